What follows belongs to an exercise in optimizing a design on an open flow for small area, a short achievable clock period and few clock cycles per item; a production flow would make more cautious choices. Where RTL was checked, it was by simulation tests only, not by an equivalence proof against the original. Order is by start time. A run may have started before the one above it ended, and the first run may already hold edits. Not every run is shown, and edits may drop behaviour that the tests do not exercise. The RTL of runs 2 to 5 and 7 to 9 was laid out without a check of its function. No activity file was given, so power comes from the tool's default toggle rates.

==> flow/design.v <==
`default_nettype none
package bim_pkg;
   localparam int TS_W        = 48;
   localparam int CFG_W       = 32;
   localparam int FC_W        = 8;
   localparam int IVL_W       = 32;
   localparam int OFS_W       = 33;
   localparam int CNT_OUT_W   = 4;
   localparam int KIND_W      = 2;
   localparam int CSR_IDX_W   = 1;
   localparam int REQ_DATA_W  = 56;
   localparam int REQ_USER_W  = 2;
   localparam int RSP_DATA_W  = 152;
   localparam int RSP_USER_W  = 2;
   localparam logic [3:0] SUBTYPE_ACTION = 4'hD;
   localparam logic [CFG_W-1:0] EXPECTED_INTERVAL_RESET = 32'd1000000;
   localparam logic [CFG_W-1:0] BURST_TIMEOUT_RESET     = 32'd200000;
   localparam logic [CSR_IDX_W-1:0] CSR_EXPECTED_INTERVAL = 1'b0;
   localparam logic [CSR_IDX_W-1:0] CSR_BURST_TIMEOUT     = 1'b1;
   typedef enum logic [KIND_W-1:0] {
      KIND_FIRST_START = 2'd0,
      KIND_INTERVAL    = 2'd1,
      KIND_BURST_END   = 2'd2
   } kind_type;
   typedef enum logic [2:0] {
      ST_IDLE,
      ST_ELAPSED,
      ST_DECIDE,
      ST_ACCUM,
      ST_DIV_START,
      ST_DIV_WAIT,
      ST_PUBLISH
   } bim_state_type;
   typedef struct packed {
      logic load;
      logic calc_elapsed;
      logic end_burst;
      logic first_start;
      logic update;
      logic accumulate;
      logic div_start;
      logic publish;
   } bim_cmd_type;
   typedef struct packed {
      logic is_check;
      logic qualifies;
      logic burst_active;
      logic has_previous;
      logic timeout_hit;
      logic div_busy;
      logic out_free;
   } bim_status_type;
endpackage
`default_nettype wire
`default_nettype none
module bim_div #(
   parameter int SUM_W = 36,
   parameter int CNT_W = 4
) (
   input  wire logic             clock,
   input  wire logic             reset,
   input  wire logic             start,
   input  wire logic [SUM_W-1:0] dividend,
   input  wire logic [CNT_W-1:0] divisor,
   output logic                  busy,
   output logic [SUM_W-1:0]      quotient
);
   localparam int STEP_W = $clog2(SUM_W + 1);
   logic [CNT_W-1:0]  rem_ff, rem_in;
   logic [SUM_W-1:0]  quo_ff, quo_in;
   logic [STEP_W-1:0] step_ff, step_in;
   logic              busy_ff, busy_in;
   logic [CNT_W:0]    shifted;
   logic              fits;
   always_comb begin
      shifted = {rem_ff, quo_ff[SUM_W-1]};
      fits    = shifted >= {1'b0, divisor};
      rem_in  = rem_ff;
      quo_in  = quo_ff;
      step_in = step_ff;
      busy_in = busy_ff;
      if (start) begin
         rem_in  = '0;
         quo_in  = dividend;
         step_in = STEP_W'(SUM_W);
         busy_in = 1'b1;
      end else if (busy_ff) begin
         rem_in  = fits ? CNT_W'(shifted - {1'b0, divisor}) : shifted[CNT_W-1:0];
         quo_in  = {quo_ff[SUM_W-2:0], fits};
         step_in = step_ff - 1'b1;
         busy_in = step_ff != STEP_W'(1);
      end
   end
   always_ff @(posedge clock) begin
      if (reset) begin
         busy_ff <= 1'b0;
         step_ff <= '0;
      end else begin
         busy_ff <= busy_in;
         step_ff <= step_in;
      end
   end
   always_ff @(posedge clock) begin
      rem_ff <= rem_in;
      quo_ff <= quo_in;
   end
   assign busy     = busy_ff;
   assign quotient = quo_ff;
endmodule
`default_nettype wire
`default_nettype none
import bim_pkg::*;
module bim_dp #(
   parameter int RING_DEPTH = 10
) (
   input  wire logic                             clock,
   input  wire logic                             reset,
   input  wire bim_pkg::bim_cmd_type             cmd,
   output bim_pkg::bim_status_type               status,
   input  wire logic                             csr_we,
   input  wire logic [bim_pkg::CSR_IDX_W-1:0]    csr_index,
   input  wire logic [bim_pkg::CFG_W-1:0]        csr_wdata,
   input  wire logic                             req_opcode,
   input  wire logic                             req_is_management,
   input  wire logic [bim_pkg::FC_W-1:0]         req_frame_control_byte,
   input  wire logic [bim_pkg::TS_W-1:0]         req_timestamp,
   input  wire logic                             rsp_tready,
   output logic                                  rsp_valid,
   output logic [bim_pkg::KIND_W-1:0]            rsp_event_kind,
   output logic [bim_pkg::TS_W-1:0]              rsp_start_time,
   output logic [bim_pkg::IVL_W-1:0]             rsp_interval,
   output logic signed [bim_pkg::OFS_W-1:0]      rsp_instant_offset,
   output logic signed [bim_pkg::OFS_W-1:0]      rsp_average_offset,
   output logic [bim_pkg::CNT_OUT_W-1:0]         rsp_sample_count
);
   localparam int CNT_W = $clog2(RING_DEPTH + 1);
   localparam int IDX_W = (RING_DEPTH > 1) ? $clog2(RING_DEPTH) : 1;
   localparam int SUM_W = IVL_W + CNT_W;
   logic [CFG_W-1:0] expected_ff, expected_in;
   logic [CFG_W-1:0] timeout_ff, timeout_in;
   logic             opcode_ff, mgmt_ff;
   logic [FC_W-1:0]  fc_ff;
   logic [TS_W-1:0]  now_ff;
   logic             active_ff, active_in;
   logic             has_prev_ff, has_prev_in;
   logic [TS_W-1:0]  prev_ff, prev_in;
   logic [CNT_W-1:0] count_ff, count_in;
   logic [IDX_W-1:0] pos_ff, pos_in;
   logic [SUM_W-1:0] sum_ff, sum_in;
   logic [TS_W-1:0]  elapsed_ff;
   logic [IVL_W-1:0] ivl_ff;
   logic [IVL_W-1:0] old_ff;
   bim_pkg::kind_type kind_ff;
   logic             ring_full;
   logic [IVL_W-1:0] ring_mem [RING_DEPTH];
   logic             div_busy;
   logic [SUM_W-1:0] quotient;
   logic                    valid_ff, valid_in;
   logic [KIND_W-1:0]       out_kind_ff;
   logic [TS_W-1:0]         out_start_ff;
   logic [IVL_W-1:0]        out_ivl_ff;
   logic signed [OFS_W-1:0] out_inst_ff, out_avg_ff;
   logic [CNT_OUT_W-1:0]    out_count_ff;
   logic                    is_interval;
   assign ring_full   = count_ff == CNT_W'(RING_DEPTH);
   assign is_interval = kind_ff == KIND_INTERVAL;
   always_comb begin
      expected_in = expected_ff;
      timeout_in  = timeout_ff;
      if (csr_we) begin
         case (csr_index)
            CSR_EXPECTED_INTERVAL: expected_in = csr_wdata;
            CSR_BURST_TIMEOUT:     timeout_in  = csr_wdata;
            default: ;
         endcase
      end
   end
   always_comb begin
      active_in   = active_ff;
      has_prev_in = has_prev_ff;
      prev_in     = prev_ff;
      count_in    = count_ff;
      pos_in      = pos_ff;
      sum_in      = sum_ff;
      if (cmd.end_burst) begin
         active_in = 1'b0;
      end
      if (cmd.first_start) begin
         active_in   = 1'b1;
         has_prev_in = 1'b1;
         prev_in     = now_ff;
      end
      if (cmd.update) begin
         active_in = 1'b1;
         prev_in   = now_ff;
         if (ring_full) begin
            sum_in = sum_ff - {{CNT_W{1'b0}}, old_ff};
         end else begin
            count_in = count_ff + 1'b1;
         end
      end
      if (cmd.accumulate) begin
         sum_in = sum_ff + {{CNT_W{1'b0}}, ivl_ff};
         pos_in = (pos_ff == IDX_W'(RING_DEPTH - 1)) ? '0 : pos_ff + 1'b1;
      end
   end
   assign valid_in = cmd.publish ? 1'b1 : (rsp_tready ? 1'b0 : valid_ff);
   always_ff @(posedge clock) begin
      if (reset) begin
         expected_ff <= EXPECTED_INTERVAL_RESET;
         timeout_ff  <= BURST_TIMEOUT_RESET;
         active_ff   <= 1'b0;
         has_prev_ff <= 1'b0;
         prev_ff     <= '0;
         count_ff    <= '0;
         pos_ff      <= '0;
         sum_ff      <= '0;
         valid_ff    <= 1'b0;
      end else begin
         expected_ff <= expected_in;
         timeout_ff  <= timeout_in;
         active_ff   <= active_in;
         has_prev_ff <= has_prev_in;
         prev_ff     <= prev_in;
         count_ff    <= count_in;
         pos_ff      <= pos_in;
         sum_ff      <= sum_in;
         valid_ff    <= valid_in;
      end
   end
   always_ff @(posedge clock) begin
      if (cmd.load) begin
         opcode_ff <= req_opcode;
         mgmt_ff   <= req_is_management;
         fc_ff     <= req_frame_control_byte;
         now_ff    <= req_timestamp;
      end
      if (cmd.calc_elapsed) begin
         elapsed_ff <= now_ff - prev_ff;
      end
      if (cmd.end_burst) begin
         kind_ff <= KIND_BURST_END;
      end
      if (cmd.first_start) begin
         kind_ff <= KIND_FIRST_START;
      end
      if (cmd.update) begin
         kind_ff <= KIND_INTERVAL;
         ivl_ff  <= (|elapsed_ff[TS_W-1:IVL_W]) ? '1 : elapsed_ff[IVL_W-1:0];
      end
      if (cmd.publish) begin
         out_kind_ff  <= kind_ff;
         out_start_ff <= prev_ff;
         out_ivl_ff   <= is_interval ? ivl_ff : '0;
         out_inst_ff  <= is_interval ? $signed({1'b0, ivl_ff} - {1'b0, expected_ff}) : '0;
         out_avg_ff   <= is_interval ?
                         $signed({1'b0, quotient[IVL_W-1:0]} - {1'b0, expected_ff}) : '0;
         out_count_ff <= CNT_OUT_W'(count_ff);
      end
   end
   always_ff @(posedge clock) begin
      if (cmd.accumulate) begin
         ring_mem[pos_ff] <= ivl_ff;
      end
      old_ff <= ring_mem[pos_ff];
   end
   bim_div #(
      .SUM_W (SUM_W),
      .CNT_W (CNT_W)
   ) u_div (
      .clock    (clock),
      .reset    (reset),
      .start    (cmd.div_start),
      .dividend (sum_ff),
      .divisor  (count_ff),
      .busy     (div_busy),
      .quotient (quotient)
   );
   always_comb begin
      status.is_check     = opcode_ff;
      status.qualifies    = mgmt_ff && (fc_ff[FC_W-1:FC_W-4] == SUBTYPE_ACTION);
      status.burst_active = active_ff;
      status.has_previous = has_prev_ff;
      status.timeout_hit  = elapsed_ff >= {{(TS_W - CFG_W){1'b0}}, timeout_ff};
      status.div_busy     = div_busy;
      status.out_free     = !valid_ff || rsp_tready;
   end
   assign rsp_valid          = valid_ff;
   assign rsp_event_kind     = out_kind_ff;
   assign rsp_start_time     = out_start_ff;
   assign rsp_interval       = out_ivl_ff;
   assign rsp_instant_offset = out_inst_ff;
   assign rsp_average_offset = out_avg_ff;
   assign rsp_sample_count   = out_count_ff;
endmodule
`default_nettype wire
`default_nettype none
import bim_pkg::*;
module bim_ctrl (
   input  wire logic                    clock,
   input  wire logic                    reset,
   input  wire logic                    req_tvalid,
   output logic                         req_tready,
   input  wire bim_pkg::bim_status_type status,
   output bim_pkg::bim_cmd_type         cmd
);
   bim_pkg::bim_state_type state_ff, state_in;
   logic          end_now, start_now;
   assign end_now   = status.is_check && status.burst_active && status.timeout_hit;
   assign start_now = !status.is_check && status.qualifies && !status.burst_active;
   always_comb begin
      state_in = state_ff;
      case (state_ff)
         ST_IDLE: begin
            if (req_tvalid) begin
               state_in = ST_ELAPSED;
            end
         end
         ST_ELAPSED: state_in = ST_DECIDE;
         ST_DECIDE: begin
            if (end_now) begin
               state_in = ST_PUBLISH;
            end else if (start_now) begin
               state_in = status.has_previous ? ST_ACCUM : ST_PUBLISH;
            end else begin
               state_in = ST_IDLE;
            end
         end
         ST_ACCUM:     state_in = ST_DIV_START;
         ST_DIV_START: state_in = ST_DIV_WAIT;
         ST_DIV_WAIT: begin
            if (!status.div_busy) begin
               state_in = ST_PUBLISH;
            end
         end
         ST_PUBLISH: begin
            if (status.out_free) begin
               state_in = ST_IDLE;
            end
         end
         default: state_in = ST_IDLE;
      endcase
   end
   always_comb begin
      cmd        = '0;
      req_tready = 1'b0;
      case (state_ff)
         ST_IDLE: begin
            req_tready = 1'b1;
            cmd.load   = req_tvalid;
         end
         ST_ELAPSED: cmd.calc_elapsed = 1'b1;
         ST_DECIDE: begin
            cmd.end_burst   = end_now;
            cmd.first_start = start_now && !status.has_previous;
            cmd.update      = start_now && status.has_previous;
         end
         ST_ACCUM:     cmd.accumulate = 1'b1;
         ST_DIV_START: cmd.div_start  = 1'b1;
         ST_DIV_WAIT:  ;
         ST_PUBLISH:   cmd.publish    = status.out_free;
         default: ;
      endcase
   end
   always_ff @(posedge clock) begin
      if (reset) begin
         state_ff <= ST_IDLE;
      end else begin
         state_ff <= state_in;
      end
   end
endmodule
`default_nettype wire
`default_nettype none
import bim_pkg::*;
module burst_interval_monitor #(
   parameter int RING_DEPTH = 10
) (
   input  wire logic                             clock,
   input  wire logic                             reset,
   input  wire logic                             req_tvalid,
   output logic                                  req_tready,
   input  wire logic [bim_pkg::REQ_DATA_W-1:0]   req_tdata,
   input  wire logic [bim_pkg::REQ_USER_W-1:0]   req_tuser,
   output logic                                  rsp_tvalid,
   input  wire logic                             rsp_tready,
   output logic [bim_pkg::RSP_DATA_W-1:0]        rsp_tdata,
   output logic [bim_pkg::RSP_USER_W-1:0]        rsp_tuser,
   input  wire logic                             csr_we,
   input  wire logic [bim_pkg::CSR_IDX_W-1:0]    csr_index,
   input  wire logic [bim_pkg::CFG_W-1:0]        csr_wdata
);
   bim_pkg::bim_cmd_type             cmd;
   bim_pkg::bim_status_type          status;
   logic [KIND_W-1:0]       event_kind;
   logic [TS_W-1:0]         start_time;
   logic [IVL_W-1:0]        interval;
   logic signed [OFS_W-1:0] instant_offset;
   logic signed [OFS_W-1:0] average_offset;
   logic [CNT_OUT_W-1:0]    sample_count;
   bim_ctrl u_ctrl (
      .clock      (clock),
      .reset      (reset),
      .req_tvalid (req_tvalid),
      .req_tready (req_tready),
      .status     (status),
      .cmd        (cmd)
   );
   bim_dp #(
      .RING_DEPTH (RING_DEPTH)
   ) u_dp (
      .clock                  (clock),
      .reset                  (reset),
      .cmd                    (cmd),
      .status                 (status),
      .csr_we                 (csr_we),
      .csr_index              (csr_index),
      .csr_wdata              (csr_wdata),
      .req_opcode             (req_tuser[0]),
      .req_is_management      (req_tuser[1]),
      .req_frame_control_byte (req_tdata[FC_W-1:0]),
      .req_timestamp          (req_tdata[FC_W+TS_W-1:FC_W]),
      .rsp_tready             (rsp_tready),
      .rsp_valid              (rsp_tvalid),
      .rsp_event_kind         (event_kind),
      .rsp_start_time         (start_time),
      .rsp_interval           (interval),
      .rsp_instant_offset     (instant_offset),
      .rsp_average_offset     (average_offset),
      .rsp_sample_count       (sample_count)
   );
   assign rsp_tdata = {2'b00, sample_count, average_offset, instant_offset,
                       interval, start_time};
   assign rsp_tuser = event_kind;
endmodule
`default_nettype wire
==> flow/constraint.sdc <==
create_clock -name core_clock -period 6.0 [get_ports {clock}]
set_input_delay 1.2000 -clock core_clock [delete_from_list [all_inputs] [get_ports {clock}]]
set_output_delay 1.2000 -clock core_clock [all_outputs]
set_load 0.01 [all_outputs]
==> flow/run.sh <==
#!/bin/bash
# synth_recipe.tcl (not shown) runs the flow's synth.tcl, then flattens the netlist and writes it again
# the make line also repeats each setting of config.mk as NAME=value (left out here)
make -C /OpenROAD-flow-scripts/flow DESIGN_CONFIG=/design/flow/config.mk WORK_HOME=/design/flow/orfs CLKGATE_MAP_FILE= SYNTH_SCRIPT=/design/flow/synth_recipe.tcl finish
==> flow/config.mk <==
export PLATFORM = sky130hd
export DESIGN_NAME = burst_interval_monitor
export DESIGN_NICKNAME = burst_interval_monitor
export VERILOG_FILES = /design/flow/design.v
export SDC_FILE = /design/flow/constraint.sdc
export NUM_CORES = 4
export LEC_CHECK = 0
export CAP_MARGIN = 20
export CORE_MARGIN = 2
export CORE_UTILIZATION = 40
export SLEW_MARGIN = 20
==> results.cfg, run 1 <==
[outcome]
run_status = no timing/DRC/antenna violations

[detailed_routing]
finalWirelength_um = 102000
dr_total_vias = 26400
firstDrtPassIters = 5
route.detailed.wl_per_inst_um = 20.4
drc_errors = 0
detail_route.vias_per_cell = 5.29
drt_iter0_markers = 2214
ant_nets = 0

[synthesis]
synth_sequential_area_ratio_pct = 59.3
post_synth_inst_count = 3389
number_of_enable_type_register_cells_in_the_synthesized_netlist = 642
synth_ff_type = edfxtp_1
async_flop_share_pct = 0
ys_warn_count = 3
synth_seq_cells = 849
syn-mean-instance-area_um2 = 11.7
mappedNetlistArea_mm2 = 0.0395
post_synth_num_cell_types = 73

[timing]
worst_clock_skew_ns = 0.0275
finalCritPeriodShare_pct = 78.2
timing_worst_slew_pin_value_ns = 1.04
report.final.hold_viol_count = 0
layout_setup_ws_ns = 1.31
max-slew-margin-rel_pct = 30.5
finalSetupViolCount = 0
rsz_0062_raised_after_global_routing = false
finalCriticalPeriod_ns = 4.69
fmax_mhz = 213
slew_violations = 0
timing.setup.tns_ns = 0

[worst_setup_path]
critical_path.cell_chain = nor4_1 > nand2_1 > nor4_2 > nand2_1 > xnor2_1 > a21oi_1 > ha_1 > and3_1 > a21o_1 > a221o_1 > a31o_2 > a31o_2 > o31ai_1 > o311ai_1 > xnor2_1 > or3_1 > a21oi_1
slowest_stage = nor4_2
cp_data_required_time_ns = 6.58
worst_setup_path_end_kind = flip-flop
slowest_stage_delay_on_critical_path_ns = 0.47
critPathMaxFanout = 6
critical_path.startpoint_type = flip-flop
critical_path_arrival_ns = 5.27
worstSetupPathType = reg -> reg
cp_num_buf_inv = 0
critical_path.top_delay_family = compound AO/OA/AOI/OAI gates

[clocking]
clk_path_buf_depth = 3
ctsResizeCount = 0
post-cts-setup-buffers = 0
clkTransAtPathRegs_ns = 0.06
cts_made_buffers = 93
clock_sinks = 849
htreeDepth = 3
cts_tree = built
clkLatencyLatePin_ns = 0.67
cts_hold_repair.buffers = 0
cts.root.buffer_cell = clkbuf_16

[worst_hold_path]
worst_hold_path_type = reg -> reg

[placed_design]
place_congestion = 0.885
portBuffers = 245
detailed_placement_wirelength_estimate_um = 72300
detailedPlace.worstSlack_ns = 1.41

[floorplanning]
die_w_um = 318
die-area_mm2 = 0.101
initial_util_pct = 40.3
die_h_um = 318
io_pins = 252
coreArea_mm2 = 0.0981
fp-row-count = 115

[final_layout]
drive_gt1_share_pct = 8.69
final_util_pct = 47.6
area_growth_syn_to_layout_pct = 18.1
finalNetCount = 3917

[power]
p_leak_nw = 15.0
ir_worst_vdd_mv = 0.237
powerDensity_mw_per_mm2 = 280

[global_routing]
grt_antenna_before_repair = 21
maximum_number_of_pins_on_one_net_before_global_route_repair = 92
grt_pass1_wl_um = 157000
globalRouteOverflowTotal = 0
via_count_of_the_first_global_routing_pass = 26400
grt.total_usage_pct = 20.0

[flow_run]
max_cap_viol_count = 0
-- per-layer routing --
metal  track usage (%)  vias to the layer above  wire, µm
li1                  -                    12800         -
met3              4.03                      159      5800
met4              4.54                       34      2120
met2              33.9                      621     49200
met5                 0                        -       207
met1              26.4                    12800     44700
-- worst register-to-register path, stage by stage (launching register included) --
cell	delay (ns)
dfxtp_1	0.33
nor4_1	0.36
nand2_1	0.23
nor4_2	0.47
nand2_1	0.13
xnor2_1	0.16
a21oi_1	0.09
ha_1	0.39
and3_1	0.22
a21o_1	0.18
a221o_1	0.34
a31o_2	0.25
a31o_2	0.27
o31ai_1	0.37
o311ai_1	0.19
xnor2_1	0.16
or3_1	0.32
a21oi_1	0.14
-- power by group --
part | leakage [nW] | total [mW] | internal [mW] | switching [mW]
Combinational | 7.07 | 0.783 | 0.327 | 0.456
Clock | 1.54 | 5.89 | 3.48 | 2.40
Sequential | 6.38 | 6.41 | 6.36 | 0.0552
Total | 15.0 | 13.1 | 10.2 | 2.91
-- sequential cells by signal (all words and copies together), names as in the netlist, 33 cells and up --
name and count:
u_dp.ring_mem 320, u_dp.elapsed_ff 48, u_dp.now_ff 48, u_dp.out_start_ff 48
u_dp.prev_ff 48, u_dp.sum_ff 36, u_dp.u_div.quo_ff 36, u_dp.out_avg_ff 33
u_dp.out_inst_ff 33
-- worst paths after layout --
kind / start / endpoint / slack [ns] / cells past startpoint
min reg2reg: u_dp.prev_ff[23] / u_dp.out_start_ff[23] / 0.45 / 0
max reg2reg: u_dp.old_ff[3] / u_dp.sum_ff[35] / 1.31 / 17
min: u_dp.prev_ff[23] / u_dp.out_start_ff[23] / 0.45 / 0
max: u_dp.old_ff[3] / u_dp.sum_ff[35] / 1.31 / 17
-- final cells by class --
class	instances	area [µm²]
Tap cell	1287	1610
Inverter	169	634
Multi-Input combinational cell	2230	15000
Timing Repair Buffer	285	2780
Antenna cell	2	5.00
Clock inverter	41	554
Clock buffer	133	2640
Sequential cell	849	23400
Fill cell	8978	51500
-- metrics by stage --
| stage | hold slack [ns] | total power [mW] | area (µm²) | instances |
|---|---|---|---|---|
| after floorplan | 0.422 | 7.06 | 39500 | 3390 |
| after global placement | 0.440 | 7.31 | 43500 | 4820 |
| final | 0.447 | 13.1 | 46700 | 4996 |
| after detailed placement | 0.440 | 7.31 | 43500 | 4820 |
| after CTS | 0.454 | 13.2 | 46700 | 4994 |
| after global routing | 0.461 | 13.5 | 46700 | 4996 |
-- kinds of logic after synthesis --
| logic type | Yosys count | share of synthesized area [%] |
|---|---|---|
| simple gates | 1049 | 12.2 |
| xor+xnor | 151 | 3.35 |
| compound gates | 736 | 11.4 |
| buf+inv | 311 | 2.99 |
| mux | 99 | 4.54 |
| flops | 849 | 59.3 |
| other cells | 1 | 0.00949 |
| fa+ha+maj | 193 | 6.21 |
-- synthesized netlist by cell type, types with 22 or more instances --
| master | n | share of area [%] |
|---|---|---|
| o21ai_0 | 89 | 1.1 |
| dfxtp_1 | 207 | 10 |
| xnor2_1 | 89 | 2.0 |
| xor2_1 | 62 | 1.4 |
| nand2_1 | 458 | 4.4 |
| and3_1 | 22 | 0.35 |
| nand2b_1 | 30 | 0.48 |
| inv_1 | 169 | 1.6 |
| mux2i_1 | 34 | 0.86 |
| nand3_1 | 42 | 0.53 |
| mux4_2 | 64 | 3.6 |
| edfxtp_1 | 642 | 49 |
| a21oi_1 | 338 | 4.3 |
| ha_1 | 188 | 6.0 |
| nor3_1 | 63 | 0.80 |
| nor2b_1 | 61 | 0.97 |
| and2_1 | 39 | 0.62 |
| clkbuf_1 | 119 | 1.1 |
| a21o_1 | 82 | 1.6 |
| a211oi_1 | 52 | 0.99 |
| o21a_1 | 24 | 0.46 |
| or2_2 | 36 | 0.57 |
| nor2_1 | 218 | 2.1 |
-- cell usage in the layout (no fill, tap or decap), drive strengths merged, types with 19 or more instances in the layout --
master	n
edfxtp	642
nand2	458
a21oi	340
clkdlybuf4s50	244
nor2	219
dfxtp	207
ha	188
inv	172
clkbuf	133
o21ai	92
xnor2	89
a21o	82
mux4	64
nor3	63
xor2	62
nor2b	61
a211oi	52
nand3	42
buf	41
and2	39
or2	36
mux2i	34
nand2b	30
o21a	24
clkinv	23
and3	22
a31oi	21
nand4	21
nor4	20
o21bai	19
Testbench counts, summed over its fixed seeds: cycles 29,551, items 2,424.
==> run 2, diff against run 1 <==
==> flow/design.v (replaced) <==
`default_nettype none
package bim_pkg;
   localparam int TS_W        = 48;
   localparam int CFG_W       = 32;
   localparam int FC_W        = 8;
   localparam int IVL_W       = 32;
   localparam int OFS_W       = 33;
   localparam int CNT_OUT_W   = 4;
   localparam int KIND_W      = 2;
   localparam int CSR_IDX_W   = 1;
   localparam int REQ_DATA_W  = 56;
   localparam int REQ_USER_W  = 2;
   localparam int RSP_DATA_W  = 152;
   localparam int RSP_USER_W  = 2;
   localparam int RING_DEPTH  = 10;
   localparam int SUM_W       = 36;
   localparam logic [3:0] SUBTYPE_ACTION = 4'hD;
   localparam logic [CFG_W-1:0] EXPECTED_INTERVAL_RESET = 32'd1000000;
   localparam logic [CFG_W-1:0] BURST_TIMEOUT_RESET     = 32'd200000;
   localparam logic [CSR_IDX_W-1:0] CSR_EXPECTED_INTERVAL = 1'b0;
   localparam logic [CSR_IDX_W-1:0] CSR_BURST_TIMEOUT     = 1'b1;
endpackage
`default_nettype wire
`default_nettype none
module bim_div #(
   parameter int BPC = 4
) (
   input  wire logic        clock,
   input  wire logic        reset,
   input  wire logic        claim,      
   input  wire logic        load,
   input  wire logic [35:0] dividend,
   input  wire logic [3:0]  divisor,
   output logic             done,
   output logic [31:0]      quotient,
   output logic [3:0]       count
);
   localparam int ITER   = 32 / BPC;
   localparam int STEP_W = $clog2(ITER + 1);
   logic [3:0]        rem_ff, rem_nx;
   logic [31:0]       quo_ff, quo_nx;
   logic [3:0]        dvs_ff;
   logic [STEP_W-1:0] step_ff;
   logic              busy_ff, done_ff;
   logic [4:0]        t;
   always_comb begin
      rem_nx = rem_ff;
      quo_nx = quo_ff;
      for (int i = 0; i < BPC; i++) begin
         t      = {rem_nx, quo_nx[31]};
         quo_nx = {quo_nx[30:0], t >= {1'b0, dvs_ff}};
         rem_nx = (t >= {1'b0, dvs_ff}) ? 4'(t - {1'b0, dvs_ff}) : t[3:0];
      end
   end
   always_ff @(posedge clock) begin
      if (reset || claim) begin
         busy_ff <= 1'b0;
         done_ff <= 1'b0;
         step_ff <= '0;
      end else if (load) begin
         busy_ff <= 1'b1;
         done_ff <= 1'b0;
         step_ff <= STEP_W'(ITER - 1);
      end else if (busy_ff) begin
         step_ff <= step_ff - 1'b1;
         if (step_ff == '0) begin
            busy_ff <= 1'b0;
            done_ff <= 1'b1;
         end
      end
   end
   always_ff @(posedge clock) begin
      if (load) begin
         rem_ff <= dividend[35:32];
         quo_ff <= dividend[31:0];
         dvs_ff <= divisor;
      end else if (busy_ff) begin
         rem_ff <= rem_nx;
         quo_ff <= quo_nx;
      end
   end
   assign done     = done_ff;
   assign quotient = quo_ff;
   assign count    = dvs_ff;
endmodule
`default_nettype wire
`default_nettype none
import bim_pkg::*;
module burst_interval_monitor (
   input  wire logic                             clock,
   input  wire logic                             reset,
   input  wire logic                             req_tvalid,
   output logic                                  req_tready,
   input  wire logic [bim_pkg::REQ_DATA_W-1:0]   req_tdata,
   input  wire logic [bim_pkg::REQ_USER_W-1:0]   req_tuser,
   output logic                                  rsp_tvalid,
   input  wire logic                             rsp_tready,
   output logic [bim_pkg::RSP_DATA_W-1:0]        rsp_tdata,
   output logic [bim_pkg::RSP_USER_W-1:0]        rsp_tuser,
   input  wire logic                             csr_we,
   input  wire logic [bim_pkg::CSR_IDX_W-1:0]    csr_index,
   input  wire logic [bim_pkg::CFG_W-1:0]        csr_wdata
);
   localparam int BPC = 4;
   logic [CFG_W-1:0] expected_ff, timeout_ff;
   logic             r_valid, r_op, r_qual;
   logic [TS_W-1:0]  r_ts;
   logic             active_ff, has_prev_ff;
   logic [TS_W-1:0]  last_ff, prev_last_ff;
   logic [3:0]       n_ff;
   logic [IVL_W-1:0] ring [RING_DEPTH];
   logic [SUM_W-1:0] dm_ff;         
   logic             load_ff;       
   logic             new_sp, new_ep, new_k1, new_div;
   logic             old_sp, old_ep, old_k1, old_div;
   logic [1:0]       div_claim, div_load, div_done;
   logic [31:0]      div_q   [2];
   logic [3:0]       div_cnt [2];
   logic             old_busy, stall, go;
   logic [TS_W-1:0]  elapsed;
   logic             hit, is_end, is_start, push;
   logic [IVL_W-1:0] ivl;
   assign old_busy   = old_sp | old_ep;
   assign stall      = r_valid & !r_op & r_qual & !active_ff & old_busy;
   assign req_tready = !stall;
   assign go         = r_valid & !stall;
   assign elapsed  = r_ts - last_ff;
   assign hit      = elapsed >= {{(TS_W - CFG_W){1'b0}}, timeout_ff};
   assign is_end   = go & r_op & active_ff & hit;
   assign is_start = go & !r_op & r_qual & !active_ff;
   assign push     = is_start & has_prev_ff;
   assign ivl      = (|elapsed[TS_W-1:IVL_W]) ? '1 : elapsed[IVL_W-1:0];
   logic             h_old, h_sp, h_k1, h_div, h_ivl;
   logic             take;
   logic [IVL_W-1:0] h_interval, h_q;
   assign h_old = old_busy;
   assign h_sp  = h_old ? old_sp  : new_sp;
   assign h_k1  = h_old ? old_k1  : new_k1;
   assign h_div = h_old ? old_div : new_div;
   assign h_ivl = h_sp & h_k1;
   assign rsp_tvalid = h_sp ? (!h_k1 | div_done[h_div]) : (h_old ? old_ep : new_ep);
   assign take       = rsp_tvalid & rsp_tready;
   assign h_interval = h_ivl ? (h_old ? ring[1] : ring[0]) : '0;
   assign h_q        = div_q[h_div];
   logic [OFS_W-1:0] h_inst, h_avg;
   assign h_inst = h_ivl ? ({1'b0, h_interval} - {1'b0, expected_ff}) : '0;
   assign h_avg  = h_ivl ? ({1'b0, h_q} - {1'b0, expected_ff}) : '0;
   assign rsp_tuser = h_sp ? {1'b0, h_k1} : 2'd2;
   assign rsp_tdata = {2'b00,
                       h_k1 ? div_cnt[h_div] : 4'd0,
                       h_avg,
                       h_inst,
                       h_interval,
                       h_old ? prev_last_ff : last_ff};
   logic new_sp_t, new_ep_t, old_sp_t, old_ep_t;
   assign old_sp_t = old_sp & !(take & h_old & old_sp);
   assign old_ep_t = old_ep & !(take & h_old & !old_sp);
   assign new_sp_t = new_sp & !(take & !h_old & new_sp);
   assign new_ep_t = new_ep & !(take & !h_old & !new_sp);
   always_ff @(posedge clock) begin
      if (reset) begin
         expected_ff <= EXPECTED_INTERVAL_RESET;
         timeout_ff  <= BURST_TIMEOUT_RESET;
      end else if (csr_we) begin
         if (csr_index == CSR_EXPECTED_INTERVAL) expected_ff <= csr_wdata;
         else                                    timeout_ff  <= csr_wdata;
      end
   end
   always_ff @(posedge clock) begin
      if (reset) begin
         r_valid <= 1'b0;
      end else if (!stall) begin
         r_valid <= req_tvalid;
      end
   end
   always_ff @(posedge clock) begin
      if (!stall) begin
         r_op   <= req_tuser[0];
         r_qual <= req_tuser[1] && (req_tdata[FC_W-1:FC_W-4] == SUBTYPE_ACTION);
         r_ts   <= req_tdata[FC_W+TS_W-1:FC_W];
      end
   end
   always_ff @(posedge clock) begin
      if (reset) begin
         active_ff   <= 1'b0;
         has_prev_ff <= 1'b0;
         last_ff     <= '0;
         n_ff        <= '0;
         load_ff     <= 1'b0;
         new_sp      <= 1'b0;
         new_ep      <= 1'b0;
         new_k1      <= 1'b0;
         new_div     <= 1'b0;
         old_sp      <= 1'b0;
         old_ep      <= 1'b0;
         old_k1      <= 1'b0;
         old_div     <= 1'b0;
      end else begin
         load_ff <= push;
         old_sp  <= old_sp_t;
         old_ep  <= old_ep_t;
         new_sp  <= new_sp_t;
         new_ep  <= new_ep_t;
         if (is_end) begin
            active_ff <= 1'b0;
            new_ep    <= 1'b1;
         end
         if (is_start) begin
            active_ff   <= 1'b1;
            has_prev_ff <= 1'b1;
            last_ff     <= r_ts;
            old_sp      <= new_sp_t;
            old_ep      <= new_ep_t;
            old_k1      <= new_k1;
            old_div     <= new_div;
            new_sp      <= 1'b1;
            new_ep      <= 1'b0;
            new_k1      <= has_prev_ff;
         end
         if (push) begin
            n_ff    <= (n_ff == 4'(RING_DEPTH)) ? n_ff : n_ff + 1'b1;
            new_div <= !new_div;
         end
      end
   end
   always_ff @(posedge clock) begin
      if (is_start) begin
         prev_last_ff <= last_ff;
      end
   end
   always_ff @(posedge clock) begin
      if (push) begin
         ring[0] <= ivl;
         for (int i = 1; i < RING_DEPTH; i++) ring[i] <= ring[i-1];
      end
   end
   logic [SUM_W-1:0] sum;
   assign sum = dm_ff + {{(SUM_W - IVL_W){1'b0}}, ring[0]};
   always_ff @(posedge clock) begin
      if (reset) begin
         dm_ff <= '0;
      end else if (load_ff) begin
         dm_ff <= sum - ((n_ff == 4'(RING_DEPTH)) ?
                         {{(SUM_W - IVL_W){1'b0}}, ring[RING_DEPTH-1]} : '0);
      end
   end
   assign div_claim[0] = push &  new_div;
   assign div_claim[1] = push & !new_div;
   assign div_load[0]  = load_ff & !new_div;
   assign div_load[1]  = load_ff &  new_div;
   for (genvar g = 0; g < 2; g++) begin : g_div
      bim_div #(
         .BPC (BPC)
      ) u_div (
         .clock    (clock),
         .reset    (reset),
         .claim    (div_claim[g]),
         .load     (div_load[g]),
         .dividend (sum),
         .divisor  (n_ff),
         .done     (div_done[g]),
         .quotient (div_q[g]),
         .count    (div_cnt[g])
      );
   end
endmodule
`default_nettype wire
==> results.cfg, run 2 <==
[detailed_routing]
drc_errors = 0
firstDrtPassIters = 5
finalWirelength_um = 102000
drt_iter0_markers = 1982
detail_route.vias_per_cell = 5.29
ant_nets = 0
route.detailed.wl_per_inst_um = 19.8
dr_total_vias = 27200

[outcome]
run_status = no timing/DRC/antenna violations

[final_layout]
drive_gt1_share_pct = 14.1
finalNetCount = 4271
final_util_pct = 50.2
layout_top_registers = ring: 320 flops, g_div.u_div.quo_ff: 64 flops
registers.top_by_ff_count = ring
area_growth_syn_to_layout_pct = 24.2
final_common_cell = nand2_1
largest_register_ff_count = 320
antennaDiodeCount = 0
layout.cells.most_common_list = 565 x nand2_1, 498 x edfxtp_1, 305 x a21oi_1, 227 x ha_1, 222 x clkdlybuf4s50_1

[synthesis]
async_flop_share_pct = 0
synth_most_common_cell = nand2_1
synth_top_area_share_pct = 41.9
ys_warn_count = 6
synth_seq_cells = 674
mappedNetlistArea_mm2 = 0.0357
synthTopCellsByArea = edfxtp_1 42%, dfxtp_1 9.9%, ha_1 8.5%, nand2_1 6.0%, a21oi_1 4.7%
number_of_enable_type_register_cells_in_the_synthesized_netlist = 498
syn-mean-instance-area_um2 = 10.2
synth_sequential_area_ratio_pct = 51.8
synth.top_cells.by_count = 571 x nand2_1, 498 x edfxtp_1, 336 x a21oi_1, 243 x ha_1, 218 x nor2_1
post_synth_inst_count = 3496
yosys.area.top_type = edfxtp_1
synth_ff_type = edfxtp_1
post_synth_num_cell_types = 81

[floorplanning]
io_pins = 252
initial_util_pct = 40.4
fp-row-count = 109
die_w_um = 303
die-area_mm2 = 0.0916
die_h_um = 303
coreArea_mm2 = 0.0884

[power]
power.internal_mw = 8.26
p_sw_share_pct = 22.4
power.share.clock_pct = 46.6
total_power_mw = 10.6
ir_worst_vdd_mv = 0.222
seq_power_share_pct = 47.1
p_leak_nw = 16.9
power.net_switching_mw = 2.38
power.combinational.fraction_pct = 6.3
powerDensity_mw_per_mm2 = 240

[flow_run]
max_cap_viol_count = 0

[clocking]
cts_tree = built
clock_sinks = 674
clk_path_buf_depth = 3
cts_hold_repair.buffers = 0
cts.root.buffer_cell = clkbuf_16
clkTransAtPathRegs_ns = 0.06
clkLatencyLatePin_ns = 0.64
htreeDepth = 3
cts_made_buffers = 77

[timing]
timing.setup.tns_ns = 0
worst_clock_skew_ns = 0.0350
slew_violations = 0
fmax_mhz = 169
finalCriticalPeriod_ns = 5.91
finalCritPeriodShare_pct = 98.4
report.final.hold_viol_count = 0
rsz_0062_raised_after_global_routing = true
max-slew-margin-rel_pct = 34.6
fin_worst_hold_slack_ns = 0.410
layout_setup_ws_ns = 0.0947
timing_worst_slew_pin_value_ns = 0.979
finalSetupViolCount = 0

[worst_setup_path]
worstSetupPathType = reg -> out
cp_data_required_time_ns = 4.80
critPathMaxFanout = 6
timing.reg2reg.setup_slack_ns = 0.23
crit_top_cell = a21boi_2
slowest_stage = clkdlybuf4s50_1
cp_num_buf_inv = 3
critical_path.top_delay_family = compound AO/OA/AOI/OAI gates
critical_path.startpoint_type = flip-flop
critical_path.cell_chain = or2_4 > mux2i_4 > buf_12 > mux2i_1 > ha_2 > fa_2 > nor2b_4 > o21ai_2 > a21boi_2 > o211ai_1 > a21boi_2 > buf_4 > o31a_1 > a21bo_2 > xnor2_1 > nor2_2 > clkdlybuf4s50_1
critical_path_arrival_ns = 4.71
worst_setup_path_end_kind = output pin
slowest_stage_delay_on_critical_path_ns = 0.61

[placed_design]
detailedPlace.worstSlack_ns = -0.134
portBuffers = 245
place_congestion = 0.901
detailed_placement_wirelength_estimate_um = 75900

[global_routing]
maximum_number_of_pins_on_one_net_before_global_route_repair = 134
via_count_of_the_first_global_routing_pass = 26100
grt.total_usage_pct = 21.8
grt_antenna_before_repair = 4
grt_pass1_wl_um = 152000
globalRouteOverflowTotal = 0

[worst_hold_path]
worst_hold_path_type = reg -> reg
run 2: changes by cell type after synthesis, sizes merged, moves of 22 or more:
cell	delta
mux2	+42
inv	+43
and2	-25
ha	+55
nand4b	+26
nand2	+113
nor2b	-23
mux4	-64
dfxtp	-31
edfxtp	-144
a211oi	-22
a21o	+28
o21ai	+111
run 2: cells by family after synthesis:
logic type | Yosys count | share of synthesized area [%]
compound gates | 873 | 15.0
xor+xnor | 157 | 3.85
fa+ha+maj | 256 | 9.25
buf+inv | 343 | 3.70
flops | 674 | 51.8
mux | 83 | 2.48
other cells | 1 | 0.0105
simple gates | 1109 | 14.0
run 2: area by class of cell:
cell class	instances	area, µm²
clock inverters	46	541
flip-flops and latches	674	18500
inverters	215	816
clock buffers	95	2140
multi-input cells	2481	16700
well taps	1165	1460
repair buffers	470	4220
fillers	8170	44000
run 2: stage by stage:
stage                     area (µm²)  std cells
after CTS                      43800       5130
after floorplan                35800       3497
after global placement         40800       4976
final                          44300       5146
after detailed placement       40800       4976
after global routing           44300       5146
run 2: layer usage:
layer | GRT usage (%) | routed length, µm | vias to the layer above
li1 | - | - | 13400
met1 | 29.5 | 45400 | 13000
met2 | 34.4 | 45800 | 683
met3 | 4.92 | 7270 | 149
met4 | 7.65 | 3140 | 6
met5 | 0 | 39 | -
run 2: timing repair:
| item | CTS | global route |
|---|---|---|
| setup buffers | 11 | 16 |
| cloned | 2 | 0 |
| gates resized for setup | 94 | 103 |
| pin swaps | 21 | 53 |
| endpoints found under the setup margin | 39 | 47 |
run 2: power groups by stage:
stage | Combinational, mW | Clock (mW) | Sequential [mW]
floorplan | 0.425 | 0 | 5.10
global placement | 0.640 | 0 | 5.11
detailed placement | 0.644 | 0 | 5.11
CTS | 0.656 | 5.06 | 5.01
global route | 0.741 | 5.23 | 5.01
finish | 0.672 | 4.96 | 5.01
run 2: worst paths after layout:
check	start	end	cells past startpoint
worst min register to register	ring[8][22]	ring[9][22]	0
worst max register to register	ring[0][5]	dm_ff[35]	24
worst min-delay path	ring[8][22]	ring[9][22]	0
worst max-delay path	old_ep	rsp_tdata[127]	17
==> run 3, diff against run 2 <==
==> flow/design.v (replaced) <==
`default_nettype none
package bim_pkg;
   localparam int TS_W        = 48;
   localparam int CFG_W       = 32;
   localparam int FC_W        = 8;
   localparam int IVL_W       = 32;
   localparam int OFS_W       = 33;
   localparam int CNT_OUT_W   = 4;
   localparam int KIND_W      = 2;
   localparam int CSR_IDX_W   = 1;
   localparam int REQ_DATA_W  = 56;
   localparam int REQ_USER_W  = 2;
   localparam int RSP_DATA_W  = 152;
   localparam int RSP_USER_W  = 2;
   localparam int RING_DEPTH  = 10;
   localparam int SUM_W       = 36;
   localparam logic [3:0] SUBTYPE_ACTION = 4'hD;
   localparam logic [CFG_W-1:0] EXPECTED_INTERVAL_RESET = 32'd1000000;
   localparam logic [CFG_W-1:0] BURST_TIMEOUT_RESET     = 32'd200000;
   localparam logic [CSR_IDX_W-1:0] CSR_EXPECTED_INTERVAL = 1'b0;
   localparam logic [CSR_IDX_W-1:0] CSR_BURST_TIMEOUT     = 1'b1;
endpackage
`default_nettype wire
`default_nettype none
module bim_div #(
   parameter int B1 = 5,
   parameter int B  = 9
) (
   input  wire logic        clock,
   input  wire logic        reset,
   input  wire logic        load,
   input  wire logic        consume,
   input  wire logic [35:0] dividend,
   input  wire logic [3:0]  divisor,
   input  wire logic [32:0] inst_in,
   output logic             busy,
   output logic             done,
   output logic [31:0]      quotient,
   output logic [32:0]      inst
);
   localparam int ITER   = (32 - B1) / B;
   localparam int STEP_W = (ITER > 1) ? $clog2(ITER) : 1;
   function automatic logic [9:0] bit_step(input logic [4:0] ms, input logic [8:0] r,
                                           input logic b);
      logic [8:0] rn;
      logic       rm, qb;
      rn = '0;
      qb = 1'b0;
      for (int j = 0; j < 9; j++) begin
         rm = 1'b0;
         for (int mi = 0; mi < 5; mi++) begin
            if (j < 2*mi + 1) rm = rm | (ms[mi] & r[(j + 2*mi + 1) >> 1]);
         end
         rn[j] = (b == 1'(j & 1)) ? r[j >> 1] : rm;
         for (int mi = 0; mi < 5; mi++) begin
            if (j >= 2*mi + 1) rn[j] = rn[j] & !ms[mi];
         end
      end
      for (int mi = 0; mi < 5; mi++) begin
         for (int i = 0; i < 2*mi + 1; i++) begin
            if (2*i + 32'(b) >= 2*mi + 1) qb = qb | (ms[mi] & r[i]);
         end
      end
      bit_step = {qb, rn};
   endfunction
   logic [31:0]       quo_ff, quo_nx, quo_ld;
   logic [8:0]        rem_ff, rem_nx, rem_ld;
   logic [4:0]        ms_ff, ms_in;
   logic [32:0]       inst_ff;
   logic [1:0]        sh_in;
   logic [STEP_W-1:0] step_ff;
   logic              busy_ff, done_ff;
   always_comb begin
      case (divisor)
         4'd2:    begin sh_in = 2'd1; ms_in = 5'b00001; end
         4'd3:    begin sh_in = 2'd0; ms_in = 5'b00010; end
         4'd4:    begin sh_in = 2'd2; ms_in = 5'b00001; end
         4'd5:    begin sh_in = 2'd0; ms_in = 5'b00100; end
         4'd6:    begin sh_in = 2'd1; ms_in = 5'b00010; end
         4'd7:    begin sh_in = 2'd0; ms_in = 5'b01000; end
         4'd8:    begin sh_in = 2'd3; ms_in = 5'b00001; end
         4'd9:    begin sh_in = 2'd0; ms_in = 5'b10000; end
         4'd10:   begin sh_in = 2'd1; ms_in = 5'b00100; end
         default: begin sh_in = 2'd0; ms_in = 5'b00001; end
      endcase
   end
   logic [35:0] sh_sum;
   logic [9:0]  st;
   always_comb begin
      sh_sum = dividend >> sh_in;
      rem_ld = '0;
      for (int i = 0; i < 9; i++) rem_ld[i] = (sh_sum[35:32] == 4'(i));
      quo_ld = sh_sum[31:0];
      for (int k = 0; k < B1; k++) begin
         st     = bit_step(ms_in, rem_ld, quo_ld[31]);
         quo_ld = {quo_ld[30:0], st[9]};
         rem_ld = st[8:0];
      end
   end
   always_comb begin
      rem_nx = rem_ff;
      quo_nx = quo_ff;
      for (int k = 0; k < B; k++) begin
         st     = bit_step(ms_ff, rem_nx, quo_nx[31]);
         quo_nx = {quo_nx[30:0], st[9]};
         rem_nx = st[8:0];
      end
   end
   always_ff @(posedge clock) begin
      if (reset) begin
         busy_ff <= 1'b0;
         done_ff <= 1'b0;
         step_ff <= '0;
      end else if (load) begin
         busy_ff <= 1'b1;
         done_ff <= 1'b0;
         step_ff <= '0;
      end else if (busy_ff) begin
         step_ff <= step_ff + 1'b1;
         if (step_ff == STEP_W'(ITER - 1)) begin
            busy_ff <= 1'b0;
            done_ff <= 1'b1;
         end
      end else if (consume) begin
         done_ff <= 1'b0;
      end
   end
   always_ff @(posedge clock) begin
      if (load) begin
         quo_ff  <= quo_ld;
         rem_ff  <= rem_ld;
         ms_ff   <= ms_in;
         inst_ff <= inst_in;
      end else if (busy_ff) begin
         quo_ff <= quo_nx;
         rem_ff <= rem_nx;
      end
   end
   assign busy     = busy_ff;
   assign done     = done_ff;
   assign quotient = quo_ff;
   assign inst     = inst_ff;
endmodule
`default_nettype wire
`default_nettype none
import bim_pkg::*;
module burst_interval_monitor (
   input  wire logic                             clock,
   input  wire logic                             reset,
   input  wire logic                             req_tvalid,
   output logic                                  req_tready,
   input  wire logic [bim_pkg::REQ_DATA_W-1:0]   req_tdata,
   input  wire logic [bim_pkg::REQ_USER_W-1:0]   req_tuser,
   output logic                                  rsp_tvalid,
   input  wire logic                             rsp_tready,
   output logic [bim_pkg::RSP_DATA_W-1:0]        rsp_tdata,
   output logic [bim_pkg::RSP_USER_W-1:0]        rsp_tuser,
   input  wire logic                             csr_we,
   input  wire logic [bim_pkg::CSR_IDX_W-1:0]    csr_index,
   input  wire logic [bim_pkg::CFG_W-1:0]        csr_wdata
);
   logic [CFG_W-1:0] expected_ff, timeout_ff;
   logic             r_valid, r_op, r_qual;
   logic [TS_W-1:0]  r_ts;
   logic             active_ff, has_prev_ff;
   logic [TS_W-1:0]  last_ff, prev_last_ff;
   logic [3:0]       n_ff;
   logic [IVL_W-1:0] ring [RING_DEPTH];
   logic [SUM_W-1:0] dm_ff;         
   logic             load_pend;     
   logic             new_sp, new_ep, new_k1;
   logic             old_sp, old_ep, old_k1;
   logic [3:0]       old_cnt;
   logic             div_load, div_busy, div_done, div_consume;
   logic [IVL_W-1:0] div_q;
   logic [OFS_W-1:0] div_inst;
   logic             old_busy, stall, go;
   logic [TS_W-1:0]  elapsed;
   logic             hit, is_end, is_start, push;
   logic [IVL_W-1:0] ivl;
   assign old_busy   = old_sp | old_ep;
   assign stall      = r_valid & !r_op & r_qual & !active_ff & (old_busy | load_pend);
   assign req_tready = !stall;
   assign go         = r_valid & !stall;
   assign elapsed = r_ts - last_ff;
   assign ivl     = (|elapsed[TS_W-1:IVL_W]) ? '1 : elapsed[IVL_W-1:0];
   logic [TS_W+1:0]  w;
   logic             c1;
   assign c1  = r_ts >= last_ff;
   assign w   = {2'b00, r_ts} + {2'b00, ~last_ff} +
                {2'b00, {(TS_W - CFG_W){1'b1}}, ~timeout_ff} + (TS_W+2)'(2);
   assign hit = c1 ? w[TS_W+1] : (w[TS_W+1] | w[TS_W]);
   assign is_end   = go & r_op & active_ff & hit;
   assign is_start = go & !r_op & r_qual & !active_ff;
   assign push     = is_start & has_prev_ff;
   logic             h_old, h_sp, h_k1, h_ivl, take;
   logic [IVL_W-1:0] h_interval;
   assign h_old = old_busy;
   assign h_sp  = h_old ? old_sp : new_sp;
   assign h_k1  = h_old ? old_k1 : new_k1;
   assign h_ivl = h_sp & h_k1;
   assign rsp_tvalid  = h_sp ? (!h_k1 | div_done) : (h_old ? old_ep : new_ep);
   assign take        = rsp_tvalid & rsp_tready;
   assign div_consume = take & h_ivl;
   assign h_interval = h_ivl ? (h_old ? ring[1] : ring[0]) : '0;
   assign rsp_tuser = h_sp ? {1'b0, h_k1} : 2'd2;
   assign rsp_tdata = {2'b00,
                       h_old ? old_cnt : n_ff,
                       h_ivl ? OFS_W'({1'b0, div_q} - {1'b0, expected_ff}) : '0,
                       h_ivl ? div_inst : '0,
                       h_interval,
                       h_old ? prev_last_ff : last_ff};
   logic new_sp_t, new_ep_t, old_sp_t, old_ep_t;
   assign old_sp_t = old_sp & !(take & h_old & old_sp);
   assign old_ep_t = old_ep & !(take & h_old & !old_sp);
   assign new_sp_t = new_sp & !(take & !h_old & new_sp);
   assign new_ep_t = new_ep & !(take & !h_old & !new_sp);
   always_ff @(posedge clock) begin
      if (reset) begin
         expected_ff <= EXPECTED_INTERVAL_RESET;
         timeout_ff  <= BURST_TIMEOUT_RESET;
      end else if (csr_we) begin
         if (csr_index == CSR_EXPECTED_INTERVAL) expected_ff <= csr_wdata;
         else                                    timeout_ff  <= csr_wdata;
      end
   end
   always_ff @(posedge clock) begin
      if (reset) begin
         r_valid <= 1'b0;
      end else if (!stall) begin
         r_valid <= req_tvalid;
      end
   end
   always_ff @(posedge clock) begin
      if (!stall) begin
         r_op   <= req_tuser[0];
         r_qual <= req_tuser[1] && (req_tdata[FC_W-1:FC_W-4] == SUBTYPE_ACTION);
         r_ts   <= req_tdata[FC_W+TS_W-1:FC_W];
      end
   end
   always_ff @(posedge clock) begin
      if (reset) begin
         active_ff   <= 1'b0;
         has_prev_ff <= 1'b0;
         last_ff     <= '0;
         n_ff        <= '0;
         load_pend   <= 1'b0;
         new_sp      <= 1'b0;
         new_ep      <= 1'b0;
         new_k1      <= 1'b0;
         old_sp      <= 1'b0;
         old_ep      <= 1'b0;
         old_k1      <= 1'b0;
      end else begin
         if (div_load) load_pend <= 1'b0;
         if (push)     load_pend <= 1'b1;
         old_sp <= old_sp_t;
         old_ep <= old_ep_t;
         new_sp <= new_sp_t;
         new_ep <= new_ep_t;
         if (is_end) begin
            active_ff <= 1'b0;
            new_ep    <= 1'b1;
         end
         if (is_start) begin
            active_ff   <= 1'b1;
            has_prev_ff <= 1'b1;
            last_ff     <= r_ts;
            old_sp      <= new_sp_t;
            old_ep      <= new_ep_t;
            old_k1      <= new_k1;
            new_sp      <= 1'b1;
            new_ep      <= 1'b0;
            new_k1      <= has_prev_ff;
         end
         if (push) begin
            n_ff <= (n_ff == 4'(RING_DEPTH)) ? n_ff : n_ff + 1'b1;
         end
      end
   end
   always_ff @(posedge clock) begin
      if (is_start) begin
         prev_last_ff <= last_ff;
         old_cnt      <= n_ff;
      end
   end
   always_ff @(posedge clock) begin
      if (push) begin
         ring[0] <= ivl;
         for (int i = 1; i < RING_DEPTH; i++) ring[i] <= ring[i-1];
      end
   end
   logic [SUM_W-1:0] sum, drop;
   assign sum      = dm_ff + {{(SUM_W - IVL_W){1'b0}}, ring[0]};
   assign drop     = (n_ff == 4'(RING_DEPTH)) ? {{(SUM_W - IVL_W){1'b0}}, ring[RING_DEPTH-1]} : '0;
   assign div_load = load_pend & !div_busy & (!div_done | div_consume);
   always_ff @(posedge clock) begin
      if (reset) begin
         dm_ff <= '0;
      end else if (div_load) begin
         dm_ff <= dm_ff + {{(SUM_W - IVL_W){1'b0}}, ring[0]} - drop;
      end
   end
   bim_div u_div (
      .clock    (clock),
      .reset    (reset),
      .load     (div_load),
      .consume  (div_consume),
      .dividend (sum),
      .divisor  (n_ff),
      .inst_in  ({1'b0, ring[0]} - {1'b0, expected_ff}),
      .busy     (div_busy),
      .done     (div_done),
      .quotient (div_q),
      .inst     (div_inst)
   );
endmodule
`default_nettype wire
--- a/flow/config.mk
+++ b/flow/config.mk
@@ -6,6 +6,8 @@
 export NUM_CORES = 4
 export LEC_CHECK = 0
+export ABC_AREA = 1
 export CAP_MARGIN = 20
 export CORE_MARGIN = 2
 export CORE_UTILIZATION = 40
+export SETUP_SLACK_MARGIN = 2.0
 export SLEW_MARGIN = 20
==> results.cfg, run 3 <==
[outcome]
run_status = no timing/DRC/antenna violations

[final_layout]
drive_gt1_share_pct = 22.7
finalNetCount = 5171
postLayoutCellArea_mm2 = 0.0505
largest_register_ff_count = 320
layout.cells.most_common_list = 675 x nand2_1, 501 x edfxtp_1, 461 x inv_1, 346 x a21oi_1
stdcell_count = 6125
final_common_cell = nand2_1
area_growth_syn_to_layout_pct = 31.8
n_fill_cell = 8541
registers.top_by_ff_count = ring

[worst_setup_path]
critPathMaxFanout = 3
critical_path.top_delay_family = simple AND/OR/NAND/NOR gates
slowest_stage_delay_on_critical_path_ns = 0.37
critical_path_arrival_ns = 4.45
slowest_stage = edfxtp_1
worst_setup_path_end_kind = output pin
crit_top_cell = nand2_1
critical_path.startpoint_type = flip-flop
timing.reg2reg.setup_slack_ns = 1.21
cp_data_required_time_ns = 4.80
worstSetupPathType = reg -> out
cp_num_buf_inv = 5

[clocking]
cts_hold_repair.buffers = 0
clkLatencyLatePin_ns = 0.69
clk_path_buf_depth = 3
htreeDepth = 3
cts_tree = built
clkTransAtPathRegs_ns = 0.06
cts.root.buffer_cell = clkbuf_16
clock_sinks = 674
cts_made_buffers = 79

[placed_design]
detailedPlace.worstSlack_ns = 0.425
placedCellCount = 5669
placed_area_mm2 = 0.0425
detailed_placement_wirelength_estimate_um = 87100
place_congestion = 0.917
portBuffers = 245

[floorplanning]
initial_util_pct = 40.3
die_h_um = 314
die_w_um = 314
die-area_mm2 = 0.0983
fp-row-count = 113
coreArea_mm2 = 0.0950
io_pins = 252

[power]
p_leak_nw = 20.2
total_power_mw = 10.7
powerDensity_mw_per_mm2 = 211
ir_worst_vdd_mv = 0.187

[global_routing]
globalRouteMet3Util_pct = 5.39
via_count_of_the_first_global_routing_pass = 30600
globalRoute.busiestLayer = met2
grt_pass1_wl_um = 182000
maximum_number_of_pins_on_one_net_before_global_route_repair = 168
global_route_met1_usage_pct = 34.1
grt_antenna_before_repair = 3
globalRouteOverflowTotal = 0
grtUsageMet2_pct = 36.7
grt.total_usage_pct = 24.4

[timing]
finalSetupViolCount = 0
report.final.hold_viol_count = 0
finalCritPeriodShare_pct = 94.1
fmax_mhz = 177
worst_clock_skew_ns = 0.0322
timing_worst_slew_pin_value_ns = 1.07
rsz_0062_raised_after_global_routing = true
layout_setup_ws_ns = 0.352
slew_violations = 0
finalCriticalPeriod_ns = 5.65
max-slew-margin-rel_pct = 28.5

[synthesis]
synth-compound-area-share_pct = 13.5
synthSimpleGateAreaFrac_pct = 17.8
ys_warn_count = 13
mappedNetlistArea_mm2 = 0.0383
syn-mean-instance-area_um2 = 9.03
yosys.area.top_type = edfxtp_1
synth.top_cells.by_count = 785 x nand2_1, 501 x edfxtp_1, 491 x inv_1, 404 x a21oi_1, 299 x o21ai_0
synth_seq_cells = 674
number_of_enable_type_register_cells_in_the_synthesized_netlist = 501
synth_sequential_area_ratio_pct = 48.3
synth_most_common_cell = nand2_1
post_synth_num_cell_types = 75
combinational_family_with_the_most_area_after_synthesis = simple AND/OR/NAND/NOR gates
synth_ff_type = edfxtp_1
post_synth_inst_count = 4242
synth_fa_ha_area_share_pct = 9.96
synth.mux.area_fraction_pct = 0.496
synthTopCellsByArea = edfxtp_1 39%, dfxtp_1 9.0%, ha_1 8.1%, nand2_1 7.7%, a21oi_1 5.3%
post_synth_xor_area_fraction_pct = 3.27
async_flop_share_pct = 0
synth_top_area_share_pct = 39.3

[flow_run]
max_cap_viol_count = 0

[worst_hold_path]
worst_hold_path_type = reg -> reg

[detailed_routing]
drc_errors = 0
detail_route.vias_per_cell = 5.32
dr_total_vias = 32600
route.detailed.wl_per_inst_um = 20.5
firstDrtPassIters = 7
ant_nets = 0
drt_iter0_markers = 2845
finalWirelength_um = 126000
## run 3: changes by cell type after synthesis, moves of 30 or more
cell / previous run / this run
a21o_1: 110 / 11
a21oi_1: 336 / 404
inv_1: 211 / 491
mux2_2: 43 / 0
nand2_1: 571 / 785
nand2b_1: 30 / 0
nand3_1: 38 / 260
nand4_1: 24 / 74
nor2_1: 218 / 282
nor2b_1: 38 / 0
o21ai_0: 198 / 299
o21ai_1: 4 / 34
xnor2_1: 93 / 46
xor2_1: 64 / 95
## run 3: per-stage QoR
stage	utilization [%]	setup TNS [ns]	hold slack [ns]
2_1_floorplan	-	-12.29	0.400
3_3_place_gp	44.7	0	0.400
3_5_place_dp	44.7	0	0.405
4_1_cts	50.5	0	0.416
5_1_grt	53.2	-0.00849	0.416
6_report	53.2	0	0.412
## run 3: routing by layer
metal  vias up  share of wire [%]
li1      15700                  -
met1     15600                 44
met2      1109                 44
met3       255                8.0
met4         2                4.1
met5         -             0.0088
## run 3: worst paths after layout
| path | from | to | cells past startpoint |
|---|---|---|---|
| setup / recovery | u_div.quo_ff[0] | rsp_tdata[137] | 34 |
| hold / removal | ring[3][1] | ring[4][1] | 0 |
| setup reg to reg | ring[0][4] | dm_ff[32] | 31 |
| hold reg to reg | ring[3][1] | ring[4][1] | 0 |
## run 3: power by group
group | switching, mW | internal, mW | total [mW]
clock | 2.08 | 2.72 | 4.81
sequential | 0.0300 | 5.00 | 5.03
combinational | 0.478 | 0.338 | 0.816
## run 3: timing repair
| item | 4_1_cts | 5_1_grt |
|---|---|---|
| cloned | 4 | 4 |
| setup buffers | 190 | 108 |
| pin swaps | 117 | 188 |
| resized for setup | 362 | 396 |
| endpoints found under the setup margin | 166 | 275 |
## run 3: area by class of cell
class                   count  area, µm²  share of cell area, %
diodes                      2       5.00                0.00991
clock inverters            44        449                  0.889
flip-flops and latches    674      18500                   36.7
multi-input cells        2917      20100                   39.9
clock buffers             104       2130                   4.22
repair buffers            602       5690                   11.3
well taps                1265       1580                   3.13
inverters                 517       1990                   3.95
## run 3: worst register-to-register path, delay by kind of cell (launching register included)
kind            cells  cell delay (ns)
simple gates       14             1.33
fa+ha+maj           2             0.66
xor+xnor            2             0.36
buf+inv             3             0.22
flops               1             0.54
compound gates     10             1.58
## run 3: kinds of logic after synthesis
family                     after synthesis
muxes                                   19
adders and majority gates              284
and+or+nand+nor                       1545
DFF                                    674
buffers and inverters                  653
AOI/OAI and AO/OA                      924
xor gates and xnor gates               142
other                                    1
==> run 4, diff against run 3 <==
--- a/flow/config.mk
+++ b/flow/config.mk
@@ -6,5 +6,4 @@
 export NUM_CORES = 4
 export LEC_CHECK = 0
-export ABC_AREA = 1
 export CAP_MARGIN = 20
 export CORE_MARGIN = 2
==> results.cfg, run 4 <==
[placed_design]
portBuffers = 245
placedCellCount = 5639
placed_area_mm2 = 0.0450
place_congestion = 0.920
detailed_placement_wirelength_estimate_um = 96200

[global_routing]
grt_antenna_before_repair = 1
globalRouteOverflowTotal = 0
grtUsageMet2_pct = 41.8
grt.total_usage_pct = 25.2
grt_pass1_wl_um = 197000
maximum_number_of_pins_on_one_net_before_global_route_repair = 208
via_count_of_the_first_global_routing_pass = 32000
globalRoute.busiestLayer = met2
globalRouteMet3Util_pct = 3.43
global_route_met1_usage_pct = 33.8

[final_layout]
stdcell_count = 6024
largest_register_ff_count = 320
area_growth_syn_to_layout_pct = 33.0
n_fill_cell = 8705
finalNetCount = 5055
registers.top_by_ff_count = ring
final_common_cell = nand2_1
layout.cells.most_common_list = 607 x nand2_1, 501 x edfxtp_1, 343 x buf_4, 310 x a21oi_1, 234 x inv_1
postLayoutCellArea_mm2 = 0.0526
drive_gt1_share_pct = 23.3

[synthesis]
number_of_enable_type_register_cells_in_the_synthesized_netlist = 501
synth_fa_ha_area_share_pct = 9.68
ys_warn_count = 13
combinational_family_with_the_most_area_after_synthesis = compound AO/OA/AOI/OAI gates
synth.top_cells.by_count = 615 x nand2_1, 501 x edfxtp_1, 373 x a21oi_1, 252 x nor2_1, 249 x ha_1
synth_ff_type = edfxtp_1
post_synth_num_cell_types = 114
post_synth_inst_count = 4092
post_synth_xor_area_fraction_pct = 2.90
synthSimpleGateAreaFrac_pct = 16.5
async_flop_share_pct = 0
synth_seq_cells = 674
mappedNetlistArea_mm2 = 0.0395
synth_most_common_cell = nand2_1
synth-compound-area-share_pct = 18.5
yosys.area.top_type = edfxtp_1
syn-mean-instance-area_um2 = 9.66
synth_top_area_share_pct = 38.1
synth.mux.area_fraction_pct = 1.54
synthTopCellsByArea = edfxtp_1 38%, dfxtp_1 8.8%, ha_1 7.9%, nand2_1 5.8%, a21oi_1 4.7%
synth_sequential_area_ratio_pct = 46.8

[floorplanning]
initial_util_pct = 40.3
die-area_mm2 = 0.101
die_h_um = 318
io_pins = 252
coreArea_mm2 = 0.0981
fp-row-count = 115
die_w_um = 318

[outcome]
run_status = no timing/DRC/antenna violations

[worst_setup_path]
worstSetupPathType = reg -> out
critPathMaxFanout = 3
critical_path.startpoint_type = flip-flop
cp_data_required_time_ns = 4.80
worst_setup_path_end_kind = output pin
critical_path_arrival_ns = 4.42

[detailed_routing]
detail_route.vias_per_cell = 5.68
route.detailed.wl_per_inst_um = 22.2
drc_errors = 0
ant_nets = 0
drt_iter0_markers = 2935
dr_total_vias = 34200
finalWirelength_um = 134000
firstDrtPassIters = 5

[clocking]
clkLatencyLatePin_ns = 0.64
clk_path_buf_depth = 3
cts_made_buffers = 76
clkTransAtPathRegs_ns = 0.06
cts.root.buffer_cell = clkbuf_16
cts_hold_repair.buffers = 0
htreeDepth = 3
cts_tree = built
clock_sinks = 674

[flow_run]
max_cap_viol_count = 0

[timing]
max-slew-margin-rel_pct = 26.9
finalCriticalPeriod_ns = 5.62
finalCritPeriodShare_pct = 93.7
timing.setup.tns_ns = 0
slew_violations = 0
fmax_mhz = 178
rsz_0062_raised_after_global_routing = true
finalSetupViolCount = 0
worst_clock_skew_ns = 0.0418
report.final.hold_viol_count = 0
timing_worst_slew_pin_value_ns = 1.10

[power]
ir_worst_vdd_mv = 0.209
powerDensity_mw_per_mm2 = 198
power.net_switching_mw = 2.39
power.internal_mw = 8.02
power.share.clock_pct = 44.6
p_sw_share_pct = 23.0
p_leak_nw = 19.2
power.combinational.fraction_pct = 7.1
total_power_mw = 10.4
seq_power_share_pct = 48.3

[worst_hold_path]
worst_hold_path_type = reg -> reg
## run 4: final timing paths
| check | startpoint | endpoint | slack [ns] | cells after the start |
|---|---|---|---|---|
| setup / recovery | u_div.quo_ff[1] | rsp_tdata[143] | 0.38 | 20 |
| hold / removal | ring[6][0] | ring[7][0] | 0.40 | 0 |
| setup reg to reg | ring[0][0] | dm_ff[32] | 0.51 | 26 |
| hold reg to reg | ring[6][0] | ring[7][0] | 0.40 | 0 |
## run 4: final cells by class
type                            count  area [µm²]  share of cell area, %
Timing Repair Buffer              673        6010                   11.4
Sequential cell                   674       18500                   35.2
Clock inverter                     40         412                  0.783
Clock buffer                       99        2040                   3.88
Multi-Input combinational cell   3000       23000                   43.8
Antenna cell                        1        2.50                0.00476
Inverter                          250         951                   1.81
Tap cell                         1287        1610                   3.06
## run 4: cells by family after synthesis
group,after synthesis
mux,55
fa+ha+maj,285
simple gates,1397
buf+inv,426
flops,674
compound gates,1123
other cells,1
xor+xnor,131
## run 4: timing repair
action	in CTS	in global routing
resized for setup	468	251
cloned	4	3
endpoints found under the setup margin	222	534
pin swaps	224	186
setup buffers	169	68
## run 4: routing by layer
metal,wire length (µm),vias up
li1,-,16100
met1,57400,16700
met2,63300,1184
met3,8020,255
met4,5020,0
met5,0,-
## run 4: critical path, stage by stage (launching register included)
cell,delay (ns)
edfxtp_1,0.43
buf_6,0.16
fa_2,0.37
a21oi_2,0.14
o21bai_2,0.08
a21o_1,0.18
a21oi_2,0.14
o21a_1,0.17
o21ai_2,0.07
or4_4,0.45
a31oi_4,0.21
a21o_1,0.20
o2111ai_2,0.17
nand3_2,0.13
nand3_2,0.07
o211ai_1,0.16
buf_4,0.18
o21ai_4,0.08
xnor2_2,0.16
nor2_1,0.11
buf_2,0.14
## run 4: metrics by stage
stage | hold slack (ns) | utilization (%) | worst slack (ns)
final | 0.402 | 53.6 | 0.379
after global routing | 0.412 | 53.6 | 0.115
after CTS | 0.407 | 51.9 | 0.342
after detailed placement | 0.405 | 45.8 | 0.322
after global placement | 0.400 | 45.8 | 0.363
after floorplan | 0.400 | - | -0.0742
## run 4: power by group through the flow
stage,combinational (mW),sequential (mW),clock (mW)
after floorplan,0.398,5.12,0
after global placement,0.612,5.13,0
after detailed placement,0.615,5.13,0
after CTS,0.688,5.03,4.72
after global routing,0.805,5.03,4.91
final,0.740,5.03,4.64
==> run 5, diff against run 4 <==
--- a/flow/design.v
+++ b/flow/design.v
@@ -33,9 +33,7 @@
    input  wire logic [35:0] dividend,
    input  wire logic [3:0]  divisor,
-   input  wire logic [32:0] inst_in,
    output logic             busy,
    output logic             done,
-   output logic [31:0]      quotient,
-   output logic [32:0]      inst
+   output logic [31:0]      quotient
 );
    localparam int ITER   = (32 - B1) / B;
@@ -67,5 +65,4 @@
    logic [8:0]        rem_ff, rem_nx, rem_ld;
    logic [4:0]        ms_ff, ms_in;
-   logic [32:0]       inst_ff;
    logic [1:0]        sh_in;
    logic [STEP_W-1:0] step_ff;
@@ -86,24 +83,25 @@
    end
    logic [35:0] sh_sum;
+   logic [8:0]  blk_r;
+   logic [31:0] blk_q;
+   logic [4:0]  blk_ms;
    logic [9:0]  st;
+   logic [8:0]  r_at [B+1];
+   logic [B-1:0] qb;
    always_comb begin
       sh_sum = dividend >> sh_in;
-      rem_ld = '0;
       for (int i = 0; i < 9; i++) rem_ld[i] = (sh_sum[35:32] == 4'(i));
-      quo_ld = sh_sum[31:0];
-      for (int k = 0; k < B1; k++) begin
-         st     = bit_step(ms_in, rem_ld, quo_ld[31]);
-         quo_ld = {quo_ld[30:0], st[9]};
-         rem_ld = st[8:0];
-      end
-   end
-   always_comb begin
-      rem_nx = rem_ff;
-      quo_nx = quo_ff;
+      blk_ms = load ? ms_in  : ms_ff;
+      blk_r  = load ? rem_ld : rem_ff;
+      blk_q  = load ? sh_sum[31:0] : quo_ff;
+      r_at[0] = blk_r;
       for (int k = 0; k < B; k++) begin
-         st     = bit_step(ms_ff, rem_nx, quo_nx[31]);
-         quo_nx = {quo_nx[30:0], st[9]};
-         rem_nx = st[8:0];
-      end
+         st          = bit_step(blk_ms, r_at[k], blk_q[31-k]);
+         qb[B-1-k]   = st[9];
+         r_at[k+1]   = st[8:0];
+      end
+      quo_ld = {sh_sum[31-B1:0], qb[B-1 -: B1]};
+      quo_nx = {quo_ff[31-B:0], qb};
+      rem_nx = r_at[B];
    end
    always_ff @(posedge clock) begin
@@ -129,7 +127,6 @@
       if (load) begin
          quo_ff  <= quo_ld;
-         rem_ff  <= rem_ld;
+         rem_ff  <= r_at[B1];
          ms_ff   <= ms_in;
-         inst_ff <= inst_in;
       end else if (busy_ff) begin
          quo_ff <= quo_nx;
@@ -140,5 +137,47 @@
    assign done     = done_ff;
    assign quotient = quo_ff;
-   assign inst     = inst_ff;
+endmodule
+`default_nettype wire
+`default_nettype none
+module bim_add #(
+   parameter int W = 32
+) (
+   input  wire logic [W-1:0] a,
+   input  wire logic [W-1:0] b,
+   input  wire logic         ci,
+   output logic [W-1:0]      s,
+   output logic              co
+);
+   localparam int N = W + 1;
+   localparam int L = $clog2(N);
+   logic [N-1:0] g0, p0, g, p;
+   always_comb begin
+      g0[0] = ci;
+      p0[0] = 1'b0;
+      for (int i = 0; i < W; i++) begin
+         g0[i+1] = a[i] & b[i];
+         p0[i+1] = a[i] ^ b[i];
+      end
+      g = g0;
+      p = p0;
+      for (int l = 0; l < L; l++) begin
+         for (int i = 0; i < N; i++) begin
+            if ((i % (2 << l)) == (2 << l) - 1 && i - (1 << l) >= 0) begin
+               g[i] = g[i] | (p[i] & g[i - (1 << l)]);
+               p[i] = p[i] & p[i - (1 << l)];
+            end
+         end
+      end
+      for (int l = L - 2; l >= 0; l--) begin
+         for (int i = 0; i < N; i++) begin
+            if (i >= (2 << l) && ((i + 1) % (2 << l)) == (1 << l)) begin
+               g[i] = g[i] | (p[i] & g[i - (1 << l)]);
+               p[i] = p[i] & p[i - (1 << l)];
+            end
+         end
+      end
+      for (int i = 0; i < W; i++) s[i] = p0[i+1] ^ g[i];
+      co = g[W];
+   end
 endmodule
 `default_nettype wire
@@ -163,9 +202,13 @@
    logic             r_valid, r_op, r_qual;
    logic [TS_W-1:0]  r_ts;
+   assign r_valid = req_tvalid;
+   assign r_op    = req_tuser[0];
+   assign r_qual  = req_tuser[1] && (req_tdata[FC_W-1:FC_W-4] == SUBTYPE_ACTION);
+   assign r_ts    = req_tdata[FC_W+TS_W-1:FC_W];
    logic             active_ff, has_prev_ff;
    logic [TS_W-1:0]  last_ff, prev_last_ff;
    logic [3:0]       n_ff;
    logic [IVL_W-1:0] ring [RING_DEPTH];
-   logic [SUM_W-1:0] dm_ff;         
+   logic [SUM_W-1:0] sum_ff;        
    logic             load_pend;     
    logic             new_sp, new_ep, new_k1;
@@ -174,21 +217,27 @@
    logic             div_load, div_busy, div_done, div_consume;
    logic [IVL_W-1:0] div_q;
-   logic [OFS_W-1:0] div_inst;
    logic             old_busy, stall, go;
+   logic             new_sp_t, new_ep_t, old_sp_t, old_ep_t;
    logic [TS_W-1:0]  elapsed;
    logic             hit, is_end, is_start, push;
    logic [IVL_W-1:0] ivl;
    assign old_busy   = old_sp | old_ep;
-   assign stall      = r_valid & !r_op & r_qual & !active_ff & (old_busy | load_pend);
+   assign stall      = r_valid & !r_op & r_qual & !active_ff & (old_sp_t | old_ep_t | load_pend);
    assign req_tready = !stall;
    assign go         = r_valid & !stall;
-   assign elapsed = r_ts - last_ff;
+   logic             c1;            
+   bim_add #(.W(TS_W)) u_elapsed (
+      .a (r_ts), .b (~last_ff), .ci (1'b1), .s (elapsed), .co (c1)
+   );
    assign ivl     = (|elapsed[TS_W-1:IVL_W]) ? '1 : elapsed[IVL_W-1:0];
-   logic [TS_W+1:0]  w;
-   logic             c1;
-   assign c1  = r_ts >= last_ff;
-   assign w   = {2'b00, r_ts} + {2'b00, ~last_ff} +
-                {2'b00, {(TS_W - CFG_W){1'b1}}, ~timeout_ff} + (TS_W+2)'(2);
-   assign hit = c1 ? w[TS_W+1] : (w[TS_W+1] | w[TS_W]);
+   logic [TS_W-1:0]  tx, ty, tn, w_lo;
+   logic             w48, w49;
+   assign tn = {{(TS_W - CFG_W){1'b1}}, ~timeout_ff};
+   assign tx = r_ts ^ ~last_ff ^ tn;
+   assign ty = (r_ts & ~last_ff) | (r_ts & tn) | (~last_ff & tn);
+   bim_add #(.W(TS_W+1)) u_hit (
+      .a ({1'b0, tx}), .b ({ty, 1'b1}), .ci (1'b1), .s ({w48, w_lo}), .co (w49)
+   );
+   assign hit = c1 ? w49 : (w49 | w48);
    assign is_end   = go & r_op & active_ff & hit;
    assign is_start = go & !r_op & r_qual & !active_ff;
@@ -204,12 +253,18 @@
    assign div_consume = take & h_ivl;
    assign h_interval = h_ivl ? (h_old ? ring[1] : ring[0]) : '0;
+   logic [OFS_W-1:0] h_avg, h_inst;
+   bim_add #(.W(OFS_W)) u_avg (
+      .a ({1'b0, div_q}), .b (~{1'b0, expected_ff}), .ci (1'b1), .s (h_avg), .co ()
+   );
+   bim_add #(.W(OFS_W)) u_inst (
+      .a ({1'b0, h_interval}), .b (~{1'b0, expected_ff}), .ci (1'b1), .s (h_inst), .co ()
+   );
    assign rsp_tuser = h_sp ? {1'b0, h_k1} : 2'd2;
    assign rsp_tdata = {2'b00,
                        h_old ? old_cnt : n_ff,
-                       h_ivl ? OFS_W'({1'b0, div_q} - {1'b0, expected_ff}) : '0,
-                       h_ivl ? div_inst : '0,
+                       h_ivl ? h_avg  : '0,
+                       h_ivl ? h_inst : '0,
                        h_interval,
                        h_old ? prev_last_ff : last_ff};
-   logic new_sp_t, new_ep_t, old_sp_t, old_ep_t;
    assign old_sp_t = old_sp & !(take & h_old & old_sp);
    assign old_ep_t = old_ep & !(take & h_old & !old_sp);
@@ -227,21 +282,6 @@
    always_ff @(posedge clock) begin
       if (reset) begin
-         r_valid <= 1'b0;
-      end else if (!stall) begin
-         r_valid <= req_tvalid;
-      end
-   end
-   always_ff @(posedge clock) begin
-      if (!stall) begin
-         r_op   <= req_tuser[0];
-         r_qual <= req_tuser[1] && (req_tdata[FC_W-1:FC_W-4] == SUBTYPE_ACTION);
-         r_ts   <= req_tdata[FC_W+TS_W-1:FC_W];
-      end
-   end
-   always_ff @(posedge clock) begin
-      if (reset) begin
          active_ff   <= 1'b0;
          has_prev_ff <= 1'b0;
-         last_ff     <= '0;
          n_ff        <= '0;
          load_pend   <= 1'b0;
@@ -291,13 +331,16 @@
       end
    end
-   logic [SUM_W-1:0] sum, drop;
-   assign sum      = dm_ff + {{(SUM_W - IVL_W){1'b0}}, ring[0]};
-   assign drop     = (n_ff == 4'(RING_DEPTH)) ? {{(SUM_W - IVL_W){1'b0}}, ring[RING_DEPTH-1]} : '0;
+   logic [SUM_W-1:0] sum;
+   bim_add #(.W(SUM_W)) u_sum (
+      .a (sum_ff), .b ({{(SUM_W - IVL_W){1'b0}}, ring[0]}), .ci (1'b0), .s (sum), .co ()
+   );
    assign div_load = load_pend & !div_busy & (!div_done | div_consume);
    always_ff @(posedge clock) begin
       if (reset) begin
-         dm_ff <= '0;
+         sum_ff <= '0;
       end else if (div_load) begin
-         dm_ff <= dm_ff + {{(SUM_W - IVL_W){1'b0}}, ring[0]} - drop;
+         sum_ff <= sum;
+      end else if (push && n_ff == 4'(RING_DEPTH)) begin
+         sum_ff <= sum_ff - {{(SUM_W - IVL_W){1'b0}}, ring[RING_DEPTH-1]};
       end
    end
@@ -309,9 +352,7 @@
       .dividend (sum),
       .divisor  (n_ff),
-      .inst_in  ({1'b0, ring[0]} - {1'b0, expected_ff}),
       .busy     (div_busy),
       .done     (div_done),
-      .quotient (div_q),
-      .inst     (div_inst)
+      .quotient (div_q)
    );
 endmodule
--- a/flow/config.mk
+++ b/flow/config.mk
@@ -6,7 +6,9 @@
 export NUM_CORES = 4
 export LEC_CHECK = 0
-export CAP_MARGIN = 20
+export ABC_AREA = 1
+export CAP_MARGIN = 5
 export CORE_MARGIN = 2
-export CORE_UTILIZATION = 40
-export SETUP_SLACK_MARGIN = 2.0
-export SLEW_MARGIN = 20
+export CORE_UTILIZATION = 55
+export GPL_ROUTABILITY_DRIVEN = 0
+export SETUP_SLACK_MARGIN = 0.3
+export SLEW_MARGIN = 5
==> results.cfg, run 5 <==
[synthesis]
post_synth_num_cell_types = 67
synth_top_area_share_pct = 41.1
synth_seq_cells = 590
synth_most_common_cell = nand2_1
ys_warn_count = 8
yosys.area.top_type = edfxtp_1
post_synth_inst_count = 3541
synth_sequential_area_ratio_pct = 48.8
synth.top_cells.by_count = 659 x nand2_1, 496 x inv_1, 461 x edfxtp_1, 274 x o21ai_0, 246 x ha_1
syn-mean-instance-area_um2 = 9.51
mappedNetlistArea_mm2 = 0.0337
synthTopCellsByArea = edfxtp_1 41%, ha_1 9.1%, dfxtp_1 7.7%, nand2_1 7.3%, fa_1 6.2%
synth_ff_type = edfxtp_1
async_flop_share_pct = 0
number_of_enable_type_register_cells_in_the_synthesized_netlist = 461

[timing]
finalCritPeriodShare_pct = 111
slew_violations = 0
rsz_0062_raised_after_global_routing = true
finalCriticalPeriod_ns = 6.63
finalSetupViolCount = 62
worst_clock_skew_ns = 0.0237
timing_worst_slew_pin_value_ns = 1.11
report.final.hold_viol_count = 0
fmax_mhz = 151
max-slew-margin-rel_pct = 25.7
layout_setup_ws_ns = -0.632
timing.setup.tns_ns = -13.79

[outcome]
run_status = finished with violations
layout.failed_checks = negative setup slack

[final_layout]
layout_top_registers = ring: 320 flops, last_ff: 48 flops, prev_last_ff: 48 flops
layout.cells.most_common_list = 533 x nand2_1, 521 x buf_4, 464 x inv_1, 461 x edfxtp_1, 227 x o21ai_0
registers.top_by_ff_count = ring
stdcell_count = 5160
n_fill_cell = 4118
final_common_cell = nand2_1
drive_gt1_share_pct = 28.2
largest_register_ff_count = 320
finalNetCount = 4768
area_growth_syn_to_layout_pct = 36.2

[floorplanning]
coreArea_mm2 = 0.0605
die_h_um = 251
initial_util_pct = 55.7
die_w_um = 251
io_pins = 252
die-area_mm2 = 0.0632
fp-row-count = 90

[power]
seq_power_share_pct = 44.9
powerDensity_mw_per_mm2 = 215
p_leak_nw = 19.9
power.combinational.fraction_pct = 14.3
power.net_switching_mw = 2.54
ir_worst_vdd_mv = 0.198
power.internal_mw = 7.30
power.share.clock_pct = 40.9
total_power_mw = 9.84
p_sw_share_pct = 25.8

[global_routing]
via_count_of_the_first_global_routing_pass = 29400
grt_pass1_wl_um = 161000
grt.total_usage_pct = 33.0
grt_antenna_before_repair = 3
maximum_number_of_pins_on_one_net_before_global_route_repair = 146
globalRouteOverflowTotal = 0

[worst_hold_path]
worst_hold_path_type = reg -> reg
hold_path_end = ring[4][31]
timing.hold.worst_path_depth = 0
hold_path.startpoint = ring[3][31]

[placed_design]
detailed_placement_wirelength_estimate_um = 75100
portBuffers = 245
placedCellCount = 4839

[worst_setup_path]
ff2ff_path_depth = 46
worst_setup_path_end_kind = output pin
critPathMaxFanout = 5
worst_r2r_endpoint = u_div.quo_ff[0]
timing.reg2reg.setup_slack_ns = -0.58
worstSetupPathType = reg -> out
critical_path.startpoint_type = flip-flop
critical_path_arrival_ns = 5.43
slowest_stage = fa_2
reg2reg_from = ring[0][12]
cp_data_required_time_ns = 4.80
crit_top_cell = nor2_2
slowest_stage_delay_on_critical_path_ns = 0.45

[clocking]
cts.root.buffer_cell = clkbuf_16
clkLatencyLatePin_ns = 0.63
cts_tree = built
clock_sinks = 590
clkTransAtPathRegs_ns = 0.06
cts_made_buffers = 66
clk_path_buf_depth = 3
htreeDepth = 3

[detailed_routing]
route.detailed.wl_per_inst_um = 20.9
drt_iter0_markers = 2666
ant_nets = 0
finalWirelength_um = 108000
firstDrtPassIters = 8
detail_route.vias_per_cell = 5.73
drc_errors = 0
dr_total_vias = 29600

[flow_run]
max_cap_viol_count = 0
## run 5: final cells by class
type                    count  area, µm²  share of cell area (%)
flip-flops and latches    590      16400                    35.8
multi-input cells        2309      17200                    37.5
clock buffers              90       1820                    3.98
repair buffers            828       7070                    15.4
inverters                 527       2020                    4.41
clock inverters            31        310                   0.677
diodes                      3       7.51                  0.0164
well taps                 782        978                    2.13
## run 5: worst max path at each step
stage | start | to | slack (ns) | cells past startpoint
finish | old_sp | rsp_tdata[111] | -0.63 | 31
global route | ring[0][11] | u_div.quo_ff[0] | -0.87 | 47
CTS | old_sp | rsp_tdata[111] | -0.83 | 31
detailed placement | req_tdata[10] | ring[0][29] | -1.03 | 37
global placement | req_tdata[10] | ring[0][10] | -0.96 | 37
floorplan | req_tdata[5] | sum_ff[11] | -2.42 | 12
## run 5: logic make-up (layout without fill, tap and decap cells)
| group | Yosys count | count (layout) | synth area share, % |
|---|---|---|---|
| and+or+nand+nor | 1219 | 1219 | 15.6 |
| AOI/OAI and AO/OA | 674 | 674 | 11.3 |
| buffers and inverters | 643 | 1476 | 7.28 |
| DFF | 590 | 590 | 48.8 |
| adders and majority gates | 350 | 350 | 15.3 |
| xor gates and xnor gates | 62 | 62 | 1.61 |
| muxes | 2 | 2 | 0.0595 |
| other | 1 | 5 | 0.0111 |
## run 5: layer usage
| layer | up-vias | GRT usage (%) | wire (µm) |
|---|---|---|---|
| met5 | - | 0 | 0 |
| met4 | 0 | 14.5 | 5090 |
| met3 | 353 | 6.02 | 9590 |
| met2 | 1415 | 51.4 | 48700 |
| met1 | 14200 | 45.5 | 44600 |
| li1 | 13600 | - | - |
## run 5: metrics by stage
stage	utilization (%)	worst slack, ns	area (µm²)	hold WS (ns)
after global placement	65.8	-0.959	39800	0.400
after floorplan	-	-2.42	33900	0.400
after detailed placement	65.8	-1.03	39800	0.405
after CTS	73.6	-0.829	44500	0.400
final	75.8	-0.632	45900	0.407
after global routing	75.8	-0.874	45900	0.404
## run 5: power by group through the flow
stage	sequential, mW	clock [mW]	combinational [mW]
3_3_place_gp	4.50	0	1.02
5_1_grt	4.41	4.21	1.50
2_1_floorplan	4.50	0	0.589
4_1_cts	4.41	4.08	1.24
3_5_place_dp	4.50	0	1.05
6_report	4.41	4.02	1.40
## run 5: what timing repair did
item,in CTS,in global routing
cloned,2,1
hold endpoints to repair,0,0
setup buffers,150,44
gates resized for setup,504,269
hold buffers,0,0
setup endpoints to repair,88,97
pin swaps,156,160
## run 5: critical path: cells and delay by family, from the launching register on
family | cells | cell delay [ns]
flops | 1 | 0.39
buf+inv | 5 | 0.53
compound gates | 12 | 1.90
simple gates | 12 | 1.26
fa+ha+maj | 2 | 0.71
==> run 6, diff against run 5 <==
--- a/flow/design.v
+++ b/flow/design.v
@@ -33,7 +33,9 @@
    input  wire logic [35:0] dividend,
    input  wire logic [3:0]  divisor,
+   input  wire logic [32:0] inst_in,
    output logic             busy,
    output logic             done,
-   output logic [31:0]      quotient
+   output logic [31:0]      quotient,
+   output logic [32:0]      inst
 );
    localparam int ITER   = (32 - B1) / B;
@@ -65,4 +67,5 @@
    logic [8:0]        rem_ff, rem_nx, rem_ld;
    logic [4:0]        ms_ff, ms_in;
+   logic [32:0]       inst_ff;
    logic [1:0]        sh_in;
    logic [STEP_W-1:0] step_ff;
@@ -83,25 +86,24 @@
    end
    logic [35:0] sh_sum;
-   logic [8:0]  blk_r;
-   logic [31:0] blk_q;
-   logic [4:0]  blk_ms;
-   logic [9:0]  st;
-   logic [8:0]  r_at [B+1];
-   logic [B-1:0] qb;
+   logic [9:0]  st_ld, st_nx;
    always_comb begin
       sh_sum = dividend >> sh_in;
+      rem_ld = '0;
       for (int i = 0; i < 9; i++) rem_ld[i] = (sh_sum[35:32] == 4'(i));
-      blk_ms = load ? ms_in  : ms_ff;
-      blk_r  = load ? rem_ld : rem_ff;
-      blk_q  = load ? sh_sum[31:0] : quo_ff;
-      r_at[0] = blk_r;
+      quo_ld = sh_sum[31:0];
+      for (int k = 0; k < B1; k++) begin
+         st_ld     = bit_step(ms_in, rem_ld, quo_ld[31]);
+         quo_ld = {quo_ld[30:0], st_ld[9]};
+         rem_ld = st_ld[8:0];
+      end
+   end
+   always_comb begin
+      rem_nx = rem_ff;
+      quo_nx = quo_ff;
       for (int k = 0; k < B; k++) begin
-         st          = bit_step(blk_ms, r_at[k], blk_q[31-k]);
-         qb[B-1-k]   = st[9];
-         r_at[k+1]   = st[8:0];
-      end
-      quo_ld = {sh_sum[31-B1:0], qb[B-1 -: B1]};
-      quo_nx = {quo_ff[31-B:0], qb};
-      rem_nx = r_at[B];
+         st_nx     = bit_step(ms_ff, rem_nx, quo_nx[31]);
+         quo_nx = {quo_nx[30:0], st_nx[9]};
+         rem_nx = st_nx[8:0];
+      end
    end
    always_ff @(posedge clock) begin
@@ -127,6 +129,7 @@
       if (load) begin
          quo_ff  <= quo_ld;
-         rem_ff  <= r_at[B1];
+         rem_ff  <= rem_ld;
          ms_ff   <= ms_in;
+         inst_ff <= inst_in;
       end else if (busy_ff) begin
          quo_ff <= quo_nx;
@@ -137,47 +140,5 @@
    assign done     = done_ff;
    assign quotient = quo_ff;
-endmodule
-`default_nettype wire
-`default_nettype none
-module bim_add #(
-   parameter int W = 32
-) (
-   input  wire logic [W-1:0] a,
-   input  wire logic [W-1:0] b,
-   input  wire logic         ci,
-   output logic [W-1:0]      s,
-   output logic              co
-);
-   localparam int N = W + 1;
-   localparam int L = $clog2(N);
-   logic [N-1:0] g0, p0, g, p;
-   always_comb begin
-      g0[0] = ci;
-      p0[0] = 1'b0;
-      for (int i = 0; i < W; i++) begin
-         g0[i+1] = a[i] & b[i];
-         p0[i+1] = a[i] ^ b[i];
-      end
-      g = g0;
-      p = p0;
-      for (int l = 0; l < L; l++) begin
-         for (int i = 0; i < N; i++) begin
-            if ((i % (2 << l)) == (2 << l) - 1 && i - (1 << l) >= 0) begin
-               g[i] = g[i] | (p[i] & g[i - (1 << l)]);
-               p[i] = p[i] & p[i - (1 << l)];
-            end
-         end
-      end
-      for (int l = L - 2; l >= 0; l--) begin
-         for (int i = 0; i < N; i++) begin
-            if (i >= (2 << l) && ((i + 1) % (2 << l)) == (1 << l)) begin
-               g[i] = g[i] | (p[i] & g[i - (1 << l)]);
-               p[i] = p[i] & p[i - (1 << l)];
-            end
-         end
-      end
-      for (int i = 0; i < W; i++) s[i] = p0[i+1] ^ g[i];
-      co = g[W];
-   end
+   assign inst     = inst_ff;
 endmodule
 `default_nettype wire
@@ -217,4 +178,5 @@
    logic             div_load, div_busy, div_done, div_consume;
    logic [IVL_W-1:0] div_q;
+   logic [OFS_W-1:0] div_inst;
    logic             old_busy, stall, go;
    logic             new_sp_t, new_ep_t, old_sp_t, old_ep_t;
@@ -226,18 +188,13 @@
    assign req_tready = !stall;
    assign go         = r_valid & !stall;
-   logic             c1;            
-   bim_add #(.W(TS_W)) u_elapsed (
-      .a (r_ts), .b (~last_ff), .ci (1'b1), .s (elapsed), .co (c1)
-   );
+   logic             borrow;
+   assign {borrow, elapsed} = {1'b0, r_ts} - {1'b0, last_ff};
    assign ivl     = (|elapsed[TS_W-1:IVL_W]) ? '1 : elapsed[IVL_W-1:0];
-   logic [TS_W-1:0]  tx, ty, tn, w_lo;
-   logic             w48, w49;
-   assign tn = {{(TS_W - CFG_W){1'b1}}, ~timeout_ff};
-   assign tx = r_ts ^ ~last_ff ^ tn;
-   assign ty = (r_ts & ~last_ff) | (r_ts & tn) | (~last_ff & tn);
-   bim_add #(.W(TS_W+1)) u_hit (
-      .a ({1'b0, tx}), .b ({ty, 1'b1}), .ci (1'b1), .s ({w48, w_lo}), .co (w49)
-   );
-   assign hit = c1 ? w49 : (w49 | w48);
+   logic [TS_W+1:0]  w;
+   logic             c1;
+   assign c1  = !borrow;
+   assign w   = {2'b00, r_ts} + {2'b00, ~last_ff} +
+                {2'b00, {(TS_W - CFG_W){1'b1}}, ~timeout_ff} + (TS_W+2)'(2);
+   assign hit = c1 ? w[TS_W+1] : (w[TS_W+1] | w[TS_W]);
    assign is_end   = go & r_op & active_ff & hit;
    assign is_start = go & !r_op & r_qual & !active_ff;
@@ -253,16 +210,9 @@
    assign div_consume = take & h_ivl;
    assign h_interval = h_ivl ? (h_old ? ring[1] : ring[0]) : '0;
-   logic [OFS_W-1:0] h_avg, h_inst;
-   bim_add #(.W(OFS_W)) u_avg (
-      .a ({1'b0, div_q}), .b (~{1'b0, expected_ff}), .ci (1'b1), .s (h_avg), .co ()
-   );
-   bim_add #(.W(OFS_W)) u_inst (
-      .a ({1'b0, h_interval}), .b (~{1'b0, expected_ff}), .ci (1'b1), .s (h_inst), .co ()
-   );
    assign rsp_tuser = h_sp ? {1'b0, h_k1} : 2'd2;
    assign rsp_tdata = {2'b00,
                        h_old ? old_cnt : n_ff,
-                       h_ivl ? h_avg  : '0,
-                       h_ivl ? h_inst : '0,
+                       h_ivl ? OFS_W'({1'b0, div_q} - {1'b0, expected_ff}) : '0,
+                       h_ivl ? div_inst : '0,
                        h_interval,
                        h_old ? prev_last_ff : last_ff};
@@ -284,4 +234,5 @@
          active_ff   <= 1'b0;
          has_prev_ff <= 1'b0;
+         last_ff     <= '0;
          n_ff        <= '0;
          load_pend   <= 1'b0;
@@ -332,7 +283,5 @@
    end
    logic [SUM_W-1:0] sum;
-   bim_add #(.W(SUM_W)) u_sum (
-      .a (sum_ff), .b ({{(SUM_W - IVL_W){1'b0}}, ring[0]}), .ci (1'b0), .s (sum), .co ()
-   );
+   assign sum      = sum_ff + {{(SUM_W - IVL_W){1'b0}}, ring[0]};
    assign div_load = load_pend & !div_busy & (!div_done | div_consume);
    always_ff @(posedge clock) begin
@@ -352,7 +301,9 @@
       .dividend (sum),
       .divisor  (n_ff),
+      .inst_in  ({1'b0, ring[0]} - {1'b0, expected_ff}),
       .busy     (div_busy),
       .done     (div_done),
-      .quotient (div_q)
+      .quotient (div_q),
+      .inst     (div_inst)
    );
 endmodule
==> results.cfg, run 6 <==
[timing]
max-slew-margin-rel_pct = 27.5
worst_clock_skew_ns = 0.0236
finalCriticalPeriod_ns = 5.55
layout_setup_ws_ns = 0.446
slew_violations = 0
finalSetupViolCount = 0
report.final.hold_viol_count = 0
finalCritPeriodShare_pct = 92.6
fmax_mhz = 180
rsz_0062_raised_after_global_routing = true
timing_worst_slew_pin_value_ns = 1.09

[worst_setup_path]
cp_data_required_time_ns = 4.80
slowest_stage = dfxtp_1
critical_path_arrival_ns = 4.35
critPathMaxFanout = 4
slowest_stage_delay_on_critical_path_ns = 0.44
worstSetupPathType = reg -> out
worst_setup_path_end_kind = output pin
crit_top_cell = nand2_1
critical_path.startpoint_type = flip-flop

[synthesis]
yosys.area.top_type = edfxtp_1
synthSimpleGateAreaFrac_pct = 20.3
post_synth_num_cell_types = 72
ys_warn_count = 3
combinational_family_with_the_most_area_after_synthesis = simple AND/OR/NAND/NOR gates
synth_sequential_area_ratio_pct = 45.1
syn-mean-instance-area_um2 = 8.58
post_synth_xor_area_fraction_pct = 2.84
number_of_enable_type_register_cells_in_the_synthesized_netlist = 451
synth_seq_cells = 623
synth.top_cells.by_count = 889 x nand2_1, 507 x inv_1, 451 x edfxtp_1, 449 x a21oi_1, 325 x o21ai_0
synth_ff_type = edfxtp_1
synth.mux.area_fraction_pct = 0.0299
synth_most_common_cell = nand2_1
synth_fa_ha_area_share_pct = 10.1
async_flop_share_pct = 0
synth_top_area_share_pct = 36.0
synthTopCellsByArea = edfxtp_1 36%, dfxtp_1 9.1%, nand2_1 8.9%, ha_1 8.3%, a21oi_1 6.0%
post_synth_inst_count = 4385
synth-compound-area-share_pct = 14.5
mappedNetlistArea_mm2 = 0.0376

[final_layout]
final_util_pct = 64.5
area_growth_syn_to_layout_pct = 15.8
layout.cells.most_common_list = 879 x nand2_1, 498 x inv_1, 451 x edfxtp_1, 443 x a21oi_1, 314 x o21ai_0
registers.top_by_ff_count = ring
layout_top_registers = ring: 320 flops, last_ff: 48 flops, prev_last_ff: 48 flops
final_common_cell = nand2_1
drive_gt1_share_pct = 8.82
finalNetCount = 5006
largest_register_ff_count = 320
postLayoutCellArea_mm2 = 0.0436

[detailed_routing]
drc_errors = 0
drt_iter0_markers = 2857
firstDrtPassIters = 6
route.detailed.wl_per_inst_um = 19.8
ant_nets = 0
dr_total_vias = 31500
finalWirelength_um = 110000
detail_route.vias_per_cell = 5.67

[floorplanning]
io_pins = 252
die_h_um = 266
fp-row-count = 95
coreArea_mm2 = 0.0675
initial_util_pct = 55.7
die_w_um = 266
die-area_mm2 = 0.0705

[placed_design]
detailedPlace.worstSlack_ns = 0.110
placed_area_mm2 = 0.0411
portBuffers = 245
detailed_placement_wirelength_estimate_um = 83000

[power]
power.share.clock_pct = 44.3
ir_worst_vdd_mv = 0.224
power.combinational.fraction_pct = 7.4
seq_power_share_pct = 48.2
p_sw_share_pct = 23.1
power.internal_mw = 7.34
powerDensity_mw_per_mm2 = 219
p_leak_nw = 18.0
power.net_switching_mw = 2.21

[global_routing]
maximum_number_of_pins_on_one_net_before_global_route_repair = 177
grt_pass1_wl_um = 169000
via_count_of_the_first_global_routing_pass = 29700
globalRouteOverflowTotal = 0
grt_antenna_before_repair = 1
grt.total_usage_pct = 31.0

[flow_run]
max_cap_viol_count = 0

[clocking]
clkLatencyLatePin_ns = 0.62
cts_made_buffers = 69
cts.root.buffer_cell = clkbuf_16
cts_tree = built
htreeDepth = 3
clock_sinks = 623
cts_hold_repair.buffers = 0
clk_path_buf_depth = 3
clkTransAtPathRegs_ns = 0.06

[worst_hold_path]
worst_hold_path_type = reg -> reg

[outcome]
run_status = no timing/DRC/antenna violations
-- run 6: layer usage --
metal	wire length, µm	global-route usage (%)
met5	0	0
met4	4670	12.5
met3	7280	4.86
met2	49300	49.3
met1	48500	42.7
-- run 6: final cells by class --
class / instances / area (µm²)
Multi-Input combinational cell: 3083 / 18200
Fill cell: 5817 / 23900
Clock buffer: 87 / 1850
Sequential cell: 623 / 17000
Antenna cell: 1 / 2.50
Tap cell: 873 / 1090
Clock inverter: 39 / 420
Inverter: 533 / 2020
Timing Repair Buffer: 316 / 3020
-- run 6: repair_timing --
action | 4_1_cts | 5_1_grt
setup buffers | 10 | 10
setup endpoints to repair | 12 | 16
resized for setup | 24 | 35
pin swaps | 5 | 13
-- run 6: through the flow --
step	total power [mW]	std cells	hold WS [ns]	setup TNS, ns
6_report	9.55	5555	0.415	0
3_5_place_dp	5.37	5408	0.405	0
4_1_cts	9.61	5544	0.411	0
2_1_floorplan	5.14	4386	0.400	-379.26
3_3_place_gp	5.37	5408	0.400	0
5_1_grt	9.85	5554	0.412	0
-- run 6: logic make-up (layout without fill, tap and decap cells) --
kind of cell             after synthesis  after routing
other                                  1              3
AO/OA/AOI/OAI                        977            977
buffers and inverters                680            975
multiplexers                           1              1
XOR/XNOR                             122            122
adder cells (fa/ha/maj)              284            284
AND/OR/NAND/NOR                     1697           1697
flip-flops                           623            623
-- run 6: worst paths after layout --
path | startpoint | end | depth (start not counted) | slack [ns]
max | expected_ff[0] | rsp_tdata[143] | 31 | 0.45
min | ring[5][19] | ring[6][19] | 0 | 0.41
max reg2reg | ring[0][0] | u_div.quo_ff[0] | 37 | 0.85
min reg2reg | ring[5][19] | ring[6][19] | 0 | 0.41
-- run 6: power by group through the flow --
stage | Sequential (mW) | Clock, mW | Combinational, mW
5_1_grt | 4.61 | 4.45 | 0.796
6_report | 4.61 | 4.24 | 0.711
3_5_place_dp | 4.70 | 0 | 0.679
2_1_floorplan | 4.69 | 0 | 0.449
4_1_cts | 4.60 | 4.31 | 0.694
3_3_place_gp | 4.70 | 0 | 0.671
-- run 6: worst max-delay path: cells and delay by family (launching register included) --
kind	cells	cell delay (ns)
compound gates	12	1.55
simple gates	12	0.87
fa+ha+maj	2	0.50
flops	1	0.44
buf+inv	5	0.34
Testbench counts for the RTL of run 6, summed over its fixed seeds: cycles 2,536, items 2,424.
==> run 7, diff against run 6 <==
--- a/flow/design.v
+++ b/flow/design.v
@@ -33,9 +33,7 @@
    input  wire logic [35:0] dividend,
    input  wire logic [3:0]  divisor,
-   input  wire logic [32:0] inst_in,
    output logic             busy,
    output logic             done,
-   output logic [31:0]      quotient,
-   output logic [32:0]      inst
+   output logic [31:0]      quotient
 );
    localparam int ITER   = (32 - B1) / B;
@@ -67,5 +65,4 @@
    logic [8:0]        rem_ff, rem_nx, rem_ld;
    logic [4:0]        ms_ff, ms_in;
-   logic [32:0]       inst_ff;
    logic [1:0]        sh_in;
    logic [STEP_W-1:0] step_ff;
@@ -131,5 +128,4 @@
          rem_ff  <= rem_ld;
          ms_ff   <= ms_in;
-         inst_ff <= inst_in;
       end else if (busy_ff) begin
          quo_ff <= quo_nx;
@@ -140,5 +136,47 @@
    assign done     = done_ff;
    assign quotient = quo_ff;
-   assign inst     = inst_ff;
+endmodule
+`default_nettype wire
+`default_nettype none
+module bim_add #(
+   parameter int W = 32
+) (
+   input  wire logic [W-1:0] a,
+   input  wire logic [W-1:0] b,
+   input  wire logic         ci,
+   output logic [W-1:0]      s,
+   output logic              co
+);
+   localparam int N = W + 1;
+   localparam int L = $clog2(N);
+   logic [N-1:0] g0, p0, g, p;
+   always_comb begin
+      g0[0] = ci;
+      p0[0] = 1'b0;
+      for (int i = 0; i < W; i++) begin
+         g0[i+1] = a[i] & b[i];
+         p0[i+1] = a[i] ^ b[i];
+      end
+      g = g0;
+      p = p0;
+      for (int l = 0; l < L; l++) begin
+         for (int i = 0; i < N; i++) begin
+            if ((i % (2 << l)) == (2 << l) - 1 && i - (1 << l) >= 0) begin
+               g[i] = g[i] | (p[i] & g[i - (1 << l)]);
+               p[i] = p[i] & p[i - (1 << l)];
+            end
+         end
+      end
+      for (int l = L - 2; l >= 0; l--) begin
+         for (int i = 0; i < N; i++) begin
+            if (i >= (2 << l) && ((i + 1) % (2 << l)) == (1 << l)) begin
+               g[i] = g[i] | (p[i] & g[i - (1 << l)]);
+               p[i] = p[i] & p[i - (1 << l)];
+            end
+         end
+      end
+      for (int i = 0; i < W; i++) s[i] = p0[i+1] ^ g[i];
+      co = g[W];
+   end
 endmodule
 `default_nettype wire
@@ -178,5 +216,4 @@
    logic             div_load, div_busy, div_done, div_consume;
    logic [IVL_W-1:0] div_q;
-   logic [OFS_W-1:0] div_inst;
    logic             old_busy, stall, go;
    logic             new_sp_t, new_ep_t, old_sp_t, old_ep_t;
@@ -188,13 +225,18 @@
    assign req_tready = !stall;
    assign go         = r_valid & !stall;
-   logic             borrow;
-   assign {borrow, elapsed} = {1'b0, r_ts} - {1'b0, last_ff};
+   logic             c1;            
+   bim_add #(.W(TS_W)) u_elapsed (
+      .a (r_ts), .b (~last_ff), .ci (1'b1), .s (elapsed), .co (c1)
+   );
    assign ivl     = (|elapsed[TS_W-1:IVL_W]) ? '1 : elapsed[IVL_W-1:0];
-   logic [TS_W+1:0]  w;
-   logic             c1;
-   assign c1  = !borrow;
-   assign w   = {2'b00, r_ts} + {2'b00, ~last_ff} +
-                {2'b00, {(TS_W - CFG_W){1'b1}}, ~timeout_ff} + (TS_W+2)'(2);
-   assign hit = c1 ? w[TS_W+1] : (w[TS_W+1] | w[TS_W]);
+   logic [TS_W-1:0]  tx, ty, tn, w_lo;
+   logic             w48, w49;
+   assign tn = {{(TS_W - CFG_W){1'b1}}, ~timeout_ff};
+   assign tx = r_ts ^ ~last_ff ^ tn;
+   assign ty = (r_ts & ~last_ff) | (r_ts & tn) | (~last_ff & tn);
+   bim_add #(.W(TS_W+1)) u_hit (
+      .a ({1'b0, tx}), .b ({ty, 1'b1}), .ci (1'b1), .s ({w48, w_lo}), .co (w49)
+   );
+   assign hit = c1 ? w49 : (w49 | w48);
    assign is_end   = go & r_op & active_ff & hit;
    assign is_start = go & !r_op & r_qual & !active_ff;
@@ -210,9 +252,16 @@
    assign div_consume = take & h_ivl;
    assign h_interval = h_ivl ? (h_old ? ring[1] : ring[0]) : '0;
+   logic [OFS_W-1:0] h_avg, h_inst;
+   bim_add #(.W(OFS_W)) u_avg (
+      .a ({1'b0, div_q}), .b (~{1'b0, expected_ff}), .ci (1'b1), .s (h_avg), .co ()
+   );
+   bim_add #(.W(OFS_W)) u_inst (
+      .a ({1'b0, h_interval}), .b (~{1'b0, expected_ff}), .ci (1'b1), .s (h_inst), .co ()
+   );
    assign rsp_tuser = h_sp ? {1'b0, h_k1} : 2'd2;
    assign rsp_tdata = {2'b00,
                        h_old ? old_cnt : n_ff,
-                       h_ivl ? OFS_W'({1'b0, div_q} - {1'b0, expected_ff}) : '0,
-                       h_ivl ? div_inst : '0,
+                       h_ivl ? h_avg  : '0,
+                       h_ivl ? h_inst : '0,
                        h_interval,
                        h_old ? prev_last_ff : last_ff};
@@ -234,5 +283,4 @@
          active_ff   <= 1'b0;
          has_prev_ff <= 1'b0;
-         last_ff     <= '0;
          n_ff        <= '0;
          load_pend   <= 1'b0;
@@ -283,5 +331,7 @@
    end
    logic [SUM_W-1:0] sum;
-   assign sum      = sum_ff + {{(SUM_W - IVL_W){1'b0}}, ring[0]};
+   bim_add #(.W(SUM_W)) u_sum (
+      .a (sum_ff), .b ({{(SUM_W - IVL_W){1'b0}}, ring[0]}), .ci (1'b0), .s (sum), .co ()
+   );
    assign div_load = load_pend & !div_busy & (!div_done | div_consume);
    always_ff @(posedge clock) begin
@@ -301,9 +351,7 @@
       .dividend (sum),
       .divisor  (n_ff),
-      .inst_in  ({1'b0, ring[0]} - {1'b0, expected_ff}),
       .busy     (div_busy),
       .done     (div_done),
-      .quotient (div_q),
-      .inst     (div_inst)
+      .quotient (div_q)
    );
 endmodule
==> results.cfg, run 7 <==
[clocking]
clk_path_buf_depth = 3
htreeDepth = 3
cts_made_buffers = 68
cts_tree = built
clkTransAtPathRegs_ns = 0.06
clock_sinks = 590
cts.root.buffer_cell = clkbuf_16
clkLatencyLatePin_ns = 0.63
cts_hold_repair.buffers = 0

[power]
power.net_switching_mw = 2.11
total_power_mw = 9.07
p_leak_nw = 18.3
power.combinational.fraction_pct = 7.2
powerDensity_mw_per_mm2 = 213
power.share.clock_pct = 44.3
power.internal_mw = 6.95
p_sw_share_pct = 23.3
ir_worst_vdd_mv = 0.225
seq_power_share_pct = 48.6

[detailed_routing]
finalWirelength_um = 103000
drt_iter0_markers = 2944
firstDrtPassIters = 8
route.detailed.wl_per_inst_um = 20.3
ant_nets = 0
drc_errors = 0
dr_total_vias = 28900
detail_route.vias_per_cell = 5.69

[global_routing]
via_count_of_the_first_global_routing_pass = 28300
grt_pass1_wl_um = 159000
grt_antenna_before_repair = 0
globalRouteOverflowTotal = 0
grt.total_usage_pct = 30.9
maximum_number_of_pins_on_one_net_before_global_route_repair = 190

[timing]
worst_clock_skew_ns = 0.0226
fmax_mhz = 158
slew_violations = 0
finalSetupViolCount = 12
max-slew-margin-rel_pct = 26.9
layout_setup_ws_ns = -0.311
report.final.hold_viol_count = 0
finalCritPeriodShare_pct = 105
rsz_0062_raised_after_global_routing = true
timing.setup.tns_ns = -1.87
timing_worst_slew_pin_value_ns = 1.10
finalCriticalPeriod_ns = 6.31

[final_layout]
finalNetCount = 4626
registers.top_by_ff_count = ring
n_fill_cell = 4930
area_growth_syn_to_layout_pct = 21.8
layout_top_registers = ring: 320 flops, last_ff: 48 flops, prev_last_ff: 48 flops
final_util_pct = 67.7
layout.cells.most_common_list = 695 x nand2_1, 485 x inv_1, 466 x edfxtp_1, 258 x o21ai_0, 238 x nor2_1
drive_gt1_share_pct = 14.5
antennaDiodeCount = 0
largest_register_ff_count = 320
final_common_cell = nand2_1

[floorplanning]
fp-row-count = 92
die_w_um = 256
die_h_um = 256
die-area_mm2 = 0.0657
io_pins = 252
coreArea_mm2 = 0.0630
initial_util_pct = 55.6

[worst_setup_path]
critical_path.startpoint_type = flip-flop
critPathMaxFanout = 5
slowest_stage_delay_on_critical_path_ns = 0.46
worst_r2r_endpoint = u_div.quo_ff[0]
reg2reg_from = ring[0][6]
worstSetupPathType = reg -> out
critical_path.top_delay_family = compound AO/OA/AOI/OAI gates
crit_start = old_sp
cp_num_buf_inv = 4
slowest_stage = fa_1
critical_path_arrival_ns = 5.11
crit_top_cell = nor2_2
endpoint = rsp_tdata[111]
critical_path_cell_count = 28
cp_data_required_time_ns = 4.80
worst_setup_path_end_kind = output pin
timing.reg2reg.setup_slack_ns = 0.62
ff2ff_path_depth = 30

[synthesis]
synth_ff_type = edfxtp_1
synth_most_common_cell = nand2_1
syn-mean-instance-area_um2 = 9.26
mappedNetlistArea_mm2 = 0.0350
number_of_enable_type_register_cells_in_the_synthesized_netlist = 466
synth_seq_cells = 590
async_flop_share_pct = 0
ys_warn_count = 7
post_synth_num_cell_types = 62
synthTopCellsByArea = edfxtp_1 40%, ha_1 8.8%, nand2_1 7.6%, dfxtp_1 7.1%, fa_1 6.0%
yosys.area.top_type = edfxtp_1
synth_sequential_area_ratio_pct = 47.1
post_synth_inst_count = 3778
synth_top_area_share_pct = 40.0
synth.top_cells.by_count = 713 x nand2_1, 512 x inv_1, 466 x edfxtp_1, 268 x o21ai_0, 263 x nor2_1

[worst_hold_path]
worst_hold_path_type = reg -> reg

[placed_design]
detailedPlace.worstSlack_ns = -0.602
portBuffers = 245
detailed_placement_wirelength_estimate_um = 75400

[outcome]
layout.failed_checks = negative setup slack
run_status = finished with violations

[flow_run]
max_cap_viol_count = 0
==> run 7: cell types whose count changed in the layout (fill, tap and decap cells not counted), sizes merged, moves of 29 or more <==
cell | previous run | this run
a21oi | 460 | 219
buf | 73 | 233
clkdlybuf4s50 | 234 | 204
dfxtp | 172 | 124
fa | 35 | 104
nand2 | 920 | 745
nand3 | 322 | 238
nor2 | 315 | 282
o21ai | 356 | 299
xnor2 | 45 | 16
==> run 7: layer usage <==
layer | track usage (%) | vias up | routed length, µm
met5 | 0 | - | 0
met4 | 11.2 | 0 | 3930
met3 | 4.96 | 217 | 8610
met2 | 46.7 | 1277 | 45500
met1 | 45.1 | 13800 | 45300
li1 | - | 13600 | -
==> run 7: layout make-up <==
cell class,count,area [µm²],share of cell area (%)
Inverter,538,2050,4.80
Timing Repair Buffer,458,4150,9.73
Clock buffer,94,1850,4.34
Tap cell,846,1060,2.48
Clock inverter,32,285,0.670
Sequential cell,590,16500,38.7
Multi-Input combinational cell,2524,16700,39.3
==> run 7: stage by stage <==
step | hold WS, ns | cells | cell area (µm²)
5_1_grt | 0.417 | 5082 | 42600
2_1_floorplan | 0.400 | 3779 | 35100
3_3_place_gp | 0.400 | 4897 | 39300
4_1_cts | 0.409 | 5056 | 42000
6_report | 0.408 | 5082 | 42600
3_5_place_dp | 0.405 | 4897 | 39300
==> run 7: cells by family (layout without fill, tap and decap cells) <==
family	Yosys count	after routing	synth area share, %
AOI/OAI and AO/OA	696	696	11.4
and+or+nand+nor	1406	1406	17.7
xor gates and xnor gates	70	70	1.75
DFF	590	590	47.1
other	1	2	0.0107
buffers and inverters	665	1122	7.31
adders and majority gates	350	350	14.7
==> run 7: power groups by stage <==
stage	sequential, mW	clock [mW]	combinational, mW
after floorplan	4.49	0	0.327
after global placement	4.49	0	0.550
after global routing	4.40	4.24	0.718
after detailed placement	4.49	0	0.568
after CTS	4.40	4.09	0.606
final	4.40	4.02	0.649
==> run 7: worst min path at each step <==
stage,depth (start not counted),to,start,slack (ns)
detailed placement,0,ring[3][2],ring[2][2],0.40
global placement,0,ring[4][0],ring[3][0],0.40
CTS,0,ring[7][13],ring[6][13],0.41
finish,0,ring[9][25],ring[8][25],0.41
floorplan,0,ring[3][0],ring[2][0],0.40
global route,0,ring[4][23],ring[3][23],0.42
==> run 7: repair_timing <==
item / in CTS / in global routing
cloned: 0 / 3
resized for setup: 173 / 127
setup buffers: 33 / 23
pin swaps: 57 / 79
setup endpoints to repair: 69 / 82
==> run 8, diff against run 7 <==
--- a/flow/design.v
+++ b/flow/design.v
@@ -33,7 +33,9 @@
    input  wire logic [35:0] dividend,
    input  wire logic [3:0]  divisor,
+   input  wire logic [32:0] inst_in,
    output logic             busy,
    output logic             done,
-   output logic [31:0]      quotient
+   output logic [31:0]      quotient,
+   output logic [32:0]      inst
 );
    localparam int ITER   = (32 - B1) / B;
@@ -65,4 +67,5 @@
    logic [8:0]        rem_ff, rem_nx, rem_ld;
    logic [4:0]        ms_ff, ms_in;
+   logic [32:0]       inst_ff;
    logic [1:0]        sh_in;
    logic [STEP_W-1:0] step_ff;
@@ -128,4 +131,5 @@
          rem_ff  <= rem_ld;
          ms_ff   <= ms_in;
+         inst_ff <= inst_in;
       end else if (busy_ff) begin
          quo_ff <= quo_nx;
@@ -136,4 +140,5 @@
    assign done     = done_ff;
    assign quotient = quo_ff;
+   assign inst     = inst_ff;
 endmodule
 `default_nettype wire
@@ -148,35 +153,13 @@
    output logic              co
 );
-   localparam int N = W + 1;
-   localparam int L = $clog2(N);
-   logic [N-1:0] g0, p0, g, p;
-   always_comb begin
-      g0[0] = ci;
-      p0[0] = 1'b0;
-      for (int i = 0; i < W; i++) begin
-         g0[i+1] = a[i] & b[i];
-         p0[i+1] = a[i] ^ b[i];
-      end
-      g = g0;
-      p = p0;
-      for (int l = 0; l < L; l++) begin
-         for (int i = 0; i < N; i++) begin
-            if ((i % (2 << l)) == (2 << l) - 1 && i - (1 << l) >= 0) begin
-               g[i] = g[i] | (p[i] & g[i - (1 << l)]);
-               p[i] = p[i] & p[i - (1 << l)];
-            end
-         end
-      end
-      for (int l = L - 2; l >= 0; l--) begin
-         for (int i = 0; i < N; i++) begin
-            if (i >= (2 << l) && ((i + 1) % (2 << l)) == (1 << l)) begin
-               g[i] = g[i] | (p[i] & g[i - (1 << l)]);
-               p[i] = p[i] & p[i - (1 << l)];
-            end
-         end
-      end
-      for (int i = 0; i < W; i++) s[i] = p0[i+1] ^ g[i];
-      co = g[W];
-   end
+   localparam int WL = W / 2;
+   localparam int WH = W - WL;
+   logic [WL:0] lo;
+   logic [WH:0] hi0, hi1;
+   assign lo  = {1'b0, a[WL-1:0]} + {1'b0, b[WL-1:0]} + {{WL{1'b0}}, ci};
+   assign hi0 = {1'b0, a[W-1:WL]} + {1'b0, b[W-1:WL]};
+   assign hi1 = {1'b0, a[W-1:WL]} + {1'b0, b[W-1:WL]} + {{WH{1'b0}}, 1'b1};
+   assign s  = {lo[WL] ? hi1[WH-1:0] : hi0[WH-1:0], lo[WL-1:0]};
+   assign co = lo[WL] ? hi1[WH] : hi0[WH];
 endmodule
 `default_nettype wire
@@ -216,4 +199,5 @@
    logic             div_load, div_busy, div_done, div_consume;
    logic [IVL_W-1:0] div_q;
+   logic [OFS_W-1:0] div_inst;
    logic             old_busy, stall, go;
    logic             new_sp_t, new_ep_t, old_sp_t, old_ep_t;
@@ -230,13 +214,8 @@
    );
    assign ivl     = (|elapsed[TS_W-1:IVL_W]) ? '1 : elapsed[IVL_W-1:0];
-   logic [TS_W-1:0]  tx, ty, tn, w_lo;
-   logic             w48, w49;
-   assign tn = {{(TS_W - CFG_W){1'b1}}, ~timeout_ff};
-   assign tx = r_ts ^ ~last_ff ^ tn;
-   assign ty = (r_ts & ~last_ff) | (r_ts & tn) | (~last_ff & tn);
-   bim_add #(.W(TS_W+1)) u_hit (
-      .a ({1'b0, tx}), .b ({ty, 1'b1}), .ci (1'b1), .s ({w48, w_lo}), .co (w49)
-   );
-   assign hit = c1 ? w49 : (w49 | w48);
+   logic [TS_W+1:0]  w;
+   assign w   = {2'b00, r_ts} + {2'b00, ~last_ff} +
+                {2'b00, {(TS_W - CFG_W){1'b1}}, ~timeout_ff} + (TS_W+2)'(2);
+   assign hit = c1 ? w[TS_W+1] : (w[TS_W+1] | w[TS_W]);
    assign is_end   = go & r_op & active_ff & hit;
    assign is_start = go & !r_op & r_qual & !active_ff;
@@ -252,16 +231,13 @@
    assign div_consume = take & h_ivl;
    assign h_interval = h_ivl ? (h_old ? ring[1] : ring[0]) : '0;
-   logic [OFS_W-1:0] h_avg, h_inst;
+   logic [OFS_W-1:0] h_avg;
    bim_add #(.W(OFS_W)) u_avg (
       .a ({1'b0, div_q}), .b (~{1'b0, expected_ff}), .ci (1'b1), .s (h_avg), .co ()
    );
-   bim_add #(.W(OFS_W)) u_inst (
-      .a ({1'b0, h_interval}), .b (~{1'b0, expected_ff}), .ci (1'b1), .s (h_inst), .co ()
-   );
    assign rsp_tuser = h_sp ? {1'b0, h_k1} : 2'd2;
    assign rsp_tdata = {2'b00,
                        h_old ? old_cnt : n_ff,
-                       h_ivl ? h_avg  : '0,
-                       h_ivl ? h_inst : '0,
+                       h_ivl ? h_avg : '0,
+                       h_ivl ? div_inst : '0,
                        h_interval,
                        h_old ? prev_last_ff : last_ff};
@@ -331,7 +307,5 @@
    end
    logic [SUM_W-1:0] sum;
-   bim_add #(.W(SUM_W)) u_sum (
-      .a (sum_ff), .b ({{(SUM_W - IVL_W){1'b0}}, ring[0]}), .ci (1'b0), .s (sum), .co ()
-   );
+   assign sum      = sum_ff + {{(SUM_W - IVL_W){1'b0}}, ring[0]};
    assign div_load = load_pend & !div_busy & (!div_done | div_consume);
    always_ff @(posedge clock) begin
@@ -351,7 +325,9 @@
       .dividend (sum),
       .divisor  (n_ff),
+      .inst_in  ({1'b0, ring[0]} - {1'b0, expected_ff}),
       .busy     (div_busy),
       .done     (div_done),
-      .quotient (div_q)
+      .quotient (div_q),
+      .inst     (div_inst)
    );
 endmodule
==> results.cfg, run 8 <==
[power]
power.combinational.fraction_pct = 7.2
powerDensity_mw_per_mm2 = 219
total_power_mw = 9.69
p_leak_nw = 19.2
power.share.clock_pct = 44.7
power.net_switching_mw = 2.23
p_sw_share_pct = 23.0
seq_power_share_pct = 48.1
power.internal_mw = 7.46
ir_worst_vdd_mv = 0.236

[synthesis]
yosys.area.top_type = edfxtp_1
synthTopCellsByArea = edfxtp_1 39%, nand2_1 8.7%, ha_1 8.2%, dfxtp_1 6.5%, inv_1 5.9%
mappedNetlistArea_mm2 = 0.0382
synth_seq_cells = 623
post_synth_inst_count = 4422
ys_warn_count = 3
async_flop_share_pct = 0
synth_top_area_share_pct = 39.2
syn-mean-instance-area_um2 = 8.64
synth_most_common_cell = nand2_1
number_of_enable_type_register_cells_in_the_synthesized_netlist = 499
synth_sequential_area_ratio_pct = 45.7
synth.top_cells.by_count = 890 x nand2_1, 599 x inv_1, 499 x edfxtp_1, 322 x a21oi_1, 321 x nor2_1
synth_ff_type = edfxtp_1
post_synth_num_cell_types = 74

[final_layout]
area_growth_syn_to_layout_pct = 16.0
postLayoutCellArea_mm2 = 0.0443
final_util_pct = 64.5
layout.cells.most_common_list = 882 x nand2_1, 590 x inv_1, 499 x edfxtp_1, 319 x a21oi_1, 315 x nor2_1
drive_gt1_share_pct = 8.76
n_fill_cell = 6027
registers.top_by_ff_count = ring
layout_top_registers = ring: 320 flops, last_ff: 48 flops, prev_last_ff: 48 flops
finalNetCount = 5055
final_common_cell = nand2_1
largest_register_ff_count = 320

[clocking]
cts_hold_repair.buffers = 0
cts_tree = built
clock_sinks = 623
clkLatencyLatePin_ns = 0.63
cts.root.buffer_cell = clkbuf_16
cts_made_buffers = 70
htreeDepth = 3
clkTransAtPathRegs_ns = 0.06
clk_path_buf_depth = 3

[worst_hold_path]
hold_path_end = ring[7][2]
timing.hold.worst_path_depth = 0
hold_path.startpoint = ring[6][2]
worst_hold_path_type = reg -> reg

[timing]
rsz_0062_raised_after_global_routing = true
fin_worst_hold_slack_ns = 0.388
max-slew-margin-rel_pct = 24.9
finalCriticalPeriod_ns = 5.57
timing_worst_slew_pin_value_ns = 1.13
worst_clock_skew_ns = 0.0348
slew_violations = 0
layout_setup_ws_ns = 0.435
report.final.hold_viol_count = 0
finalSetupViolCount = 0
fmax_mhz = 180
finalCritPeriodShare_pct = 92.8

[global_routing]
grt.total_usage_pct = 30.5
globalRouteOverflowTotal = 0
via_count_of_the_first_global_routing_pass = 29600
grt_pass1_wl_um = 167000
maximum_number_of_pins_on_one_net_before_global_route_repair = 165
grt_antenna_before_repair = 4

[worst_setup_path]
slowest_stage = edfxtp_1
critPathMaxFanout = 5
ff2ff_path_depth = 37
crit_start = u_div.quo_ff[0]
slowest_stage_delay_on_critical_path_ns = 0.38
worst_setup_path_end_kind = output pin
worst_r2r_endpoint = u_div.quo_ff[0]
timing.reg2reg.setup_slack_ns = 0.81
crit_top_cell = nand2_1
worstSetupPathType = reg -> out
cp_data_required_time_ns = 4.80
reg2reg_from = ring[0][0]
critical_path.startpoint_type = flip-flop
critical_path_arrival_ns = 4.37

[floorplanning]
die-area_mm2 = 0.0716
die_h_um = 267
fp-row-count = 96
io_pins = 252
coreArea_mm2 = 0.0687
initial_util_pct = 55.6
die_w_um = 267

[detailed_routing]
drt_iter0_markers = 2991
route.detailed.wl_per_inst_um = 19.3
drc_errors = 0
firstDrtPassIters = 6
finalWirelength_um = 109000
ant_nets = 0
detail_route.vias_per_cell = 5.55
dr_total_vias = 31400

[outcome]
run_status = no timing/DRC/antenna violations

[placed_design]
portBuffers = 245
detailedPlace.worstSlack_ns = 0.106
detailed_placement_wirelength_estimate_um = 82100
placed_area_mm2 = 0.0418

[flow_run]
max_cap_viol_count = 0
## run 8: cell types whose count changed after synthesis, sizes merged, moves of 33 or more
| cell | previous run | this run |
|---|---|---|
| a21oi | 219 | 333 |
| edfxtp | 466 | 499 |
| fa | 104 | 37 |
| inv | 525 | 621 |
| nand2 | 745 | 920 |
| nand3 | 238 | 308 |
| nand4 | 81 | 124 |
| nor2 | 282 | 359 |
| xor2 | 54 | 101 |
## run 8: area by class of cell
class	instances	area, µm²	share of cell area, %
clock inverters	40	423	0.955
diodes	2	5.00	0.0113
multi-input cells	3033	18000	40.6
well taps	931	1160	2.63
clock buffers	88	1910	4.32
inverters	631	2380	5.38
flip-flops and latches	623	17500	39.4
repair buffers	312	2940	6.63
## run 8: per-layer routing
layer,global-route usage [%],routed length (µm),vias up
met5,0,26,-
met4,12.3,4830,4
met3,5.14,8220,204
met2,49.4,49600,1052
met1,40.8,46500,14600
li1,-,-,15500
## run 8: worst max-delay path by stage
stage                     slack [ns]  cells after the start        endpoint
final                           0.43                     31  rsp_tdata[138]
after CTS                       0.19                     32  rsp_tdata[145]
after detailed placement        0.11                     28     ring[0][18]
after floorplan                -2.60                     13  u_div.ms_in[0]
after global placement          0.13                     28     ring[0][17]
after global routing            0.12                     32  rsp_tdata[145]
## run 8: critical path: cells and delay by family (launching register included)
kind | cells | cell delay (ns)
AOI/OAI and AO/OA | 9 | 1.22
and+or+nand+nor | 14 | 1.12
buffers and inverters | 6 | 0.55
adders and majority gates | 2 | 0.48
DFF | 1 | 0.38
## run 8: power groups by stage
stage               logic [mW]  clock network [mW]  registers [mW]
detailed placement       0.669                   0            4.75
global placement         0.659                   0            4.75
finish                   0.695                4.34            4.66
global route             0.782                4.56            4.66
CTS                      0.679                4.41            4.66
floorplan                0.446                   0            4.75
## run 8: kinds of logic after synthesis
logic type / Yosys count / share of synthesized area (%)
AO/OA/AOI/OAI: 801 / 11.9
other: 1 / 0.00982
flip-flops: 623 / 45.7
XOR/XNOR: 141 / 3.23
adder cells (fa/ha/maj): 288 / 10.2
multiplexers: 5 / 0.131
buffers and inverters: 767 / 7.81
AND/OR/NAND/NOR: 1796 / 21.1
## run 8: timing repair
action                                  in CTS  in global routing
setup buffers                                2                  7
endpoints found under the setup margin      17                 51
pin swaps                                    6                 15
gates resized for setup                     32                 67
## run 8: metrics by stage
step                instances  setup TNS (ns)
finish                   5660               0
global route             5658               0
CTS                      5651               0
detailed placement       5521               0
global placement         5521               0
floorplan                4423         -423.03
==> run 9, diff against run 8 <==
--- a/flow/design.v
+++ b/flow/design.v
@@ -307,5 +307,7 @@
    end
    logic [SUM_W-1:0] sum;
-   assign sum      = sum_ff + {{(SUM_W - IVL_W){1'b0}}, ring[0]};
+   bim_add #(.W(SUM_W)) u_sum (
+      .a (sum_ff), .b ({{(SUM_W - IVL_W){1'b0}}, ring[0]}), .ci (1'b0), .s (sum), .co ()
+   );
    assign div_load = load_pend & !div_busy & (!div_done | div_consume);
    always_ff @(posedge clock) begin
--- a/flow/config.mk
+++ b/flow/config.mk
@@ -11,4 +11,4 @@
 export CORE_UTILIZATION = 55
 export GPL_ROUTABILITY_DRIVEN = 0
-export SETUP_SLACK_MARGIN = 0.3
+export SETUP_SLACK_MARGIN = 1.0
 export SLEW_MARGIN = 5
==> results.cfg, run 9 <==
[outcome]
run_status = finished with violations
layout.failed_checks = negative setup slack

[detailed_routing]
dr_total_vias = 32700
detail_route.vias_per_cell = 5.69
finalWirelength_um = 115000
drc_errors = 0
route.detailed.wl_per_inst_um = 19.9
firstDrtPassIters = 8
drt_iter0_markers = 3399
ant_nets = 0

[floorplanning]
coreArea_mm2 = 0.0685
die-area_mm2 = 0.0713
die_h_um = 267
die_w_um = 267
fp-row-count = 96
initial_util_pct = 55.5
io_pins = 252

[power]
ir_worst_vdd_mv = 0.226
power.net_switching_mw = 2.37
powerDensity_mw_per_mm2 = 210
seq_power_share_pct = 47.7
power.combinational.fraction_pct = 7.9
power.share.clock_pct = 44.4
power.internal_mw = 7.40
p_leak_nw = 20.0
p_sw_share_pct = 24.3

[timing]
finalCriticalPeriod_ns = 6.01
finalSetupViolCount = 1
rsz_0062_raised_after_global_routing = true
fmax_mhz = 167
fin_worst_hold_slack_ns = 0.412
max-slew-margin-rel_pct = 24.6
finalCritPeriodShare_pct = 100
report.final.hold_viol_count = 0
timing_worst_slew_pin_value_ns = 1.10
worst_clock_skew_ns = 0.0301
layout_setup_ws_ns = -0.00507
timing.setup.tns_ns = -0.00507
slew_violations = 0

[final_layout]
largest_register_ff_count = 320
final_util_pct = 67.9
registers.top_by_ff_count = ring
layout_top_registers = ring: 320 flops, last_ff: 48 flops, prev_last_ff: 48 flops
finalNetCount = 5201
n_fill_cell = 5594
final_common_cell = nand2_1
stdcell_count = 5755
area_growth_syn_to_layout_pct = 22.3
layout.cells.most_common_list = 808 x nand2_1, 601 x inv_1, 499 x edfxtp_1, 300 x a21oi_1, 291 x nor2_1
drive_gt1_share_pct = 15.0

[worst_hold_path]
hold_path.startpoint = ring[2][25]
worst_hold_path_type = reg -> reg

[synthesis]
synth_most_common_cell = nand2_1
ys_warn_count = 3
synthTopCellsByArea = edfxtp_1 39%, nand2_1 8.6%, ha_1 8.3%, dfxtp_1 6.5%, inv_1 6.1%
post_synth_inst_count = 4422
yosys.area.top_type = edfxtp_1
synth_sequential_area_ratio_pct = 45.9
mappedNetlistArea_mm2 = 0.0380
async_flop_share_pct = 0
synth_ff_type = edfxtp_1
synth_seq_cells = 623
number_of_enable_type_register_cells_in_the_synthesized_netlist = 499
synth.top_cells.by_count = 869 x nand2_1, 623 x inv_1, 499 x edfxtp_1, 330 x nand3_1, 329 x nor2_1
synth_top_area_share_pct = 39.4
post_synth_num_cell_types = 67
syn-mean-instance-area_um2 = 8.60

[worst_setup_path]
slowest_stage_delay_on_critical_path_ns = 0.34
worst_setup_path_end_kind = output pin
critical_path_arrival_ns = 4.81
critPathMaxFanout = 3
critical_path.startpoint_type = flip-flop
worstSetupPathType = reg -> out
cp_data_required_time_ns = 4.80
timing.reg2reg.setup_slack_ns = 0.96
crit_start = u_div.quo_ff[0]
reg2reg_from = ring[0][18]
slowest_stage = edfxtp_1

[placed_design]
detailed_placement_wirelength_estimate_um = 82800
placedCellCount = 5484
detailedPlace.worstSlack_ns = -0.0783
portBuffers = 245

[flow_run]
max_cap_viol_count = 0

[clocking]
clock_sinks = 623
cts.root.buffer_cell = clkbuf_16
cts_made_buffers = 70
clkTransAtPathRegs_ns = 0.06
htreeDepth = 3
clk_path_buf_depth = 3
cts_tree = built
cts_hold_repair.buffers = 0
clkLatencyLatePin_ns = 0.66

[global_routing]
grt_pass1_wl_um = 170000
globalRouteOverflowTotal = 0
via_count_of_the_first_global_routing_pass = 29600
grt_antenna_before_repair = 4
maximum_number_of_pins_on_one_net_before_global_route_repair = 189
grt.total_usage_pct = 31.2
run 9: layout make-up:
cell class,count,area (µm²),area share (%)
multi-input combinational,3019,19000,40.9
sequential,623,17500,37.6
timing repair buffer,447,4110,8.83
inverter,654,2480,5.33
clock buffer,95,1930,4.14
tap,882,1100,2.37
clock inverter,33,413,0.888
antenna,2,5.00,0.0108
run 9: kinds of logic (layout without fill, tap and decap cells):
family	after synthesis	count (layout)	share of synthesized area, %
AOI/OAI and AO/OA	775	775	11.3
and+or+nand+nor	1799	1799	21.0
adders and majority gates	290	290	10.3
buffers and inverters	781	1229	7.92
other	1	4	0.00986
xor gates and xnor gates	144	144	3.32
muxes	9	9	0.237
DFF	623	623	45.9
run 9: worst paths after layout:
| kind | end | depth (start not counted) |
|---|---|---|
| worst max-delay path | rsp_tdata[143] | 37 |
| worst min-delay path | ring[3][25] | 0 |
| worst max register to register | u_div.rem_ff[2] | 36 |
| worst min register to register | ring[3][25] | 0 |
run 9: what timing repair did:
action                                  CTS  global route
endpoints found under the setup margin   65            80
cloned                                    4             1
pin swaps                                39           124
setup buffers                            66            70
gates resized for setup                 171           309
run 9: worst max-delay path, delay by kind of cell, from the launching register on:
family | cells | cell delay (ns)
and+or+nand+nor | 22 | 2.08
AOI/OAI and AO/OA | 7 | 0.83
buffers and inverters | 6 | 0.54
adders and majority gates | 2 | 0.36
DFF | 1 | 0.34
run 9: power by group through the flow:
stage | combinational [mW] | clock, mW | sequential, mW
6_report | 0.776 | 4.33 | 4.66
3_5_place_dp | 0.666 | 0 | 4.75
5_1_grt | 0.858 | 4.57 | 4.66
2_1_floorplan | 0.429 | 0 | 4.75
4_1_cts | 0.725 | 4.41 | 4.66
3_3_place_gp | 0.656 | 0 | 4.75
run 9: per-layer routing:
metal | track usage (%) | part of all wire, % | wire length, µm
met2 | 48.2 | 44 | 51000
met5 | 0 | 0.033 | 38
met1 | 44.7 | 43 | 49700
met4 | 10.5 | 3.9 | 4420
met3 | 4.85 | 8.3 | 9530
run 9: through the flow:
step,area (µm²),power [mW]
5_1_grt,46500,10.1
6_report,46500,9.77
3_3_place_gp,41600,5.41
3_5_place_dp,41600,5.42
2_1_floorplan,38100,5.18
4_1_cts,44800,9.79
==> run 10, diff against run 9 <==
--- a/flow/design.v
+++ b/flow/design.v
@@ -144,25 +144,4 @@
 `default_nettype wire
 `default_nettype none
-module bim_add #(
-   parameter int W = 32
-) (
-   input  wire logic [W-1:0] a,
-   input  wire logic [W-1:0] b,
-   input  wire logic         ci,
-   output logic [W-1:0]      s,
-   output logic              co
-);
-   localparam int WL = W / 2;
-   localparam int WH = W - WL;
-   logic [WL:0] lo;
-   logic [WH:0] hi0, hi1;
-   assign lo  = {1'b0, a[WL-1:0]} + {1'b0, b[WL-1:0]} + {{WL{1'b0}}, ci};
-   assign hi0 = {1'b0, a[W-1:WL]} + {1'b0, b[W-1:WL]};
-   assign hi1 = {1'b0, a[W-1:WL]} + {1'b0, b[W-1:WL]} + {{WH{1'b0}}, 1'b1};
-   assign s  = {lo[WL] ? hi1[WH-1:0] : hi0[WH-1:0], lo[WL-1:0]};
-   assign co = lo[WL] ? hi1[WH] : hi0[WH];
-endmodule
-`default_nettype wire
-`default_nettype none
 import bim_pkg::*;
 module burst_interval_monitor (
@@ -209,10 +188,10 @@
    assign req_tready = !stall;
    assign go         = r_valid & !stall;
-   logic             c1;            
-   bim_add #(.W(TS_W)) u_elapsed (
-      .a (r_ts), .b (~last_ff), .ci (1'b1), .s (elapsed), .co (c1)
-   );
+   logic             borrow;
+   assign {borrow, elapsed} = {1'b0, r_ts} - {1'b0, last_ff};
    assign ivl     = (|elapsed[TS_W-1:IVL_W]) ? '1 : elapsed[IVL_W-1:0];
    logic [TS_W+1:0]  w;
+   logic             c1;
+   assign c1  = !borrow;
    assign w   = {2'b00, r_ts} + {2'b00, ~last_ff} +
                 {2'b00, {(TS_W - CFG_W){1'b1}}, ~timeout_ff} + (TS_W+2)'(2);
@@ -231,12 +210,8 @@
    assign div_consume = take & h_ivl;
    assign h_interval = h_ivl ? (h_old ? ring[1] : ring[0]) : '0;
-   logic [OFS_W-1:0] h_avg;
-   bim_add #(.W(OFS_W)) u_avg (
-      .a ({1'b0, div_q}), .b (~{1'b0, expected_ff}), .ci (1'b1), .s (h_avg), .co ()
-   );
    assign rsp_tuser = h_sp ? {1'b0, h_k1} : 2'd2;
    assign rsp_tdata = {2'b00,
                        h_old ? old_cnt : n_ff,
-                       h_ivl ? h_avg : '0,
+                       h_ivl ? OFS_W'({1'b0, div_q} - {1'b0, expected_ff}) : '0,
                        h_ivl ? div_inst : '0,
                        h_interval,
@@ -307,7 +282,5 @@
    end
    logic [SUM_W-1:0] sum;
-   bim_add #(.W(SUM_W)) u_sum (
-      .a (sum_ff), .b ({{(SUM_W - IVL_W){1'b0}}, ring[0]}), .ci (1'b0), .s (sum), .co ()
-   );
+   assign sum      = sum_ff + {{(SUM_W - IVL_W){1'b0}}, ring[0]};
    assign div_load = load_pend & !div_busy & (!div_done | div_consume);
    always_ff @(posedge clock) begin
==> results.cfg, run 10 <==
[floorplanning]
initial_util_pct = 55.6
io_pins = 252
coreArea_mm2 = 0.0672
fp-row-count = 95
die_h_um = 264
die_w_um = 264
die-area_mm2 = 0.0699

[synthesis]
synth_most_common_cell = nand2_1
synthTopCellsByArea = edfxtp_1 40%, nand2_1 9.1%, ha_1 8.3%, dfxtp_1 6.7%, a21oi_1 5.4%
synth_sequential_area_ratio_pct = 46.8
post_synth_num_cell_types = 64
post_synth_inst_count = 4302
syn-mean-instance-area_um2 = 8.67
mappedNetlistArea_mm2 = 0.0373
ys_warn_count = 3
yosys.area.top_type = edfxtp_1
synth_top_area_share_pct = 40.2
number_of_enable_type_register_cells_in_the_synthesized_netlist = 499
synth_ff_type = edfxtp_1
async_flop_share_pct = 0
synth.top_cells.by_count = 900 x nand2_1, 526 x inv_1, 499 x edfxtp_1, 402 x a21oi_1, 300 x nor2_1
synth_seq_cells = 623

[detailed_routing]
firstDrtPassIters = 9
route.detailed.wl_per_inst_um = 19.4
drt_iter0_markers = 2866
detail_route.vias_per_cell = 5.62
dr_total_vias = 31300
drc_errors = 0
ant_nets = 0
finalWirelength_um = 108000

[timing]
timing.setup.tns_ns = 0
finalCriticalPeriod_ns = 5.84
max-slew-margin-rel_pct = 38.0
slew_violations = 0
timing_worst_slew_pin_value_ns = 0.930
fmax_mhz = 171
worst_clock_skew_ns = 0.0302
rsz_0062_raised_after_global_routing = true
finalCritPeriodShare_pct = 97.3
finalSetupViolCount = 0
report.final.hold_viol_count = 0

[clocking]
cts.root.buffer_cell = clkbuf_16
clkLatencyLatePin_ns = 0.65
cts_made_buffers = 72
clkTransAtPathRegs_ns = 0.06
htreeDepth = 3
clk_path_buf_depth = 3
cts_tree = built
clock_sinks = 623

[global_routing]
maximum_number_of_pins_on_one_net_before_global_route_repair = 167
grt_antenna_before_repair = 2
via_count_of_the_first_global_routing_pass = 29000
grt_pass1_wl_um = 163000
grt.total_usage_pct = 29.9
globalRouteOverflowTotal = 0

[placed_design]
detailed_placement_wirelength_estimate_um = 79200
placed_area_mm2 = 0.0409
portBuffers = 245
placedCellCount = 5346

[final_layout]
registers.top_by_ff_count = ring
layout_top_registers = ring: 320 flops, last_ff: 48 flops, prev_last_ff: 48 flops
postLayoutCellArea_mm2 = 0.0450
stdcell_count = 5560
layout.cells.most_common_list = 866 x nand2_1, 513 x inv_1, 499 x edfxtp_1, 382 x a21oi_1, 277 x nor2_1
finalNetCount = 5009
area_growth_syn_to_layout_pct = 20.6
final_common_cell = nand2_1
drive_gt1_share_pct = 12.0
largest_register_ff_count = 320
final_util_pct = 67.0
antennaDiodeCount = 0

[power]
p_leak_nw = 18.9
ir_worst_vdd_mv = 0.229
powerDensity_mw_per_mm2 = 219
total_power_mw = 9.84

[worst_setup_path]
slowest_stage = edfxtp_1
worst_setup_path_end_kind = output pin
worstSetupPathType = reg -> out
critical_path_arrival_ns = 4.64
cp_data_required_time_ns = 4.80
crit_top_cell = nand2_1
critical_path.startpoint_type = flip-flop
critPathMaxFanout = 3
slowest_stage_delay_on_critical_path_ns = 0.38

[worst_hold_path]
worst_hold_path_type = reg -> reg

[flow_run]
max_cap_viol_count = 0

[outcome]
run_status = no timing/DRC/antenna violations
## run 10: cells by family (layout without fill, tap and decap cells)
family,after synthesis,after routing,share of synthesized area [%]
AO/OA/AOI/OAI,895,896,13.3
XOR/XNOR,118,118,2.77
adder cells (fa/ha/maj),284,284,10.2
buffers and inverters,685,1068,7.10
flip-flops,623,623,46.8
multiplexers,3,3,0.0805
other,1,2,0.0101
AND/OR/NAND/NOR,1693,1693,19.7
## run 10: power by group
group          switching, mW  internal, mW  leakage [nW]  total, mW
clock                   1.86          2.69          1.21       4.54
sequential           0.00820          4.64          5.57       4.65
combinational          0.376         0.268          12.2      0.645
## run 10: area by class of cell
class	count	area (µm²)
clock inverter	40	549
multi-input combinational	2996	18300
tap	873	1090
fill	5518	22100
timing repair buffer	383	3560
sequential	623	17500
inverter	553	2080
clock buffer	92	1950
## run 10: metal layers
layer  routed length (µm)  GRT usage (%)
met1                48600           43.8
met3                 8490           4.75
met5                    0              0
met4                 3500           9.35
met2                47300           45.7
## run 10: stage by stage
stage	setup WS, ns	hold slack, ns
5_1_grt	-0.154	0.396
4_1_cts	0.0936	0.383
2_1_floorplan	-2.47	0.400
3_3_place_gp	0.0188	0.400
6_report	0.160	0.393
3_5_place_dp	0.0254	0.405
## run 10: what timing repair did
action / 4_1_cts / 5_1_grt
hold buffers: 0 / 0
endpoints found under the setup margin: 61 / 70
setup buffers: 16 / 63
gates resized for setup: 100 / 187
gates cloned: 2 / 1
pin swaps: 18 / 64
## run 10: critical path: cells and delay by family (launching register included)
kind            cells  cell delay (ns)
compound gates     11             1.62
fa+ha+maj           2             0.47
buf+inv             6             0.52
simple gates       15             0.99
flops               1             0.38
## run 10: worst paths after layout
kind | start | endpoint | slack (ns) | cells past startpoint
worst max-delay path | u_div.quo_ff[0] | rsp_tdata[143] | 0.16 | 34
worst min-delay path | ring[3][15] | ring[4][15] | 0.39 | 0
worst max register to register | ring[0][7] | u_div.quo_ff[0] | 1.17 | 31
worst min register to register | ring[3][15] | ring[4][15] | 0.39 | 0
Testbench counts for the RTL of run 10, summed over its fixed seeds: cycles 2,536, items 2,424.
==> run 11, diff against run 10 <==
--- a/flow/config.mk
+++ b/flow/config.mk
@@ -11,4 +11,4 @@
 export CORE_UTILIZATION = 55
 export GPL_ROUTABILITY_DRIVEN = 0
-export SETUP_SLACK_MARGIN = 1.0
+export SETUP_SLACK_MARGIN = 0.6
 export SLEW_MARGIN = 5
==> results.cfg, run 11 <==
[outcome]
run_status = no timing/DRC/antenna violations

[final_layout]
layout.cells.most_common_list = 882 x nand2_1, 514 x inv_1, 499 x edfxtp_1, 388 x a21oi_1, 293 x nor2_1
drive_gt1_share_pct = 8.84
largest_register_ff_count = 320
area_growth_syn_to_layout_pct = 17.7
seq_area_mm2 = 0.0175
final_util_pct = 65.4
finalNetCount = 4960
layout_top_registers = ring: 320 flops, last_ff: 48 flops, prev_last_ff: 48 flops
n_fill_cell = 5709
multi_input_area_mm2 = 0.0176
postLayoutCellArea_mm2 = 0.0439
antennaDiodeCount = 0
final_common_cell = nand2_1
registers.top_by_ff_count = ring

[clocking]
htreeDepth = 3
cts_made_buffers = 72
clk_path_buf_depth = 3
clkLatencyLatePin_ns = 0.65
cts_hold_repair.buffers = 0
cts_tree = built
cts.root.buffer_cell = clkbuf_16
clock_sinks = 623
clkTransAtPathRegs_ns = 0.06

[worst_setup_path]
critical_path_arrival_ns = 4.58
crit_top_cell = nand2_1
crit_start = u_div.quo_ff[0]
timing.reg2reg.setup_slack_ns = 0.92
slowest_stage = edfxtp_1
critical_path.startpoint_type = flip-flop
worst_setup_path_end_kind = output pin
cp_data_required_time_ns = 4.80
worstSetupPathType = reg -> out
cp_num_buf_inv = 6
critical_path.top_delay_family = compound AO/OA/AOI/OAI gates
critPathMaxFanout = 3
slowest_stage_delay_on_critical_path_ns = 0.38
reg2reg_from = ring[0][0]

[power]
ir_worst_vdd_mv = 0.229
p_leak_nw = 18.7
powerDensity_mw_per_mm2 = 224
total_power_mw = 9.84

[timing]
finalSetupViolCount = 0
max-slew-margin-rel_pct = 37.4
fin_worst_hold_slack_ns = 0.387
finalCritPeriodShare_pct = 96.3
report.final.hold_viol_count = 0
worst_clock_skew_ns = 0.0333
timing_worst_slew_pin_value_ns = 0.938
finalCriticalPeriod_ns = 5.78
rsz_0062_raised_after_global_routing = true
slew_violations = 0
fmax_mhz = 173
layout_setup_ws_ns = 0.224

[detailed_routing]
route.detailed.wl_per_inst_um = 19.3
ant_nets = 0
finalWirelength_um = 106000
detail_route.vias_per_cell = 5.64
firstDrtPassIters = 8
dr_total_vias = 31100
drc_errors = 0
drt_iter0_markers = 2678

[global_routing]
grtUsageMet2_pct = 45.1
maximum_number_of_pins_on_one_net_before_global_route_repair = 167
grt_antenna_before_repair = 2
global_route_met1_usage_pct = 43.7
globalRouteMet3Util_pct = 4.82
globalRouteOverflowTotal = 0
globalRoute.busiestLayer = met2
grt_pass1_wl_um = 162000
via_count_of_the_first_global_routing_pass = 28800
grt.total_usage_pct = 29.7

[synthesis]
synth.top_cells.by_count = 900 x nand2_1, 526 x inv_1, 499 x edfxtp_1, 402 x a21oi_1, 300 x nor2_1
synth_seq_cells = 623
ys_warn_count = 3
number_of_enable_type_register_cells_in_the_synthesized_netlist = 499
synth_top_area_share_pct = 40.2
async_flop_share_pct = 0
synth_sequential_area_ratio_pct = 46.8
yosys.area.top_type = edfxtp_1
synthTopCellsByArea = edfxtp_1 40%, nand2_1 9.1%, ha_1 8.3%, dfxtp_1 6.7%, a21oi_1 5.4%
mappedNetlistArea_mm2 = 0.0373
post_synth_num_cell_types = 64
synth_ff_type = edfxtp_1
synth_most_common_cell = nand2_1
post_synth_inst_count = 4302
syn-mean-instance-area_um2 = 8.67

[floorplanning]
die_h_um = 264
io_pins = 252
fp-row-count = 95
initial_util_pct = 55.6
coreArea_mm2 = 0.0672
die-area_mm2 = 0.0699
die_w_um = 264

[placed_design]
portBuffers = 245
placed_area_mm2 = 0.0409
detailed_placement_wirelength_estimate_um = 79200
detailedPlace.worstSlack_ns = 0.0254

[worst_hold_path]
hold_path.startpoint = ring[3][15]
worst_hold_path_type = reg -> reg

[flow_run]
max_cap_viol_count = 0
-- run 11: cell types whose count changed in the layout (fill, tap and decap cells not counted), sizes merged --
cell	previous run	this run
buf	150	95
clkdlybuf4s50	219	232
clkbuf	97	95
dlygate4sd2	3	1
dlymetal6s2s	6	4
a21boi	17	16
-- run 11: per-layer routing --
layer	vias up	routed length (µm)
met5	-	0
met4	0	3380
met3	169	8290
met2	1090	46400
met1	14600	48200
li1	15200	-
-- run 11: final timing paths --
kind	endpoint	cells past startpoint
worst min-delay path	ring[4][15]	0
worst min register to register	ring[4][15]	0
worst max register to register	u_div.quo_ff[1]	33
worst max-delay path	rsp_tdata[143]	34
-- run 11: metrics by stage --
step | TNS [ns] | instances
after floorplan | -392.00 | 4303
after global placement | 0 | 5346
after detailed placement | 0 | 5346
after CTS | 0 | 5484
after global routing | -0.253 | 5511
final | 0 | 5511
-- run 11: worst reg2reg max path, delay by kind of cell (launching register included) --
family	cells	cell delay (ns)
compound gates	1	0.35
fa+ha+maj	2	0.57
flops	1	0.50
buf+inv	3	0.26
simple gates	27	3.14
-- run 11: repair_timing --
| item | 4_1_cts | 5_1_grt |
|---|---|---|
| setup buffers | 6 | 24 |
| setup endpoints to repair | 16 | 63 |
| pin swaps | 8 | 29 |
| resized for setup | 56 | 67 |
| gates cloned | 0 | 3 |
-- run 11: cells by family (layout without fill, tap and decap cells) --
family | Yosys count | in the layout | share of synthesized area, %
buffers and inverters | 685 | 1020 | 7.10
AOI/OAI and AO/OA | 895 | 895 | 13.3
DFF | 623 | 623 | 46.8
adders and majority gates | 284 | 284 | 10.2
xor gates and xnor gates | 118 | 118 | 2.77
other | 1 | 2 | 0.0101
muxes | 3 | 3 | 0.0805
and+or+nand+nor | 1693 | 1693 | 19.7
-- run 11: power by group --
part / switching, mW / total (mW) / internal (mW)
logic: 0.375 / 0.640 / 0.265
clock network: 1.86 / 4.55 / 2.69
registers: 0.00826 / 4.65 / 4.64
total: 2.24 / 9.84 / 7.60
-- run 11: final cells by class --
type	instances	area share, %
multi-input cells	2995	40.0
flip-flops and latches	623	39.8
repair buffers	335	7.34
inverters	553	4.74
clock buffers	92	4.43
well taps	873	2.49
clock inverters	40	1.25
==> run 12, diff against run 11 <==
--- a/flow/config.mk
+++ b/flow/config.mk
@@ -7,8 +7,8 @@
 export LEC_CHECK = 0
 export ABC_AREA = 1
-export CAP_MARGIN = 5
+export CAP_MARGIN = 0
 export CORE_MARGIN = 2
 export CORE_UTILIZATION = 55
 export GPL_ROUTABILITY_DRIVEN = 0
-export SETUP_SLACK_MARGIN = 0.6
-export SLEW_MARGIN = 5
+export SETUP_SLACK_MARGIN = 0.3
+export SLEW_MARGIN = 0
==> results.cfg, run 12 <==
[outcome]
run_status = no timing/DRC/antenna violations

[timing]
timing_worst_slew_pin_value_ns = 0.937
max-slew-margin-rel_pct = 37.5
finalCritPeriodShare_pct = 98.1
report.final.hold_viol_count = 0
rsz_0062_raised_after_global_routing = true
slew_violations = 0
worst_clock_skew_ns = 0.0330
fmax_mhz = 170
finalSetupViolCount = 0
layout_setup_ws_ns = 0.117
finalCriticalPeriod_ns = 5.88

[floorplanning]
coreArea_mm2 = 0.0672
die_h_um = 264
io_pins = 252
fp-row-count = 95
die_w_um = 264
initial_util_pct = 55.6
die-area_mm2 = 0.0699

[final_layout]
layout_top_registers = ring: 320 flops, last_ff: 48 flops, prev_last_ff: 48 flops
area_growth_syn_to_layout_pct = 17.0
registers.top_by_ff_count = ring
drive_gt1_share_pct = 7.88
largest_register_ff_count = 320
final_common_cell = nand2_1
finalNetCount = 4942
layout.cells.most_common_list = 889 x nand2_1, 516 x inv_1, 499 x edfxtp_1, 392 x a21oi_1, 293 x nor2_1

[clocking]
clkLatencyLatePin_ns = 0.65
cts_hold_repair.buffers = 0
clk_path_buf_depth = 3
cts_tree = built
cts_made_buffers = 72
cts.root.buffer_cell = clkbuf_16
htreeDepth = 3
clkTransAtPathRegs_ns = 0.06
clock_sinks = 623

[power]
p_sw_share_pct = 22.7
total_power_mw = 9.82
power.internal_mw = 7.59
ir_worst_vdd_mv = 0.229
power.share.clock_pct = 46.3
p_leak_nw = 18.5
power.net_switching_mw = 2.23
powerDensity_mw_per_mm2 = 225
seq_power_share_pct = 47.4
power.combinational.fraction_pct = 6.3

[synthesis]
synth_seq_cells = 623
synthTopCellsByArea = edfxtp_1 40%, nand2_1 9.1%, ha_1 8.3%, dfxtp_1 6.7%, a21oi_1 5.4%
async_flop_share_pct = 0
ys_warn_count = 3
yosys.area.top_type = edfxtp_1
synth.mux.area_fraction_pct = 0.0805
synth_most_common_cell = nand2_1
mappedNetlistArea_mm2 = 0.0373
syn-mean-instance-area_um2 = 8.67
combinational_family_with_the_most_area_after_synthesis = simple AND/OR/NAND/NOR gates
number_of_enable_type_register_cells_in_the_synthesized_netlist = 499
synth_fa_ha_area_share_pct = 10.2
synthSimpleGateAreaFrac_pct = 19.7
post_synth_xor_area_fraction_pct = 2.77
post_synth_num_cell_types = 64
synth-compound-area-share_pct = 13.3
post_synth_inst_count = 4302
synth_sequential_area_ratio_pct = 46.8
synth_ff_type = edfxtp_1
synth.top_cells.by_count = 900 x nand2_1, 526 x inv_1, 499 x edfxtp_1, 402 x a21oi_1, 300 x nor2_1
synth_top_area_share_pct = 40.2

[detailed_routing]
finalWirelength_um = 106000
ant_nets = 0
drc_errors = 0
drt_iter0_markers = 2764
route.detailed.wl_per_inst_um = 19.2
dr_total_vias = 30800
detail_route.vias_per_cell = 5.61
firstDrtPassIters = 6

[placed_design]
detailedPlace.worstSlack_ns = 0.0254
detailed_placement_wirelength_estimate_um = 79200
portBuffers = 245

[worst_setup_path]
critical_path_arrival_ns = 4.68
reg2reg_from = ring[0][0]
worstSetupPathType = reg -> out
cp_data_required_time_ns = 4.80
crit_top_cell = nand2_1
timing.reg2reg.setup_slack_ns = 0.77
critPathMaxFanout = 3
crit_start = u_div.quo_ff[0]
slowest_stage_delay_on_critical_path_ns = 0.39
worst_setup_path_end_kind = output pin
critical_path.startpoint_type = flip-flop
slowest_stage = fa_2

[global_routing]
globalRouteOverflowTotal = 0
grt.total_usage_pct = 29.7
via_count_of_the_first_global_routing_pass = 28800
grt_pass1_wl_um = 162000
maximum_number_of_pins_on_one_net_before_global_route_repair = 167
grt_antenna_before_repair = 3

[flow_run]
max_cap_viol_count = 0

[worst_hold_path]
hold_path.startpoint = ring[3][15]
worst_hold_path_type = reg -> reg
==> run 12: cell counts after synthesis <==
Identical to the previous run, type by type.
==> run 12: stage by stage <==
step                      utilization, %  cells  cell area, µm²  hold WS [ns]  setup TNS (ns)
after floorplan                        -   4303           37400         0.400         -392.00
after global placement              60.9   5346           40900         0.400               0
after detailed placement            60.9   5346           40900         0.405               0
after CTS                           64.8   5484           43500         0.383               0
after global routing                65.0   5493           43700         0.397          -0.521
final                               65.0   5494           43700         0.387               0
==> run 12: path summary, 6_finish.rpt <==
kind,cells past startpoint,endpoint
worst max-delay path,34,rsp_tdata[143]
worst min register to register,0,ring[4][15]
worst max register to register,39,u_div.quo_ff[0]
worst min-delay path,0,ring[4][15]
==> run 12: routing by layer <==
| metal | part of all wire [%] | up-vias | GRT usage (%) | wire length, µm |
|---|---|---|---|---|
| met5 | 0 | - | 0 | 0 |
| met3 | 7.3 | 173 | 4.97 | 7660 |
| met1 | 46 | 14400 | 43.6 | 48600 |
| met4 | 3.2 | 0 | 9.54 | 3400 |
| met2 | 43 | 1040 | 45.0 | 45800 |
| li1 | - | 15200 | - | - |
==> run 12: what timing repair did <==
item	CTS	global route
setup buffers	6	9
gates cloned	0	0
pin swaps	8	13
setup endpoints to repair	10	19
resized for setup	48	31
endpoints found under the hold margin	0	0
==> run 12: cell type report <==
| cell class | instances | area (µm²) |
|---|---|---|
| fill | 5730 | 23500 |
| multi-input combinational | 2995 | 17500 |
| sequential | 623 | 17500 |
| timing repair buffer | 317 | 3050 |
| inverter | 553 | 2080 |
| clock buffer | 92 | 1950 |
| tap | 873 | 1090 |
| clock inverter | 40 | 549 |
| antenna | 1 | 2.50 |
==> run 12: power groups by stage <==
stage	Combinational (mW)	Clock (mW)	Sequential (mW)
2_1_floorplan	0.391	0	4.74
3_3_place_gp	0.590	0	4.74
3_5_place_dp	0.596	0	4.74
4_1_cts	0.612	4.64	4.65
5_1_grt	0.702	4.79	4.65
6_report	0.623	4.54	4.65
==> run 12: logic make-up after synthesis <==
family	count (synthesis)
xor gates and xnor gates	118
AOI/OAI and AO/OA	895
and+or+nand+nor	1693
adders and majority gates	284
buffers and inverters	685
muxes	3
DFF	623
other	1
==> run 12: critical path: cells and delay by family (launching register included) <==
kind                       cells  cell delay (ns)
AOI/OAI and AO/OA             11             1.67
adders and majority gates      2             0.51
buffers and inverters          6             0.48
DFF                            1             0.38
and+or+nand+nor               15             1.00
==> run 13, diff against run 12 <==
--- a/flow/config.mk
+++ b/flow/config.mk
@@ -7,8 +7,8 @@
 export LEC_CHECK = 0
 export ABC_AREA = 1
-export CAP_MARGIN = 0
+export CAP_MARGIN = 5
 export CORE_MARGIN = 2
 export CORE_UTILIZATION = 55
 export GPL_ROUTABILITY_DRIVEN = 0
 export SETUP_SLACK_MARGIN = 0.3
-export SLEW_MARGIN = 0
+export SLEW_MARGIN = 5
==> results.cfg, run 13 <==
[timing]
finalCritPeriodShare_pct = 98.1
fmax_mhz = 170
finalCriticalPeriod_ns = 5.88
finalSetupViolCount = 0
rsz_0062_raised_after_global_routing = true
slew_violations = 0
worst_clock_skew_ns = 0.0330
timing_worst_slew_pin_value_ns = 0.937
timing.setup.tns_ns = 0
report.final.hold_viol_count = 0
fin_worst_hold_slack_ns = 0.387
layout_setup_ws_ns = 0.117
max-slew-margin-rel_pct = 37.5

[power]
powerDensity_mw_per_mm2 = 225
ir_worst_vdd_mv = 0.229
p_leak_nw = 18.5
total_power_mw = 9.82

[clocking]
cts_hold_repair.buffers = 0
clk_path_buf_depth = 3
htreeDepth = 3
clkTransAtPathRegs_ns = 0.06
clock_sinks = 623
cts_made_buffers = 72
clkLatencyLatePin_ns = 0.65
cts_tree = built
cts.root.buffer_cell = clkbuf_16

[synthesis]
synth.top_cells.by_count = 900 x nand2_1, 526 x inv_1, 499 x edfxtp_1, 402 x a21oi_1, 300 x nor2_1
synth_sequential_area_ratio_pct = 46.8
synth_seq_cells = 623
synth_top_area_share_pct = 40.2
post_synth_num_cell_types = 64
synthTopCellsByArea = edfxtp_1 40%, nand2_1 9.1%, ha_1 8.3%, dfxtp_1 6.7%, a21oi_1 5.4%
ys_warn_count = 3
async_flop_share_pct = 0
synth_most_common_cell = nand2_1
post_synth_inst_count = 4302
mappedNetlistArea_mm2 = 0.0373
synth_ff_type = edfxtp_1
yosys.area.top_type = edfxtp_1
number_of_enable_type_register_cells_in_the_synthesized_netlist = 499
syn-mean-instance-area_um2 = 8.67

[final_layout]
finalNetCount = 4942
layout_top_registers = ring: 320 flops, last_ff: 48 flops, prev_last_ff: 48 flops
largest_register_ff_count = 320
registers.top_by_ff_count = ring
n_fill_cell = 5730
layout.cells.most_common_list = 889 x nand2_1, 516 x inv_1, 499 x edfxtp_1, 392 x a21oi_1, 293 x nor2_1
drive_gt1_share_pct = 7.88
final_common_cell = nand2_1
area_growth_syn_to_layout_pct = 17.0

[worst_setup_path]
cp_data_required_time_ns = 4.80
critical_path.startpoint_type = flip-flop
critical_path_arrival_ns = 4.68
ff2ff_path_depth = 39
worstSetupPathType = reg -> out
slowest_stage = fa_2
crit_top_cell = nand2_1
critPathMaxFanout = 3
reg2reg_from = ring[0][0]
worst_setup_path_end_kind = output pin
slowest_stage_delay_on_critical_path_ns = 0.39
crit_start = u_div.quo_ff[0]

[detailed_routing]
dr_total_vias = 30800
drt_iter0_markers = 2764
drc_errors = 0
route.detailed.wl_per_inst_um = 19.2
ant_nets = 0
detail_route.vias_per_cell = 5.61
finalWirelength_um = 106000
firstDrtPassIters = 6

[worst_hold_path]
worst_hold_path_type = reg -> reg
timing.hold.worst_path_depth = 0
hold_path.startpoint = ring[3][15]

[global_routing]
grt.total_usage_pct = 29.7
grt_pass1_wl_um = 162000
globalRouteOverflowTotal = 0
maximum_number_of_pins_on_one_net_before_global_route_repair = 167
via_count_of_the_first_global_routing_pass = 28800
grt_antenna_before_repair = 3

[floorplanning]
fp-row-count = 95
io_pins = 252
coreArea_mm2 = 0.0672
initial_util_pct = 55.6
die-area_mm2 = 0.0699
die_h_um = 264
die_w_um = 264

[placed_design]
detailedPlace.worstSlack_ns = 0.0254
detailed_placement_wirelength_estimate_um = 79200
portBuffers = 245

[flow_run]
max_cap_viol_count = 0

[outcome]
run_status = no timing/DRC/antenna violations
[run 13: cell counts in the layout (fill, tap and decap cells not counted)]
Identical to the previous run, type by type.
[run 13: power by group]
| group | leakage, nW | internal, mW | switching (mW) | total, mW |
|---|---|---|---|---|
| sequential | 5.57 | 4.64 | 0.00840 | 4.65 |
| combinational | 11.7 | 0.256 | 0.367 | 0.623 |
| clock | 1.21 | 2.69 | 1.85 | 4.54 |
| total | 18.5 | 7.59 | 2.23 | 9.82 |
[run 13: cell families (layout without fill, tap and decap cells)]
logic type,count (synthesis),after routing,synth area share (%)
DFF,623,623,46.8
and+or+nand+nor,1693,1693,19.7
buffers and inverters,685,1002,7.10
xor gates and xnor gates,118,118,2.77
muxes,3,3,0.0805
AOI/OAI and AO/OA,895,895,13.3
adders and majority gates,284,284,10.2
other,1,3,0.0101
[run 13: through the flow]
step                utilization (%)  std cells  instance area [µm²]
detailed placement             60.9       5346                40900
CTS                            64.8       5484                43500
finish                         65.0       5494                43700
floorplan                         -       4303                37400
global route                   65.0       5493                43700
global placement               60.9       5346                40900
[run 13: cell type report]
| type | instances | area (µm²) | area share, % |
|---|---|---|---|
| sequential | 623 | 17500 | 40.0 |
| clock buffer | 92 | 1950 | 4.46 |
| timing repair buffer | 317 | 3050 | 6.99 |
| multi-input combinational | 2995 | 17500 | 40.0 |
| tap | 873 | 1090 | 2.50 |
| inverter | 553 | 2080 | 4.76 |
| antenna | 1 | 2.50 | 0.00573 |
| clock inverter | 40 | 549 | 1.26 |
[run 13: per-layer routing]
layer | global-route usage, % | share of wire [%]
met1 | 43.6 | 46
met2 | 45.0 | 43
met3 | 4.97 | 7.3
met4 | 9.54 | 3.2
met5 | 0 | 0
[run 13: final timing paths]
path | slack, ns | end
worst min register to register | 0.39 | ring[4][15]
worst max-delay path | 0.12 | rsp_tdata[143]
worst max register to register | 0.77 | u_div.quo_ff[0]
worst min-delay path | 0.39 | ring[4][15]
[run 13: worst max-delay path, delay by kind of cell (launching register included)]
family                   cells  cell delay [ns]
AO/OA/AOI/OAI               11             1.67
adder cells (fa/ha/maj)      2             0.51
flip-flops                   1             0.38
buffers and inverters        6             0.48
AND/OR/NAND/NOR             15             1.00
[run 13: what timing repair did]
| item | CTS | global route |
|---|---|---|
| endpoints found under the setup margin | 10 | 19 |
| pin swaps | 8 | 13 |
| resized for setup | 48 | 31 |
| setup buffers | 6 | 9 |
==> run 14, diff against run 13 <==
--- a/flow/design.v
+++ b/flow/design.v
@@ -234,4 +234,5 @@
          active_ff   <= 1'b0;
          has_prev_ff <= 1'b0;
+         last_ff     <= '0;
          n_ff        <= '0;
          load_pend   <= 1'b0;
--- a/flow/config.mk
+++ b/flow/config.mk
@@ -11,4 +11,5 @@
 export CORE_UTILIZATION = 55
 export GPL_ROUTABILITY_DRIVEN = 0
+export GPL_TIMING_DRIVEN = 1
 export SETUP_SLACK_MARGIN = 0.3
 export SLEW_MARGIN = 5
==> results.cfg, run 14 <==
[worst_setup_path]
slowest_stage = dfxtp_1
ff2ff_path_depth = 37
timing.reg2reg.setup_slack_ns = 0.85
crit_top_cell = nand2_1
critical_path_arrival_ns = 4.35
reg2reg_from = ring[0][0]
worst_setup_path_end_kind = output pin
critical_path.startpoint_type = flip-flop
worstSetupPathType = reg -> out
cp_data_required_time_ns = 4.80
critPathMaxFanout = 4
slowest_stage_delay_on_critical_path_ns = 0.44
critical_path.top_delay_family = compound AO/OA/AOI/OAI gates
cp_num_buf_inv = 5
worst_r2r_endpoint = u_div.quo_ff[0]

[final_layout]
largest_register_ff_count = 320
drive_gt1_share_pct = 8.82
layout_top_registers = ring: 320 flops, last_ff: 48 flops, prev_last_ff: 48 flops
final_common_cell = nand2_1
layout.cells.most_common_list = 879 x nand2_1, 498 x inv_1, 451 x edfxtp_1, 443 x a21oi_1, 314 x o21ai_0
area_growth_syn_to_layout_pct = 15.8
registers.top_by_ff_count = ring
postLayoutCellArea_mm2 = 0.0436
finalNetCount = 5006

[clocking]
clock_sinks = 623
cts.root.buffer_cell = clkbuf_16
cts_made_buffers = 69
clkLatencyLatePin_ns = 0.62
htreeDepth = 3
clkTransAtPathRegs_ns = 0.06
cts_tree = built
cts_hold_repair.buffers = 0
clk_path_buf_depth = 3

[detailed_routing]
route.detailed.wl_per_inst_um = 19.8
drc_errors = 0
firstDrtPassIters = 6
drt_iter0_markers = 2857
detail_route.vias_per_cell = 5.67
ant_nets = 0
dr_total_vias = 31500
finalWirelength_um = 110000

[timing]
timing_worst_slew_pin_value_ns = 1.09
max-slew-margin-rel_pct = 27.5
finalSetupViolCount = 0
timing.setup.tns_ns = 0
rsz_0062_raised_after_global_routing = true
finalCriticalPeriod_ns = 5.55
report.final.hold_viol_count = 0
fmax_mhz = 180
slew_violations = 0
finalCritPeriodShare_pct = 92.6
fin_worst_hold_slack_ns = 0.415
worst_clock_skew_ns = 0.0236

[global_routing]
grt_pass1_wl_um = 169000
global_route_met1_usage_pct = 42.7
grtUsageMet2_pct = 49.3
globalRouteMet3Util_pct = 4.86
globalRoute.busiestLayer = met2
grt_antenna_before_repair = 1
via_count_of_the_first_global_routing_pass = 29700
maximum_number_of_pins_on_one_net_before_global_route_repair = 177
globalRouteOverflowTotal = 0
grt.total_usage_pct = 31.0

[flow_run]
max_cap_viol_count = 0

[placed_design]
portBuffers = 245
detailed_placement_wirelength_estimate_um = 83000
placed_area_mm2 = 0.0411

[synthesis]
yosys.area.top_type = edfxtp_1
mappedNetlistArea_mm2 = 0.0376
post_synth_inst_count = 4385
synth_seq_cells = 623
synth_ff_type = edfxtp_1
synth_top_area_share_pct = 36.0
number_of_enable_type_register_cells_in_the_synthesized_netlist = 451
synthTopCellsByArea = edfxtp_1 36%, dfxtp_1 9.1%, nand2_1 8.9%, ha_1 8.3%, a21oi_1 6.0%
ys_warn_count = 3
post_synth_num_cell_types = 72
synth_sequential_area_ratio_pct = 45.1
synth.top_cells.by_count = 889 x nand2_1, 507 x inv_1, 451 x edfxtp_1, 449 x a21oi_1, 325 x o21ai_0
async_flop_share_pct = 0
syn-mean-instance-area_um2 = 8.58
synth_most_common_cell = nand2_1

[worst_hold_path]
worst_hold_path_type = reg -> reg
timing.hold.worst_path_depth = 0
hold_path_end = ring[6][19]
hold_path.startpoint = ring[5][19]

[floorplanning]
die-area_mm2 = 0.0705
fp-row-count = 95
die_h_um = 266
die_w_um = 266
coreArea_mm2 = 0.0675
initial_util_pct = 55.7
io_pins = 252

[power]
power.share.clock_pct = 44.3
p_sw_share_pct = 23.1
ir_worst_vdd_mv = 0.224
powerDensity_mw_per_mm2 = 219
seq_power_share_pct = 48.2
p_leak_nw = 18.0
power.net_switching_mw = 2.21
power.combinational.fraction_pct = 7.4
total_power_mw = 9.55
power.internal_mw = 7.34

[outcome]
run_status = no timing/DRC/antenna violations
## run 14: power groups by stage
stage	registers, mW	clock network [mW]	logic [mW]
after floorplan	4.69	0	0.449
after global placement	4.70	0	0.671
after detailed placement	4.70	0	0.679
after CTS	4.60	4.31	0.694
after global routing	4.61	4.45	0.796
final	4.61	4.24	0.711
## run 14: layout make-up
class / instances / area [µm²]
fill: 5817 / 23900
multi-input combinational: 3083 / 18200
sequential: 623 / 17000
timing repair buffer: 316 / 3020
inverter: 533 / 2020
clock buffer: 87 / 1850
tap: 873 / 1090
clock inverter: 39 / 420
antenna: 1 / 2.50
## run 14: how the worst max path moves through the flow
stage | startpoint | end | slack, ns | depth (start not counted)
after CTS | u_div.quo_ff[0] | rsp_tdata[143] | 0.19 | 32
final | expected_ff[0] | rsp_tdata[143] | 0.45 | 31
after detailed placement | req_tdata[8] | ring[0][19] | 0.11 | 28
after global routing | u_div.quo_ff[2] | rsp_tdata[142] | 0.08 | 30
after global placement | req_tdata[8] | ring[0][31] | 0.17 | 28
after floorplan | req_tuser[0] | sum_ff[6] | -1.96 | 12
## run 14: stage by stage
stage	worst slack (ns)	utilization [%]	instances
3_5_place_dp	0.110	60.8	5408
2_1_floorplan	-1.96	-	4386
6_report	0.446	64.5	5555
4_1_cts	0.193	64.3	5544
3_3_place_gp	0.169	60.8	5408
5_1_grt	0.0829	64.5	5554
## run 14: what timing repair did
action	CTS	global route
resized for setup	24	35
pin swaps	5	13
setup buffers	10	10
setup endpoints to repair	12	16
## run 14: cells by family after synthesis
family,count (synthesis),synth area share (%)
XOR/XNOR,122,2.84
flip-flops,623,45.1
other,1,0.00996
AND/OR/NAND/NOR,1697,20.3
adder cells (fa/ha/maj),284,10.1
buffers and inverters,680,7.07
AO/OA/AOI/OAI,977,14.5
multiplexers,1,0.0299
## run 14: worst register-to-register path: cells and delay by family (launching register included)
| family | cells | cell delay, ns |
|---|---|---|
| DFF | 1 | 0.43 |
| buffers and inverters | 3 | 0.31 |
| adders and majority gates | 2 | 0.76 |
| and+or+nand+nor | 32 | 3.41 |
## run 14: per-layer routing
layer  share of wire (%)  wire length (µm)
met1                  44             48500
met2                  45             49300
met3                 6.6              7280
met4                 4.3              4670
met5                   0                 0
Testbench counts for the RTL of run 14, summed over its fixed seeds: cycles 2,536, items 2,424.
==> run 15, diff against run 14 <==
--- a/flow/config.mk
+++ b/flow/config.mk
@@ -9,7 +9,6 @@
 export CAP_MARGIN = 5
 export CORE_MARGIN = 2
-export CORE_UTILIZATION = 55
+export CORE_UTILIZATION = 48
 export GPL_ROUTABILITY_DRIVEN = 0
-export GPL_TIMING_DRIVEN = 1
 export SETUP_SLACK_MARGIN = 0.3
 export SLEW_MARGIN = 5
==> results.cfg, run 15 <==
[synthesis]
post_synth_num_cell_types = 72
synth_top_area_share_pct = 36.0
number_of_enable_type_register_cells_in_the_synthesized_netlist = 451
post_synth_inst_count = 4385
yosys.area.top_type = edfxtp_1
synth_ff_type = edfxtp_1
synth.top_cells.by_count = 889 x nand2_1, 507 x inv_1, 451 x edfxtp_1, 449 x a21oi_1, 325 x o21ai_0
synth_sequential_area_ratio_pct = 45.1
synth_seq_cells = 623
synth_most_common_cell = nand2_1
ys_warn_count = 3
mappedNetlistArea_mm2 = 0.0376
async_flop_share_pct = 0
synthTopCellsByArea = edfxtp_1 36%, dfxtp_1 9.1%, nand2_1 8.9%, ha_1 8.3%, a21oi_1 6.0%
syn-mean-instance-area_um2 = 8.58

[final_layout]
largest_register_ff_count = 320
seq_area_mm2 = 0.0170
drive_gt1_share_pct = 9.52
antennaDiodeCount = 0
n_fill_cell = 7151
postLayoutCellArea_mm2 = 0.0441
area_growth_syn_to_layout_pct = 17.1
layout.cells.most_common_list = 879 x nand2_1, 499 x inv_1, 451 x edfxtp_1, 440 x a21oi_1, 311 x o21ai_0
multi_input_area_mm2 = 0.0182
final_common_cell = nand2_1
registers.top_by_ff_count = ring
layout_top_registers = ring: 320 flops, last_ff: 48 flops, prev_last_ff: 48 flops
finalNetCount = 5029
stdcell_count = 5745

[clocking]
cts_made_buffers = 71
cts.root.buffer_cell = clkbuf_16
cts_tree = built
clkTransAtPathRegs_ns = 0.06
clkLatencyLatePin_ns = 0.62
clock_sinks = 623
clk_path_buf_depth = 3
htreeDepth = 3

[detailed_routing]
dr_total_vias = 31500
drt_iter0_markers = 2717
detail_route.vias_per_cell = 5.48
drc_errors = 0
finalWirelength_um = 112000
firstDrtPassIters = 8
route.detailed.wl_per_inst_um = 19.4
ant_nets = 0

[power]
ir_worst_vdd_mv = 0.212
power.share.clock_pct = 45.1
power.internal_mw = 7.47
p_leak_nw = 18.1
p_sw_share_pct = 23.2
powerDensity_mw_per_mm2 = 221
seq_power_share_pct = 47.4
power.net_switching_mw = 2.25
total_power_mw = 9.72
power.combinational.fraction_pct = 7.6

[outcome]
run_status = no timing/DRC/antenna violations

[global_routing]
globalRouteOverflowTotal = 0
grt_antenna_before_repair = 1
via_count_of_the_first_global_routing_pass = 30200
maximum_number_of_pins_on_one_net_before_global_route_repair = 161
grt_pass1_wl_um = 172000
grt.total_usage_pct = 27.3

[worst_setup_path]
critical_path.startpoint_type = flip-flop
cp_data_required_time_ns = 4.80
slowest_stage = edfxtp_1
crit_top_cell = nand2_1
slowest_stage_delay_on_critical_path_ns = 0.39
worstSetupPathType = reg -> out
worst_r2r_endpoint = u_div.quo_ff[0]
critPathMaxFanout = 3
reg2reg_from = ring[0][0]
critical_path_arrival_ns = 4.55
worst_setup_path_end_kind = output pin
timing.reg2reg.setup_slack_ns = 0.78
ff2ff_path_depth = 35

[placed_design]
placed_area_mm2 = 0.0413
portBuffers = 245
placedCellCount = 5581
detailed_placement_wirelength_estimate_um = 82800
detailedPlace.worstSlack_ns = 0.0321

[timing]
timing_worst_slew_pin_value_ns = 1.11
fmax_mhz = 174
max-slew-margin-rel_pct = 25.7
slew_violations = 0
layout_setup_ws_ns = 0.254
rsz_0062_raised_after_global_routing = true
finalSetupViolCount = 0
worst_clock_skew_ns = 0.0242
finalCriticalPeriod_ns = 5.75
finalCritPeriodShare_pct = 95.8
timing.setup.tns_ns = 0
report.final.hold_viol_count = 0

[floorplanning]
coreArea_mm2 = 0.0776
io_pins = 252
initial_util_pct = 48.5
die_h_um = 284
die_w_um = 284
fp-row-count = 102
die-area_mm2 = 0.0807

[worst_hold_path]
hold_path_end = ring[3][2]
hold_path.startpoint = ring[2][2]
timing.hold.worst_path_depth = 0
worst_hold_path_type = reg -> reg

[flow_run]
max_cap_viol_count = 0
-- run 15: what timing repair did --
| action | in CTS | in global routing |
|---|---|---|
| pin swaps | 17 | 19 |
| endpoints found under the setup margin | 15 | 17 |
| hold buffers | 0 | 0 |
| gates resized for setup | 58 | 26 |
| setup buffers | 25 | 10 |
-- run 15: cells by family (layout without fill, tap and decap cells) --
logic type / Yosys count / after routing / synth area share, %
other: 1 / 2 / 0.00996
DFF: 623 / 623 / 45.1
adders and majority gates: 284 / 284 / 10.1
muxes: 1 / 1 / 0.0299
buffers and inverters: 680 / 999 / 7.07
and+or+nand+nor: 1697 / 1697 / 20.3
xor gates and xnor gates: 122 / 122 / 2.84
AOI/OAI and AO/OA: 977 / 977 / 14.5
-- run 15: critical path, delay by kind of cell (launching register included) --
family          cells  cell delay [ns]
simple gates       12             0.97
buf+inv             8             0.66
compound gates     10             1.42
flops               1             0.39
fa+ha+maj           2             0.47
-- run 15: layout make-up --
| class | instances | area share [%] |
|---|---|---|
| Clock inverter | 27 | 0.758 |
| Tap cell | 1040 | 2.95 |
| Sequential cell | 623 | 38.5 |
| Timing Repair Buffer | 337 | 7.23 |
| Clock buffer | 102 | 4.57 |
| Inverter | 533 | 4.58 |
| Multi-Input combinational cell | 3083 | 41.4 |
-- run 15: how the worst max path moves through the flow --
stage / from / to / slack (ns) / depth (start not counted)
after global placement: u_div.quo_ff[0] / rsp_tdata[143] / 0.10 / 32
after floorplan: req_tuser[0] / sum_ff[6] / -1.96 / 12
after detailed placement: u_div.quo_ff[0] / rsp_tdata[143] / 0.03 / 32
after CTS: u_div.quo_ff[0] / rsp_tdata[143] / 0.16 / 32
after global routing: u_div.quo_ff[0] / rsp_tdata[144] / -0.06 / 34
final: u_div.quo_ff[0] / rsp_tdata[141] / 0.25 / 32
-- run 15: power by group through the flow --
stage	clock network, mW	registers (mW)	logic (mW)
6_report	4.38	4.61	0.737
5_1_grt	4.63	4.61	0.824
4_1_cts	4.47	4.60	0.721
3_5_place_dp	0	4.70	0.692
3_3_place_gp	0	4.69	0.685
2_1_floorplan	0	4.69	0.449
-- run 15: layer usage --
metal	track usage, %	part of all wire [%]	up-vias
met5	0	0.013	-
met3	3.39	6.2	173
li1	-	-	15500
met4	9.41	3.6	2
met1	37.4	44	14900
met2	44.6	46	915
-- run 15: stage by stage --
step / hold WS (ns) / utilization, %
after floorplan: 0.400 / -
after global placement: 0.401 / 53.3
after detailed placement: 0.405 / 53.3
after CTS: 0.408 / 56.6
after global routing: 0.416 / 56.8
final: 0.409 / 56.8
==> run 16, diff against run 15 <==
--- a/flow/config.mk
+++ b/flow/config.mk
@@ -9,6 +9,6 @@
 export CAP_MARGIN = 5
 export CORE_MARGIN = 2
-export CORE_UTILIZATION = 48
+export CORE_UTILIZATION = 55
 export GPL_ROUTABILITY_DRIVEN = 0
-export SETUP_SLACK_MARGIN = 0.3
+export SETUP_SLACK_MARGIN = 0.2
 export SLEW_MARGIN = 5
==> results.cfg, run 16 <==
[synthesis]
mappedNetlistArea_mm2 = 0.0376
synth.top_cells.by_count = 889 x nand2_1, 507 x inv_1, 451 x edfxtp_1, 449 x a21oi_1, 325 x o21ai_0
synth_top_area_share_pct = 36.0
synth_sequential_area_ratio_pct = 45.1
async_flop_share_pct = 0
post_synth_inst_count = 4385
number_of_enable_type_register_cells_in_the_synthesized_netlist = 451
synth_ff_type = edfxtp_1
post_synth_num_cell_types = 72
synth_seq_cells = 623
synth_most_common_cell = nand2_1
synthTopCellsByArea = edfxtp_1 36%, dfxtp_1 9.1%, nand2_1 8.9%, ha_1 8.3%, a21oi_1 6.0%
yosys.area.top_type = edfxtp_1
ys_warn_count = 3
syn-mean-instance-area_um2 = 8.58

[final_layout]
drive_gt1_share_pct = 8.86
layout.cells.most_common_list = 882 x nand2_1, 498 x inv_1, 451 x edfxtp_1, 443 x a21oi_1, 312 x o21ai_0
antennaDiodeCount = 0
final_common_cell = nand2_1
multi_input_area_mm2 = 0.0182
seq_area_mm2 = 0.0170
area_growth_syn_to_layout_pct = 15.8
n_fill_cell = 5812
registers.top_by_ff_count = ring
largest_register_ff_count = 320
final_util_pct = 64.6
postLayoutCellArea_mm2 = 0.0436
stdcell_count = 5556
finalNetCount = 5008
layout_top_registers = ring: 320 flops, last_ff: 48 flops, prev_last_ff: 48 flops

[timing]
max-slew-margin-rel_pct = 28.3
finalSetupViolCount = 0
worst_clock_skew_ns = 0.0223
layout_setup_ws_ns = 0.341
rsz_0062_raised_after_global_routing = true
slew_violations = 0
timing_worst_slew_pin_value_ns = 1.08
report.final.hold_viol_count = 0
fmax_mhz = 177
timing.setup.tns_ns = 0
finalCritPeriodShare_pct = 94.3
finalCriticalPeriod_ns = 5.66

[worst_setup_path]
cp_data_required_time_ns = 4.80
slowest_stage = edfxtp_1
critPathMaxFanout = 4
ff2ff_path_depth = 37
critical_path_arrival_ns = 4.46
timing.reg2reg.setup_slack_ns = 0.85
critical_path.startpoint_type = flip-flop
worst_setup_path_end_kind = output pin
reg2reg_from = ring[0][0]
slowest_stage_delay_on_critical_path_ns = 0.39
worst_r2r_endpoint = u_div.quo_ff[0]
crit_top_cell = nand2_1
worstSetupPathType = reg -> out

[clocking]
clock_sinks = 623
htreeDepth = 3
cts_tree = built
cts_made_buffers = 69
clkLatencyLatePin_ns = 0.62
cts_hold_repair.buffers = 0
cts.root.buffer_cell = clkbuf_16
clk_path_buf_depth = 3
clkTransAtPathRegs_ns = 0.06

[placed_design]
placed_area_mm2 = 0.0411
detailedPlace.worstSlack_ns = 0.110
placedCellCount = 5408
portBuffers = 245
detailed_placement_wirelength_estimate_um = 83000

[floorplanning]
io_pins = 252
die_w_um = 266
die-area_mm2 = 0.0705
coreArea_mm2 = 0.0675
initial_util_pct = 55.7
die_h_um = 266
fp-row-count = 95

[global_routing]
maximum_number_of_pins_on_one_net_before_global_route_repair = 177
globalRouteOverflowTotal = 0
grt_antenna_before_repair = 0
via_count_of_the_first_global_routing_pass = 29600
grt.total_usage_pct = 31.0
grt_pass1_wl_um = 169000

[detailed_routing]
drc_errors = 0
firstDrtPassIters = 6
dr_total_vias = 31500
route.detailed.wl_per_inst_um = 19.8
ant_nets = 0
detail_route.vias_per_cell = 5.68
finalWirelength_um = 110000
drt_iter0_markers = 2890

[power]
power.net_switching_mw = 2.21
power.share.clock_pct = 44.3
p_leak_nw = 18.1
ir_worst_vdd_mv = 0.224
power.combinational.fraction_pct = 7.5
powerDensity_mw_per_mm2 = 219
power.internal_mw = 7.34
p_sw_share_pct = 23.2
seq_power_share_pct = 48.2

[worst_hold_path]
hold_path_end = ring[6][19]
worst_hold_path_type = reg -> reg
hold_path.startpoint = ring[5][19]
timing.hold.worst_path_depth = 0

[outcome]
run_status = no timing/DRC/antenna violations

[flow_run]
max_cap_viol_count = 0
[run 16: cell counts after synthesis]
No cell type changed its count.
[run 16: power by group through the flow]
| stage | clock [mW] | sequential (mW) | combinational [mW] |
|---|---|---|---|
| global placement | 0 | 4.70 | 0.671 |
| global route | 4.45 | 4.61 | 0.797 |
| CTS | 4.31 | 4.60 | 0.692 |
| finish | 4.24 | 4.61 | 0.714 |
| detailed placement | 0 | 4.70 | 0.679 |
| floorplan | 0 | 4.69 | 0.449 |
[run 16: how the worst max path moves through the flow]
stage / to / startpoint / cells past startpoint / slack, ns
4_1_cts: rsp_tdata[143] / u_div.quo_ff[0] / 32 / 0.03
3_5_place_dp: ring[0][19] / req_tdata[8] / 28 / 0.11
2_1_floorplan: sum_ff[6] / req_tuser[0] / 12 / -1.96
5_1_grt: rsp_tdata[143] / u_div.quo_ff[0] / 32 / 0.02
3_3_place_gp: ring[0][31] / req_tdata[8] / 28 / 0.17
6_report: rsp_tdata[143] / u_div.quo_ff[0] / 32 / 0.34
[run 16: through the flow]
| stage | hold WS (ns) | power, mW |
|---|---|---|
| after floorplan | 0.400 | 5.14 |
| after global placement | 0.400 | 5.37 |
| after detailed placement | 0.405 | 5.37 |
| after CTS | 0.411 | 9.60 |
| after global routing | 0.412 | 9.85 |
| final | 0.415 | 9.56 |
[run 16: final cells by class]
type                       count  share of cell area (%)
clock inverter                39                   0.965
inverter                     533                    4.63
tap                          873                    2.51
timing repair buffer         318                    6.98
sequential                   623                    39.0
clock buffer                  87                    4.23
multi-input combinational   3083                    41.7
[run 16: per-layer routing]
| metal | GRT usage (%) | vias up | wire, µm |
|---|---|---|---|
| met3 | 4.66 | 189 | 7140 |
| met2 | 49.3 | 1049 | 49500 |
| li1 | - | 15500 | - |
| met4 | 12.3 | 0 | 4590 |
| met5 | 0 | - | 0 |
| met1 | 42.8 | 14800 | 48800 |
[run 16: kinds of logic (layout without fill, tap and decap cells)]
group                      count (synthesis)  in the layout  share of synthesized area, %
and+or+nand+nor                         1697           1697                          20.3
AOI/OAI and AO/OA                        977            977                          14.5
buffers and inverters                    680            977                          7.07
DFF                                      623            623                          45.1
adders and majority gates                284            284                          10.1
xor gates and xnor gates                 122            122                          2.84
other                                      1              2                       0.00996
muxes                                      1              1                        0.0299
[run 16: timing repair]
action	CTS	global route
pin swaps	3	12
resized for setup	15	47
setup endpoints to repair	10	15
setup buffers	8	14
gates cloned	0	0
[run 16: worst max-delay path: cells and delay by family, from the launching register on]
kind | cells | cell delay [ns]
AO/OA/AOI/OAI | 12 | 1.66
AND/OR/NAND/NOR | 12 | 0.91
adder cells (fa/ha/maj) | 2 | 0.46
buffers and inverters | 6 | 0.43
flip-flops | 1 | 0.39
==> run 17, diff against run 16 <==
--- a/flow/config.mk
+++ b/flow/config.mk
@@ -11,4 +11,4 @@
 export CORE_UTILIZATION = 55
 export GPL_ROUTABILITY_DRIVEN = 0
-export SETUP_SLACK_MARGIN = 0.2
+export SETUP_SLACK_MARGIN = 0.4
 export SLEW_MARGIN = 5
==> results.cfg, run 17 <==
[placed_design]
placed_area_mm2 = 0.0411
portBuffers = 245
detailed_placement_wirelength_estimate_um = 83000

[synthesis]
number_of_enable_type_register_cells_in_the_synthesized_netlist = 451
synth_most_common_cell = nand2_1
synth_top_area_share_pct = 36.0
mappedNetlistArea_mm2 = 0.0376
synth_seq_cells = 623
post_synth_num_cell_types = 72
synthTopCellsByArea = edfxtp_1 36%, dfxtp_1 9.1%, nand2_1 8.9%, ha_1 8.3%, a21oi_1 6.0%
yosys.area.top_type = edfxtp_1
post_synth_inst_count = 4385
synth_ff_type = edfxtp_1
syn-mean-instance-area_um2 = 8.58
synth.top_cells.by_count = 889 x nand2_1, 507 x inv_1, 451 x edfxtp_1, 449 x a21oi_1, 325 x o21ai_0
synth_sequential_area_ratio_pct = 45.1
ys_warn_count = 3
async_flop_share_pct = 0

[timing]
rsz_0062_raised_after_global_routing = true
report.final.hold_viol_count = 0
slew_violations = 0
fin_worst_hold_slack_ns = 0.415
finalCritPeriodShare_pct = 93.2
fmax_mhz = 179
max-slew-margin-rel_pct = 26.5
timing_worst_slew_pin_value_ns = 1.10
finalCriticalPeriod_ns = 5.59
finalSetupViolCount = 0
worst_clock_skew_ns = 0.0242

[final_layout]
layout_top_registers = ring: 320 flops, last_ff: 48 flops, prev_last_ff: 48 flops
layout.cells.most_common_list = 881 x nand2_1, 499 x inv_1, 451 x edfxtp_1, 444 x a21oi_1, 313 x o21ai_0
postLayoutCellArea_mm2 = 0.0436
largest_register_ff_count = 320
registers.top_by_ff_count = ring
final_common_cell = nand2_1
finalNetCount = 5007
area_growth_syn_to_layout_pct = 15.8
drive_gt1_share_pct = 8.80

[outcome]
run_status = no timing/DRC/antenna violations

[worst_setup_path]
critical_path.startpoint_type = flip-flop
critical_path_arrival_ns = 4.39
crit_top_cell = nand2_1
slowest_stage = edfxtp_1
worstSetupPathType = reg -> out
worst_setup_path_end_kind = output pin
cp_data_required_time_ns = 4.80
critPathMaxFanout = 4
slowest_stage_delay_on_critical_path_ns = 0.46

[global_routing]
globalRouteOverflowTotal = 0
maximum_number_of_pins_on_one_net_before_global_route_repair = 177
via_count_of_the_first_global_routing_pass = 29700
grt_antenna_before_repair = 1
grt_pass1_wl_um = 169000
grt.total_usage_pct = 31.0

[floorplanning]
die-area_mm2 = 0.0705
io_pins = 252
die_w_um = 266
initial_util_pct = 55.7
fp-row-count = 95
die_h_um = 266
coreArea_mm2 = 0.0675

[clocking]
cts_made_buffers = 69
cts_tree = built
cts.root.buffer_cell = clkbuf_16
clkTransAtPathRegs_ns = 0.06
clk_path_buf_depth = 3
cts_hold_repair.buffers = 0
clock_sinks = 623
htreeDepth = 3
clkLatencyLatePin_ns = 0.62

[detailed_routing]
drt_iter0_markers = 2830
dr_total_vias = 31400
detail_route.vias_per_cell = 5.66
ant_nets = 0
route.detailed.wl_per_inst_um = 19.7
firstDrtPassIters = 6
finalWirelength_um = 110000
drc_errors = 0

[power]
p_leak_nw = 18.1
powerDensity_mw_per_mm2 = 219
ir_worst_vdd_mv = 0.223

[worst_hold_path]
worst_hold_path_type = reg -> reg

[flow_run]
max_cap_viol_count = 0
==> run 17: cell types whose count changed in the layout (fill, tap and decap cells not counted), moves of 2 or more <==
cell / change
dlymetal6s2s_1: -2
o21ai_2: -2
dlygate4sd2_1: +3
buf_2: +2
==> run 17: final timing paths <==
path                                      start              end  slack, ns  depth (start not counted)
worst max-delay path            u_div.quo_ff[1]   rsp_tdata[143]       0.41                         30
worst min-delay path                ring[5][19]      ring[6][19]       0.41                          0
worst max register to register       ring[0][0]  u_div.quo_ff[0]       0.87                         37
worst min register to register      ring[5][19]      ring[6][19]       0.41                          0
==> run 17: critical path: cells and delay by family, from the launching register on <==
| kind | cells | cell delay (ns) |
|---|---|---|
| buffers and inverters | 5 | 0.50 |
| AO/OA/AOI/OAI | 12 | 1.55 |
| adder cells (fa/ha/maj) | 1 | 0.35 |
| flip-flops | 1 | 0.46 |
| AND/OR/NAND/NOR | 12 | 0.87 |
==> run 17: cells by family (layout without fill, tap and decap cells) <==
kind of cell,count (synthesis),count (layout),synth area share (%)
compound gates,977,977,14.5
xor+xnor,122,122,2.84
fa+ha+maj,284,284,10.1
buf+inv,680,976,7.07
flops,623,623,45.1
mux,1,1,0.0299
other cells,1,3,0.00996
simple gates,1697,1697,20.3
==> run 17: per-stage QoR <==
stage | instances | power (mW) | TNS (ns) | util [%] | setup WS, ns
after global routing | 5555 | 9.85 | 0 | 64.5 | 0.0532
final | 5556 | 9.55 | 0 | 64.5 | 0.406
after detailed placement | 5408 | 5.37 | 0 | 60.8 | 0.110
after CTS | 5545 | 9.61 | 0 | 64.3 | 0.323
after global placement | 5408 | 5.37 | 0 | 60.8 | 0.169
after floorplan | 4386 | 5.14 | -379.26 | - | -1.96
==> run 17: layout make-up <==
cell class	instances	area [µm²]
tap	873	1090
clock buffer	87	1850
antenna	1	2.50
sequential	623	17000
inverter	533	2020
timing repair buffer	317	3020
multi-input combinational	3083	18200
fill	5812	23900
clock inverter	39	420
==> run 17: repair_timing <==
action / in CTS / in global routing
setup endpoints to repair: 12 / 26
pin swaps: 6 / 12
gates resized for setup: 34 / 29
setup buffers: 11 / 10
==> run 17: where the power goes <==
group	total [mW]	switching [mW]	internal [mW]
logic	0.712	0.426	0.285
clock network	4.24	1.78	2.46
registers	4.61	0.00983	4.60
total	9.55	2.21	7.34
==> run 17: layer usage <==
metal | track usage (%) | routed length, µm | vias to the layer above | part of all wire [%]
met2 | 49.3 | 49100 | 1018 | 45
met5 | 0 | 0 | - | 0
met4 | 12.5 | 4770 | 0 | 4.4
met3 | 4.87 | 7470 | 205 | 6.8
li1 | - | - | 15500 | -
met1 | 42.7 | 48300 | 14700 | 44

-- port drivers added, routing unchanged --
In the flow no input, the clock included, has a driving cell. The finished layouts below were timed again as built, in two steps.
Step 1: set_driving_cell puts a clkbuf_16 on clock and a buf_2 on each other input, an assumption about the parent block.
Step 2 adds t to the input delays and takes it off the output delays; t is the mean of the earliest and latest rising clock arrival at the registers after step 1. Input paths then give back, and output paths get back, about the clock's delay inside the block.
Three values: ideal ports, drivers, drivers and shift; two values: the first two.
| run | shift t [ns] | slack for setup (ns) | worst slew at a driven data input, ns | cell pins on the clock port's net |
|---|---|---|---|---|
| run 1 | 0.725 | 1.306 / 1.306 / 1.306 | 0.11 | 1 |
| run 2 | 0.693 | 0.095 / 0.029 / 0.234 | 0.12 | 1 |
| run 3 | 0.736 | 0.352 / 0.285 / 1.020 | 0.05 | 1 |
| run 4 | 0.689 | 0.379 / 0.313 / 0.514 | 0.09 | 1 |
| run 5 | 0.690 | -0.632 / -0.700 / -0.862 | 0.08 | 1 |
| run 6 | 0.678 | 0.446 / 0.379 / 0.055 | 0.07 | 1 |
| run 7 | 0.681 | -0.311 / -0.378 / -0.028 | 0.07 | 1 |
| run 8 | 0.674 | 0.435 / 0.368 / 0.104 | 0.07 | 1 |
| run 9 | 0.705 | -0.005 / -0.070 / 0.519 | 0.15 | 1 |
| run 10 | 0.697 | 0.160 / 0.094 / 0.595 | 0.06 | 1 |
| run 11 | 0.696 | 0.224 / 0.159 / 0.190 | 0.06 | 1 |
| run 12 | 0.694 | 0.117 / 0.051 / 0.182 | 0.06 | 1 |
| run 13 | 0.694 | 0.117 / 0.051 / 0.182 | 0.06 | 1 |
| run 14 | 0.678 | 0.446 / 0.379 / 0.055 | 0.07 | 1 |
| run 15 | 0.679 | 0.254 / 0.186 / 0.068 | 0.09 | 1 |
| run 16 | 0.676 | 0.341 / 0.274 / 0.046 | 0.06 | 1 |
| run 17 | 0.679 | 0.406 / 0.338 / 0.126 | 0.07 | 1 |
